Context: an optimization exercise on an open-source flow, tuned for small area, a short achievable clock period and few clock cycles. The choices shown serve that exercise and are no tape-out recipe. RTL that was checked went through simulation tests only; none was proved equivalent to the original. Runs are listed by start time; runs that overlapped did not see each other's results, and the first one shown may already differ from the original design. Some runs may be left out. An edit can pass the tests and still lose a function that they never use. No functional check of the RTL was part of runs 3, 8, 9, 11 and 13. Power is estimated from default activity; no workload was simulated.

==> flow/run.sh <==
#!/bin/bash
# synth_recipe.tcl (not shown) runs the flow's synth.tcl, then flattens the netlist and writes it again
# the make line also repeats each setting of config.mk as NAME=value (left out here)
make -C /OpenROAD-flow-scripts/flow DESIGN_CONFIG=/design/flow/config.mk WORK_HOME=/design/flow/orfs CLKGATE_MAP_FILE= SYNTH_SCRIPT=/design/flow/synth_recipe.tcl finish
==> flow/config.mk <==
export PLATFORM = sky130hd
export DESIGN_NAME = cpu
export DESIGN_NICKNAME = cpu
export VERILOG_FILES = /design/flow/design.v
export SDC_FILE = /design/flow/constraint.sdc
export NUM_CORES = 4
export LEC_CHECK = 0
export CAP_MARGIN = 20
export CORE_MARGIN = 2
export CORE_UTILIZATION = 40
export SLEW_MARGIN = 20
==> flow/constraint.sdc <==
create_clock -name core_clock -period 6.5 [get_ports {i_clk}]
set_input_delay 1.3000 -clock core_clock [delete_from_list [all_inputs] [get_ports {i_clk}]]
set_output_delay 1.3000 -clock core_clock [all_outputs]
set_load 0.01 [all_outputs]
==> flow/design.v <==
package cpu_pkg;
	typedef logic [8-1:0] byte_t;
	typedef logic [8-1:0] addr_t;
	typedef enum logic [4-1:0] {
		REG0 = 4'd0,
		REG1 = 4'd1,
		REG2 = 4'd2,
		REG3 = 4'd3,
		REG4 = 4'd4,
		REG5 = 4'd5,
		REG6 = 4'd6,
		REG7 = 4'd7,
		D_IN = 4'd8,
		RAX = 4'd9,
		RFL = 4'd10,
		RAM = 4'd11,
		RIP = 4'd12,
		RIP_1 = 4'd13,
		ZERO = 4'd14
	} bus_sel_t;
	typedef enum logic [4:0] {
		LOAD_ADDR,
		LOAD_ADDR_WAIT,
		LOAD_DATA,
		LOAD_DATA_WAIT,
		PRE_EXECUTE,
		FETCH,
		INC_RIP,
		EX_HALT,
		EX_NOOP,
		EX_JUMP,
		EX_MATH,
		EX_LDFM,
		EX_LDFI,
		EX_CPFR,
		EX_STOM,
		EX_JINZ,
		EX_JIEQ,
		EX_JILT,
		EX_JIGT
	} state_t;
	typedef enum logic [8-1:0] {
		HALT = 8'h00,
		NOOP = 8'h01,
		JUMP = 8'h03,
		MATH = 8'h04,
		LDFM = 8'h05,
		LDFI = 8'h06,
		CPFR = 8'h08,
		STOM = 8'h09,
		JINZ = 8'h0a,
		JIEQ = 8'h0b,
		JILT = 8'h0c,
		JIGT = 8'h0d
	} opcode_t;
	typedef enum logic [2:0] {
		ADD = 3'd0,
		SUB = 3'd1,
		AND = 3'd2,
		OR = 3'd3,
		XOR = 3'd4,
		PASS_B = 3'd5
	} alu_op_t;
	typedef struct packed {
		logic carry;
		logic equal;
		logic less_than;
		logic zero;
		logic undefined;
		logic [2:0] spare;
	} flags_t;
	typedef struct packed {
		bus_sel_t sel;
		logic load_addr;
		logic load_rip;
		logic load_alu;
		logic load_rax;
		logic write_ram;
		logic [8-1:0] load_reg;
	} ctrl_t;
	typedef struct packed {
		byte_t [8-1:0] regs;
		byte_t rax;
		flags_t rfl;
		byte_t rip;
	} arch_state_t;
endpackage
module ram (
	input  logic i_clk,
	input  cpu_pkg::addr_t i_addr,
	input  cpu_pkg::byte_t i_wdata,
	input  logic i_write,
	output cpu_pkg::byte_t o_rdata
);
	cpu_pkg::byte_t mem [256];
	always_ff @(posedge i_clk) begin
		if (i_write) mem[i_addr] <= i_wdata;
		o_rdata <= mem[i_addr];
	end
endmodule
module alu (
	input  cpu_pkg::byte_t i_a,
	input  cpu_pkg::byte_t i_b,
	input  cpu_pkg::byte_t i_op_byte,
	output cpu_pkg::byte_t o_result,
	output cpu_pkg::flags_t o_flags
);
	cpu_pkg::alu_op_t op;
	logic [8:0] wide;
	logic known;
	always_comb begin
		op = cpu_pkg::alu_op_t'(i_op_byte[2:0]);
		known = (i_op_byte[6:3] == '0);
		case (op)
			cpu_pkg::ADD: wide = {1'b0, i_a} + {1'b0, i_b};
			cpu_pkg::SUB: wide = {1'b0, i_a} - {1'b0, i_b};
			cpu_pkg::AND: wide = {1'b0, i_a & i_b};
			cpu_pkg::OR: wide = {1'b0, i_a | i_b};
			cpu_pkg::XOR: wide = {1'b0, i_a ^ i_b};
			cpu_pkg::PASS_B: wide = {1'b0, i_b};
			default: begin
				wide = '0;
				known = 1'b0;
			end
		endcase
		if (!known) wide = '0;
		o_result = wide[8-1:0];
		o_flags = '0;
		o_flags.carry = wide[8];
		o_flags.equal = (i_a == i_b);
		o_flags.less_than = (i_a < i_b);
		o_flags.zero = (o_result == '0);
		o_flags.undefined = !known;
	end
endmodule
module bus_arbiter (
	input  cpu_pkg::bus_sel_t i_sel,
	input  cpu_pkg::arch_state_t i_state,
	input  cpu_pkg::byte_t i_data_in,
	input  cpu_pkg::byte_t i_ram_word,
	output cpu_pkg::byte_t o_bus
);
	cpu_pkg::byte_t rip_next;
	assign rip_next = i_state.rip + 1'b1;
	always_comb begin
		case (i_sel)
			cpu_pkg::REG0, cpu_pkg::REG1, cpu_pkg::REG2, cpu_pkg::REG3,
			cpu_pkg::REG4, cpu_pkg::REG5, cpu_pkg::REG6, cpu_pkg::REG7: begin
				o_bus = i_state.regs[i_sel[2:0]];
			end
			cpu_pkg::D_IN: o_bus = i_data_in;
			cpu_pkg::RAX: o_bus = i_state.rax;
			cpu_pkg::RFL: o_bus = i_state.rfl;
			cpu_pkg::RAM: o_bus = i_ram_word;
			cpu_pkg::RIP: o_bus = i_state.rip;
			cpu_pkg::RIP_1: o_bus = rip_next;
			default: o_bus = '0;
		endcase
	end
endmodule
module reg_file (
	input  logic i_clk,
	input  logic i_reset,
	input  cpu_pkg::ctrl_t i_ctrl,
	input  cpu_pkg::byte_t i_bus,
	input  cpu_pkg::byte_t i_alu_result,
	input  cpu_pkg::flags_t i_alu_flags,
	output cpu_pkg::arch_state_t o_state,
	output cpu_pkg::addr_t o_mar
);
	logic rax_from_bus;
	logic rax_from_alu;
	assign rax_from_bus = i_ctrl.load_rax;
	assign rax_from_alu = i_ctrl.load_alu;
	always_ff @(posedge i_clk) begin
		if (i_reset) begin
			o_state <= '0;
			o_mar <= '0;
		end else begin
			for (int i = 0; i < 8; i++) begin
				if (i_ctrl.load_reg[i]) o_state.regs[i] <= i_bus;
			end
			if (rax_from_bus) o_state.rax <= i_bus;
			if (rax_from_alu) begin
				o_state.rax <= i_alu_result;
				o_state.rfl <= i_alu_flags;
			end
			if (i_ctrl.load_rip) o_state.rip <= i_bus;
			if (i_ctrl.load_addr) o_mar <= i_bus;
		end
	end
endmodule
module sequencer (
	input  logic i_clk,
	input  logic i_reset,
	input  logic i_load_addr,
	input  logic i_load_data,
	input  logic i_execute,
	input  cpu_pkg::byte_t i_ram_word,
	input  cpu_pkg::flags_t i_flags,
	output cpu_pkg::ctrl_t o_ctrl,
	output logic o_waiting
);
	cpu_pkg::state_t state;
	cpu_pkg::state_t next_state;
	logic [3-1:0] step;
	cpu_pkg::byte_t reg_code;
	logic latch_code;
	logic load_target;
	logic jump_taken;
	function automatic [4:0] dispatch(input [8-1:0] opcode);
		case (opcode)
			cpu_pkg::NOOP: dispatch = cpu_pkg::EX_NOOP;
			cpu_pkg::JUMP: dispatch = cpu_pkg::EX_JUMP;
			cpu_pkg::MATH: dispatch = cpu_pkg::EX_MATH;
			cpu_pkg::LDFM: dispatch = cpu_pkg::EX_LDFM;
			cpu_pkg::LDFI: dispatch = cpu_pkg::EX_LDFI;
			cpu_pkg::CPFR: dispatch = cpu_pkg::EX_CPFR;
			cpu_pkg::STOM: dispatch = cpu_pkg::EX_STOM;
			cpu_pkg::JINZ: dispatch = cpu_pkg::EX_JINZ;
			cpu_pkg::JIEQ: dispatch = cpu_pkg::EX_JIEQ;
			cpu_pkg::JILT: dispatch = cpu_pkg::EX_JILT;
			cpu_pkg::JIGT: dispatch = cpu_pkg::EX_JIGT;
			default: dispatch = cpu_pkg::EX_HALT;
		endcase
	endfunction
	function automatic [4-1:0] to_sel(input [8-1:0] code);
		if (code < 8'(cpu_pkg::ZERO)) begin
			to_sel = code[4-1:0];
		end else begin
			to_sel = cpu_pkg::ZERO;
		end
	endfunction
	always_comb begin
		case (state)
			cpu_pkg::EX_JINZ: jump_taken = !i_flags.zero;
			cpu_pkg::EX_JIEQ: jump_taken = i_flags.equal;
			cpu_pkg::EX_JILT: jump_taken = i_flags.less_than;
			cpu_pkg::EX_JIGT: jump_taken = !(i_flags.equal || i_flags.less_than);
			default: jump_taken = 1'b0;
		endcase
	end
	always_comb begin
		next_state = state;
		case (state)
			cpu_pkg::LOAD_ADDR: begin
				if (i_load_addr) begin
					next_state = cpu_pkg::LOAD_ADDR_WAIT;
				end else if (i_execute) begin
					next_state = cpu_pkg::PRE_EXECUTE;
				end
			end
			cpu_pkg::LOAD_ADDR_WAIT: if (!i_load_addr) next_state = cpu_pkg::LOAD_DATA;
			cpu_pkg::LOAD_DATA: if (i_load_data) next_state = cpu_pkg::LOAD_DATA_WAIT;
			cpu_pkg::LOAD_DATA_WAIT: if (!i_load_data) next_state = cpu_pkg::LOAD_ADDR;
			cpu_pkg::PRE_EXECUTE: if (!i_execute) next_state = cpu_pkg::FETCH;
			cpu_pkg::FETCH, cpu_pkg::INC_RIP: if (step == 2) next_state = cpu_pkg::state_t'(dispatch(i_ram_word));
			cpu_pkg::EX_HALT: next_state = cpu_pkg::LOAD_ADDR;
			cpu_pkg::EX_NOOP: next_state = cpu_pkg::INC_RIP;
			cpu_pkg::EX_JUMP: if (step == 2) next_state = cpu_pkg::FETCH;
			cpu_pkg::EX_MATH: if (step == 2) next_state = cpu_pkg::INC_RIP;
			cpu_pkg::EX_LDFI, cpu_pkg::EX_CPFR: if (step == 3) next_state = cpu_pkg::INC_RIP;
			cpu_pkg::EX_STOM: if (step == 4) next_state = cpu_pkg::INC_RIP;
			cpu_pkg::EX_LDFM: if (step == 5) next_state = cpu_pkg::INC_RIP;
			cpu_pkg::EX_JINZ, cpu_pkg::EX_JIEQ, cpu_pkg::EX_JILT, cpu_pkg::EX_JIGT: begin
				if (step == 0 && !jump_taken) begin
					next_state = cpu_pkg::INC_RIP;
				end else if (step == 2) begin
					next_state = cpu_pkg::FETCH;
				end
			end
			default: next_state = cpu_pkg::LOAD_ADDR;
		endcase
	end
	always_comb begin
		o_ctrl = '0;
		o_ctrl.sel = cpu_pkg::D_IN;
		o_waiting = 1'b0;
		latch_code = 1'b0;
		load_target = 1'b0;
		case (state)
			cpu_pkg::LOAD_ADDR: begin
				o_ctrl.load_addr = 1'b1;
				o_waiting = 1'b1;
			end
			cpu_pkg::LOAD_DATA: o_ctrl.write_ram = 1'b1;
			cpu_pkg::PRE_EXECUTE: begin
				o_ctrl.sel = cpu_pkg::ZERO;
				o_ctrl.load_rip = 1'b1;
				o_ctrl.load_addr = 1'b1;
			end
			cpu_pkg::FETCH: begin
				if (step == 0) begin
					o_ctrl.sel = cpu_pkg::RIP;
					o_ctrl.load_addr = 1'b1;
				end
			end
			cpu_pkg::INC_RIP, cpu_pkg::EX_MATH: begin
				if (step == 0) begin
					o_ctrl.sel = cpu_pkg::RIP_1;
					o_ctrl.load_rip = 1'b1;
					o_ctrl.load_addr = 1'b1;
				end else if (step == 2 && state == cpu_pkg::EX_MATH) begin
					o_ctrl.load_alu = 1'b1;
				end
			end
			cpu_pkg::EX_JUMP, cpu_pkg::EX_JINZ, cpu_pkg::EX_JIEQ, cpu_pkg::EX_JILT,
			cpu_pkg::EX_JIGT: begin
				if (step == 0) begin
					o_ctrl.sel = cpu_pkg::RIP_1;
					o_ctrl.load_addr = 1'b1;
					o_ctrl.load_rip = (state != cpu_pkg::EX_JUMP);
				end else if (step == 2) begin
					o_ctrl.sel = cpu_pkg::RAM;
					o_ctrl.load_rip = 1'b1;
				end
			end
			cpu_pkg::EX_LDFM, cpu_pkg::EX_LDFI, cpu_pkg::EX_CPFR, cpu_pkg::EX_STOM: begin
				case (step)
					3'd0, 3'd1: begin
						o_ctrl.sel = cpu_pkg::RIP_1;
						o_ctrl.load_rip = 1'b1;
						o_ctrl.load_addr = 1'b1;
					end
					3'd2: latch_code = 1'b1;
					3'd3: begin
						if (state == cpu_pkg::EX_CPFR) begin
							o_ctrl.sel = cpu_pkg::bus_sel_t'(to_sel(i_ram_word));
							load_target = 1'b1;
						end else begin
							o_ctrl.sel = cpu_pkg::RAM;
							o_ctrl.load_addr = (state != cpu_pkg::EX_LDFI);
							load_target = (state == cpu_pkg::EX_LDFI);
						end
					end
					3'd4: begin
						if (state == cpu_pkg::EX_STOM) begin
							o_ctrl.sel = cpu_pkg::bus_sel_t'(to_sel(reg_code));
							o_ctrl.write_ram = 1'b1;
						end
					end
					3'd5: begin
						o_ctrl.sel = cpu_pkg::RAM;
						load_target = 1'b1;
					end
					default: ;
				endcase
			end
			default: ;
		endcase
		if (load_target) begin
			if (reg_code < 8) begin
				o_ctrl.load_reg[reg_code[2:0]] = 1'b1;
			end else if (reg_code == 8'(cpu_pkg::RAX)) begin
				o_ctrl.load_rax = 1'b1;
			end
		end
	end
	always_ff @(posedge i_clk) begin
		if (i_reset) begin
			state <= cpu_pkg::LOAD_ADDR;
			step <= '0;
			reg_code <= '0;
		end else begin
			state <= next_state;
			if (next_state != state) begin
				step <= '0;
			end else if (step != '1) begin
				step <= step + 1'b1;
			end
			if (latch_code) reg_code <= i_ram_word;
		end
	end
endmodule
module cpu (
	input  logic i_clk,
	input  logic i_reset,
	input  logic i_load_addr,
	input  logic i_load_data,
	input  logic i_execute,
	input  cpu_pkg::byte_t i_data_in,
	output cpu_pkg::byte_t o_data_out,
	output logic o_waiting
);
	cpu_pkg::ctrl_t ctrl;
	cpu_pkg::arch_state_t arch_state;
	cpu_pkg::addr_t mar;
	cpu_pkg::byte_t ram_word;
	cpu_pkg::byte_t bus;
	cpu_pkg::byte_t alu_result;
	cpu_pkg::flags_t alu_flags;
	assign o_data_out = ram_word;
	sequencer u_sequencer (
		.i_clk(i_clk),
		.i_reset(i_reset),
		.i_load_addr(i_load_addr),
		.i_load_data(i_load_data),
		.i_execute(i_execute),
		.i_ram_word(ram_word),
		.i_flags(arch_state.rfl),
		.o_ctrl(ctrl),
		.o_waiting(o_waiting)
	);
	reg_file u_reg_file (
		.i_clk(i_clk),
		.i_reset(i_reset),
		.i_ctrl(ctrl),
		.i_bus(bus),
		.i_alu_result(alu_result),
		.i_alu_flags(alu_flags),
		.o_state(arch_state),
		.o_mar(mar)
	);
	bus_arbiter u_bus_arbiter (
		.i_sel(ctrl.sel),
		.i_state(arch_state),
		.i_data_in(i_data_in),
		.i_ram_word(ram_word),
		.o_bus(bus)
	);
	alu u_alu (
		.i_a(arch_state.rax),
		.i_b(arch_state.regs[0]),
		.i_op_byte(ram_word),
		.o_result(alu_result),
		.o_flags(alu_flags)
	);
	ram u_ram (
		.i_clk(i_clk),
		.i_addr(mar),
		.i_wdata(bus),
		.i_write(ctrl.write_ram),
		.o_rdata(ram_word)
	);
endmodule
==> results of run 1 <==
## final timing paths
check,to,slack [ns],cells after the start
worst max-delay path,u_ram.mem[235][4]$_DFFE_PP_,1.02,12
worst min-delay path,u_reg_file.o_state[70]$_SDFFE_PP0P_,0.48,2
worst max register to register,u_ram.mem[235][4]$_DFFE_PP_,1.02,12
worst min register to register,u_reg_file.o_state[70]$_SDFFE_PP0P_,0.48,2
## power breakdown
group	switching [W]	total [W]	leakage, nW	internal [W]
registers	0.000276	0.0170	19.5	0.0167
clock network	0.00526	0.0120	3.27	0.00669
logic	0.00538	0.00864	6.78	0.00326
total	0.0109	0.0376	29.5	0.0267
## final cells by class
cell class / instances / area, um2
timing repair buffer: 138 / 1450
tap: 2854 / 3570
sequential: 2165 / 63900
fill: 18300 / 119000
inverter: 70 / 315
clock inverter: 127 / 1100
antenna: 2 / 5.00
multi-input combinational: 1798 / 22000
clock buffer: 266 / 5620
## worst register-to-register path: stages, from the launching register on
cell and delay [ns]:
dfxtp_1 0.65, inv_1 0.20, ha_1 0.33, and2_1 0.19
a311o_1 0.34, o31a_4 0.38, nor3_4 0.73, a2111oi_0 0.24
nor4_1 0.48, a211oi_2 0.24, inv_8 0.27, buf_16 0.45
buf_4 0.68
## per-stage QoR
stage / instances / setup slack, ns / total power [W]
6_report: 7420 / 1.02 / 0.0376
5_1_grt: 7418 / 0.699 / 0.0388
4_1_cts: 7416 / 0.973 / 0.0379
3_5_place_dp: 7023 / 1.00 / 0.0260
3_3_place_gp: 7022 / 1.21 / 0.0259
2_1_floorplan: 4311 / 0.205 / 0.0227
## flip-flops by register name, indices dropped and copies added (netlist names)
signal	cells
u_ram.mem	2048
u_reg_file.o_mar	8
u_sequencer.reg_code	8
u_ram.o_rdata	8
u_reg_file.o_state	85
u_sequencer.state	5
u_sequencer.step	3
## cells in the mapped netlist, types with 7 or more instances
cell type     n  area share
a221oi_1     14      0.0014
a221o_1       9      0.0010
o21ai_0      52      0.0030
nor4_1       17      0.0012
clkbuf_1    145      0.0062
buf_6         7     0.00090
nand2b_1      9     0.00065
and3_1       22      0.0016
nand2_1      88      0.0038
a211oi_1     39      0.0034
nor2_1      361       0.016
a21oi_1      64      0.0037
o22ai_1      10     0.00072
o31a_1        7     0.00070
buf_4        23      0.0020
a21o_1       11     0.00095
a31oi_1      22      0.0016
a211oi_2     18      0.0026
buf_2        75      0.0043
mux4_2      656        0.17
o21bai_1      7     0.00060
dfxtp_1     117       0.027
buf_1        27      0.0012
nand4_1      20      0.0014
o211ai_1      8     0.00069
ha_1         39      0.0056
mux2i_1      22      0.0025
inv_2         7     0.00030
a2111oi_0    12      0.0012
nor2b_1      28      0.0020
o2111ai_1     8     0.00080
edfxtp_1   2048        0.70
xnor2_1      10      0.0010
o31ai_1      12      0.0010
nor3_1       15     0.00086
nand3_1      58      0.0033
inv_1        63      0.0027
o41ai_2       7      0.0013
## kinds of logic (layout without fill, tap and decap cells)
logic type | count (synthesis) | in the layout
xor+xnor | 13 | 13
compound gates | 382 | 382
flops | 2165 | 2165
other cells | 0 | 2
buf+inv | 348 | 601
simple gates | 677 | 677
mux | 683 | 683
fa+ha+maj | 43 | 43
## metal layers
metal  up-vias  track usage  wire [um]
met2      1807        0.306     103000
met1     23400        0.284      93000
met4         4       0.0576       6420
met3       359       0.0344      15900
li1      18100            -          -
met5         -      0.00303        111
==> summary.txt, run 1 <==
final hold violation count: 0
initial drt markers: 5654
placed inst area: 91100 um2
Worst R2R Start: u_sequencer.step[2]$_SDFFE_PP0P_
Slew headroom: 0.216
post-synthesis async set-or-reset flop share: 0
clock latency (worst-skew pair): 0.87 ns
1st-pass router iterations: 6
dominant synthesized flop cell: edfxtp_1
Clock Skews: 0.0444 ns
compound-gate portion of the synthesized area: 0.0342
leak pwr: 29.5 nW
Die W: 471 um
Setup violations, final: 0
synth warn: 5
Max clock buf depth: 3
Ports: 22
status: complete, no violations
syn avg cell area: 20.2 um2
Slew Viols, Final: 0
first-pass GRT wire length: 318000 um
Clock H-tree levels: 4
flops & latches, synth: 2165
Max Cap Violations: 0
Power Density: 384 nW/um2
adder-cell share of the synthesized area: 0.00628
design area: 97900 um2
Nets: 4439
Buf/Inv on CP: 4
crit path cell chain: inv_1 -> ha_1 -> and2_1 -> a311o_1 -> o31a_4 -> nor3_4 -> a2111oi_0 -> nor4_1 -> a211oi_2 -> inv_8 -> buf_16 -> buf_4
die area: 222000 um2
pin count of the biggest net entering global routing: 166
Hold WC Path Type: register to register
fin crit period: 5.48 ns
crit path from: u_sequencer.step[2]$_SDFFE_PP0P_
Reg clk slew, reported paths: 0.06 ns
CP startpoint kind: register
# Post-CTS Setup Buffers: 0
most frequent cells in the layout: edfxtp_1, mux4_2, nor2_1
largest family of logic cells by synthesized area: multiplexers
post-synthesis simple-gate area fraction: 0.0365
post-DR vias/cell: 5.89
Final period util: 0.844
most common cell after layout, fill and taps aside: edfxtp_1
post-synthesis mux area share: 0.172
core area: 217000 um2
grt ovf: 0
CTS buffer count: 212
Die Y: 471 um
crit-path max cell delay: 0.73 ns
DRC viols: 0
Avg WL per Cell: 29.5 um
Vias: 43700
Critical Path End Type: register
Cell Rows: 171
Top delay family on crit path: simple AND/OR/NAND/NOR gates
CTS Sinks: 2165
CTS hold repair buffers: 0
worst-margin pin slew: 1.17 ns
Setup TNS Final: 0 ns
CP max-delay cell: nor3_4
f_max: 182 MHz
kind of critical path: register to register
initial core utilization: 0.402
final hold slack: 0.476 ns
Post-DRT Antenna Nets: 0
EDFF count, synth: 2048
post-synthesis cell area: 87300 um2
total track usage: 0.196
distinct cell type count after synthesis: 104
RSZ-0062 raised after global routing: no
CTS root buf: clkbuf_16
Port Buffers: 21
Cells after Synth: 4311
post-synthesis sequential area ratio: 0.732
fin util: 0.451
HPWL after DPL: 134000 um
Hold Startpoint: u_reg_file.o_state[70]$_SDFFE_PP0P_
Final GP Congestion: 0.917
vias in the first global route: 43700
Post-CTS Resized: 0
Critical Path Fanout Max: 113
Syn Nets: 4365
CP arrival: 6.07 ns
Worst Path Required: 7.09 ns
initial antenna violation count: 9
Layout area overhead: 12.1%
CTS tree: built
XOR/XNOR share of the synthesized area: 0.00130
Peak supply drop: 0.365 mV
share of cells above drive strength 1: 0.257
final wirelength: 219000 um
Testbench counts, summed over its fixed seeds: cycles 75,939.
==> run 2: changes to the inputs <==
==> flow/design.v (replaced) <==
package cpu_pkg;
	typedef logic [8-1:0] byte_t;
	typedef logic [8-1:0] addr_t;
	typedef enum logic [4-1:0] {
		REG0 = 4'd0,
		REG1 = 4'd1,
		REG2 = 4'd2,
		REG3 = 4'd3,
		REG4 = 4'd4,
		REG5 = 4'd5,
		REG6 = 4'd6,
		REG7 = 4'd7,
		D_IN = 4'd8,
		RAX = 4'd9,
		RFL = 4'd10,
		RAM = 4'd11,
		RIP = 4'd12,
		RIP_1 = 4'd13,
		ZERO = 4'd14
	} bus_sel_t;
	typedef enum logic [4:0] {
		LOAD_ADDR,
		LOAD_ADDR_WAIT,
		LOAD_DATA,
		LOAD_DATA_WAIT,
		PRE_EXECUTE,
		FETCH,
		INC_RIP,
		EX_HALT,
		EX_NOOP,
		EX_JUMP,
		EX_MATH,
		EX_LDFM,
		EX_LDFI,
		EX_CPFR,
		EX_STOM,
		EX_JINZ,
		EX_JIEQ,
		EX_JILT,
		EX_JIGT
	} state_t;
	typedef enum logic [8-1:0] {
		HALT = 8'h00,
		NOOP = 8'h01,
		JUMP = 8'h03,
		MATH = 8'h04,
		LDFM = 8'h05,
		LDFI = 8'h06,
		CPFR = 8'h08,
		STOM = 8'h09,
		JINZ = 8'h0a,
		JIEQ = 8'h0b,
		JILT = 8'h0c,
		JIGT = 8'h0d
	} opcode_t;
	typedef enum logic [2:0] {
		ADD = 3'd0,
		SUB = 3'd1,
		AND = 3'd2,
		OR = 3'd3,
		XOR = 3'd4,
		PASS_B = 3'd5
	} alu_op_t;
	typedef struct packed {
		logic carry;
		logic equal;
		logic less_than;
		logic zero;
		logic undefined;
		logic [2:0] spare;
	} flags_t;
	typedef struct packed {
		bus_sel_t sel;
		logic load_addr;
		logic load_rip;
		logic load_alu;
		logic load_rax;
		logic write_ram;
		logic [8-1:0] load_reg;
	} ctrl_t;
	typedef struct packed {
		byte_t [8-1:0] regs;
		byte_t rax;
		flags_t rfl;
		byte_t rip;
	} arch_state_t;
endpackage
module ram (
	input  logic i_clk,
	input  logic [5:0] i_row0,
	input  logic [5:0] i_row1,
	input  logic [5:0] i_row2,
	input  logic [5:0] i_row3,
	input  logic [1:0] i_lo,
	input  cpu_pkg::addr_t i_waddr,
	input  cpu_pkg::byte_t i_wdata,
	input  logic i_write,
	output cpu_pkg::byte_t o_b0,
	output cpu_pkg::byte_t o_b1,
	output cpu_pkg::byte_t o_b2
);
	cpu_pkg::byte_t bank0 [64];
	cpu_pkg::byte_t bank1 [64];
	cpu_pkg::byte_t bank2 [64];
	cpu_pkg::byte_t bank3 [64];
	cpu_pkg::byte_t q0, q1, q2, q3;
	assign q0 = bank0[i_row0];
	assign q1 = bank1[i_row1];
	assign q2 = bank2[i_row2];
	assign q3 = bank3[i_row3];
	always_comb begin
		case (i_lo)
			2'd0: begin o_b0 = q0; o_b1 = q1; o_b2 = q2; end
			2'd1: begin o_b0 = q1; o_b1 = q2; o_b2 = q3; end
			2'd2: begin o_b0 = q2; o_b1 = q3; o_b2 = q0; end
			default: begin o_b0 = q3; o_b1 = q0; o_b2 = q1; end
		endcase
	end
	always_ff @(posedge i_clk) begin
		if (i_write) begin
			case (i_waddr[1:0])
				2'd0: bank0[i_waddr[7:2]] <= i_wdata;
				2'd1: bank1[i_waddr[7:2]] <= i_wdata;
				2'd2: bank2[i_waddr[7:2]] <= i_wdata;
				default: bank3[i_waddr[7:2]] <= i_wdata;
			endcase
		end
	end
endmodule
module cpu (
	input  logic i_clk,
	input  logic i_reset,
	input  logic i_load_addr,
	input  logic i_load_data,
	input  logic i_execute,
	input  cpu_pkg::byte_t i_data_in,
	output cpu_pkg::byte_t o_data_out,
	output logic o_waiting
);
	logic run;
	logic waiting;
	cpu_pkg::byte_t regs [8];
	cpu_pkg::byte_t rax;
	cpu_pkg::byte_t rfl;
	cpu_pkg::byte_t pa;
	logic [5:0] prow0, prow1, prow2, prow3;
	logic [1:0] plo;
	logic e_math, e_ldfm, e_ldfi, e_cpfr, e_stom;
	cpu_pkg::byte_t e_x, e_y, e_r2, e_r3;
	logic la_q;
	logic ld_q;
	cpu_pkg::byte_t din_q;
	cpu_pkg::byte_t haddr;
	cpu_pkg::byte_t dout;
	cpu_pkg::byte_t b0, b1, b2;
	cpu_pkg::byte_t waddr;
	cpu_pkg::byte_t wdata;
	logic write;
	assign o_data_out = dout;
	assign o_waiting = waiting;
	ram u_ram (
		.i_clk(i_clk),
		.i_row0(prow0),
		.i_row1(prow1),
		.i_row2(prow2),
		.i_row3(prow3),
		.i_lo(plo),
		.i_waddr(waddr),
		.i_wdata(wdata),
		.i_write(write),
		.o_b0(b0),
		.o_b1(b1),
		.o_b2(b2)
	);
	function automatic [25:0] rows_of(input [7:0] a);
		logic [5:0] hi, hi1;
		hi = a[7:2];
		hi1 = a[7:2] + 6'd1;
		rows_of = {hi, (a[1:0] == 2'd3) ? hi1 : hi, a[1] ? hi1 : hi,
			(a[1:0] != 2'd0) ? hi1 : hi, a[1:0]};
	endfunction
	cpu_pkg::byte_t op, x, y;
	assign op = b0;
	assign x = b1;
	assign y = b2;
	logic is_noop, is_jump, is_math, is_ldfm, is_ldfi, is_cpfr, is_stom;
	logic is_jinz, is_jieq, is_jilt, is_jigt, is_halt;
	assign is_noop = (op == 8'h01);
	assign is_jump = (op == 8'h03);
	assign is_math = (op == 8'h04);
	assign is_ldfm = (op == 8'h05);
	assign is_ldfi = (op == 8'h06);
	assign is_cpfr = (op == 8'h08);
	assign is_stom = (op == 8'h09);
	assign is_jinz = (op == 8'h0a);
	assign is_jieq = (op == 8'h0b);
	assign is_jilt = (op == 8'h0c);
	assign is_jigt = (op == 8'h0d);
	assign is_halt = !(is_noop || is_jump || is_math || is_ldfm || is_ldfi ||
		is_cpfr || is_stom || is_jinz || is_jieq || is_jilt || is_jigt);
	cpu_pkg::byte_t pa1, pa2, pa3;
	assign pa1 = pa + 8'd1;
	assign pa2 = pa + 8'd2;
	assign pa3 = pa + 8'd3;
	logic [8:0] sum, diff;
	cpu_pkg::byte_t r0;
	assign r0 = regs[0];
	assign sum = {1'b0, rax} + {1'b0, r0};
	assign diff = {1'b0, rax} - {1'b0, r0};
	logic known;
	cpu_pkg::byte_t alu_res;
	logic alu_carry;
	always_comb begin
		known = (e_x[6:3] == 4'd0);
		alu_carry = 1'b0;
		case (e_x[2:0])
			3'd0: begin alu_res = sum[7:0]; alu_carry = sum[8]; end
			3'd1: begin alu_res = diff[7:0]; alu_carry = diff[8]; end
			3'd2: alu_res = rax & r0;
			3'd3: alu_res = rax | r0;
			3'd4: alu_res = rax ^ r0;
			3'd5: alu_res = r0;
			default: begin alu_res = 8'd0; known = 1'b0; end
		endcase
		if (!known) begin
			alu_res = 8'd0;
			alu_carry = 1'b0;
		end
	end
	cpu_pkg::byte_t alu_flags;
	assign alu_flags = {alu_carry, rax == r0, diff[8], alu_res == 8'd0, !known, 3'b000};
	logic f_equal, f_less, f_zero;
	assign f_equal = e_math ? alu_flags[6] : rfl[6];
	assign f_less = e_math ? alu_flags[5] : rfl[5];
	assign f_zero = e_math ? alu_flags[4] : rfl[4];
	logic taken;
	assign taken = is_jump || (is_jinz && !f_zero) || (is_jieq && f_equal) ||
		(is_jilt && f_less) || (is_jigt && !(f_equal || f_less));
	cpu_pkg::byte_t st_off;
	logic conflict;
	assign st_off = e_y - pa;
	assign conflict = e_stom && (st_off < 8'd3);
	cpu_pkg::byte_t pa_next;
	logic [25:0] win_next;
	always_comb begin
		if (taken) begin
			pa_next = x;
			win_next = rows_of(x);
		end else if (is_noop) begin
			pa_next = pa1;
			win_next = rows_of(pa1);
		end else if (is_math || is_jinz || is_jieq || is_jilt || is_jigt) begin
			pa_next = pa2;
			win_next = rows_of(pa2);
		end else begin
			pa_next = pa3;
			win_next = is_ldfm ? rows_of(y) : rows_of(pa3);
		end
	end
	function automatic [7:0] src_val(input [7:0] code, input [7:0] r0, input [7:0] r1,
			input [7:0] r2, input [7:0] r3, input [7:0] r4, input [7:0] r5,
			input [7:0] r6, input [7:0] r7, input [7:0] d, input [7:0] a,
			input [7:0] f, input [7:0] yy, input [7:0] p2, input [7:0] p3);
		if (code[7:4] != 4'd0) begin
			src_val = 8'd0;
		end else begin
			case (code[3:0])
				4'd0: src_val = r0;
				4'd1: src_val = r1;
				4'd2: src_val = r2;
				4'd3: src_val = r3;
				4'd4: src_val = r4;
				4'd5: src_val = r5;
				4'd6: src_val = r6;
				4'd7: src_val = r7;
				4'd8: src_val = d;
				4'd9: src_val = a;
				4'd10: src_val = f;
				4'd11: src_val = yy;
				4'd12: src_val = p2;
				4'd13: src_val = p3;
				default: src_val = 8'd0;
			endcase
		end
	endfunction
	cpu_pkg::byte_t src_x, src_y;
	assign src_x = src_val(e_x, regs[0], regs[1], regs[2], regs[3], regs[4], regs[5],
		regs[6], regs[7], din_q, rax, rfl, e_y, e_r2, e_r3);
	assign src_y = src_val(e_y, regs[0], regs[1], regs[2], regs[3], regs[4], regs[5],
		regs[6], regs[7], din_q, rax, rfl, e_y, e_r2, e_r3);
	logic wr_en;
	cpu_pkg::byte_t wr_val;
	assign wr_en = e_ldfi || e_cpfr || e_ldfm;
	always_comb begin
		if (e_ldfm) wr_val = b0;
		else if (e_ldfi) wr_val = e_y;
		else wr_val = src_y;
	end
	always_comb begin
		if (run) begin
			write = e_stom;
			waddr = e_y;
			wdata = src_x;
		end else begin
			write = ld_q;
			waddr = haddr;
			wdata = din_q;
		end
	end
	always_ff @(posedge i_clk) begin
		din_q <= i_data_in;
		dout <= b0;
		if (la_q) haddr <= din_q;
		if (i_reset) begin
			run <= 1'b0;
			waiting <= 1'b1;
			la_q <= 1'b0;
			ld_q <= 1'b0;
			for (int i = 0; i < 8; i++) regs[i] <= 8'd0;
			rax <= 8'd0;
			rfl <= 8'd0;
			e_math <= 1'b0;
			e_ldfm <= 1'b0;
			e_ldfi <= 1'b0;
			e_cpfr <= 1'b0;
			e_stom <= 1'b0;
			pa <= i_data_in;
			{prow3, prow2, prow1, prow0, plo} <= rows_of(i_data_in);
		end else begin
			la_q <= i_load_addr;
			ld_q <= i_load_data;
			for (int i = 0; i < 8; i++) begin
				if (wr_en && e_x == 8'(i)) regs[i] <= wr_val;
			end
			if (wr_en && e_x == 8'd9) rax <= wr_val;
			if (e_math) begin
				rax <= alu_res;
				rfl <= alu_flags;
			end
			if (!run) begin
				if (i_execute) begin
					run <= 1'b1;
					waiting <= 1'b0;
					pa <= 8'd0;
					{prow3, prow2, prow1, prow0, plo} <= '0;
				end else begin
					pa <= i_data_in;
					{prow3, prow2, prow1, prow0, plo} <= rows_of(i_data_in);
				end
			end else if (e_ldfm || conflict) begin
				e_math <= 1'b0;
				e_ldfm <= 1'b0;
				e_ldfi <= 1'b0;
				e_cpfr <= 1'b0;
				e_stom <= 1'b0;
				{prow3, prow2, prow1, prow0, plo} <= rows_of(pa);
			end else begin
				e_math <= is_math;
				e_ldfm <= is_ldfm;
				e_ldfi <= is_ldfi;
				e_cpfr <= is_cpfr;
				e_stom <= is_stom;
				e_x <= x;
				e_y <= y;
				e_r2 <= pa2;
				e_r3 <= pa3;
				pa <= pa_next;
				{prow3, prow2, prow1, prow0, plo} <= win_next;
				if (is_halt) begin
					run <= 1'b0;
					waiting <= 1'b1;
				end
			end
		end
	end
endmodule
==> run 2 against run 1 <==
  * Largest cell class unchanged
  * Sequential cell count grew 59
  * Sequential share of layout area shrank 3.7 points
  * Clock power grew 7%
  * Largest power group unchanged
  * Still clean
==> summary.txt, run 2 <==
status: complete, no violations
CTS root buf: clkbuf_16
vias in the first global route: 53900 (+23%)
Critical Path Fanout Max: 39 (-65%)
kind of critical path: register to register
f_max: 167 MHz (-8.3%)
share of cells above drive strength 1: 0.192 (-0.0649)
Clock H-tree levels: 4 (unchanged)
Syn Nets: 5798 (+33%)
Port Buffers: 21 (unchanged)
Avg WL per Cell: 31.6 um (+7.0%)
EDFF count, synth: 2096 (+2.3%)
total track usage: 0.237 (+0.0411)
Max Cap Violations: 0 (unchanged)
Final period util: 0.921 (+0.0767)
distinct cell type count after synthesis: 98 (-5.8%)
dpl cells: 8793 (+25%)
Max clock buf depth: 3 (unchanged)
CTS Sinks: 2224 (+2.7%)
design area: 107000 um2 (+8.8%)
top-area cell type share of the netlist area: 0.664 (-0.0402)
Die Y: 491 um (+4.1%)
# Post-CTS Setup Buffers: 0 (unchanged)
# fillers: 20300 (+11%)
Die W: 491 um (+4.1%)
post-synthesis async set-or-reset flop share: 0 (unchanged)
Pwr Total: 0.0345 W (-8.2%)
Psw: 0.00942 W (-14%)
Setup violations, final: 0 (unchanged)
most frequent cells in the layout: edfxtp_1, nor2_1, mux4_2
Nets: 5931 (+34%)
Peak supply drop: 0.280 mV (-23%)
sw frac: 0.273 (-0.0172)
die area: 241000 um2 (+8.5%)
post-synthesis sequential area ratio: 0.691 (-0.0400)
DRC viols: 0 (unchanged)
Pint: 0.0251 W (-6.0%)
Layout area overhead: 12.4%
final hold slack: 0.478 ns (+0.00196 ns)
leak pwr: 33.9 nW (+15%)
Cell Rows: 178 (+4.1%)
Cells after Synth: 5737 (+33%)
final hold violation count: 0 (unchanged)
cell with the most instances after synthesis: edfxtp_1
combinational share of power: 0.157 (-0.073)
Slew headroom: 0.119 (-0.0968)
Final GP Congestion: 0.946 (+3.1%)
synth warn: 3 (-2)
Commonest cells post-synth: edfxtp_1, nor2_1, mux4_2, nand2_1, mux2i_1
CTS tree: built
Worst Path Required: 7.22 ns (+0.13 ns)
CTS hold repair buffers: 0 (unchanged)
Post-DRT Antenna Nets: 0 (unchanged)
Reg clk slew, reported paths: 0.06 ns (about the same)
most common cell after layout, fill and taps aside: edfxtp_1
top cell type by total area after synthesis: edfxtp_1
syn avg cell area: 16.5 um2 (-18%)
HPWL after DPL: 193000 um (+44%)
flops & latches, synth: 2224 (+2.7%)
placed inst area: 99200 um2 (+8.9%)
Post-CTS Resized: 0 (unchanged)
worst-margin pin slew: 1.32 ns (+0.149 ns)
1st-pass router iterations: 9 (+3)
CP arrival: 6.70 ns (+0.63 ns)
grt ovf: 0 (unchanged)
CTS buffer count: 220 (+3.8%)
Vias: 55500 (+27%)
core area: 235000 um2 (+8.5%)
CP startpoint kind: register
Critical Path End Type: register
fin crit period: 5.98 ns (+0.498 ns)
Ports: 22 (unchanged)
final wirelength: 291000 um (+33%)
first-pass GRT wire length: 411000 um (+30%)
Setup TNS Final: 0 ns (unchanged)
final non-filler cell total: 9218 (+24%)
RSZ-0062 raised after global routing: no
post-synthesis cell area: 94700 um2 (+8.5%)
pin count of the biggest net entering global routing: 212 (+28%)
Hold WC Path Type: register to register
dominant synthesized flop cell: edfxtp_1
power share of the clock group: 0.370 (+0.052)
Power Density: 324 nW/um2 (-16%)
clock latency (worst-skew pair): 0.90 ns (+0.03 ns)
initial core utilization: 0.402 (about the same)
Slew Viols, Final: 0 (unchanged)
initial drt markers: 7361 (+30%)
Clock Skews: 0.0731 ns (+0.0288 ns)
Synth area leaders: edfxtp_1, mux4_2, mux2i_1
Hold Startpoint: waiting$_SDFFE_PP1P_
post-DR vias/cell: 6.02 (+2.2%)
sequential power share: 0.472 (+0.020)
initial antenna violation count: 8 (-1)
-- run 2: changes by cell type in the layout (fill, tap and decap cells not counted), moves of 41 or more --
cell | previous run | this run
nor2b_1 | 28 | 72
buf_4 | 88 | 204
nor2_1 | 358 | 498
nand2_1 | 76 | 352
xnor2_1 | 10 | 88
a22oi_1 | 4 | 87
mux2i_1 | 22 | 311
mux2_2 | 5 | 63
edfxtp_1 | 2048 | 2096
mux4_2 | 656 | 453
o21ai_0 | 52 | 113
nand3_1 | 54 | 118
a21oi_1 | 64 | 144
nor3_1 | 14 | 55
-- run 2: metal layers --
layer  up-vias  wire length [um]  global-route usage
met1     29000            117000               0.326
met4         8             12600              0.0921
met2      2794            135000               0.370
met5         -               138             0.00278
met3       562             25400              0.0493
li1      23100                 -                   -
-- run 2: cell families (layout without fill, tap and decap cells) --
family,Yosys count,count (layout),synth area share
mux,827,827,0.148
fa+ha+maj,48,48,0.00658
flops,2224,2224,0.691
xor+xnor,119,119,0.0110
buf+inv,440,767,0.0236
compound gates,775,775,0.0576
other cells,0,4,0
simple gates,1304,1304,0.0617
-- run 2: worst max-delay path, stage by stage, from the launching register on --
cell and delay (ns):
dfxtp_4 0.82, buf_4 0.46, mux4_2 0.55, mux2i_1 0.31, o2bb2ai_1 0.15, nor3_1 0.08
o311ai_1 0.71, and3_1 0.33, inv_2 0.08, o311ai_0 0.15, a2111oi_1 0.24, o31ai_4 0.71
and3_1 0.49, o211ai_1 0.15, nand3_1 0.46
-- run 2: stage by stage --
step	util	setup WS, ns
after floorplan	-	-0.134
after global placement	0.421	0.346
after detailed placement	0.421	0.724
after CTS	0.452	0.732
after global routing	0.452	0.352
final	0.452	0.517
-- run 2: final timing paths --
| kind | end | slack (ns) | cells past startpoint |
|---|---|---|---|
| worst max register to register | register | 0.52 | 14 |
| worst min register to register | waiting$_SDFFE_PP1P_ | 0.48 | 2 |
| worst max-delay path | register | 0.52 | 14 |
| worst min-delay path | waiting$_SDFFE_PP1P_ | 0.48 | 2 |
-- run 2: layout make-up --
| cell class | instances | area [um2] | share of cell area |
|---|---|---|---|
| Sequential cell | 2224 | 65600 | 0.615 |
| Multi-Input combinational cell | 3073 | 27200 | 0.255 |
| Clock buffer | 272 | 5900 | 0.0554 |
| Tap cell | 3150 | 3940 | 0.0370 |
| Timing Repair Buffer | 247 | 2180 | 0.0204 |
| Clock inverter | 144 | 1330 | 0.0125 |
| Inverter | 104 | 390 | 0.00367 |
| Antenna cell | 4 | 10.0 | 0.0000940 |
-- run 2: power by group through the flow --
stage	sequential (W)	combinational, W	clock, W
after floorplan	0.0163	0.00348	0
after global placement	0.0166	0.00532	0
after detailed placement	0.0166	0.00533	0
after CTS	0.0163	0.00535	0.0129
after global routing	0.0163	0.00565	0.0135
final	0.0163	0.00543	0.0128
Testbench counts for the RTL of run 2, summed over its fixed seeds: cycles 11,872.
==> run 3: changes to the inputs <==
--- a/flow/design.v
+++ b/flow/design.v
@@ -98,5 +98,9 @@
 	output cpu_pkg::byte_t o_b0,
 	output cpu_pkg::byte_t o_b1,
-	output cpu_pkg::byte_t o_b2
+	output cpu_pkg::byte_t o_b2,
+	output cpu_pkg::byte_t o_q0,
+	output cpu_pkg::byte_t o_q1,
+	output cpu_pkg::byte_t o_q2,
+	output cpu_pkg::byte_t o_q3
 );
 	cpu_pkg::byte_t bank0 [64];
@@ -109,4 +113,8 @@
 	assign q2 = bank2[i_row2];
 	assign q3 = bank3[i_row3];
+	assign o_q0 = q0;
+	assign o_q1 = q1;
+	assign o_q2 = q2;
+	assign o_q3 = q3;
 	always_comb begin
 		case (i_lo)
@@ -154,4 +162,5 @@
 	cpu_pkg::byte_t dout;
 	cpu_pkg::byte_t b0, b1, b2;
+	cpu_pkg::byte_t q0, q1, q2, q3;
 	cpu_pkg::byte_t waddr;
 	cpu_pkg::byte_t wdata;
@@ -171,5 +180,9 @@
 		.o_b0(b0),
 		.o_b1(b1),
-		.o_b2(b2)
+		.o_b2(b2),
+		.o_q0(q0),
+		.o_q1(q1),
+		.o_q2(q2),
+		.o_q3(q3)
 	);
 	function automatic [25:0] rows_of(input [7:0] a);
@@ -184,19 +197,41 @@
 	assign x = b1;
 	assign y = b2;
+	function automatic [10:0] op_class(input [7:0] o);
+		op_class = '0;
+		if (o[7:4] == 4'd0) begin
+			case (o[3:0])
+				4'h1: op_class[0] = 1'b1;
+				4'h3: op_class[1] = 1'b1;
+				4'h4: op_class[2] = 1'b1;
+				4'h5: op_class[3] = 1'b1;
+				4'h6: op_class[4] = 1'b1;
+				4'h8: op_class[5] = 1'b1;
+				4'h9: op_class[6] = 1'b1;
+				4'ha: op_class[7] = 1'b1;
+				4'hb: op_class[8] = 1'b1;
+				4'hc: op_class[9] = 1'b1;
+				4'hd: op_class[10] = 1'b1;
+				default: ;
+			endcase
+		end
+	endfunction
+	logic [10:0] cls0, cls1, cls2, cls3, cls;
+	assign cls0 = op_class(q0);
+	assign cls1 = op_class(q1);
+	assign cls2 = op_class(q2);
+	assign cls3 = op_class(q3);
+	always_comb begin
+		case (plo)
+			2'd0: cls = cls0;
+			2'd1: cls = cls1;
+			2'd2: cls = cls2;
+			default: cls = cls3;
+		endcase
+	end
 	logic is_noop, is_jump, is_math, is_ldfm, is_ldfi, is_cpfr, is_stom;
 	logic is_jinz, is_jieq, is_jilt, is_jigt, is_halt;
-	assign is_noop = (op == 8'h01);
-	assign is_jump = (op == 8'h03);
-	assign is_math = (op == 8'h04);
-	assign is_ldfm = (op == 8'h05);
-	assign is_ldfi = (op == 8'h06);
-	assign is_cpfr = (op == 8'h08);
-	assign is_stom = (op == 8'h09);
-	assign is_jinz = (op == 8'h0a);
-	assign is_jieq = (op == 8'h0b);
-	assign is_jilt = (op == 8'h0c);
-	assign is_jigt = (op == 8'h0d);
-	assign is_halt = !(is_noop || is_jump || is_math || is_ldfm || is_ldfi ||
-		is_cpfr || is_stom || is_jinz || is_jieq || is_jilt || is_jigt);
+	assign {is_jigt, is_jilt, is_jieq, is_jinz, is_stom, is_cpfr, is_ldfi, is_ldfm,
+		is_math, is_jump, is_noop} = cls;
+	assign is_halt = (cls == '0);
 	cpu_pkg::byte_t pa1, pa2, pa3;
 	assign pa1 = pa + 8'd1;
@@ -234,7 +269,17 @@
 	assign f_less = e_math ? alu_flags[5] : rfl[5];
 	assign f_zero = e_math ? alu_flags[4] : rfl[4];
-	logic taken;
-	assign taken = is_jump || (is_jinz && !f_zero) || (is_jieq && f_equal) ||
-		(is_jilt && f_less) || (is_jigt && !(f_equal || f_less));
+	logic c_jinz, c_jieq, c_jilt, c_jigt;
+	assign c_jinz = !f_zero;
+	assign c_jieq = f_equal;
+	assign c_jilt = f_less;
+	assign c_jigt = !(f_equal || f_less);
+	logic taken, sel_y, sel_p1, sel_p2, sel_p3;
+	assign taken = is_jump || (is_jinz && c_jinz) || (is_jieq && c_jieq) ||
+		(is_jilt && c_jilt) || (is_jigt && c_jigt);
+	assign sel_y = is_ldfm;
+	assign sel_p1 = is_noop;
+	assign sel_p2 = is_math || (is_jinz && !c_jinz) || (is_jieq && !c_jieq) ||
+		(is_jilt && !c_jilt) || (is_jigt && !c_jigt);
+	assign sel_p3 = !(taken || sel_y || sel_p1 || sel_p2);
 	cpu_pkg::byte_t st_off;
 	logic conflict;
@@ -244,17 +289,9 @@
 	logic [25:0] win_next;
 	always_comb begin
-		if (taken) begin
-			pa_next = x;
-			win_next = rows_of(x);
-		end else if (is_noop) begin
-			pa_next = pa1;
-			win_next = rows_of(pa1);
-		end else if (is_math || is_jinz || is_jieq || is_jilt || is_jigt) begin
-			pa_next = pa2;
-			win_next = rows_of(pa2);
-		end else begin
-			pa_next = pa3;
-			win_next = is_ldfm ? rows_of(y) : rows_of(pa3);
-		end
+		pa_next = ({8{taken}} & x) | ({8{sel_p1}} & pa1) | ({8{sel_p2}} & pa2) |
+			({8{sel_y || sel_p3}} & pa3);
+		win_next = ({26{taken}} & rows_of(x)) | ({26{sel_y}} & rows_of(y)) |
+			({26{sel_p1}} & rows_of(pa1)) | ({26{sel_p2}} & rows_of(pa2)) |
+			({26{sel_p3}} & rows_of(pa3));
 	end
 	function automatic [7:0] src_val(input [7:0] code, input [7:0] r0, input [7:0] r1,
--- a/flow/config.mk
+++ b/flow/config.mk
@@ -8,4 +8,5 @@
 export CAP_MARGIN = 20
 export CORE_MARGIN = 2
-export CORE_UTILIZATION = 40
+export CORE_UTILIZATION = 55
+export SETUP_SLACK_MARGIN = 2.0
 export SLEW_MARGIN = 20
==> run 3 against run 2 <==
  * Via count increased by 1.5%
  * Final cell count decreased by 9.0%
  * Utilization increased by 18 points
  * Register-to-register slack improved by 1.1 ns
  * Largest cell class unchanged
  * Largest power group unchanged
==> summary.txt, run 3 <==
status: complete, no violations
Slew headroom: 0.0583 (-0.0611)
RSZ-0062 raised after global routing: yes
HPWL after DPL: 187000 um (-2.9%)
distinct cell type count after synthesis: 100 (+2.0%)
cell with the most instances after synthesis: edfxtp_1
most common cell after layout, fill and taps aside: edfxtp_1
1st-pass router iterations: 6 (-3)
Synth area leaders: edfxtp_1, mux4_2, mux2i_1
Setup violations, final: 0 (unchanged)
Slew Viols, Final: 0 (unchanged)
core area: 171000 um2 (-27%)
R2R Setup Slk: 1.61 ns (+1.09 ns)
kind of critical path: register to register
final hold violation count: 0 (unchanged)
Avg WL per Cell: 34.9 um (+11%)
Port Buffers: 21 (unchanged)
CTS Sinks: 2224 (unchanged)
crit path cell chain: buf_12 -> buf_16 -> mux4_2 -> mux2i_2 -> nand3_1 -> nand4_1 -> o31ai_2 -> buf_4 -> or4_4 -> or3_4 -> nand4_1 -> a22oi_2 -> nand3_4 -> buf_6 -> buf_6 -> a21boi_2 -> o211ai_1
f_max: 205 MHz (+22%)
CP startpoint kind: register
pin count of the biggest net entering global routing: 220 (+3.8%)
top cell type by total area after synthesis: edfxtp_1
CTS root buf: clkbuf_16
worst-margin pin slew: 1.41 ns (+0.0917 ns)
Layout area overhead: 15.3%
die area: 175000 um2 (-27%)
clock latency (worst-skew pair): 0.89 ns (about the same)
Commonest cells post-synth: edfxtp_1, mux4_2, nor2_1, nand2_1, mux2i_1
CP arrival: 5.54 ns (-1.16 ns)
Hold WC Path Type: register to register
final hold slack: 0.521 ns (+0.0428 ns)
Die Y: 419 um (-15%)
post-synthesis async set-or-reset flop share: 0 (unchanged)
EDFF count, synth: 2096 (unchanged)
final wirelength: 293000 um (+0.70%)
first-pass GRT wire length: 411000 um (about the same)
post-synthesis sequential area ratio: 0.692 (+0.000850)
Worst Path Required: 7.15 ns (-0.07 ns)
Setup TNS Final: 0 ns (unchanged)
Cell Rows: 152 (-15%)
Post-DRT Antenna Nets: 0 (unchanged)
Peak supply drop: 0.343 mV (+23%)
vias in the first global route: 53900 (-0.11%)
most frequent cells in the layout: edfxtp_1, mux4_2, nor2_1
initial drt markers: 7668 (+4.2%)
synth warn: 3 (unchanged)
Power Density: 380 nW/um2 (+17%)
Max Cap Violations: 0 (unchanged)
Cells after Synth: 5601 (-2.4%)
CP max-delay cell: o211ai_1
flops & latches, synth: 2224 (unchanged)
post-synthesis cell area: 94600 um2 (-0.12%)
CTS tree: built
worst reg-to-reg path cell count: 17 (+3)
CTS hold repair buffers: 0 (unchanged)
DRC viols: 0 (unchanged)
Final GP Congestion: 0.997 (+5.4%)
share of cells above drive strength 1: 0.259 (+0.0664)
Nets: 6020 (+1.5%)
total track usage: 0.333 (+0.0960)
top-area cell type share of the netlist area: 0.665 (+0.000817)
Critical Path Fanout Max: 8 (-79%)
Clock H-tree levels: 4 (unchanged)
fin crit period: 4.89 ns (-1.09 ns)
Vias: 56300 (+1.5%)
Ports: 22 (unchanged)
fin util: 0.637 (+0.185)
dominant synthesized flop cell: edfxtp_1
Die W: 419 um (-15%)
CTS buffer count: 220 (unchanged)
grt ovf: 0 (unchanged)
hold depth: 2 (unchanged)
leak pwr: 34.9 nW (+3.1%)
Final period util: 0.752 (-0.168)
post-DR vias/cell: 6.71 (+12%)
Syn Nets: 5661 (-2.4%)
syn avg cell area: 16.9 um2 (+2.3%)
initial core utilization: 0.553 (+0.150)
initial antenna violation count: 11 (+3)
Pwr Total: 0.0415 W (+20%)
Critical Path End Type: register
Max clock buf depth: 3 (unchanged)
crit-path max cell delay: 0.85 ns (+0.03 ns)
Clock Skews: 0.0383 ns (-0.0348 ns)
Reg clk slew, reported paths: 0.07 ns (about the same)
run 3: cell count changes after synthesis, moves of 14 or more:
cell / change
mux4_2: +44
a21oi_1: -43
nor2_1: -35
a32oi_1: +22
inv_1: -22
nand4_1: +22
mux2i_1: -21
o211ai_1: -21
nand2b_1: -16
buf_1: +15
buf_6: -14
nand2_1: -14
nor2b_1: -14
or2_2: +14
run 3: cell type report:
cell class	count	area, um2
clock buffer	295	5920
timing repair buffer	465	4810
antenna	2	5.00
multi-input combinational	2968	28600
tap	2233	2790
fill	12300	62100
inverter	81	315
clock inverter	118	1040
sequential	2224	65600
run 3: worst min-delay path by stage:
stage	startpoint	endpoint	slack, ns
floorplan	din_q[3]$_DFF_P_	haddr[3]$_DFFE_PP_	0.43
finish	rfl[3]$_SDFFE_PP0P_	rfl[3]$_SDFFE_PP0P_	0.52
global route	rfl[3]$_SDFFE_PP0P_	rfl[3]$_SDFFE_PP0P_	0.54
global placement	regs[5][1]$_SDFFE_PP0P_	regs[5][1]$_SDFFE_PP0P_	0.50
detailed placement	rfl[3]$_SDFFE_PP0P_	rfl[3]$_SDFFE_PP0P_	0.50
CTS	rfl[3]$_SDFFE_PP0P_	rfl[3]$_SDFFE_PP0P_	0.52
run 3: power breakdown:
group	switching, W	internal, W
clock	0.00546	0.00698
combinational	0.00757	0.00502
sequential	0.000287	0.0162
run 3: cells by family after synthesis:
group | share of synthesized area
compound gates | 0.0527
xor+xnor | 0.0102
fa+ha+maj | 0.00645
buf+inv | 0.0215
flops | 0.692
mux | 0.156
simple gates | 0.0610
run 3: through the flow:
stage                     area, um2  instances  setup slack (ns)
after CTS                    108000       8300              1.73
after floorplan               94800       5601              1.84
after detailed placement      98000       7737             0.533
final                        109000       8386              1.61
after global placement        98000       7736             0.103
after global routing         109000       8384              1.61
run 3: timing repair:
item / 4_1_cts / 5_1_grt
setup buffers: 140 / 78
pin swaps: 44 / 48
gates cloned: 10 / 5
gates resized for setup: 220 / 144
setup endpoints to repair: 195 / 151
run 3: routing by layer:
metal  global-route usage  vias to the layer above  part of all wire
met5                    0                        -           0.00015
met4                0.121                        6             0.041
met3               0.0632                      575             0.088
met2                0.520                     3060              0.47
met1                0.473                    29400              0.40
li1                     -                    23300                 -
run 3: worst max-delay path, delay by kind of cell, from the launching register on:
kind / cells / cell delay, ns
flops: 1 / 0.39
simple gates: 6 / 1.52
buf+inv: 5 / 0.74
compound gates: 4 / 1.19
mux: 2 / 0.80
==> run 4: changes to the inputs <==
==> flow/design.v: back to that of run 2 <==
==> run 4 against run 3 <==
  * Register-to-register slack improved by 0.36 ns
  * Hold slack lost 0.018 ns
  * Clock skew grew 0.0098 ns
  * Clock power about the same
  * Highest routed layer unchanged
  * Sequential power about the same
  * Fmax up 7.9%
  * Power decreased by 16%
  * Setup slack better by 0.36 ns
  * Largest cell class unchanged
  * Synthesized cell count increased by 2.4%
  * Sequential cell count did not move
  * Die area up 0.12%
==> summary.txt, run 4 <==
status: complete, no violations
Die Y: 419 um (about the same)
clock latency (worst-skew pair): 0.89 ns (about the same)
Clock Skews: 0.0482 ns (+0.00982 ns)
CTS Sinks: 2224 (unchanged)
most common cell after layout, fill and taps aside: edfxtp_1
syn avg cell area: 16.5 um2 (-2.3%)
distinct cell type count after synthesis: 98 (-2.0%)
leak pwr: 34.8 nW (-0.35%)
CP startpoint kind: register
Commonest cells post-synth: edfxtp_1, nor2_1, mux4_2, nand2_1, mux2i_1
synth warn: 3 (unchanged)
Hold WC Path Type: register to register
Max clock buf depth: 3 (unchanged)
top cell type by total area after synthesis: edfxtp_1
first-pass GRT wire length: 418000 um (+1.6%)
total track usage: 0.340 (+0.00661)
Avg WL per Cell: 35.3 um (+1.1%)
compound-gate portion of the synthesized area: 0.0576 (+0.00490)
die area: 176000 um2 (+0.12%)
CTS root buf: clkbuf_16
1st-pass router iterations: 9 (+3)
initial antenna violation count: 8 (-3)
DRC viols: 0 (unchanged)
CTS tree: built
sequential power share: 0.461 (+0.065)
Cell Rows: 152 (unchanged)
worst-margin pin slew: 1.21 ns (-0.201 ns)
Post-Place Worst Slack: 0.827 ns (+0.294 ns)
largest family of logic cells by synthesized area: multiplexers
post-synthesis simple-gate area fraction: 0.0617 (+0.000704)
# fillers: 12500 (+1.2%)
grt ovf: 0 (unchanged)
initial core utilization: 0.553 (about the same)
Final GP Congestion: 0.990 (-0.67%)
post-synthesis async set-or-reset flop share: 0 (unchanged)
CTS buffer count: 221 (+0.45%)
Clock H-tree levels: 4 (unchanged)
post-synthesis cell area: 94700 um2 (+0.12%)
final hold violation count: 0 (unchanged)
Pint: 0.0253 W (-10%)
Max Cap Violations: 0 (unchanged)
Setup violations, final: 0 (unchanged)
RSZ-0062 raised after global routing: yes
pin count of the biggest net entering global routing: 245 (+11%)
Synth area leaders: edfxtp_1, mux4_2, mux2i_1
Reg clk slew, reported paths: 0.07 ns (about the same)
XOR/XNOR share of the synthesized area: 0.0110 (+0.000820)
Layout area overhead: 13.8%
sequential cell area: 65600 um2 (about the same)
CP arrival: 5.30 ns (-0.24 ns)
share of cells above drive strength 1: 0.225 (-0.0333)
flops & latches, synth: 2224 (unchanged)
dominant synthesized flop cell: edfxtp_1
Ports: 22 (unchanged)
kind of critical path: register to register
Slew Viols, Final: 0 (unchanged)
post-DR vias/cell: 6.63 (-1.3%)
most frequent cells in the layout: edfxtp_1, nor2_1, mux4_2
EDFF count, synth: 2096 (unchanged)
Power Density: 325 nW/um2 (-15%)
initial drt markers: 7374 (-3.8%)
f_max: 221 MHz (+7.9%)
cell with the most instances after synthesis: edfxtp_1
Peak supply drop: 0.260 mV (-24%)
core area: 171000 um2 (+0.11%)
adder-cell share of the synthesized area: 0.00658 (+0.000124)
Post-DRT Antenna Nets: 0 (unchanged)
power share of the clock group: 0.355 (+0.055)
Cells after Synth: 5737 (+2.4%)
Worst Path Required: 7.26 ns (+0.11 ns)
Setup TNS Final: 0 ns (unchanged)
combinational share of power: 0.184 (-0.120)
CTS hold repair buffers: 0 (unchanged)
fin crit period: 4.53 ns (-0.358 ns)
post-synthesis mux area share: 0.148 (-0.00784)
Vias: 56300 (-0.059%)
Setup WS post-layout: 1.97 ns (+0.358 ns)
final wirelength: 300000 um (+2.4%)
Slew headroom: 0.189 (+0.131)
Critical Path End Type: register
Final period util: 0.697 (-0.0551)
Critical Path Fanout Max: 6 (-2)
sw frac: 0.277 (-0.0440)
vias in the first global route: 54400 (+1.0%)
Syn Nets: 5798 (+2.4%)
Port Buffers: 21 (unchanged)
multi-input logic area: 28000 um2 (-2.1%)
HPWL after DPL: 193000 um (+3.0%)
Nets: 6045 (+0.42%)
top-area cell type share of the netlist area: 0.664 (-0.000817)
Die W: 419 um (about the same)
Psw: 0.00970 W (-27%)
post-synthesis sequential area ratio: 0.691 (-0.000850)
run 4: changes by cell type after synthesis, moves of 22 or more:
cell	before	now
a32oi_1	40	18
mux4_2	497	453
nor2_1	485	520
inv_1	69	91
a21oi_1	102	145
nand4_1	41	19
run 4: path summary, 6_finish.rpt:
check                      start                  end  slack, ns  cells after the start
max reg2reg             register             register       1.97                     16
max                     register             register       1.97                     16
min reg2reg  rfl[3]$_SDFFE_PP0P_  rfl[3]$_SDFFE_PP0P_       0.50                      2
min          rfl[3]$_SDFFE_PP0P_  rfl[3]$_SDFFE_PP0P_       0.50                      2
run 4: final cells by class:
type | count | area share
clock buffers | 283 | 0.0554
multi-input cells | 3073 | 0.260
clock inverters | 132 | 0.00954
inverters | 104 | 0.00385
flip-flops and latches | 2224 | 0.608
well taps | 2310 | 0.0268
repair buffers | 360 | 0.0362
diodes | 5 | 0.000116
run 4: critical path, cell delays in order, from the launching register on:
cell and delay [ns]:
dfxtp_4 0.51, buf_16 0.17, mux4_2 0.51, mux2_2 0.29, a22oi_2 0.21, nand4_1 0.46
o221ai_2 0.30, buf_6 0.18, o32ai_4 0.10, buf_6 0.18, and2_2 0.24, a2bb2oi_4 0.24
nor2_2 0.10, buf_2 0.19, a22oi_2 0.39, nand3_1 0.15, a22oi_1 0.17
run 4: per-stage QoR:
stage / cell area [um2] / hold WS [ns] / total power [W] / instances / util
2_1_floorplan: 94900 / 0.447 / 0.0198 / 5737 / -
3_3_place_gp: 98100 / 0.475 / 0.0220 / 7937 / 0.572
3_5_place_dp: 98100 / 0.482 / 0.0220 / 7938 / 0.573
4_1_cts: 107000 / 0.496 / 0.0348 / 8432 / 0.623
5_1_grt: 108000 / 0.516 / 0.0359 / 8488 / 0.629
6_report: 108000 / 0.503 / 0.0350 / 8491 / 0.629
run 4: power by group through the flow:
stage          logic [W]  clock network, W  registers [W]
6_report         0.00646            0.0124         0.0162
5_1_grt          0.00668            0.0131         0.0162
4_1_cts          0.00609            0.0125         0.0162
3_5_place_dp     0.00542                 0         0.0166
3_3_place_gp     0.00543                 0         0.0166
2_1_floorplan    0.00349                 0         0.0163
run 4: logic make-up (layout without fill, tap and decap cells):
kind of cell / after synthesis / in the layout
compound gates: 775 / 775
xor+xnor: 119 / 119
fa+ha+maj: 48 / 48
buf+inv: 440 / 879
flops: 2224 / 2224
mux: 827 / 827
other cells: 0 / 5
simple gates: 1304 / 1304
run 4: repair_timing:
| item | CTS | global route |
|---|---|---|
| pin swaps | 13 | 18 |
| cloned | 7 | 7 |
| endpoints found under the setup margin | 233 | 307 |
| setup buffers | 72 | 46 |
| gates resized for setup | 143 | 94 |
run 4: metal layers:
| metal | GRT usage | part of all wire | vias up |
|---|---|---|---|
| met5 | 0 | 0.00018 | - |
| met2 | 0.528 | 0.47 | 2955 |
| met1 | 0.473 | 0.40 | 29400 |
| li1 | - | - | 23300 |
| met3 | 0.0602 | 0.082 | 647 |
| met4 | 0.156 | 0.053 | 8 |
Testbench counts for the RTL of run 4, summed over its fixed seeds: cycles 11,872.
==> run 5: changes to the inputs <==
--- a/flow/config.mk
+++ b/flow/config.mk
@@ -8,5 +8,5 @@
 export CAP_MARGIN = 20
 export CORE_MARGIN = 2
-export CORE_UTILIZATION = 55
-export SETUP_SLACK_MARGIN = 2.0
+export CORE_UTILIZATION = 65
+export SETUP_SLACK_MARGIN = 3.0
 export SLEW_MARGIN = 20
==> run 5 against run 4 <==
  * Still clean
  * Synthesized cell count stayed put
  * Sequential cell count stayed put
  * Critical path depth is 2 higher
  * Fmax hardly changed
  * First-iteration DRC count is 25% higher
==> summary.txt, run 5 <==
status: complete, no violations
top-area cell type share of the netlist area: 0.664 (unchanged)
Clock H-tree levels: 4 (unchanged)
Slew Viols, Final: 0 (unchanged)
Critical Path End Type: register
initial core utilization: 0.652 (+0.0995)
design area: 113000 um2 (+4.7%)
EDFF count, synth: 2096 (unchanged)
Worst Path Required: 7.08 ns (-0.18 ns)
Max clock buf depth: 3 (unchanged)
flops & latches, synth: 2224 (unchanged)
Die W: 386 um (-7.9%)
CTS root buf: clkbuf_16
fin util: 0.777 (+0.148)
Avg WL per Cell: 37.3 um (+5.7%)
1st-pass router iterations: 8 (-1)
placed inst area: 97500 um2 (-0.62%)
f_max: 221 MHz (about the same)
Commonest cells post-synth: edfxtp_1, nor2_1, mux4_2, nand2_1, mux2i_1
Psw: 0.0102 W (+4.8%)
Ports: 22 (unchanged)
Final GP Congestion: 0.972 (-1.8%)
Clock Skews: 0.0668 ns (+0.0186 ns)
grt ovf: 0 (unchanged)
final hold violation count: 0 (unchanged)
top cell type by total area after synthesis: edfxtp_1
sw frac: 0.283 (+0.00590)
post-synthesis sequential area ratio: 0.691 (unchanged)
Final period util: 0.697 (about the same)
Cells after Synth: 5737 (unchanged)
CP startpoint kind: register
fin crit period: 4.53 ns (+0.000760 ns)
sequential cell area: 65600 um2 (about the same)
cell with the most instances after synthesis: edfxtp_1
vias in the first global route: 56400 (+3.7%)
# fillers: 7931 (-37%)
worst reg-to-reg path cell count: 18 (+2)
Slew headroom: 0.133 (-0.0566)
leak pwr: 36.6 nW (+5.2%)
Nets: 6245 (+3.3%)
synth warn: 3 (unchanged)
RSZ-0062 raised after global routing: yes
initial antenna violation count: 7 (-1)
multi-input logic area: 30600 um2 (+9.4%)
Hold WC Path Type: register to register
CTS Sinks: 2224 (unchanged)
post-DR vias/cell: 7.23 (+9.1%)
Die Y: 386 um (-7.9%)
sequential power share: 0.448 (-0.013)
CP endpoint: pa[5]$_DFFE_PP_
DRC viols: 0 (unchanged)
Post-DRT Antenna Nets: 0 (unchanged)
syn avg cell area: 16.5 um2 (unchanged)
Setup TNS Final: 0 ns (unchanged)
Vias: 59900 (+6.5%)
pin count of the biggest net entering global routing: 213 (-13%)
dominant synthesized flop cell: edfxtp_1
share of cells above drive strength 1: 0.317 (+0.0921)
Reg clk slew, reported paths: 0.06 ns (about the same)
most common cell after layout, fill and taps aside: edfxtp_1
CTS hold repair buffers: 0 (unchanged)
Cell Rows: 140 (-7.9%)
Peak supply drop: 0.363 mV (+40%)
CP arrival: 5.11 ns (-0.19 ns)
Critical Path Fanout Max: 7 (+1)
total track usage: 0.416 (+0.0762)
CTS buffer count: 214 (-3.2%)
initial drt markers: 9190 (+25%)
Setup violations, final: 0 (unchanged)
die area: 149000 um2 (-15%)
first-pass GRT wire length: 430000 um (+2.8%)
dpl cells: 7534 (-5.1%)
distinct cell type count after synthesis: 98 (unchanged)
Pint: 0.0258 W (+1.8%)
Max Cap Violations: 0 (unchanged)
Worst R2R End: pa[5]$_DFFE_PP_
Synth area leaders: edfxtp_1, mux4_2, mux2i_1
combinational share of power: 0.206 (+0.022)
CTS tree: built
clock latency (worst-skew pair): 0.89 ns (about the same)
kind of critical path: register to register
Layout area overhead: 19.1%
post-synthesis cell area: 94700 um2 (unchanged)
worst-margin pin slew: 1.30 ns (+0.0893 ns)
core area: 145000 um2 (-15%)
most frequent cells in the layout: edfxtp_1, mux4_2, buf_4
HPWL after DPL: 185000 um (-4.1%)
R2R Setup Slk: 1.97 ns (about the same)
final wirelength: 309000 um (+3.2%)
Port Buffers: 21 (unchanged)
final non-filler cell total: 8285 (-2.4%)
power share of the clock group: 0.346 (-0.009)
Syn Nets: 5798 (unchanged)
post-synthesis async set-or-reset flop share: 0 (unchanged)
Pwr Total: 0.0360 W (+2.6%)
Power Density: 319 nW/um2 (-2.0%)
run 5: cell counts after synthesis:
Identical to the previous run, type by type.
run 5: layout make-up:
cell class,count,share of cell area
multi-input cells,3078,0.271
inverters,104,0.00388
diodes,2,0.0000444
clock inverters,151,0.0134
repair buffers,562,0.0600
well taps,1917,0.0213
flip-flops and latches,2224,0.581
clock buffers,247,0.0487
run 5: power by group through the flow:
stage,registers (W),logic [W],clock network [W]
after floorplan,0.0163,0.00350,0
after global placement,0.0166,0.00514,0
after detailed placement,0.0166,0.00515,0
after CTS,0.0161,0.00686,0.0124
after global routing,0.0161,0.00756,0.0130
final,0.0161,0.00741,0.0124
run 5: worst min-delay path by stage:
stage                                  startpoint                 endpoint  slack, ns  depth (start not counted)
final                     regs[7][0]$_SDFFE_PP0P_  regs[7][0]$_SDFFE_PP0P_       0.48                          2
after global routing      regs[5][0]$_SDFFE_PP0P_  regs[5][0]$_SDFFE_PP0P_       0.51                          2
after CTS                 regs[7][0]$_SDFFE_PP0P_  regs[7][0]$_SDFFE_PP0P_       0.48                          2
after detailed placement  regs[7][0]$_SDFFE_PP0P_  regs[7][0]$_SDFFE_PP0P_       0.47                          2
after global placement    regs[7][0]$_SDFFE_PP0P_  regs[7][0]$_SDFFE_PP0P_       0.46                          2
after floorplan           regs[5][0]$_SDFFE_PP0P_  regs[5][0]$_SDFFE_PP0P_       0.45                          2
run 5: kinds of logic after synthesis:
kind of cell,Yosys count,synth area share
compound gates,775,0.0576
xor+xnor,119,0.0110
fa+ha+maj,48,0.00658
buf+inv,440,0.0236
flops,2224,0.691
mux,827,0.148
simple gates,1304,0.0617
run 5: layer usage:
metal	GRT usage	wire length (um)
met5	0.00747	519
met4	0.191	17000
met3	0.131	42500
met2	0.610	139000
met1	0.578	111000
run 5: worst max-delay path, stage by stage, from the launching register on:
cell and delay, ns:
dfxtp_4 0.35, buf_6 0.14, buf_12 0.16, buf_16 0.16, buf_4 0.13, mux4_2 0.34, a211oi_2 0.09, a2111o_1 0.41
o211ai_1 0.61, o32ai_2 0.19, buf_4 0.19, a2bb2oi_4 0.19, and2_4 0.21, buf_12 0.13, buf_4 0.13, a21oi_1 0.39
a21oi_1 0.13, o21ai_2 0.17, o211ai_1 0.10
run 5: stage by stage:
stage               setup slack, ns  hold slack (ns)
floorplan                      1.97            0.447
global placement              0.433            0.462
detailed placement            0.415            0.470
CTS                            2.12            0.477
global route                   2.00            0.508
finish                         1.97            0.482
run 5: repair_timing:
item | in CTS | in global routing
pin swaps | 124 | 84
setup buffers | 243 | 73
resized for setup | 740 | 318
setup endpoints to repair | 3990 | 3238
cloned | 30 | 5
==> run 6: changes to the inputs <==
--- a/flow/config.mk
+++ b/flow/config.mk
@@ -6,7 +6,8 @@
 export NUM_CORES = 4
 export LEC_CHECK = 0
+export ABC_CLOCK_PERIOD_IN_PS = 3500
 export CAP_MARGIN = 20
 export CORE_MARGIN = 2
-export CORE_UTILIZATION = 65
+export CORE_UTILIZATION = 55
 export SETUP_SLACK_MARGIN = 3.0
 export SLEW_MARGIN = 20
==> run 6 against run 5 <==
  * Setup slack improved by 0.098 ns
  * First-iteration DRC count decreased by 18%
  * Via count fell by 4.0%
==> summary.txt, run 6 <==
status: complete, no violations
Final GP Congestion: 0.956 (-1.7%)
Slew headroom: 0.147 (+0.0139)
sequential power share: 0.447 (about the same)
combinational share of power: 0.199 (-0.007)
top-area cell type share of the netlist area: 0.664 (unchanged)
crit path cell chain: buf_12 -> buf_16 -> mux4_2 -> mux4_2 -> a2bb2oi_1 -> nand2_2 -> nand2_1 -> mux4_2 -> o211ai_1 -> nor2_1 -> xnor2_1 -> o21ai_2 -> a2111o_1 -> o211ai_1
EDFF count, synth: 2096 (unchanged)
Port Buffers: 21 (unchanged)
CTS tree: built
Setup TNS Final: 0 ns (unchanged)
leak pwr: 36.3 nW (-0.79%)
dominant synthesized flop cell: edfxtp_1
distinct cell type count after synthesis: 98 (unchanged)
Worst Path Required: 7.20 ns (+0.12 ns)
Commonest cells post-synth: edfxtp_1, nor2_1, mux4_2, nand2_1, mux2i_1
Pint: 0.0260 W (+0.71%)
sw frac: 0.280 (-0.00279)
final hold violation count: 0 (unchanged)
fin crit period: 4.43 ns (-0.0976 ns)
Nets: 6230 (-0.24%)
final hold slack: 0.477 ns (-0.00513 ns)
Reg clk slew, reported paths: 0.06 ns (about the same)
met2 Use GR: 0.547 (-0.0625)
CTS Sinks: 2224 (unchanged)
top cell type by total area after synthesis: edfxtp_1
vias in the first global route: 55200 (-2.2%)
Vias: 57500 (-4.0%)
worst-margin pin slew: 1.27 ns (-0.0300 ns)
kind of critical path: register to register
post-synthesis async set-or-reset flop share: 0 (unchanged)
HPWL after DPL: 192000 um (+4.0%)
die area: 176000 um2 (+18%)
Setup WS post-layout: 2.07 ns (+0.0976 ns)
pin count of the biggest net entering global routing: 161 (-24%)
total track usage: 0.348 (-0.0680)
post-synthesis cell area: 94700 um2 (unchanged)
Syn Nets: 5798 (unchanged)
Clock Skews: 0.0628 ns (-0.00396 ns)
Power Density: 321 nW/um2 (+0.68%)
clock latency (worst-skew pair): 0.88 ns (about the same)
initial antenna violation count: 7 (unchanged)
flops & latches, synth: 2224 (unchanged)
Post-DRT Antenna Nets: 0 (unchanged)
initial drt markers: 7522 (-18%)
GR Layer Usage met3: 0.0667 (-0.0645)
final wirelength: 306000 um (-1.2%)
Pwr Total: 0.0361 W (+0.32%)
design area: 112000 um2 (-0.36%)
CP max-delay cell: mux4_2
Critical Path End Type: register
Ports: 22 (unchanged)
CTS buffer count: 222 (+3.7%)
1st-pass router iterations: 8 (unchanged)
most used cell, CP: mux4_2
Peak supply drop: 0.388 mV (+6.6%)
Max Cap Violations: 0 (unchanged)
initial core utilization: 0.553 (-0.0995)
Post-Place Worst Slack: 0.585 ns (+0.170 ns)
Max clock buf depth: 3 (unchanged)
CP startpoint kind: register
Clock H-tree levels: 4 (unchanged)
CTS hold repair buffers: 0 (unchanged)
CP arrival: 5.13 ns (+0.02 ns)
core area: 171000 um2 (+18%)
post-DR vias/cell: 6.63 (-8.3%)
crit-path max cell delay: 0.57 ns (-0.04 ns)
Top Usage Layer GRT: met2
f_max: 226 MHz (+2.2%)
Synth area leaders: edfxtp_1, mux4_2, mux2i_1
DRC viols: 0 (unchanged)
Slew Viols, Final: 0 (unchanged)
cell with the most instances after synthesis: edfxtp_1
grt met1 use: 0.479 (-0.0988)
Final period util: 0.682 (-0.0150)
Psw: 0.0101 W (-0.67%)
# fillers: 12000 (+51%)
placed inst area: 98100 um2 (+0.63%)
syn avg cell area: 16.5 um2 (unchanged)
Avg WL per Cell: 35.2 um (-5.7%)
Layout area overhead: 18.7%
RSZ-0062 raised after global routing: yes
most common cell after layout, fill and taps aside: edfxtp_1
Die Y: 419 um (+8.6%)
Cell Rows: 152 (+8.6%)
post-synthesis sequential area ratio: 0.691 (unchanged)
power share of the clock group: 0.353 (+0.007)
Critical Path Fanout Max: 8 (+1)
share of cells above drive strength 1: 0.313 (-0.00457)
CTS root buf: clkbuf_16
first-pass GRT wire length: 427000 um (-0.47%)
Cells after Synth: 5737 (unchanged)
synth warn: 3 (unchanged)
Hold WC Path Type: register to register
most frequent cells in the layout: edfxtp_1, mux4_2, buf_4
grt ovf: 0 (unchanged)
Setup violations, final: 0 (unchanged)
Die W: 419 um (+8.6%)
[run 6: cell types whose count changed in the layout (fill, tap and decap cells not counted), sizes merged]
| cell | previous run | this run |
|---|---|---|
| buf | 526 | 510 |
| bufbuf | 12 | 3 |
| clkbuf | 251 | 285 |
| clkinv | 124 | 119 |
| clkinvlp | 12 | 16 |
| diode | 2 | 1 |
| inv | 100 | 90 |
| nand2b | 40 | 39 |
| o22ai | 58 | 57 |
| or3 | 9 | 10 |
[run 6: critical path, delay by kind of cell, from the launching register on]
kind / cells / cell delay [ns]
mux: 3 / 1.64
compound gates: 5 / 1.24
simple gates: 3 / 0.40
flops: 1 / 0.35
buf+inv: 2 / 0.35
xor+xnor: 1 / 0.29
[run 6: path summary, 6_finish.rpt]
path,startpoint,end,slack [ns],cells past startpoint
worst max-delay path,register,register,2.07,14
worst min register to register,waiting$_SDFFE_PP1P_,waiting$_SDFFE_PP1P_,0.48,2
worst max register to register,register,register,2.07,14
worst min-delay path,waiting$_SDFFE_PP1P_,waiting$_SDFFE_PP1P_,0.48,2
[run 6: final cells by class]
| cell class | instances | area [um2] | area share |
|---|---|---|---|
| Timing Repair Buffer | 540 | 6020 | 0.0536 |
| Tap cell | 2310 | 2890 | 0.0257 |
| Multi-Input combinational cell | 3077 | 30300 | 0.269 |
| Clock buffer | 278 | 5880 | 0.0523 |
| Clock inverter | 140 | 1320 | 0.0117 |
| Antenna cell | 1 | 2.50 | 0.0000223 |
| Inverter | 104 | 438 | 0.00390 |
| Sequential cell | 2224 | 65600 | 0.584 |
[run 6: cells by family (layout without fill, tap and decap cells)]
group / Yosys count / after routing / share of synthesized area
adders and majority gates: 48 / 48 / 0.00658
and+or+nand+nor: 1304 / 1305 / 0.0617
DFF: 2224 / 2224 / 0.691
AOI/OAI and AO/OA: 775 / 778 / 0.0576
other: 0 / 1 / 0
muxes: 827 / 827 / 0.148
xor gates and xnor gates: 119 / 119 / 0.0110
buffers and inverters: 440 / 1062 / 0.0236
[run 6: repair_timing]
action	in CTS	in global routing
resized for setup	707	215
setup endpoints to repair	3937	1346
pin swaps	102	80
setup buffers	213	80
gates cloned	21	7
[run 6: routing by layer]
metal	wire length (um)	vias to the layer above
met2	144000	3172
met5	69	-
li1	-	23700
met1	118000	29900
met3	27300	739
met4	16100	10
[run 6: metrics by stage]
stage,std cells,utilization
6_report,8674,0.656
5_1_grt,8673,0.656
4_1_cts,8586,0.646
3_5_place_dp,7934,0.572
3_3_place_gp,7933,0.572
2_1_floorplan,5737,-
[run 6: power by group through the flow]
stage	sequential, W	clock, W	combinational, W
floorplan	0.0163	0	0.00350
global placement	0.0167	0	0.00529
detailed placement	0.0167	0	0.00530
CTS	0.0161	0.0129	0.00673
global route	0.0161	0.0134	0.00741
finish	0.0161	0.0127	0.00719
==> run 7: changes to the inputs <==
--- a/flow/config.mk
+++ b/flow/config.mk
@@ -6,8 +6,10 @@
 export NUM_CORES = 4
 export LEC_CHECK = 0
-export ABC_CLOCK_PERIOD_IN_PS = 3500
 export CAP_MARGIN = 20
 export CORE_MARGIN = 2
 export CORE_UTILIZATION = 55
-export SETUP_SLACK_MARGIN = 3.0
+export CTS_BUF_LIST = sky130_fd_sc_hd__clkbuf_8
+export CTS_CLUSTER_DIAMETER = 50
+export CTS_CLUSTER_SIZE = 16
+export SETUP_SLACK_MARGIN = 2.0
 export SLEW_MARGIN = 20
==> run 7 against run 6 <==
  * Area after synthesis is the same
  * Setup slack lost 0.16 ns
  * Synthesized cell count is the same
  * Hold slack gained 0.025 ns
  * Non-clock buffer count shrank 188
  * Sequential share of layout area grew 4.3 points
  * Global-route usage shrank 0.92 points
  * Fmax shrank 3.4%
  * Clock-buffer cell count shrank 78
  * Sequential cell count is the same
  * Sequential power is essentially flat
  * Clock power shrank 33%
  * Still clean on timing, DRC and antenna
  * Highest routed layer unchanged
==> summary.txt, run 7 <==
final hold violation count: 0 (unchanged)
worst-margin pin slew: 1.29 ns (+0.0187 ns)
grt ovf: 0 (unchanged)
1st-pass router iterations: 6 (-2)
power share of the clock group: 0.274 (-0.079)
Hold WC Path Type: register to register
Cell Rows: 152 (unchanged)
initial core utilization: 0.553 (unchanged)
f_max: 218 MHz (-3.4%)
Pwr Total: 0.0310 W (-14%)
Final GP Congestion: 0.990 (+3.5%)
crit path from: run$_SDFF_PP0_
dominant synthesized flop cell: edfxtp_1
Die Y: 419 um (unchanged)
Synth area leaders: edfxtp_1, mux4_2, mux2i_1
fin util: 0.610 (-0.0456)
design area: 105000 um2 (-6.9%)
CP max-delay cell: nor2_1
Max clock buf depth: 3 (unchanged)
first-pass GRT wire length: 416000 um (-2.6%)
Vias: 55600 (-3.4%)
Max Cap Violations: 0 (unchanged)
Clock Skews: 0.0592 ns (-0.00364 ns)
leak pwr: 33.3 nW (-8.3%)
CTS root buf: clkbuf_8
most used cell, CP: nor2_1
CTS buffer count: 193 (-13%)
Slew headroom: 0.137 (-0.00957)
Final period util: 0.706 (+0.0243)
Nets: 6009 (-3.5%)
Reg clk slew, reported paths: 0.09 ns (+0.03 ns)
Layout area overhead: 10.4%
most common cell after layout, fill and taps aside: edfxtp_1
placed inst area: 98100 um2 (about the same)
vias in the first global route: 53900 (-2.2%)
core area: 171000 um2 (unchanged)
synth warn: 3 (unchanged)
pin count of the biggest net entering global routing: 245 (+52%)
cell with the most instances after synthesis: edfxtp_1
HPWL after DPL: 193000 um (+0.31%)
Port Buffers: 21 (unchanged)
kind of critical path: register to register
crit path cell chain: mux2_2 -> nor2_1 -> nand2_1 -> nor2_1
Pint: 0.0218 W (-16%)
Syn Nets: 5798 (unchanged)
DRC viols: 0 (unchanged)
CP startpoint kind: register
fin crit period: 4.59 ns (+0.158 ns)
Hold Startpoint: rfl[3]$_SDFFE_PP0P_
CTS Sinks: 2224 (unchanged)
top cell type by total area after synthesis: edfxtp_1
dpl cells: 7938 (+0.050%)
Avg WL per Cell: 35.4 um (+0.39%)
sequential power share: 0.519 (+0.072)
Clock H-tree levels: 4 (unchanged)
CTS tree: built
initial drt markers: 7270 (-3.4%)
Power Density: 297 nW/um2 (-7.5%)
Post-DRT Antenna Nets: 0 (unchanged)
RSZ-0062 raised after global routing: yes
Worst R2R Start: run$_SDFF_PP0_
Cells after Synth: 5737 (unchanged)
Worst Path Required: 7.11 ns (-0.09 ns)
distinct cell type count after synthesis: 98 (unchanged)
Setup TNS Final: 0 ns (unchanged)
Setup violations, final: 0 (unchanged)
most frequent cells in the layout: edfxtp_1, nor2_1, mux4_2
flops & latches, synth: 2224 (unchanged)
sw frac: 0.297 (+0.0166)
Ports: 22 (unchanged)
post-DR vias/cell: 6.62 (-0.19%)
EDFF count, synth: 2096 (unchanged)
Peak supply drop: 0.234 mV (-40%)
Critical Path End Type: register
CTS hold repair buffers: 0 (unchanged)
post-synthesis async set-or-reset flop share: 0 (unchanged)
syn avg cell area: 16.5 um2 (unchanged)
crit-path max cell delay: 1.05 ns (+0.48 ns)
clock latency (worst-skew pair): 1.02 ns (+0.14 ns)
Psw: 0.00921 W (-8.8%)
Critical Path Fanout Max: 33 (+25)
Commonest cells post-synth: edfxtp_1, nor2_1, mux4_2, nand2_1, mux2i_1
initial antenna violation count: 7 (unchanged)
share of cells above drive strength 1: 0.226 (-0.0869)
Die W: 419 um (unchanged)
final wirelength: 297000 um (-2.8%)
die area: 176000 um2 (unchanged)
CP arrival: 5.20 ns (+0.07 ns)
Slew Viols, Final: 0 (unchanged)
post-synthesis cell area: 94700 um2 (unchanged)
combinational share of power: 0.206 (+0.007)
final non-filler cell total: 8399 (-3.2%)
total track usage: 0.339 (-0.00922)
status: complete, no violations
post-synthesis sequential area ratio: 0.691 (unchanged)
top-area cell type share of the netlist area: 0.664 (unchanged)
[run 7: cell counts after synthesis]
Identical to the previous run, type by type.
[run 7: per-stage QoR]
| step | hold slack, ns | worst slack (ns) |
|---|---|---|
| global placement | 0.475 | 0.863 |
| detailed placement | 0.482 | 0.827 |
| finish | 0.503 | 1.91 |
| CTS | 0.490 | 1.88 |
| floorplan | 0.447 | 1.97 |
| global route | 0.518 | 1.92 |
[run 7: metal layers]
metal / wire [um] / vias to the layer above / share of wire / global-route usage
met1: 118000 / 29000 / 0.40 / 0.473
li1: - / 23100 / - / -
met3: 24100 / 602 / 0.081 / 0.0576
met5: 13 / - / 0.000044 / 0
met4: 15500 / 2 / 0.052 / 0.153
met2: 139000 / 2845 / 0.47 / 0.528
[run 7: logic make-up (layout without fill, tap and decap cells)]
family,Yosys count,count (layout),synth area share
adder cells (fa/ha/maj),48,48,0.00658
other,0,10,0
multiplexers,827,827,0.148
flip-flops,2224,2224,0.691
AND/OR/NAND/NOR,1304,1304,0.0617
buffers and inverters,440,782,0.0236
AO/OA/AOI/OAI,775,775,0.0576
XOR/XNOR,119,119,0.0110
[run 7: area by class of cell]
| type | count | area (um2) |
|---|---|---|
| fill | 12800 | 66800 |
| sequential | 2224 | 65600 |
| inverter | 104 | 413 |
| antenna | 10 | 25.0 |
| clock buffer | 200 | 2750 |
| multi-input combinational | 3073 | 28000 |
| clock inverter | 126 | 1200 |
| timing repair buffer | 352 | 3750 |
| tap | 2310 | 2890 |
[run 7: critical path, delay by kind of cell, from the launching register on]
kind             cells  cell delay, ns
flip-flops           1            0.92
AND/OR/NAND/NOR      3            2.75
multiplexers         1            0.49
[run 7: timing repair]
action	4_1_cts	5_1_grt
pin swaps	14	26
gates resized for setup	142	96
cloned	6	3
setup buffers	81	34
endpoints found under the setup margin	263	99
[run 7: power groups by stage]
stage               combinational, W  clock [W]  sequential, W
finish                       0.00640    0.00852         0.0161
global route                 0.00662    0.00913         0.0161
CTS                          0.00611    0.00864         0.0161
detailed placement           0.00542          0         0.0166
global placement             0.00543          0         0.0166
floorplan                    0.00349          0         0.0163
[run 7: worst paths after layout]
| path | endpoint | slack [ns] | cells after the start |
|---|---|---|---|
| hold / removal | rfl[3]$_SDFFE_PP0P_ | 0.50 | 2 |
| setup reg to reg | u_ram.bank0[16][3]$_DFFE_PP_ | 1.91 | 4 |
| setup / recovery | u_ram.bank0[16][3]$_DFFE_PP_ | 1.91 | 4 |
| hold reg to reg | rfl[3]$_SDFFE_PP0P_ | 0.50 | 2 |
==> run 8: changes to the inputs <==
--- a/flow/design.v
+++ b/flow/design.v
@@ -234,7 +234,19 @@
 	assign f_less = e_math ? alu_flags[5] : rfl[5];
 	assign f_zero = e_math ? alu_flags[4] : rfl[4];
-	logic taken;
-	assign taken = is_jump || (is_jinz && !f_zero) || (is_jieq && f_equal) ||
-		(is_jilt && f_less) || (is_jigt && !(f_equal || f_less));
+	logic [3:0] opl;
+	assign opl = op[3:0];
+	logic c_jinz, c_jieq, c_jilt, c_jigt;
+	assign c_jinz = !f_zero;
+	assign c_jieq = f_equal;
+	assign c_jilt = f_less;
+	assign c_jigt = !(f_equal || f_less);
+	logic n_x, n_y, n_p1, n_p2, n_p3;
+	assign n_x = (opl == 4'h3) || (opl == 4'ha && c_jinz) || (opl == 4'hb && c_jieq) ||
+		(opl == 4'hc && c_jilt) || (opl == 4'hd && c_jigt);
+	assign n_y = (opl == 4'h5);
+	assign n_p1 = (opl == 4'h1);
+	assign n_p2 = (opl == 4'h4) || (opl == 4'ha && !c_jinz) || (opl == 4'hb && !c_jieq) ||
+		(opl == 4'hc && !c_jilt) || (opl == 4'hd && !c_jigt);
+	assign n_p3 = !(n_x || n_y || n_p1 || n_p2);
 	cpu_pkg::byte_t st_off;
 	logic conflict;
@@ -244,17 +256,9 @@
 	logic [25:0] win_next;
 	always_comb begin
-		if (taken) begin
-			pa_next = x;
-			win_next = rows_of(x);
-		end else if (is_noop) begin
-			pa_next = pa1;
-			win_next = rows_of(pa1);
-		end else if (is_math || is_jinz || is_jieq || is_jilt || is_jigt) begin
-			pa_next = pa2;
-			win_next = rows_of(pa2);
-		end else begin
-			pa_next = pa3;
-			win_next = is_ldfm ? rows_of(y) : rows_of(pa3);
-		end
+		pa_next = ({8{n_x}} & x) | ({8{n_p1}} & pa1) | ({8{n_p2}} & pa2) |
+			({8{n_y || n_p3}} & pa3);
+		win_next = ({26{n_x}} & rows_of(x)) | ({26{n_y}} & rows_of(y)) |
+			({26{n_p1}} & rows_of(pa1)) | ({26{n_p2}} & rows_of(pa2)) |
+			({26{n_p3}} & rows_of(pa3));
 	end
 	function automatic [7:0] src_val(input [7:0] code, input [7:0] r0, input [7:0] r1,
--- a/flow/config.mk
+++ b/flow/config.mk
@@ -9,7 +9,4 @@
 export CORE_MARGIN = 2
 export CORE_UTILIZATION = 55
-export CTS_BUF_LIST = sky130_fd_sc_hd__clkbuf_8
-export CTS_CLUSTER_DIAMETER = 50
-export CTS_CLUSTER_SIZE = 16
 export SETUP_SLACK_MARGIN = 2.0
 export SLEW_MARGIN = 20
==> run 8 against run 7 <==
  * Critical path type unchanged
  * Still clean on timing, DRC and antenna
  * Via count decreased by 0.59%
  * Global-route usage decreased by 0.55 points
  * Clock power increased by about 50%
  * Clock skew decreased by 0.0030 ns
  * Combinational power increased to 3.0 times the previous value
  * Critical path depth increased by 2
  * Register-to-register slack got worse by 0.07 ns
  * Power increased by 56%
  * Final cell count decreased by 1.2%
  * Utilization increased by 2.6 points
  * Hold slack got worse by 0.026 ns
  * Critical endpoint is now u_ram.bank3[15][0]$_DFFE_PP_
==> summary.txt, run 8 <==
status: complete, no violations
1st-pass router iterations: 8 (+2)
CP startpoint kind: register
EDFF count, synth: 2096 (unchanged)
distinct cell type count after synthesis: 106 (+8.2%)
initial drt markers: 7223 (-0.65%)
worst reg-to-reg path cell count: 6 (+2)
CTS hold repair buffers: 0 (unchanged)
initial core utilization: 0.552 (-0.000687)
hold depth: 2 (unchanged)
first-pass GRT wire length: 409000 um (-1.7%)
crit-path max cell delay: 0.84 ns (-0.21 ns)
initial antenna violation count: 7 (unchanged)
final non-filler cell total: 8295 (-1.2%)
Port Buffers: 21 (unchanged)
Buf/Inv on CP: 1 (+1)
Synth area leaders: edfxtp_1, mux4_2, mux2i_1
Clock H-tree levels: 4 (unchanged)
Pwr Total: 0.0485 W (+56%)
final hold violation count: 0 (unchanged)
kind of critical path: register to register
Commonest cells post-synth: edfxtp_1, nor2_1, mux4_2, nand2_1, mux2i_1
Nets: 5931 (-1.3%)
Setup TNS Final: 0 ns (unchanged)
worst-margin pin slew: 1.27 ns (-0.0151 ns)
Worst path depth: 6 (+2)
Final period util: 0.717 (+0.0102)
f_max: 215 MHz (-1.4%)
Power Density: 446 nW/um2 (+50%)
fin crit period: 4.66 ns (+0.0661 ns)
dpl cells: 7702 (-3.0%)
Final GP Congestion: 0.961 (-2.9%)
DRC viols: 0 (unchanged)
Reg clk slew, reported paths: 0.07 ns (-0.02 ns)
grt ovf: 0 (unchanged)
Cell Rows: 152 (unchanged)
clock latency (worst-skew pair): 0.91 ns (-0.11 ns)
Slew Viols, Final: 0 (unchanged)
post-DR vias/cell: 6.66 (+0.66%)
post-synthesis async set-or-reset flop share: 0 (unchanged)
Die W: 418 um (-0.17%)
Max clock buf depth: 3 (unchanged)
Layout area overhead: 15.2%
design area: 109000 um2 (+4.0%)
Worst Path Required: 7.00 ns (-0.11 ns)
Setup violations, final: 0 (unchanged)
Hold WC Path Type: register to register
vias in the first global route: 53200 (-1.4%)
syn avg cell area: 17.0 um2 (+2.9%)
flops & latches, synth: 2224 (unchanged)
# fillers: 12200 (-4.9%)
cell with the most instances after synthesis: edfxtp_1
Avg WL per Cell: 35.1 um (-0.77%)
Slew headroom: 0.150 (+0.0133)
Top delay family on crit path: simple AND/OR/NAND/NOR gates
most common cell after layout, fill and taps aside: edfxtp_1
total track usage: 0.333 (-0.00549)
die area: 175000 um2 (-0.34%)
top-area cell type share of the netlist area: 0.667 (+0.00231)
dominant synthesized flop cell: edfxtp_1
CP arrival: 5.15 ns (-0.05 ns)
pin count of the biggest net entering global routing: 193 (-21%)
leak pwr: 34.8 nW (+4.4%)
core area: 171000 um2 (-0.22%)
most frequent cells in the layout: edfxtp_1, mux4_2, nor2_1
Critical Path Fanout Max: 20 (-39%)
synth warn: 3 (unchanged)
Clock Skews: 0.0562 ns (-0.00298 ns)
Syn Nets: 5616 (-3.1%)
top cell type by total area after synthesis: edfxtp_1
HPWL after DPL: 187000 um (-3.2%)
Vias: 55300 (-0.59%)
post-synthesis cell area: 94400 um2 (-0.35%)
Die Y: 418 um (-0.17%)
CTS root buf: clkbuf_16
Post-DRT Antenna Nets: 0 (unchanged)
share of cells above drive strength 1: 0.258 (+0.0317)
CTS Sinks: 2224 (unchanged)
Cells after Synth: 5556 (-3.2%)
CP max-delay cell: edfxtp_1
post-synthesis sequential area ratio: 0.694 (+0.00240)
Max Cap Violations: 0 (unchanged)
crit path cell chain: buf_4 -> and2_1 -> a21oi_1 -> nor2_2 -> nand2_1 -> nor2_2
CTS buffer count: 219 (+13%)
RSZ-0062 raised after global routing: yes
Peak supply drop: 0.373 mV (+60%)
Critical Path End Type: register
placed inst area: 97900 um2 (-0.24%)
CTS tree: built
Ports: 22 (unchanged)
final wirelength: 291000 um (-2.0%)
most used cell, CP: nor2_2
## run 8: timing repair
item	4_1_cts	5_1_grt
setup buffers	101	62
hold endpoints to repair	0	0
resized for setup	170	160
pin swaps	21	52
gates cloned	9	5
setup endpoints to repair	699	446
## run 8: final timing paths
path	slack, ns	end	start
max	1.84	u_ram.bank3[15][0]$_DFFE_PP_	e_y[3]$_DFFE_PP_
min reg2reg	0.48	regs[7][5]$_SDFFE_PP0P_	regs[7][5]$_SDFFE_PP0P_
min	0.48	regs[7][5]$_SDFFE_PP0P_	regs[7][5]$_SDFFE_PP0P_
max reg2reg	1.84	u_ram.bank3[15][0]$_DFFE_PP_	e_y[3]$_DFFE_PP_
## run 8: final cells by class
cell class / instances / area (um2) / area share
diodes: 5 / 12.5 / 0.000115
clock buffers: 258 / 5690 / 0.0523
clock inverters: 149 / 1560 / 0.0143
inverters: 100 / 393 / 0.00361
multi-input cells: 2905 / 28100 / 0.258
flip-flops and latches: 2224 / 65600 / 0.603
well taps: 2233 / 2790 / 0.0257
repair buffers: 420 / 4620 / 0.0425
repair inverters: 1 / 5.00 / 0.0000460
## run 8: power by group
group	switching, W	internal, W	total (W)
Clock	0.00557	0.00727	0.0128
Combinational	0.0109	0.00800	0.0189
Sequential	0.000519	0.0163	0.0168
## run 8: per-layer routing
layer,global-route usage,wire (um),vias to the layer above,share of wire
met2,0.503,133000,2837,0.46
met5,0.00556,120,-,0.00041
met3,0.0698,26300,536,0.090
met1,0.482,119000,29000,0.41
met4,0.126,12300,10,0.042
li1,-,-,22800,-
## run 8: through the flow
| step | utilization | hold WS (ns) | setup slack (ns) |
|---|---|---|---|
| final | 0.636 | 0.476 | 1.84 |
| after detailed placement | 0.572 | 0.464 | 0.650 |
| after global routing | 0.636 | 0.513 | 1.79 |
| after floorplan | - | 0.420 | 1.56 |
| after global placement | 0.572 | 0.458 | 0.268 |
| after CTS | 0.627 | 0.474 | 1.86 |
## run 8: logic make-up after synthesis
family,after synthesis,synth area share
buf+inv,427,0.0237
xor+xnor,118,0.0109
fa+ha+maj,47,0.00647
simple gates,1206,0.0573
flops,2224,0.694
mux,841,0.154
compound gates,693,0.0535
## run 8: tightest hold or removal path: stages (launching register included)
cell and delay [ns]:
dfxtp_1 0.32, nand2_1 0.06, a21oi_1 0.05
==> run 9: changes to the inputs <==
--- a/flow/config.mk
+++ b/flow/config.mk
@@ -9,4 +9,7 @@
 export CORE_MARGIN = 2
 export CORE_UTILIZATION = 55
-export SETUP_SLACK_MARGIN = 2.0
+export CTS_BUF_LIST = sky130_fd_sc_hd__clkbuf_8
+export CTS_CLUSTER_DIAMETER = 50
+export CTS_CLUSTER_SIZE = 16
+export SETUP_SLACK_MARGIN = 2.6
 export SLEW_MARGIN = 20
==> run 9 against run 8 <==
  * Combinational power grew 6%
  * Critical path depth grew 11
  * Sequential cell count is the same
  * Design area shrank 2.0%
  * Register-to-register slack gained 0.06 ns
  * Die area is the same
  * Sequential share of layout area grew 1.2 points
  * Clock skew grew 0.020 ns
  * Largest power group unchanged
==> summary.txt, run 9 <==
Peak supply drop: 0.381 mV (+2.3%)
CTS buffer count: 192 (-12%)
Final GP Congestion: 0.942 (-2.0%)
Clock H-tree levels: 4 (unchanged)
Critical Path Fanout Max: 8 (-60%)
Max Cap Violations: 0 (unchanged)
CP startpoint kind: register
share of cells above drive strength 1: 0.289 (+0.0311)
crit path cell chain: buf_16 -> buf_4 -> buf_12 -> mux4_2 -> mux2i_4 -> a22oi_2 -> nor4bb_1 -> a41o_2 -> mux4_2 -> buf_6 -> a311oi_2 -> a31o_4 -> nor3_4 -> buf_6 -> buf_6 -> o21ai_4 -> o221ai_2
Slew headroom: 0.118 (-0.0322)
Cell Rows: 152 (unchanged)
dpl cells: 7673 (-0.38%)
initial core utilization: 0.552 (unchanged)
most used cell, CP: buf_6
Hold Startpoint: regs[7][1]$_SDFFE_PP0P_
leak pwr: 33.4 nW (-4.0%)
EDFF count, synth: 2096 (unchanged)
worst-margin pin slew: 1.32 ns (+0.0482 ns)
post-synthesis cell area: 94400 um2 (unchanged)
f_max: 217 MHz (+1.3%)
HPWL after DPL: 187000 um (-0.14%)
Setup violations, final: 0 (unchanged)
met2 Use GR: 0.504 (+0.00138)
crit-path max cell delay: 0.59 ns (-0.25 ns)
post-synthesis sequential area ratio: 0.694 (unchanged)
Vias: 55100 (-0.22%)
top-area cell type share of the netlist area: 0.667 (unchanged)
Cells after Synth: 5556 (unchanged)
Avg WL per Cell: 35.7 um (+1.6%)
distinct cell type count after synthesis: 106 (unchanged)
R2R Setup Slk: 1.90 ns (+0.06 ns)
top cell type by total area after synthesis: edfxtp_1
kind of critical path: register to register
total track usage: 0.334 (+0.000486)
final hold violation count: 0 (unchanged)
die area: 175000 um2 (unchanged)
Setup TNS Final: 0 ns (unchanged)
GR Layer Usage met3: 0.0659 (-0.00395)
post-DR vias/cell: 6.72 (+0.83%)
Max clock buf depth: 3 (unchanged)
Syn Nets: 5616 (unchanged)
# fillers: 12500 (+2.3%)
vias in the first global route: 52800 (-0.64%)
synth warn: 3 (unchanged)
grt ovf: 0 (unchanged)
worst reg-to-reg path cell count: 17 (+11)
CTS tree: built
final non-filler cell total: 8209 (-1.0%)
dominant synthesized flop cell: edfxtp_1
Ports: 22 (unchanged)
fin crit period: 4.60 ns (-0.0588 ns)
Final period util: 0.707 (-0.00905)
1st-pass router iterations: 9 (+1)
Reg clk slew, reported paths: 0.09 ns (+0.02 ns)
initial antenna violation count: 9 (+2)
Top Usage Layer GRT: met2
Die W: 418 um (unchanged)
post-synthesis async set-or-reset flop share: 0 (unchanged)
CTS hold repair buffers: 0 (unchanged)
CTS Sinks: 2224 (unchanged)
Critical Path End Type: register
core area: 171000 um2 (unchanged)
pin count of the biggest net entering global routing: 177 (-8.3%)
Synth area leaders: edfxtp_1, mux4_2, mux2i_1
Die Y: 418 um (unchanged)
final wirelength: 293000 um (+0.53%)
CTS root buf: clkbuf_8
worst hold endpoint: regs[7][1]$_SDFFE_PP0P_
DRC viols: 0 (unchanged)
Layout area overhead: 12.9%
syn avg cell area: 17.0 um2 (unchanged)
initial drt markers: 7526 (+4.2%)
cell with the most instances after synthesis: edfxtp_1
clock latency (worst-skew pair): 1.03 ns (+0.12 ns)
Worst R2R End: pa[5]$_DFFE_PP_
Nets: 5891 (-0.67%)
status: complete, no violations
flops & latches, synth: 2224 (unchanged)
hold depth: 2 (unchanged)
Power Density: 424 nW/um2 (-5.1%)
Hold WC Path Type: register to register
most frequent cells in the layout: edfxtp_1, mux4_2, nand2_1
grt met1 use: 0.486 (+0.00460)
Port Buffers: 21 (unchanged)
RSZ-0062 raised after global routing: yes
CP arrival: 5.30 ns (+0.15 ns)
Worst Path Required: 7.20 ns (+0.20 ns)
most common cell after layout, fill and taps aside: edfxtp_1
Commonest cells post-synth: edfxtp_1, nor2_1, mux4_2, nand2_1, mux2i_1
fin util: 0.623 (-0.0126)
Post-DRT Antenna Nets: 0 (unchanged)
CP max-delay cell: mux4_2
first-pass GRT wire length: 409000 um (unchanged)
Slew Viols, Final: 0 (unchanged)
Clock Skews: 0.0765 ns (+0.0203 ns)
==> run 9: cell counts after synthesis <==
Identical to the previous run, type by type.
==> run 9: how the worst max path moves through the flow <==
| stage | cells after the start | from | slack, ns | end |
|---|---|---|---|---|
| 4_1_cts | 13 | register | 2.08 | register |
| 5_1_grt | 18 | register | 1.78 | pa[5]$_DFFE_PP_ |
| 6_report | 17 | register | 1.90 | pa[5]$_DFFE_PP_ |
| 3_5_place_dp | 15 | register | 0.29 | register |
| 3_3_place_gp | 15 | register | 0.35 | register |
| 2_1_floorplan | 11 | e_x[1]$_DFFE_PP_ | 1.92 | u_ram.bank0[0][6]$_DFFE_PP_ |
==> run 9: layer usage <==
metal | part of all wire | wire (um) | vias up
met1 | 0.41 | 119000 | 28900
met5 | 0.00028 | 82 | -
met4 | 0.040 | 11700 | 4
met2 | 0.46 | 134000 | 3012
li1 | - | - | 22700
met3 | 0.095 | 27700 | 521
==> run 9: what timing repair did <==
action                                  4_1_cts  5_1_grt
gates cloned                                 10        2
endpoints found under the setup margin     2413     1494
hold endpoints to repair                      0        0
pin swaps                                    42       44
gates resized for setup                     496      191
setup buffers                               125       59
==> run 9: where the power goes <==
| group | internal, W | total (W) | switching (W) | leakage [nW] |
|---|---|---|---|---|
| Combinational | 0.00853 | 0.0200 | 0.0114 | 11.3 |
| Clock | 0.00341 | 0.00839 | 0.00498 | 2.08 |
| Sequential | 0.0163 | 0.0168 | 0.000534 | 20.1 |
| Total | 0.0282 | 0.0451 | 0.0170 | 33.4 |
==> run 9: worst max-delay path, delay by kind of cell (launching register included) <==
family                 cells  cell delay [ns]
AO/OA/AOI/OAI              6             1.45
buffers and inverters      6             0.79
flip-flops                 1             0.41
multiplexers               3             1.33
AND/OR/NAND/NOR            2             0.27
==> run 9: logic make-up (layout without fill, tap and decap cells) <==
| logic type | count (synthesis) | in the layout | synth area share |
|---|---|---|---|
| XOR/XNOR | 118 | 118 | 0.0109 |
| AO/OA/AOI/OAI | 693 | 694 | 0.0535 |
| other | 0 | 3 | 0 |
| buffers and inverters | 427 | 843 | 0.0237 |
| flip-flops | 2224 | 2224 | 0.694 |
| AND/OR/NAND/NOR | 1206 | 1206 | 0.0573 |
| adder cells (fa/ha/maj) | 47 | 47 | 0.00647 |
| multiplexers | 841 | 841 | 0.154 |
==> run 9: area by class of cell <==
type	instances	area, um2	area share
multi-input combinational	2906	29300	0.275
inverter	100	397	0.00372
clock inverter	134	1130	0.0106
timing repair buffer	407	4600	0.0432
tap	2233	2790	0.0262
sequential	2224	65600	0.615
clock buffer	202	2780	0.0261
antenna	3	7.51	0.0000704
==> run 9: through the flow <==
step / hold slack, ns / setup WS, ns / power, W / instance area (um2)
floorplan: 0.420 / 1.92 / 0.0266 / 94600
global placement: 0.454 / 0.345 / 0.0322 / 97600
detailed placement: 0.460 / 0.287 / 0.0321 / 97600
CTS: 0.471 / 2.08 / 0.0438 / 105000
global route: 0.489 / 1.78 / 0.0464 / 107000
finish: 0.471 / 1.90 / 0.0451 / 107000
==> run 10: changes to the inputs <==
--- a/flow/design.v
+++ b/flow/design.v
@@ -149,5 +149,4 @@
 	cpu_pkg::byte_t e_x, e_y, e_r2, e_r3;
 	logic la_q;
-	logic ld_q;
 	cpu_pkg::byte_t din_q;
 	cpu_pkg::byte_t haddr;
@@ -301,24 +300,24 @@
 		else wr_val = src_y;
 	end
-	always_comb begin
-		if (run) begin
-			write = e_stom;
-			waddr = e_y;
-			wdata = src_x;
-		end else begin
-			write = ld_q;
-			waddr = haddr;
-			wdata = din_q;
-		end
-	end
+	assign write = e_stom;
+	assign waddr = e_y;
+	assign wdata = src_x;
 	always_ff @(posedge i_clk) begin
 		din_q <= i_data_in;
 		dout <= b0;
 		if (la_q) haddr <= din_q;
+		if (run) begin
+			e_x <= x;
+			e_y <= y;
+			e_r2 <= pa2;
+			e_r3 <= pa3;
+		end else begin
+			e_x <= 8'd8;
+			e_y <= haddr;
+		end
 		if (i_reset) begin
 			run <= 1'b0;
 			waiting <= 1'b1;
 			la_q <= 1'b0;
-			ld_q <= 1'b0;
 			for (int i = 0; i < 8; i++) regs[i] <= 8'd0;
 			rax <= 8'd0;
@@ -333,5 +332,4 @@
 		end else begin
 			la_q <= i_load_addr;
-			ld_q <= i_load_data;
 			for (int i = 0; i < 8; i++) begin
 				if (wr_en && e_x == 8'(i)) regs[i] <= wr_val;
@@ -346,7 +344,9 @@
 					run <= 1'b1;
 					waiting <= 1'b0;
+					e_stom <= 1'b0;
 					pa <= 8'd0;
 					{prow3, prow2, prow1, prow0, plo} <= '0;
 				end else begin
+					e_stom <= i_load_data;
 					pa <= i_data_in;
 					{prow3, prow2, prow1, prow0, plo} <= rows_of(i_data_in);
@@ -365,8 +365,4 @@
 				e_cpfr <= is_cpfr;
 				e_stom <= is_stom;
-				e_x <= x;
-				e_y <= y;
-				e_r2 <= pa2;
-				e_r3 <= pa3;
 				pa <= pa_next;
 				{prow3, prow2, prow1, prow0, plo} <= win_next;
==> run 10 against run 9 <==
  * Clock-buffer cell count rose by 4
  * Clock skew decreased by 0.015 ns
  * Non-clock buffer count grew 62
  * Largest cell class unchanged
  * Clock power up 6.6%
  * Area after synthesis is 0.73% lower
  * First-iteration DRC count is 6.3% higher
  * Synthesized cell count fell by 1.9%
  * Power rose by 18%
  * Sequential share of layout area is 0.22 points lower
==> summary.txt, run 10 <==
Buf/Inv on CP: 5 (-1)
CP max-delay cell: mux4_2
worst reg-to-reg path cell count: 16 (-1)
Max clock buf depth: 3 (unchanged)
pin count of the biggest net entering global routing: 216 (+22%)
clock latency (worst-skew pair): 1.03 ns (about the same)
core area: 169000 um2 (-0.99%)
Clock H-tree levels: 4 (unchanged)
total track usage: 0.339 (+0.00549)
worst-margin pin slew: 1.30 ns (-0.0202 ns)
Die W: 417 um (-0.36%)
final wirelength: 297000 um (+1.6%)
CTS Sinks: 2223 (-0.045%)
Clock Skews: 0.0617 ns (-0.0148 ns)
Hold WC Path Type: register to register
Cell Rows: 151 (-0.66%)
post-synthesis cell area: 93700 um2 (-0.73%)
dominant synthesized flop cell: edfxtp_1
Max Cap Violations: 0 (unchanged)
Layout area overhead: 13.8%
1st-pass router iterations: 6 (-3)
# fillers: 12200 (-2.3%)
synth warn: 3 (unchanged)
Ports: 22 (unchanged)
Critical Path Fanout Max: 7 (-1)
Port Buffers: 21 (unchanged)
Commonest cells post-synth: edfxtp_1, mux4_2, nor2_1, nand2_1, mux2i_1
flops & latches, synth: 2223 (-0.045%)
Top delay family on crit path: compound AO/OA/AOI/OAI gates
GR Layer Usage met3: 0.0820 (+0.0161)
RSZ-0062 raised after global routing: yes
EDFF count, synth: 2080 (-0.76%)
syn avg cell area: 17.2 um2 (+1.2%)
vias in the first global route: 52500 (-0.62%)
Hold Startpoint: haddr[5]$_DFFE_PP_
Final GP Congestion: 1.02 (+7.9%)
f_max: 233 MHz (+7.1%)
Peak supply drop: 0.492 mV (+29%)
most frequent cells in the layout: edfxtp_1, mux4_2, nor2_1
Cells after Synth: 5452 (-1.9%)
CP arrival: 5.19 ns (-0.11 ns)
Synth area leaders: edfxtp_1, mux4_2, dfxtp_1
Critical Path End Type: register
crit path cell chain: buf_12 -> buf_16 -> mux4_2 -> mux4_2 -> o21a_4 -> or3b_4 -> a21o_4 -> buf_12 -> nand3_4 -> buf_4 -> or3_4 -> buf_4 -> o221a_2 -> o221a_2 -> o21ai_0 -> a22o_1
Slew Viols, Final: 0 (unchanged)
CP startpoint kind: register
fin crit period: 4.29 ns (-0.304 ns)
initial antenna violation count: 14 (+5)
die area: 174000 um2 (-0.72%)
CTS root buf: clkbuf_8
Post-DRT Antenna Nets: 0 (unchanged)
Setup TNS Final: 0 ns (unchanged)
first-pass GRT wire length: 412000 um (+0.64%)
final hold violation count: 0 (unchanged)
DRC viols: 0 (unchanged)
hold depth: 2 (unchanged)
Reg clk slew, reported paths: 0.10 ns (about the same)
Slew headroom: 0.132 (+0.0135)
most common cell after layout, fill and taps aside: edfxtp_1
Vias: 55600 (+0.82%)
kind of critical path: register to register
leak pwr: 33.7 nW (+0.94%)
Final period util: 0.661 (-0.0468)
worst hold endpoint: e_y[5]$_DFF_P_
initial drt markers: 7997 (+6.3%)
Power Density: 501 nW/um2 (+18%)
grt met1 use: 0.498 (+0.0119)
placed inst area: 96900 um2 (-0.77%)
top-area cell type share of the netlist area: 0.666 (about the same)
Pwr Total: 0.0535 W (+18%)
distinct cell type count after synthesis: 104 (-1.9%)
multi-input logic area: 28300 um2 (-3.2%)
grt ovf: 0 (unchanged)
CTS tree: built
sequential cell area: 65400 um2 (-0.29%)
status: complete, no violations
Nets: 5857 (-0.58%)
initial core utilization: 0.554 (+0.00146)
crit-path max cell delay: 0.52 ns (-0.07 ns)
CTS buffer count: 195 (+1.6%)
met2 Use GR: 0.499 (-0.00504)
Syn Nets: 5512 (-1.9%)
Avg WL per Cell: 36.4 um (+2.0%)
post-synthesis sequential area ratio: 0.697 (+0.00316)
cell with the most instances after synthesis: edfxtp_1
post-DR vias/cell: 6.80 (+1.3%)
R2R Setup Slk: 2.21 ns (+0.30 ns)
design area: 107000 um2 (about the same)
top cell type by total area after synthesis: edfxtp_1
Worst Path Required: 7.39 ns (+0.19 ns)
Top Usage Layer GRT: met2
post-synthesis async set-or-reset flop share: 0 (unchanged)
Setup violations, final: 0 (unchanged)
HPWL after DPL: 183000 um (-1.7%)
Die Y: 417 um (-0.36%)
share of cells above drive strength 1: 0.290 (+0.00120)
==> run 10: routing by layer <==
| layer | part of all wire | vias to the layer above | wire, um |
|---|---|---|---|
| li1 | - | 22400 | - |
| met1 | 0.41 | 29300 | 121000 |
| met4 | 0.042 | 8 | 12400 |
| met2 | 0.45 | 3254 | 133000 |
| met3 | 0.10 | 575 | 30900 |
| met5 | 0.00015 | - | 46 |
==> run 10: timing repair <==
action	4_1_cts	5_1_grt
pin swaps	57	63
setup endpoints to repair	1471	926
gates cloned	21	7
hold buffers	0	0
resized for setup	315	222
setup buffers	177	64
==> run 10: final cells by class <==
class,count,area share
clock inverter,132,0.0131
tap,2218,0.0260
sequential,2223,0.613
clock buffer,206,0.0266
timing repair buffer,469,0.0518
antenna,15,0.000352
inverter,84,0.00331
multi-input combinational,2824,0.266
==> run 10: worst min-delay path: cells and delay by family (launching register included) <==
kind / cells / cell delay (ns)
AO/OA/AOI/OAI: 1 / 0.05
AND/OR/NAND/NOR: 1 / 0.05
flip-flops: 1 / 0.33
==> run 10: worst max path at each step <==
stage | startpoint | endpoint | slack, ns | cells after the start
finish | register | register | 2.21 | 16
global route | register | pa[3]$_DFFE_PP_ | 2.18 | 15
CTS | register | register | 2.28 | 16
detailed placement | register | register | 0.94 | 15
global placement | register | register | 1.01 | 15
floorplan | e_x[0]$_SDFF_PN0_ | u_ram.bank0[0][0]$_DFFE_PP_ | 2.02 | 10
==> run 10: through the flow <==
| stage | cells | utilization | setup slack, ns | hold slack, ns |
|---|---|---|---|---|
| final | 8171 | 0.630 | 2.21 | 0.447 |
| after global routing | 8161 | 0.630 | 2.18 | 0.489 |
| after CTS | 8083 | 0.620 | 2.28 | 0.447 |
| after detailed placement | 7547 | 0.572 | 0.942 | 0.436 |
| after global placement | 7544 | 0.572 | 1.01 | 0.432 |
| after floorplan | 5452 | - | 2.02 | 0.422 |
==> run 10: where the power goes <==
group          switching, W  internal [W]
clock               0.00513       0.00381
combinational        0.0151       0.00916
sequential         0.000603        0.0197
total                0.0208        0.0327
==> run 10: cell families after synthesis <==
group / Yosys count / share of synthesized area
compound gates: 662 / 0.0490
xor+xnor: 114 / 0.0107
fa+ha+maj: 47 / 0.00652
buf+inv: 409 / 0.0213
flops: 2223 / 0.697
mux: 801 / 0.158
simple gates: 1196 / 0.0571
Testbench counts for the RTL of run 10, summed over its fixed seeds: cycles 11,872.
==> run 11: changes to the inputs <==
--- a/flow/design.v
+++ b/flow/design.v
@@ -247,5 +247,6 @@
 	assign n_p2 = (opl == 4'h4) || (opl == 4'ha && !c_jinz) || (opl == 4'hb && !c_jieq) ||
 		(opl == 4'hc && !c_jilt) || (opl == 4'hd && !c_jigt);
-	assign n_p3 = !(n_x || n_y || n_p1 || n_p2);
+	assign n_p3 = !(opl == 4'h1 || opl == 4'h3 || opl == 4'h4 || opl == 4'h5 ||
+		opl == 4'ha || opl == 4'hb || opl == 4'hc || opl == 4'hd);
 	cpu_pkg::byte_t st_off;
 	logic conflict;
@@ -353,4 +354,5 @@
 				end
 			end else if (e_ldfm || conflict) begin
+				pa <= e_r3;
 				e_math <= 1'b0;
 				e_ldfm <= 1'b0;
@@ -358,5 +360,5 @@
 				e_cpfr <= 1'b0;
 				e_stom <= 1'b0;
-				{prow3, prow2, prow1, prow0, plo} <= rows_of(pa);
+				{prow3, prow2, prow1, prow0, plo} <= rows_of(e_r3);
 			end else begin
 				e_math <= is_math;
==> run 11 against run 10 <==
  * Sequential cell count is the same
  * Area after synthesis rose by 1.0%
  * Register-to-register slack better by 0.02 ns
==> summary.txt, run 11 <==
XOR/XNOR share of the synthesized area: 0.0103 (-0.000384)
status: complete, no violations
Max Cap Violations: 0 (unchanged)
post-synthesis mux area share: 0.157 (-0.00129)
Power Density: 522 nW/um2 (+4.1%)
Cells after Synth: 5686 (+4.3%)
initial core utilization: 0.552 (-0.00117)
fin crit period: 4.27 ns (-0.0204 ns)
Buf/Inv on CP: 4 (-1)
top cell type by total area after synthesis: edfxtp_1
total track usage: 0.356 (+0.0169)
CTS buffer count: 195 (unchanged)
Final GP Congestion: 0.969 (-4.8%)
grt ovf: 0 (unchanged)
Nets: 6181 (+5.5%)
CP max-delay cell: or3_4
leak pwr: 35.4 nW (+5.0%)
CP startpoint kind: register
Slew Viols, Final: 0 (unchanged)
Final period util: 0.658 (-0.00313)
CP arrival: 5.12 ns (-0.07 ns)
CTS tree: built
Setup WS post-layout: 2.23 ns (+0.0204 ns)
post-DR vias/cell: 6.79 (-0.23%)
final non-filler cell total: 8591 (+5.1%)
RSZ-0062 raised after global routing: yes
adder-cell share of the synthesized area: 0.00645 (-0.0000651)
HPWL after DPL: 196000 um (+7.0%)
final hold violation count: 0 (unchanged)
flops & latches, synth: 2223 (unchanged)
synth warn: 3 (unchanged)
most common cell after layout, fill and taps aside: edfxtp_1
Ports: 22 (unchanged)
initial drt markers: 9157 (+15%)
worst-margin pin slew: 1.26 ns (-0.0430 ns)
most frequent cells in the layout: edfxtp_1, mux4_2, nor2_1
clock latency (worst-skew pair): 0.98 ns (-0.05 ns)
first-pass GRT wire length: 435000 um (+5.6%)
final wirelength: 314000 um (+5.6%)
DRC viols: 0 (unchanged)
CTS Sinks: 2223 (unchanged)
die area: 175000 um2 (+1.0%)
Max clock buf depth: 3 (unchanged)
Critical Path End Type: register
distinct cell type count after synthesis: 105 (+0.96%)
largest family of logic cells by synthesized area: multiplexers
core area: 171000 um2 (+1.2%)
Worst Path Required: 7.35 ns (-0.04 ns)
Synth area leaders: edfxtp_1, mux4_2, mux2i_1
syn avg cell area: 16.6 um2 (-3.1%)
f_max: 234 MHz (+0.48%)
cell with the most instances after synthesis: edfxtp_1
Clock H-tree levels: 4 (unchanged)
Avg WL per Cell: 36.5 um (+0.40%)
Post-Place Worst Slack: 0.616 ns (-0.326 ns)
dpl cells: 7882 (+4.4%)
initial antenna violation count: 15 (+1)
vias in the first global route: 55400 (+5.5%)
final hold slack: 0.500 ns (+0.0535 ns)
compound-gate portion of the synthesized area: 0.0563 (+0.00731)
Cell Rows: 152 (+0.66%)
Port Buffers: 21 (unchanged)
post-synthesis sequential area ratio: 0.689 (-0.00781)
crit-path max cell delay: 0.53 ns (about the same)
Peak supply drop: 0.569 mV (+16%)
Commonest cells post-synth: edfxtp_1, nor2_1, mux4_2, mux2i_1, nand2_1
crit path cell chain: buf_12 -> buf_12 -> mux4_2 -> mux2_4 -> mux2_4 -> a2bb2oi_4 -> nand4_1 -> nor4b_4 -> a31oi_2 -> or3_4 -> buf_8 -> nor3_4 -> buf_4 -> mux2i_4 -> a31oi_4
EDFF count, synth: 2072 (-0.38%)
Clock Skews: 0.0448 ns (-0.0169 ns)
post-synthesis async set-or-reset flop share: 0 (unchanged)
Hold WC Path Type: register to register
Reg clk slew, reported paths: 0.11 ns (about the same)
1st-pass router iterations: 7 (+1)
Slew headroom: 0.156 (+0.0241)
Layout area overhead: 16.0%
Syn Nets: 5746 (+4.2%)
Setup violations, final: 0 (unchanged)
Post-DRT Antenna Nets: 0 (unchanged)
Top delay family on crit path: simple AND/OR/NAND/NOR gates
post-synthesis simple-gate area fraction: 0.0576 (+0.000567)
dominant synthesized flop cell: edfxtp_1
share of cells above drive strength 1: 0.303 (+0.0128)
# fillers: 12200 (+0.29%)
Critical Path Fanout Max: 7 (unchanged)
Die W: 419 um (+0.50%)
pin count of the biggest net entering global routing: 187 (-13%)
CTS root buf: clkbuf_8
Vias: 58300 (+4.9%)
Die Y: 419 um (+0.50%)
top-area cell type share of the netlist area: 0.657 (-0.00920)
post-synthesis cell area: 94700 um2 (+1.0%)
kind of critical path: register to register
run 11: cell types whose count changed in the layout (fill, tap and decap cells not counted), sizes merged, moves of 17 or more:
cell / before / now
nand2: 346 / 289
buf: 438 / 544
a22oi: 67 / 134
mux4: 537 / 449
nor2b: 47 / 64
mux2i: 217 / 414
nor2: 499 / 527
run 11: path summary, 6_finish.rpt:
check	to	cells past startpoint	slack [ns]	from
worst min-delay path	e_y[6]$_DFF_P_	2	0.50	haddr[6]$_DFFE_PP_
worst min register to register	e_y[6]$_DFF_P_	2	0.50	haddr[6]$_DFFE_PP_
worst max register to register	register	15	2.23	register
worst max-delay path	register	15	2.23	register
run 11: layer usage:
layer | GRT usage | up-vias | wire (um)
li1 | - | 23500 | -
met1 | 0.516 | 30300 | 125000
met2 | 0.518 | 3812 | 138000
met3 | 0.0899 | 700 | 35700
met4 | 0.151 | 10 | 14900
met5 | 0 | - | 66
run 11: per-stage QoR:
step / util / setup TNS, ns / power [W] / area [um2]
6_report: 0.641 / 0 / 0.0573 / 110000
5_1_grt: 0.641 / 0 / 0.0587 / 110000
4_1_cts: 0.633 / 0 / 0.0553 / 108000
3_5_place_dp: 0.572 / 0 / 0.0407 / 98000
3_3_place_gp: 0.571 / -1.02 / 0.0405 / 97900
2_1_floorplan: - / 0 / 0.0326 / 94900
run 11: layout make-up:
| class | count | area (um2) | area share |
|---|---|---|---|
| Multi-Input combinational cell | 3032 | 30200 | 0.275 |
| Tap cell | 2310 | 2890 | 0.0263 |
| Clock inverter | 147 | 1620 | 0.0147 |
| Inverter | 92 | 394 | 0.00359 |
| Sequential cell | 2223 | 65400 | 0.595 |
| Antenna cell | 6 | 15.0 | 0.000137 |
| Clock buffer | 204 | 2810 | 0.0256 |
| Timing Repair Buffer | 577 | 6450 | 0.0588 |
run 11: report_power, final:
| part | total (W) | internal [W] | switching (W) |
|---|---|---|---|
| registers | 0.0203 | 0.0196 | 0.000687 |
| clock network | 0.00920 | 0.00409 | 0.00511 |
| logic | 0.0278 | 0.0106 | 0.0172 |
run 11: worst min-delay path, stage by stage, from the launching register on:
cell	delay (ns)
edfxtp_1	0.35
nand2_1	0.05
o21ai_0	0.06
run 11: cells by family after synthesis:
logic type               count (synthesis)
multiplexers                           911
buffers and inverters                  432
AND/OR/NAND/NOR                       1207
XOR/XNOR                               111
flip-flops                            2223
adder cells (fa/ha/maj)                 47
AO/OA/AOI/OAI                          755
run 11: what timing repair did:
item | CTS | global route
pin swaps | 120 | 80
gates resized for setup | 628 | 183
setup endpoints to repair | 501 | 356
hold buffers | 0 | 0
setup buffers | 265 | 63
gates cloned | 20 | 3
==> run 12: changes to the inputs <==
--- a/flow/design.v
+++ b/flow/design.v
@@ -247,6 +247,5 @@
 	assign n_p2 = (opl == 4'h4) || (opl == 4'ha && !c_jinz) || (opl == 4'hb && !c_jieq) ||
 		(opl == 4'hc && !c_jilt) || (opl == 4'hd && !c_jigt);
-	assign n_p3 = !(opl == 4'h1 || opl == 4'h3 || opl == 4'h4 || opl == 4'h5 ||
-		opl == 4'ha || opl == 4'hb || opl == 4'hc || opl == 4'hd);
+	assign n_p3 = !(n_x || n_y || n_p1 || n_p2);
 	cpu_pkg::byte_t st_off;
 	logic conflict;
@@ -354,5 +353,4 @@
 				end
 			end else if (e_ldfm || conflict) begin
-				pa <= e_r3;
 				e_math <= 1'b0;
 				e_ldfm <= 1'b0;
@@ -360,5 +358,5 @@
 				e_cpfr <= 1'b0;
 				e_stom <= 1'b0;
-				{prow3, prow2, prow1, prow0, plo} <= rows_of(e_r3);
+				{prow3, prow2, prow1, prow0, plo} <= rows_of(pa);
 			end else begin
 				e_math <= is_math;
--- a/flow/config.mk
+++ b/flow/config.mk
@@ -12,4 +12,4 @@
 export CTS_CLUSTER_DIAMETER = 50
 export CTS_CLUSTER_SIZE = 16
-export SETUP_SLACK_MARGIN = 2.6
+export SETUP_SLACK_MARGIN = 2.2
 export SLEW_MARGIN = 20
==> run 12 against run 11 <==
  * Global-route usage is 2.0 points lower
  * Die area decreased by 0.99%
  * Non-clock buffer count down 200
  * Utilization shrank 2.2 points
  * Via count fell by 5.8%
  * Critical path type unchanged
  * Setup slack lost 0.26 ns
  * Synthesized cell count decreased by 4.1%
  * Clock skew is 0.010 ns higher
  * Routed wire length shrank 6.4%
  * Sequential share of layout area rose by 2.9 points
  * Final cell count is 5.9% lower
  * Sequential power barely moved
==> summary.txt, run 12 <==
CP max-delay cell: nor2_1
R2R Setup Slk: 1.97 ns (-0.26 ns)
Worst Path Required: 7.09 ns (-0.26 ns)
Setup TNS Final: 0 ns (unchanged)
cell with the most instances after synthesis: edfxtp_1
Cells after Synth: 5452 (-4.1%)
DRC viols: 0 (unchanged)
pin count of the biggest net entering global routing: 216 (+16%)
Pwr Total: 0.0518 W (-9.7%)
Final period util: 0.698 (+0.0401)
Post-DRT Antenna Nets: 0 (unchanged)
CTS buffer count: 195 (unchanged)
Critical Path End Type: register
share of cells above drive strength 1: 0.257 (-0.0459)
Port Buffers: 21 (unchanged)
kind of critical path: register to register
final wirelength: 294000 um (-6.4%)
CTS root buf: clkbuf_8
Syn Nets: 5512 (-4.1%)
worst-margin pin slew: 1.29 ns (+0.0273 ns)
f_max: 221 MHz (-5.8%)
post-synthesis async set-or-reset flop share: 0 (unchanged)
Slew Viols, Final: 0 (unchanged)
most frequent cells in the layout: edfxtp_1, mux4_2, nor2_1
final hold slack: 0.444 ns (-0.0557 ns)
synth warn: 3 (unchanged)
post-synthesis sequential area ratio: 0.697 (+0.00781)
vias in the first global route: 52100 (-6.0%)
Reg clk slew, reported paths: 0.10 ns (about the same)
Peak supply drop: 0.483 mV (-15%)
Die Y: 417 um (-0.50%)
CTS Sinks: 2223 (unchanged)
hold depth: 2 (unchanged)
Cell Rows: 151 (-0.66%)
post-synthesis cell area: 93700 um2 (-1.0%)
Post-Place Worst Slack: 0.942 ns (+0.326 ns)
Hold WC Path Type: register to register
HPWL after DPL: 183000 um (-6.5%)
Avg WL per Cell: 36.4 um (-0.48%)
worst reg-to-reg path cell count: 4 (-11)
Slew headroom: 0.142 (-0.0136)
Synth area leaders: edfxtp_1, mux4_2, dfxtp_1
final hold violation count: 0 (unchanged)
multi-input logic area: 27600 um2 (-8.9%)
initial antenna violation count: 15 (unchanged)
1st-pass router iterations: 8 (+1)
Power Density: 494 nW/um2 (-5.4%)
leak pwr: 33.0 nW (-6.8%)
Ports: 22 (unchanged)
Setup WS post-layout: 1.97 ns (-0.261 ns)
Commonest cells post-synth: edfxtp_1, mux4_2, nor2_1, nand2_1, mux2i_1
Max clock buf depth: 3 (unchanged)
Hold Startpoint: haddr[5]$_DFFE_PP_
CP arrival: 5.13 ns (about the same)
dominant synthesized flop cell: edfxtp_1
crit-path max cell delay: 1.07 ns (+0.54 ns)
crit path cell chain: nand2_1 -> nor2_1 -> nand2_1 -> nor2_1
top-area cell type share of the netlist area: 0.666 (+0.00920)
total track usage: 0.336 (-0.0199)
Die W: 417 um (-0.50%)
initial core utilization: 0.554 (+0.00117)
clock latency (worst-skew pair): 1.02 ns (+0.04 ns)
Vias: 54900 (-5.8%)
initial drt markers: 7618 (-17%)
Worst R2R End: u_ram.bank2[39][7]$_DFFE_PP_
Critical Path Fanout Max: 12 (+5)
most common cell after layout, fill and taps aside: edfxtp_1
sequential cell area: 65400 um2 (about the same)
syn avg cell area: 17.2 um2 (+3.2%)
first-pass GRT wire length: 408000 um (-6.2%)
flops & latches, synth: 2223 (unchanged)
Layout area overhead: 11.8%
post-DR vias/cell: 6.80 (+0.11%)
Final GP Congestion: 1.02 (+5.0%)
CP startpoint kind: register
grt ovf: 0 (unchanged)
RSZ-0062 raised after global routing: yes
Worst R2R Start: e_y[2]$_DFF_P_
distinct cell type count after synthesis: 104 (-0.95%)
CTS hold repair buffers: 0 (unchanged)
Clock H-tree levels: 4 (unchanged)
Clock Skews: 0.0550 ns (+0.0102 ns)
worst hold endpoint: e_y[5]$_DFF_P_
EDFF count, synth: 2080 (+0.39%)
# fillers: 12400 (+1.5%)
Nets: 5763 (-6.8%)
Setup violations, final: 0 (unchanged)
Max Cap Violations: 0 (unchanged)
CTS tree: built
die area: 174000 um2 (-0.99%)
core area: 169000 um2 (-1.2%)
fin crit period: 4.53 ns (+0.261 ns)
status: complete, no violations
top cell type by total area after synthesis: edfxtp_1
## run 12: worst max-delay path by stage
stage / startpoint / slack (ns) / end / cells past startpoint
detailed placement: register / 0.94 / register / 15
global placement: register / 1.01 / register / 15
global route: register / 2.09 / register / 13
floorplan: e_x[0]$_SDFF_PN0_ / 2.02 / u_ram.bank0[0][0]$_DFFE_PP_ / 10
finish: e_y[2]$_DFF_P_ / 1.97 / u_ram.bank2[39][7]$_DFFE_PP_ / 4
CTS: register / 2.13 / register / 16
## run 12: area by class of cell
type | count | share of cell area
Timing Repair Buffer | 377 | 0.0423
Multi-Input combinational cell | 2822 | 0.263
Antenna cell | 19 | 0.000454
Clock buffer | 206 | 0.0271
Sequential cell | 2223 | 0.624
Clock inverter | 132 | 0.0133
Tap cell | 2218 | 0.0265
Inverter | 84 | 0.00327
## run 12: what timing repair did
item                       4_1_cts  5_1_grt
setup endpoints to repair      273      335
gates cloned                    15        7
pin swaps                       15       41
resized for setup              144      162
setup buffers                   94       58
## run 12: power by group
group / switching [W] / internal [W] / total [W]
Clock: 0.00512 / 0.00381 / 0.00893
Sequential: 0.000609 / 0.0197 / 0.0203
Combinational: 0.0144 / 0.00813 / 0.0226
## run 12: kinds of logic after synthesis
family          count (synthesis)  synth area share
compound gates                662            0.0490
fa+ha+maj                      47           0.00652
simple gates                 1196            0.0571
xor+xnor                      114            0.0107
buf+inv                       409            0.0213
flops                        2223             0.697
mux                           801             0.158
## run 12: critical path: cells and delay by family (launching register included)
family | cells | cell delay (ns)
DFF | 1 | 0.98
and+or+nand+nor | 4 | 3.12
## run 12: stage by stage
step	cells	utilization	instance area, um2
3_5_place_dp	7547	0.572	96900
3_3_place_gp	7544	0.572	96800
5_1_grt	8065	0.619	105000
4_1_cts	7994	0.610	103000
2_1_floorplan	5452	-	93900
6_report	8081	0.619	105000
## run 12: layer usage
layer  routed length [um]  vias to the layer above  track usage
met3                30200                      587       0.0806
met2               131000                     3108        0.491
met1               120000                    29000        0.497
met4                12200                       22        0.123
met5                  147                        -            0
li1                     -                    22200            -
Testbench counts for the RTL of run 12, summed over its fixed seeds: cycles 11,872.
==> run 13: changes to the inputs <==
--- a/flow/design.v
+++ b/flow/design.v
@@ -88,40 +88,48 @@
 module ram (
 	input  logic i_clk,
-	input  logic [5:0] i_row0,
-	input  logic [5:0] i_row1,
-	input  logic [5:0] i_row2,
-	input  logic [5:0] i_row3,
-	input  logic [1:0] i_lo,
+	input  logic [39:0] i_rows,
+	input  logic [2:0] i_lo,
 	input  cpu_pkg::addr_t i_waddr,
 	input  cpu_pkg::byte_t i_wdata,
 	input  logic i_write,
-	output cpu_pkg::byte_t o_b0,
-	output cpu_pkg::byte_t o_b1,
-	output cpu_pkg::byte_t o_b2
+	output cpu_pkg::byte_t o_w0,
+	output cpu_pkg::byte_t o_w1,
+	output cpu_pkg::byte_t o_w2,
+	output cpu_pkg::byte_t o_w3,
+	output cpu_pkg::byte_t o_w4
 );
-	cpu_pkg::byte_t bank0 [64];
-	cpu_pkg::byte_t bank1 [64];
-	cpu_pkg::byte_t bank2 [64];
-	cpu_pkg::byte_t bank3 [64];
-	cpu_pkg::byte_t q0, q1, q2, q3;
-	assign q0 = bank0[i_row0];
-	assign q1 = bank1[i_row1];
-	assign q2 = bank2[i_row2];
-	assign q3 = bank3[i_row3];
-	always_comb begin
-		case (i_lo)
-			2'd0: begin o_b0 = q0; o_b1 = q1; o_b2 = q2; end
-			2'd1: begin o_b0 = q1; o_b1 = q2; o_b2 = q3; end
-			2'd2: begin o_b0 = q2; o_b1 = q3; o_b2 = q0; end
-			default: begin o_b0 = q3; o_b1 = q0; o_b2 = q1; end
-		endcase
-	end
+	cpu_pkg::byte_t bank0 [32];
+	cpu_pkg::byte_t bank1 [32];
+	cpu_pkg::byte_t bank2 [32];
+	cpu_pkg::byte_t bank3 [32];
+	cpu_pkg::byte_t bank4 [32];
+	cpu_pkg::byte_t bank5 [32];
+	cpu_pkg::byte_t bank6 [32];
+	cpu_pkg::byte_t bank7 [32];
+	cpu_pkg::byte_t q [8];
+	assign q[0] = bank0[i_rows[4:0]];
+	assign q[1] = bank1[i_rows[9:5]];
+	assign q[2] = bank2[i_rows[14:10]];
+	assign q[3] = bank3[i_rows[19:15]];
+	assign q[4] = bank4[i_rows[24:20]];
+	assign q[5] = bank5[i_rows[29:25]];
+	assign q[6] = bank6[i_rows[34:30]];
+	assign q[7] = bank7[i_rows[39:35]];
+	assign o_w0 = q[i_lo];
+	assign o_w1 = q[3'(i_lo + 3'd1)];
+	assign o_w2 = q[3'(i_lo + 3'd2)];
+	assign o_w3 = q[3'(i_lo + 3'd3)];
+	assign o_w4 = q[3'(i_lo + 3'd4)];
 	always_ff @(posedge i_clk) begin
 		if (i_write) begin
-			case (i_waddr[1:0])
-				2'd0: bank0[i_waddr[7:2]] <= i_wdata;
-				2'd1: bank1[i_waddr[7:2]] <= i_wdata;
-				2'd2: bank2[i_waddr[7:2]] <= i_wdata;
-				default: bank3[i_waddr[7:2]] <= i_wdata;
+			case (i_waddr[2:0])
+				3'd0: bank0[i_waddr[7:3]] <= i_wdata;
+				3'd1: bank1[i_waddr[7:3]] <= i_wdata;
+				3'd2: bank2[i_waddr[7:3]] <= i_wdata;
+				3'd3: bank3[i_waddr[7:3]] <= i_wdata;
+				3'd4: bank4[i_waddr[7:3]] <= i_wdata;
+				3'd5: bank5[i_waddr[7:3]] <= i_wdata;
+				3'd6: bank6[i_waddr[7:3]] <= i_wdata;
+				default: bank7[i_waddr[7:3]] <= i_wdata;
 			endcase
 		end
@@ -144,6 +152,6 @@
 	cpu_pkg::byte_t rfl;
 	cpu_pkg::byte_t pa;
-	logic [5:0] prow0, prow1, prow2, prow3;
-	logic [1:0] plo;
+	logic [39:0] prows;
+	logic [2:0] plo;
 	logic e_math, e_ldfm, e_ldfi, e_cpfr, e_stom;
 	cpu_pkg::byte_t e_x, e_y, e_r2, e_r3;
@@ -152,5 +160,5 @@
 	cpu_pkg::byte_t haddr;
 	cpu_pkg::byte_t dout;
-	cpu_pkg::byte_t b0, b1, b2;
+	cpu_pkg::byte_t b0, b1, b2, b3, b4;
 	cpu_pkg::byte_t waddr;
 	cpu_pkg::byte_t wdata;
@@ -160,27 +168,30 @@
 	ram u_ram (
 		.i_clk(i_clk),
-		.i_row0(prow0),
-		.i_row1(prow1),
-		.i_row2(prow2),
-		.i_row3(prow3),
+		.i_rows(prows),
 		.i_lo(plo),
 		.i_waddr(waddr),
 		.i_wdata(wdata),
 		.i_write(write),
-		.o_b0(b0),
-		.o_b1(b1),
-		.o_b2(b2)
+		.o_w0(b0),
+		.o_w1(b1),
+		.o_w2(b2),
+		.o_w3(b3),
+		.o_w4(b4)
 	);
-	function automatic [25:0] rows_of(input [7:0] a);
-		logic [5:0] hi, hi1;
-		hi = a[7:2];
-		hi1 = a[7:2] + 6'd1;
-		rows_of = {hi, (a[1:0] == 2'd3) ? hi1 : hi, a[1] ? hi1 : hi,
-			(a[1:0] != 2'd0) ? hi1 : hi, a[1:0]};
+	function automatic [42:0] rows_of(input [7:0] a);
+		logic [4:0] hi, hi1;
+		hi = a[7:3];
+		hi1 = a[7:3] + 5'd1;
+		rows_of[2:0] = a[2:0];
+		for (int b = 0; b < 8; b++) begin
+			rows_of[3 + 5 * b +: 5] = (3'(b) < a[2:0]) ? hi1 : hi;
+		end
 	endfunction
-	cpu_pkg::byte_t op, x, y;
+	cpu_pkg::byte_t op, x, y, op3, x3;
 	assign op = b0;
 	assign x = b1;
 	assign y = b2;
+	assign op3 = b3;
+	assign x3 = b4;
 	logic is_noop, is_jump, is_math, is_ldfm, is_ldfi, is_cpfr, is_stom;
 	logic is_jinz, is_jieq, is_jilt, is_jigt, is_halt;
@@ -198,8 +209,9 @@
 	assign is_halt = !(is_noop || is_jump || is_math || is_ldfm || is_ldfi ||
 		is_cpfr || is_stom || is_jinz || is_jieq || is_jilt || is_jigt);
-	cpu_pkg::byte_t pa1, pa2, pa3;
+	cpu_pkg::byte_t pa1, pa2, pa3, pa5;
 	assign pa1 = pa + 8'd1;
 	assign pa2 = pa + 8'd2;
 	assign pa3 = pa + 8'd3;
+	assign pa5 = pa + 8'd5;
 	logic [8:0] sum, diff;
 	cpu_pkg::byte_t r0;
@@ -240,5 +252,13 @@
 	assign c_jilt = f_less;
 	assign c_jigt = !(f_equal || f_less);
-	logic n_x, n_y, n_p1, n_p2, n_p3;
+	logic fuse, br3, tk3;
+	assign br3 = (op3 == 8'h03) || (op3 == 8'h0a) || (op3 == 8'h0b) ||
+		(op3 == 8'h0c) || (op3 == 8'h0d);
+	assign tk3 = (op3 == 8'h03) || (op3 == 8'h0a && c_jinz) || (op3 == 8'h0b && c_jieq) ||
+		(op3 == 8'h0c && c_jilt) || (op3 == 8'h0d && c_jigt);
+	assign fuse = (opl == 4'h6 || opl == 4'h8) && br3;
+	logic n_x, n_y, n_p1, n_p2, n_p3, n_x3, n_p5;
+	assign n_x3 = fuse && tk3;
+	assign n_p5 = fuse && !tk3;
 	assign n_x = (opl == 4'h3) || (opl == 4'ha && c_jinz) || (opl == 4'hb && c_jieq) ||
 		(opl == 4'hc && c_jilt) || (opl == 4'hd && c_jigt);
@@ -247,17 +267,20 @@
 	assign n_p2 = (opl == 4'h4) || (opl == 4'ha && !c_jinz) || (opl == 4'hb && !c_jieq) ||
 		(opl == 4'hc && !c_jilt) || (opl == 4'hd && !c_jigt);
-	assign n_p3 = !(n_x || n_y || n_p1 || n_p2);
+	assign n_p3 = ((opl == 4'h6 || opl == 4'h8) && !br3) || opl == 4'h9 ||
+		!(opl == 4'h1 || opl == 4'h3 || opl == 4'h4 || opl == 4'h5 || opl == 4'h6 ||
+		opl == 4'h8 || opl == 4'ha || opl == 4'hb || opl == 4'hc || opl == 4'hd);
 	cpu_pkg::byte_t st_off;
 	logic conflict;
 	assign st_off = e_y - pa;
-	assign conflict = e_stom && (st_off < 8'd3);
+	assign conflict = e_stom && (st_off < 8'd5);
 	cpu_pkg::byte_t pa_next;
-	logic [25:0] win_next;
+	logic [42:0] win_next;
 	always_comb begin
 		pa_next = ({8{n_x}} & x) | ({8{n_p1}} & pa1) | ({8{n_p2}} & pa2) |
-			({8{n_y || n_p3}} & pa3);
-		win_next = ({26{n_x}} & rows_of(x)) | ({26{n_y}} & rows_of(y)) |
-			({26{n_p1}} & rows_of(pa1)) | ({26{n_p2}} & rows_of(pa2)) |
-			({26{n_p3}} & rows_of(pa3));
+			({8{n_y || n_p3}} & pa3) | ({8{n_x3}} & x3) | ({8{n_p5}} & pa5);
+		win_next = ({43{n_x}} & rows_of(x)) | ({43{n_y}} & rows_of(y)) |
+			({43{n_p1}} & rows_of(pa1)) | ({43{n_p2}} & rows_of(pa2)) |
+			({43{n_p3}} & rows_of(pa3)) | ({43{n_x3}} & rows_of(x3)) |
+			({43{n_p5}} & rows_of(pa5));
 	end
 	function automatic [7:0] src_val(input [7:0] code, input [7:0] r0, input [7:0] r1,
@@ -329,5 +352,5 @@
 			e_stom <= 1'b0;
 			pa <= i_data_in;
-			{prow3, prow2, prow1, prow0, plo} <= rows_of(i_data_in);
+			{prows, plo} <= rows_of(i_data_in);
 		end else begin
 			la_q <= i_load_addr;
@@ -346,9 +369,9 @@
 					e_stom <= 1'b0;
 					pa <= 8'd0;
-					{prow3, prow2, prow1, prow0, plo} <= '0;
+					{prows, plo} <= '0;
 				end else begin
 					e_stom <= i_load_data;
 					pa <= i_data_in;
-					{prow3, prow2, prow1, prow0, plo} <= rows_of(i_data_in);
+					{prows, plo} <= rows_of(i_data_in);
 				end
 			end else if (e_ldfm || conflict) begin
@@ -358,5 +381,5 @@
 				e_cpfr <= 1'b0;
 				e_stom <= 1'b0;
-				{prow3, prow2, prow1, prow0, plo} <= rows_of(pa);
+				{prows, plo} <= rows_of(pa);
 			end else begin
 				e_math <= is_math;
@@ -366,5 +389,5 @@
 				e_stom <= is_stom;
 				pa <= pa_next;
-				{prow3, prow2, prow1, prow0, plo} <= win_next;
+				{prows, plo} <= win_next;
 				if (is_halt) begin
 					run <= 1'b0;
--- a/flow/config.mk
+++ b/flow/config.mk
@@ -12,4 +12,4 @@
 export CTS_CLUSTER_DIAMETER = 50
 export CTS_CLUSTER_SIZE = 16
-export SETUP_SLACK_MARGIN = 2.2
+export SETUP_SLACK_MARGIN = 2.6
 export SLEW_MARGIN = 20
==> run 13 against run 12 <==
  * Sequential share of layout area fell by 4.6 points
  * Die area rose by 6.1%
  * Design area rose by 8.6%
  * Fmax decreased by 6.0%
  * Sequential power barely moved
  * Combinational power is 58% higher
  * Critical path depth is 13 higher
  * Via count rose by 19%
  * Register-to-register slack lost 0.29 ns
  * Hold slack improved by 0.011 ns
  * Synthesized cell count up 24%
  * Non-clock buffer count up 242
==> summary.txt, run 13 <==
Commonest cells post-synth: edfxtp_1, nor2_1, mux2i_1, nand2_1, mux4_2
Setup WS post-layout: 1.68 ns (-0.289 ns)
CP max-delay cell: mux4_2
die area: 184000 um2 (+6.1%)
fin crit period: 4.82 ns (+0.289 ns)
R2R Setup Slk: 1.68 ns (-0.29 ns)
f_max: 207 MHz (-6.0%)
syn avg cell area: 14.7 um2 (-14%)
vias in the first global route: 62100 (+19%)
Nets: 7217 (+25%)
distinct cell type count after synthesis: 90 (-13%)
top cell type by total area after synthesis: edfxtp_1
Post-DRT Antenna Nets: 0 (unchanged)
CTS hold repair buffers: 0 (unchanged)
CP startpoint kind: register
initial antenna violation count: 28 (+13)
post-synthesis cell area: 99500 um2 (+6.2%)
EDFF count, synth: 2080 (unchanged)
final hold violation count: 0 (unchanged)
Hold WC Path Type: register to register
first-pass GRT wire length: 484000 um (+19%)
Critical Path End Type: register
clock latency (worst-skew pair): 1.06 ns (+0.04 ns)
post-DR vias/cell: 6.78 (-0.21%)
Cells after Synth: 6749 (+24%)
share of cells above drive strength 1: 0.240 (-0.0165)
initial drt markers: 9732 (+28%)
Final GP Congestion: 1.12 (+10%)
pin count of the biggest net entering global routing: 169 (-22%)
Worst Path Required: 7.35 ns (+0.26 ns)
Syn Nets: 6816 (+24%)
final wirelength: 351000 um (+19%)
Pwr Total: 0.0647 W (+25%)
Max Cap Violations: 0 (unchanged)
Cell Rows: 156 (+3.3%)
Peak supply drop: 0.643 mV (+33%)
Layout area overhead: 14.4%
most common cell after layout, fill and taps aside: edfxtp_1
Final period util: 0.742 (+0.0445)
CTS Sinks: 2240 (+0.76%)
Slew headroom: 0.175 (+0.0330)
Setup violations, final: 0 (unchanged)
Synth area leaders: edfxtp_1, mux4_2, mux2i_1
Post-Place Worst Slack: -0.0558 ns (-0.998 ns)
Hold Startpoint: haddr[0]$_DFFE_PP_
kind of critical path: register to register
initial core utilization: 0.552 (-0.00187)
dpl cells: 9045 (+20%)
Critical Path Fanout Max: 6 (-6)
Avg WL per Cell: 36.3 um (-0.22%)
core area: 180000 um2 (+6.5%)
Clock H-tree levels: 4 (unchanged)
Die W: 429 um (+3.0%)
final non-filler cell total: 9667 (+20%)
Top delay family on crit path: compound AO/OA/AOI/OAI gates
1st-pass router iterations: 8 (unchanged)
crit-path max cell delay: 0.52 ns (-0.55 ns)
dominant synthesized flop cell: edfxtp_1
top-area cell type share of the netlist area: 0.628 (-0.0388)
HPWL after DPL: 227000 um (+24%)
post-synthesis sequential area ratio: 0.660 (-0.0371)
post-synthesis async set-or-reset flop share: 0 (unchanged)
leak pwr: 36.6 nW (+11%)
CTS root buf: clkbuf_8
DRC viols: 0 (unchanged)
grt ovf: 0 (unchanged)
most frequent cells in the layout: edfxtp_1, nor2_1, mux2i_1
synth warn: 4 (+1)
crit path cell chain: clkbuf_16 -> mux4_2 -> mux4_2 -> mux2i_4 -> buf_12 -> nor2_4 -> a221o_1 -> a2111oi_4 -> buf_6 -> a21o_4 -> buf_8 -> mux2i_4 -> o32ai_4 -> buf_6 -> a221o_1 -> a221oi_4 -> a31oi_4
Power Density: 568 nW/um2 (+15%)
status: complete, no violations
CP arrival: 5.68 ns (+0.55 ns)
worst-margin pin slew: 1.23 ns (-0.0538 ns)
Die Y: 429 um (+3.0%)
Port Buffers: 21 (unchanged)
RSZ-0062 raised after global routing: yes
CTS buffer count: 196 (+0.51%)
Vias: 65600 (+19%)
cell with the most instances after synthesis: edfxtp_1
Clock Skews: 0.0490 ns (-0.00601 ns)
Reg clk slew, reported paths: 0.09 ns (about the same)
flops & latches, synth: 2240 (+0.76%)
Ports: 22 (unchanged)
Setup TNS Final: 0 ns (unchanged)
Max clock buf depth: 3 (unchanged)
Buf/Inv on CP: 5 (+5)
CTS tree: built
total track usage: 0.375 (+0.0382)
Slew Viols, Final: 0 (unchanged)
## run 13: changes by cell type in the layout (fill, tap and decap cells not counted), moves of 29 or more
cell     delta
buf_4     +206
a21oi_1    +74
nand3_1    +33
xor2_1     +30
nor2_1    +125
nand2_1   +130
nand2_2    +29
a22oi_1   +172
o21ai_0    +44
buf_6      +40
mux2i_1   +357
mux4_2    -192
xnor2_1    +92
## run 13: logic make-up after synthesis
kind of cell	Yosys count	synth area share
AO/OA/AOI/OAI	1132	0.0781
AND/OR/NAND/NOR	1623	0.0731
adder cells (fa/ha/maj)	54	0.00702
multiplexers	949	0.138
flip-flops	2240	0.660
buffers and inverters	501	0.0219
XOR/XNOR	250	0.0220
## run 13: final timing paths
kind                                  endpoint  cells after the start
worst min-delay path            e_y[0]$_DFF_P_                      2
worst max-delay path                  register                     17
worst min register to register  e_y[0]$_DFF_P_                      2
worst max register to register        register                     17
## run 13: layer usage
metal / up-vias / share of wire / global-route usage
li1: 27100 / - / -
met1: 33400 / 0.38 / 0.514
met2: 4063 / 0.43 / 0.539
met3: 944 / 0.11 / 0.102
met4: 32 / 0.070 / 0.219
met5: - / 0.00058 / 0
## run 13: area by class of cell
type	instances	area [um2]
fill	13400	66600
sequential	2240	65800
multi-input combinational	4009	34200
timing repair buffer	619	6250
tap	2370	2970
clock buffer	203	2790
clock inverter	131	1400
inverter	84	352
antenna	11	27.5
## run 13: timing repair
action                                 in CTS  in global routing
resized for setup                         335                261
setup buffers                             143                115
gates cloned                               12                  5
setup endpoints to repair                 532                864
endpoints found under the hold margin       0                  0
pin swaps                                  64                 90
## run 13: per-stage QoR
step / hold WS, ns / cell area, um2 / util
after floorplan: 0.422 / 99700 / -
after global placement: 0.431 / 104000 / 0.577
after detailed placement: 0.437 / 104000 / 0.577
after CTS: 0.460 / 112000 / 0.618
after global routing: 0.477 / 114000 / 0.631
final: 0.455 / 114000 / 0.631
## run 13: tightest hold or removal path, stage by stage, from the launching register on
cell	delay (ns)
edfxtp_1	0.33
nand2_1	0.05
o21ai_0	0.05
## run 13: power by group
| group | total, W | leakage (nW) | internal (W) | switching (W) |
|---|---|---|---|---|
| clock network | 0.00885 | 2.17 | 0.00380 | 0.00506 |
| registers | 0.0200 | 20.4 | 0.0192 | 0.000794 |
| logic | 0.0358 | 14.0 | 0.0129 | 0.0229 |
==> run 14: changes to the inputs <==
--- a/flow/design.v
+++ b/flow/design.v
@@ -88,48 +88,40 @@
 module ram (
 	input  logic i_clk,
-	input  logic [39:0] i_rows,
-	input  logic [2:0] i_lo,
+	input  logic [5:0] i_row0,
+	input  logic [5:0] i_row1,
+	input  logic [5:0] i_row2,
+	input  logic [5:0] i_row3,
+	input  logic [1:0] i_lo,
 	input  cpu_pkg::addr_t i_waddr,
 	input  cpu_pkg::byte_t i_wdata,
 	input  logic i_write,
-	output cpu_pkg::byte_t o_w0,
-	output cpu_pkg::byte_t o_w1,
-	output cpu_pkg::byte_t o_w2,
-	output cpu_pkg::byte_t o_w3,
-	output cpu_pkg::byte_t o_w4
+	output cpu_pkg::byte_t o_b0,
+	output cpu_pkg::byte_t o_b1,
+	output cpu_pkg::byte_t o_b2
 );
-	cpu_pkg::byte_t bank0 [32];
-	cpu_pkg::byte_t bank1 [32];
-	cpu_pkg::byte_t bank2 [32];
-	cpu_pkg::byte_t bank3 [32];
-	cpu_pkg::byte_t bank4 [32];
-	cpu_pkg::byte_t bank5 [32];
-	cpu_pkg::byte_t bank6 [32];
-	cpu_pkg::byte_t bank7 [32];
-	cpu_pkg::byte_t q [8];
-	assign q[0] = bank0[i_rows[4:0]];
-	assign q[1] = bank1[i_rows[9:5]];
-	assign q[2] = bank2[i_rows[14:10]];
-	assign q[3] = bank3[i_rows[19:15]];
-	assign q[4] = bank4[i_rows[24:20]];
-	assign q[5] = bank5[i_rows[29:25]];
-	assign q[6] = bank6[i_rows[34:30]];
-	assign q[7] = bank7[i_rows[39:35]];
-	assign o_w0 = q[i_lo];
-	assign o_w1 = q[3'(i_lo + 3'd1)];
-	assign o_w2 = q[3'(i_lo + 3'd2)];
-	assign o_w3 = q[3'(i_lo + 3'd3)];
-	assign o_w4 = q[3'(i_lo + 3'd4)];
+	cpu_pkg::byte_t bank0 [64];
+	cpu_pkg::byte_t bank1 [64];
+	cpu_pkg::byte_t bank2 [64];
+	cpu_pkg::byte_t bank3 [64];
+	cpu_pkg::byte_t q0, q1, q2, q3;
+	assign q0 = bank0[i_row0];
+	assign q1 = bank1[i_row1];
+	assign q2 = bank2[i_row2];
+	assign q3 = bank3[i_row3];
+	always_comb begin
+		case (i_lo)
+			2'd0: begin o_b0 = q0; o_b1 = q1; o_b2 = q2; end
+			2'd1: begin o_b0 = q1; o_b1 = q2; o_b2 = q3; end
+			2'd2: begin o_b0 = q2; o_b1 = q3; o_b2 = q0; end
+			default: begin o_b0 = q3; o_b1 = q0; o_b2 = q1; end
+		endcase
+	end
 	always_ff @(posedge i_clk) begin
 		if (i_write) begin
-			case (i_waddr[2:0])
-				3'd0: bank0[i_waddr[7:3]] <= i_wdata;
-				3'd1: bank1[i_waddr[7:3]] <= i_wdata;
-				3'd2: bank2[i_waddr[7:3]] <= i_wdata;
-				3'd3: bank3[i_waddr[7:3]] <= i_wdata;
-				3'd4: bank4[i_waddr[7:3]] <= i_wdata;
-				3'd5: bank5[i_waddr[7:3]] <= i_wdata;
-				3'd6: bank6[i_waddr[7:3]] <= i_wdata;
-				default: bank7[i_waddr[7:3]] <= i_wdata;
+			case (i_waddr[1:0])
+				2'd0: bank0[i_waddr[7:2]] <= i_wdata;
+				2'd1: bank1[i_waddr[7:2]] <= i_wdata;
+				2'd2: bank2[i_waddr[7:2]] <= i_wdata;
+				default: bank3[i_waddr[7:2]] <= i_wdata;
 			endcase
 		end
@@ -152,6 +144,7 @@
 	cpu_pkg::byte_t rfl;
 	cpu_pkg::byte_t pa;
-	logic [39:0] prows;
-	logic [2:0] plo;
+	logic [5:0] prow0, prow1, prow2, prow3;
+	logic [1:0] plo;
+	assign pa = {prow3, plo};
 	logic e_math, e_ldfm, e_ldfi, e_cpfr, e_stom;
 	cpu_pkg::byte_t e_x, e_y, e_r2, e_r3;
@@ -160,5 +153,5 @@
 	cpu_pkg::byte_t haddr;
 	cpu_pkg::byte_t dout;
-	cpu_pkg::byte_t b0, b1, b2, b3, b4;
+	cpu_pkg::byte_t b0, b1, b2;
 	cpu_pkg::byte_t waddr;
 	cpu_pkg::byte_t wdata;
@@ -168,30 +161,27 @@
 	ram u_ram (
 		.i_clk(i_clk),
-		.i_rows(prows),
+		.i_row0(prow0),
+		.i_row1(prow1),
+		.i_row2(prow2),
+		.i_row3(prow3),
 		.i_lo(plo),
 		.i_waddr(waddr),
 		.i_wdata(wdata),
 		.i_write(write),
-		.o_w0(b0),
-		.o_w1(b1),
-		.o_w2(b2),
-		.o_w3(b3),
-		.o_w4(b4)
+		.o_b0(b0),
+		.o_b1(b1),
+		.o_b2(b2)
 	);
-	function automatic [42:0] rows_of(input [7:0] a);
-		logic [4:0] hi, hi1;
-		hi = a[7:3];
-		hi1 = a[7:3] + 5'd1;
-		rows_of[2:0] = a[2:0];
-		for (int b = 0; b < 8; b++) begin
-			rows_of[3 + 5 * b +: 5] = (3'(b) < a[2:0]) ? hi1 : hi;
-		end
+	function automatic [25:0] rows_of(input [7:0] a);
+		logic [5:0] hi, hi1;
+		hi = a[7:2];
+		hi1 = a[7:2] + 6'd1;
+		rows_of = {hi, (a[1:0] == 2'd3) ? hi1 : hi, a[1] ? hi1 : hi,
+			(a[1:0] != 2'd0) ? hi1 : hi, a[1:0]};
 	endfunction
-	cpu_pkg::byte_t op, x, y, op3, x3;
+	cpu_pkg::byte_t op, x, y;
 	assign op = b0;
 	assign x = b1;
 	assign y = b2;
-	assign op3 = b3;
-	assign x3 = b4;
 	logic is_noop, is_jump, is_math, is_ldfm, is_ldfi, is_cpfr, is_stom;
 	logic is_jinz, is_jieq, is_jilt, is_jigt, is_halt;
@@ -209,9 +199,8 @@
 	assign is_halt = !(is_noop || is_jump || is_math || is_ldfm || is_ldfi ||
 		is_cpfr || is_stom || is_jinz || is_jieq || is_jilt || is_jigt);
-	cpu_pkg::byte_t pa1, pa2, pa3, pa5;
+	cpu_pkg::byte_t pa1, pa2, pa3;
 	assign pa1 = pa + 8'd1;
 	assign pa2 = pa + 8'd2;
 	assign pa3 = pa + 8'd3;
-	assign pa5 = pa + 8'd5;
 	logic [8:0] sum, diff;
 	cpu_pkg::byte_t r0;
@@ -252,13 +241,5 @@
 	assign c_jilt = f_less;
 	assign c_jigt = !(f_equal || f_less);
-	logic fuse, br3, tk3;
-	assign br3 = (op3 == 8'h03) || (op3 == 8'h0a) || (op3 == 8'h0b) ||
-		(op3 == 8'h0c) || (op3 == 8'h0d);
-	assign tk3 = (op3 == 8'h03) || (op3 == 8'h0a && c_jinz) || (op3 == 8'h0b && c_jieq) ||
-		(op3 == 8'h0c && c_jilt) || (op3 == 8'h0d && c_jigt);
-	assign fuse = (opl == 4'h6 || opl == 4'h8) && br3;
-	logic n_x, n_y, n_p1, n_p2, n_p3, n_x3, n_p5;
-	assign n_x3 = fuse && tk3;
-	assign n_p5 = fuse && !tk3;
+	logic n_x, n_y, n_p1, n_p2, n_p3;
 	assign n_x = (opl == 4'h3) || (opl == 4'ha && c_jinz) || (opl == 4'hb && c_jieq) ||
 		(opl == 4'hc && c_jilt) || (opl == 4'hd && c_jigt);
@@ -267,20 +248,14 @@
 	assign n_p2 = (opl == 4'h4) || (opl == 4'ha && !c_jinz) || (opl == 4'hb && !c_jieq) ||
 		(opl == 4'hc && !c_jilt) || (opl == 4'hd && !c_jigt);
-	assign n_p3 = ((opl == 4'h6 || opl == 4'h8) && !br3) || opl == 4'h9 ||
-		!(opl == 4'h1 || opl == 4'h3 || opl == 4'h4 || opl == 4'h5 || opl == 4'h6 ||
-		opl == 4'h8 || opl == 4'ha || opl == 4'hb || opl == 4'hc || opl == 4'hd);
+	assign n_p3 = !(n_x || n_y || n_p1 || n_p2);
 	cpu_pkg::byte_t st_off;
 	logic conflict;
 	assign st_off = e_y - pa;
-	assign conflict = e_stom && (st_off < 8'd5);
-	cpu_pkg::byte_t pa_next;
-	logic [42:0] win_next;
+	assign conflict = e_stom && (st_off < 8'd3);
+	logic [25:0] win_next;
 	always_comb begin
-		pa_next = ({8{n_x}} & x) | ({8{n_p1}} & pa1) | ({8{n_p2}} & pa2) |
-			({8{n_y || n_p3}} & pa3) | ({8{n_x3}} & x3) | ({8{n_p5}} & pa5);
-		win_next = ({43{n_x}} & rows_of(x)) | ({43{n_y}} & rows_of(y)) |
-			({43{n_p1}} & rows_of(pa1)) | ({43{n_p2}} & rows_of(pa2)) |
-			({43{n_p3}} & rows_of(pa3)) | ({43{n_x3}} & rows_of(x3)) |
-			({43{n_p5}} & rows_of(pa5));
+		win_next = ({26{n_x}} & rows_of(x)) | ({26{n_y}} & rows_of(y)) |
+			({26{n_p1}} & rows_of(pa1)) | ({26{n_p2}} & rows_of(pa2)) |
+			({26{n_p3}} & rows_of(pa3));
 	end
 	function automatic [7:0] src_val(input [7:0] code, input [7:0] r0, input [7:0] r1,
@@ -351,6 +326,5 @@
 			e_cpfr <= 1'b0;
 			e_stom <= 1'b0;
-			pa <= i_data_in;
-			{prows, plo} <= rows_of(i_data_in);
+			{prow3, prow2, prow1, prow0, plo} <= rows_of(i_data_in);
 		end else begin
 			la_q <= i_load_addr;
@@ -368,10 +342,8 @@
 					waiting <= 1'b0;
 					e_stom <= 1'b0;
-					pa <= 8'd0;
-					{prows, plo} <= '0;
+					{prow3, prow2, prow1, prow0, plo} <= '0;
 				end else begin
 					e_stom <= i_load_data;
-					pa <= i_data_in;
-					{prows, plo} <= rows_of(i_data_in);
+							{prow3, prow2, prow1, prow0, plo} <= rows_of(i_data_in);
 				end
 			end else if (e_ldfm || conflict) begin
@@ -381,5 +353,5 @@
 				e_cpfr <= 1'b0;
 				e_stom <= 1'b0;
-				{prows, plo} <= rows_of(pa);
+				{prow3, prow2, prow1, prow0, plo} <= rows_of(e_r3);
 			end else begin
 				e_math <= is_math;
@@ -388,6 +360,5 @@
 				e_cpfr <= is_cpfr;
 				e_stom <= is_stom;
-				pa <= pa_next;
-				{prows, plo} <= win_next;
+				{prow3, prow2, prow1, prow0, plo} <= win_next;
 				if (is_halt) begin
 					run <= 1'b0;
==> run 14 against run 13 <==
  * Clock power increased by 1%
  * Setup slack improved by 0.41 ns
  * Hold slack improved by 0.0083 ns
  * Utilization decreased by 0.65 points
==> summary.txt, run 14 <==
core area: 170000 um2 (-5.9%)
Critical Path Fanout Max: 11 (+5)
post-synthesis sequential area ratio: 0.692 (+0.0323)
combinational share of power: 0.385 (-0.168)
power share of the clock group: 0.198 (+0.061)
Top delay family on crit path: compound AO/OA/AOI/OAI gates
Reg clk slew, reported paths: 0.10 ns (about the same)
final hold violation count: 0 (unchanged)
first-pass GRT wire length: 428000 um (-12%)
clock latency (worst-skew pair): 1.02 ns (-0.04 ns)
crit-path max cell delay: 0.48 ns (-0.04 ns)
Final GP Congestion: 0.987 (-12%)
post-DR vias/cell: 6.76 (-0.31%)
post-synthesis async set-or-reset flop share: 0 (unchanged)
top cell type by total area after synthesis: edfxtp_1
Ports: 22 (unchanged)
Peak supply drop: 0.467 mV (-27%)
CTS tree: built
Port Buffers: 21 (unchanged)
Avg WL per Cell: 36.6 um (+0.81%)
Slew headroom: 0.168 (-0.00717)
Layout area overhead: 12.7%
Synth area leaders: edfxtp_1, mux4_2, mux2i_1
Buf/Inv on CP: 6 (+1)
distinct cell type count after synthesis: 98 (+8.9%)
most common cell after layout, fill and taps aside: edfxtp_1
sequential power share: 0.417 (+0.107)
Final period util: 0.680 (-0.0624)
dpl cells: 7885 (-13%)
DRC viols: 0 (unchanged)
share of cells above drive strength 1: 0.244 (+0.00331)
initial core utilization: 0.554 (+0.00246)
die area: 174000 um2 (-5.5%)
status: complete, no violations
RSZ-0062 raised after global routing: yes
kind of critical path: register to register
Hold Startpoint: haddr[5]$_DFFE_PP_
Max Cap Violations: 0 (unchanged)
Vias: 57000 (-13%)
Setup violations, final: 0 (unchanged)
syn avg cell area: 16.2 um2 (+10%)
EDFF count, synth: 2072 (-0.38%)
Cells after Synth: 5793 (-14%)
CTS hold repair buffers: 0 (unchanged)
worst-margin pin slew: 1.25 ns (+0.0121 ns)
sw frac: 0.371 (-0.0741)
Max clock buf depth: 3 (unchanged)
Die Y: 417 um (-2.8%)
most frequent cells in the layout: edfxtp_1, nor2_1, mux2i_1
hold depth: 2 (unchanged)
Worst path depth: 18 (+1)
initial antenna violation count: 12 (-57%)
1st-pass router iterations: 7 (-1)
top-area cell type share of the netlist area: 0.662 (+0.0340)
Pint: 0.0285 W (-21%)
leak pwr: 34.3 nW (-6.2%)
Syn Nets: 5854 (-14%)
final non-filler cell total: 8435 (-13%)
Setup TNS Final: 0 ns (unchanged)
f_max: 226 MHz (+9.2%)
grt ovf: 0 (unchanged)
Commonest cells post-synth: edfxtp_1, nor2_1, mux2i_1, mux4_2, nand2_1
Power Density: 428 nW/um2 (-25%)
worst hold endpoint: e_y[5]$_DFF_P_
Hold WC Path Type: register to register
Clock Skews: 0.0489 ns (-0.0000963 ns)
Psw: 0.0168 W (-42%)
CP max-delay cell: nand4_1
Critical Path End Type: register
Worst Path Required: 7.38 ns (+0.03 ns)
vias in the first global route: 54400 (-12%)
flops & latches, synth: 2215 (-1.1%)
CTS Sinks: 2215 (-1.1%)
total track usage: 0.352 (-0.0227)
Cell Rows: 151 (-3.2%)
CTS buffer count: 200 (+2.0%)
worst reg-to-reg path cell count: 18 (+1)
CTS root buf: clkbuf_8
synth warn: 3 (-1)
initial drt markers: 7589 (-22%)
Clock H-tree levels: 4 (unchanged)
fin crit period: 4.42 ns (-0.405 ns)
Post-DRT Antenna Nets: 0 (unchanged)
Slew Viols, Final: 0 (unchanged)
final wirelength: 308000 um (-12%)
cell with the most instances after synthesis: edfxtp_1
Nets: 6130 (-15%)
Die W: 417 um (-2.8%)
pin count of the biggest net entering global routing: 197 (+17%)
CP arrival: 5.30 ns (-0.38 ns)
HPWL after DPL: 194000 um (-15%)
crit path cell chain: bufbuf_16 -> buf_16 -> nor2b_1 -> buf_6 -> a22oi_1 -> nand4_1 -> nand4_1 -> nor2_2 -> nor3_2 -> o31ai_4 -> buf_12 -> inv_2 -> o31ai_4 -> a2bb2oi_4 -> buf_4 -> o22ai_1 -> a2111oi_2 -> o21ai_0
post-synthesis cell area: 94000 um2 (-5.5%)
R2R Setup Slk: 2.08 ns (+0.41 ns)
dominant synthesized flop cell: edfxtp_1
CP startpoint kind: register
-- run 14: cell count changes after synthesis, sizes merged, moves of 45 or more --
cell,change
nor2,-72
clkbuf,-50
nand2,-179
a21oi,-115
mux2i,-137
xnor2,-92
a22oi,-102
mux4,+45
-- run 14: kinds of logic after synthesis --
group,count (synthesis),synth area share
fa+ha+maj,48,0.00663
mux,878,0.144
simple gates,1273,0.0610
xor+xnor,123,0.0115
flops,2215,0.692
buf+inv,447,0.0238
compound gates,809,0.0606
-- run 14: how the worst max path moves through the flow --
stage,startpoint,end
CTS,register,register
detailed placement,register,register
floorplan,e_x[0]$_SDFF_PN0_,u_ram.bank0[0][1]$_DFFE_PP_
global route,rax[0]$_SDFFE_PP0P_,register
global placement,register,register
finish,register,register
-- run 14: power by group through the flow --
stage / combinational [W] / clock (W) / sequential [W]
3_3_place_gp: 0.0134 / 0 / 0.0195
4_1_cts: 0.0164 / 0.00906 / 0.0188
3_5_place_dp: 0.0136 / 0 / 0.0195
6_report: 0.0175 / 0.00898 / 0.0189
5_1_grt: 0.0180 / 0.00956 / 0.0189
2_1_floorplan: 0.00842 / 0 / 0.0191
-- run 14: metrics by stage --
stage	hold slack, ns	instance area [um2]	setup WS [ns]	util	power, W
after floorplan	0.422	94200	1.95	-	0.0275
after global placement	0.442	97100	0.252	0.573	0.0330
after detailed placement	0.441	97200	0.236	0.573	0.0331
after CTS	0.461	105000	2.27	0.617	0.0443
after global routing	0.497	106000	2.12	0.624	0.0465
final	0.464	106000	2.08	0.624	0.0453
-- run 14: layout make-up --
type	count	area (um2)
antenna	15	37.5
clock buffer	205	2820
clock inverter	130	1450
fill	12500	63700
inverter	86	344
multi-input combinational	3133	28500
sequential	2215	65200
tap	2218	2780
timing repair buffer	433	4860
-- run 14: repair_timing --
item                       4_1_cts  5_1_grt
setup endpoints to repair      152      448
resized for setup              286      147
setup buffers                  136       47
pin swaps                       53       48
gates cloned                    13        4
-- run 14: worst min-delay path: stages (launching register included) --
cell      delay, ns
edfxtp_1       0.34
nand2_1        0.05
o21ai_0        0.05
-- run 14: metal layers --
metal,global-route usage,wire (um),vias up
met5,0,27,-
met4,0.154,15700,4
met3,0.0710,29600,648
met2,0.534,140000,3248
met1,0.499,123000,29800
li1,-,-,23400
Testbench counts for the RTL of run 14, summed over its fixed seeds: cycles 11,872.
==> run 15: changes to the inputs <==
--- a/flow/design.v
+++ b/flow/design.v
@@ -146,5 +146,4 @@
 	logic [5:0] prow0, prow1, prow2, prow3;
 	logic [1:0] plo;
-	assign pa = {prow3, plo};
 	logic e_math, e_ldfm, e_ldfi, e_cpfr, e_stom;
 	cpu_pkg::byte_t e_x, e_y, e_r2, e_r3;
@@ -253,6 +252,9 @@
 	assign st_off = e_y - pa;
 	assign conflict = e_stom && (st_off < 8'd3);
+	cpu_pkg::byte_t pa_next;
 	logic [25:0] win_next;
 	always_comb begin
+		pa_next = ({8{n_x}} & x) | ({8{n_p1}} & pa1) | ({8{n_p2}} & pa2) |
+			({8{n_y || n_p3}} & pa3);
 		win_next = ({26{n_x}} & rows_of(x)) | ({26{n_y}} & rows_of(y)) |
 			({26{n_p1}} & rows_of(pa1)) | ({26{n_p2}} & rows_of(pa2)) |
@@ -326,4 +328,5 @@
 			e_cpfr <= 1'b0;
 			e_stom <= 1'b0;
+			pa <= i_data_in;
 			{prow3, prow2, prow1, prow0, plo} <= rows_of(i_data_in);
 		end else begin
@@ -342,8 +345,10 @@
 					waiting <= 1'b0;
 					e_stom <= 1'b0;
+					pa <= 8'd0;
 					{prow3, prow2, prow1, prow0, plo} <= '0;
 				end else begin
 					e_stom <= i_load_data;
-							{prow3, prow2, prow1, prow0, plo} <= rows_of(i_data_in);
+					pa <= i_data_in;
+					{prow3, prow2, prow1, prow0, plo} <= rows_of(i_data_in);
 				end
 			end else if (e_ldfm || conflict) begin
@@ -353,5 +358,5 @@
 				e_cpfr <= 1'b0;
 				e_stom <= 1'b0;
-				{prow3, prow2, prow1, prow0, plo} <= rows_of(e_r3);
+				{prow3, prow2, prow1, prow0, plo} <= rows_of(pa);
 			end else begin
 				e_math <= is_math;
@@ -360,4 +365,5 @@
 				e_cpfr <= is_cpfr;
 				e_stom <= is_stom;
+				pa <= pa_next;
 				{prow3, prow2, prow1, prow0, plo} <= win_next;
 				if (is_halt) begin
--- a/flow/config.mk
+++ b/flow/config.mk
@@ -14,2 +14,3 @@
 export SETUP_SLACK_MARGIN = 2.6
 export SLEW_MARGIN = 20
+export TNS_END_PERCENT = 10
==> run 15 against run 14 <==
  * Still clean
  * Hold slack worse by 0.017 ns
  * Synthesized cell count down 5.9%
  * Setup slack better by 0.12 ns
  * Largest power group is now combinational logic
  * Highest routed layer unchanged
==> summary.txt, run 15 <==
status: complete, no violations
sequential power share: 0.381 (-0.036)
Pint: 0.0326 W (+14%)
final non-filler cell total: 8161 (-3.2%)
CTS Sinks: 2223 (+0.36%)
leak pwr: 33.6 nW (-1.9%)
dpl cells: 7547 (-4.3%)
Setup WS post-layout: 2.20 ns (+0.122 ns)
power share of the clock group: 0.168 (-0.030)
Synth area leaders: edfxtp_1, mux4_2, dfxtp_1
grt met1 use: 0.498 (about the same)
initial drt markers: 7898 (+4.1%)
Setup violations, final: 0 (unchanged)
largest family of logic cells by synthesized area: multiplexers
CTS hold repair buffers: 0 (unchanged)
post-DR vias/cell: 6.82 (+0.94%)
Die W: 417 um (-0.16%)
EDFF count, synth: 2080 (+0.39%)
initial antenna violation count: 19 (+7)
core area: 169000 um2 (-0.22%)
Cell Rows: 151 (unchanged)
design area: 106000 um2 (+0.40%)
Final GP Congestion: 1.02 (+3.0%)
Nets: 5839 (-4.7%)
clock latency (worst-skew pair): 1.03 ns (about the same)
HPWL after DPL: 183000 um (-5.6%)
CP arrival: 5.19 ns (-0.11 ns)
GR Layer Usage met3: 0.0820 (+0.0110)
Hold WC Path Type: register to register
Max Cap Violations: 0 (unchanged)
met2 Use GR: 0.499 (-0.0349)
Critical Path Fanout Max: 7 (-4)
cell with the most instances after synthesis: edfxtp_1
Psw: 0.0207 W (+23%)
Die Y: 417 um (-0.16%)
combinational share of power: 0.452 (+0.067)
CTS tree: built
worst-margin pin slew: 1.29 ns (+0.0470 ns)
post-synthesis async set-or-reset flop share: 0 (unchanged)
Avg WL per Cell: 36.3 um (-0.71%)
Commonest cells post-synth: edfxtp_1, mux4_2, nor2_1, nand2_1, mux2i_1
Clock H-tree levels: 4 (unchanged)
Top Usage Layer GRT: met2
most common cell after layout, fill and taps aside: edfxtp_1
synth warn: 3 (unchanged)
top-area cell type share of the netlist area: 0.666 (+0.00475)
grt ovf: 0 (unchanged)
Worst Path Required: 7.39 ns (about the same)
adder-cell share of the synthesized area: 0.00652 (-0.000112)
kind of critical path: register to register
distinct cell type count after synthesis: 104 (+6.1%)
syn avg cell area: 17.2 um2 (+5.9%)
XOR/XNOR share of the synthesized area: 0.0107 (-0.000803)
most frequent cells in the layout: edfxtp_1, mux4_2, nor2_1
f_max: 233 MHz (+2.8%)
fin crit period: 4.30 ns (-0.122 ns)
Post-DRT Antenna Nets: 0 (unchanged)
pin count of the biggest net entering global routing: 216 (+9.6%)
Ports: 22 (unchanged)
top cell type by total area after synthesis: edfxtp_1
Port Buffers: 21 (unchanged)
CTS buffer count: 195 (-2.5%)
placed inst area: 96900 um2 (-0.36%)
Peak supply drop: 0.490 mV (+4.8%)
Post-Place Worst Slack: 0.942 ns (+0.707 ns)
Power Density: 501 nW/um2 (+17%)
Clock Skews: 0.0609 ns (+0.0120 ns)
CTS root buf: clkbuf_8
post-synthesis sequential area ratio: 0.697 (+0.00485)
first-pass GRT wire length: 412000 um (-3.8%)
Slew headroom: 0.139 (-0.0293)
share of cells above drive strength 1: 0.279 (+0.0356)
Final period util: 0.661 (-0.0188)
Vias: 55700 (-2.3%)
DRC viols: 0 (unchanged)
total track usage: 0.339 (-0.0124)
1st-pass router iterations: 8 (+1)
Max clock buf depth: 3 (unchanged)
sw frac: 0.389 (+0.0174)
post-synthesis mux area share: 0.158 (+0.0142)
Slew Viols, Final: 0 (unchanged)
Cells after Synth: 5452 (-5.9%)
die area: 174000 um2 (-0.33%)
Layout area overhead: 13.5%
Reg clk slew, reported paths: 0.10 ns (about the same)
final hold violation count: 0 (unchanged)
vias in the first global route: 52500 (-3.5%)
initial core utilization: 0.554 (-0.000589)
Critical Path End Type: register
post-synthesis cell area: 93700 um2 (-0.33%)
Setup TNS Final: 0 ns (unchanged)
RSZ-0062 raised after global routing: yes
compound-gate portion of the synthesized area: 0.0490 (-0.0116)
final hold slack: 0.447 ns (-0.0165 ns)
CP startpoint kind: register
post-synthesis simple-gate area fraction: 0.0571 (-0.00396)
dominant synthesized flop cell: edfxtp_1
Syn Nets: 5512 (-5.8%)
final wirelength: 296000 um (-3.9%)
flops & latches, synth: 2223 (+0.36%)
run 15: cells by family (layout without fill, tap and decap cells):
kind of cell,Yosys count,in the layout
adder cells (fa/ha/maj),47,47
other,0,23
flip-flops,2223,2223
AO/OA/AOI/OAI,662,662
XOR/XNOR,114,114
AND/OR/NAND/NOR,1196,1198
buffers and inverters,409,875
multiplexers,801,801
run 15: timing repair:
item,CTS,global route
pin swaps,57,61
endpoints found under the setup margin,1471,926
resized for setup,315,161
setup buffers,177,49
cloned,21,4
run 15: worst max-delay path, cell delays in order (launching register included):
cell and delay, ns:
dfxtp_4 0.51, buf_12 0.16, buf_16 0.12, mux4_2 0.50, mux4_2 0.53, o21a_4 0.24
or3b_4 0.46, a21o_4 0.27, buf_12 0.13, nand3_4 0.08, buf_4 0.12, or3_4 0.20
buf_4 0.20, o221a_2 0.20, o221a_2 0.16, o21ai_0 0.08, a22o_1 0.19
run 15: worst paths after layout:
| kind | from | endpoint | slack, ns | depth (start not counted) |
|---|---|---|---|---|
| max | register | register | 2.20 | 16 |
| min reg2reg | haddr[5]$_DFFE_PP_ | e_y[5]$_DFF_P_ | 0.45 | 2 |
| min | haddr[5]$_DFFE_PP_ | e_y[5]$_DFF_P_ | 0.45 | 2 |
| max reg2reg | register | register | 2.20 | 16 |
run 15: cell type report:
cell class	count	area, um2
timing repair buffer	453	5380
inverter	84	353
sequential	2223	65400
multi-input combinational	2822	28200
fill	12200	62900
antenna	23	57.6
tap	2218	2780
clock buffer	206	2840
clock inverter	132	1400
run 15: stage by stage:
step / power, W / util
6_report: 0.0533 / 0.628
5_1_grt: 0.0546 / 0.628
4_1_cts: 0.0515 / 0.620
3_5_place_dp: 0.0391 / 0.572
3_3_place_gp: 0.0389 / 0.572
2_1_floorplan: 0.0317 / -
run 15: layer usage:
| layer | part of all wire | wire length, um | vias up |
|---|---|---|---|
| met1 | 0.41 | 121000 | 29400 |
| met4 | 0.041 | 12000 | 14 |
| met5 | 0.00069 | 205 | - |
| met2 | 0.45 | 133000 | 3344 |
| li1 | - | - | 22400 |
| met3 | 0.10 | 30700 | 578 |
run 15: power groups by stage:
stage | combinational (W) | sequential (W) | clock [W]
after CTS | 0.0222 | 0.0202 | 0.00900
final | 0.0241 | 0.0203 | 0.00893
after detailed placement | 0.0181 | 0.0210 | 0
after global placement | 0.0179 | 0.0210 | 0
after floorplan | 0.0113 | 0.0204 | 0
after global routing | 0.0249 | 0.0203 | 0.00950
Testbench counts for the RTL of run 15, summed over its fixed seeds: cycles 11,872.
==> run 16: changes to the inputs <==
--- a/flow/config.mk
+++ b/flow/config.mk
@@ -6,5 +6,5 @@
 export NUM_CORES = 4
 export LEC_CHECK = 0
-export CAP_MARGIN = 20
+export CAP_MARGIN = 10
 export CORE_MARGIN = 2
 export CORE_UTILIZATION = 55
@@ -13,4 +13,4 @@
 export CTS_CLUSTER_SIZE = 16
 export SETUP_SLACK_MARGIN = 2.6
-export SLEW_MARGIN = 20
+export SLEW_MARGIN = 10
 export TNS_END_PERCENT = 10
==> run 16 against run 15 <==
  * Largest power group unchanged
  * Hold slack is essentially flat
  * Utilization shrank 0.53 points
  * Clock skew shrank 0.011 ns
  * Register-to-register slack lost 0.04 ns
  * Global-route usage is essentially flat
  * Critical path type unchanged
  * Power shrank 1.6%
  * Still clean on timing, DRC and antenna
==> summary.txt, run 16 <==
Max Cap Violations: 0 (unchanged)
Vias: 55200 (-0.93%)
Die Y: 417 um (unchanged)
final hold violation count: 0 (unchanged)
Peak supply drop: 0.543 mV (+11%)
1st-pass router iterations: 8 (unchanged)
die area: 174000 um2 (unchanged)
clock latency (worst-skew pair): 1.02 ns (about the same)
top cell type by total area after synthesis: edfxtp_1
post-synthesis sequential area ratio: 0.697 (unchanged)
Slew Viols, Final: 0 (unchanged)
EDFF count, synth: 2080 (unchanged)
share of cells above drive strength 1: 0.269 (-0.0105)
Setup TNS Final: 0 ns (unchanged)
post-synthesis async set-or-reset flop share: 0 (unchanged)
vias in the first global route: 52600 (+0.24%)
Final period util: 0.667 (+0.00615)
synth warn: 3 (unchanged)
dominant synthesized flop cell: edfxtp_1
worst-margin pin slew: 1.31 ns (+0.0224 ns)
cell with the most instances after synthesis: edfxtp_1
CTS buffer count: 195 (unchanged)
DRC viols: 0 (unchanged)
CP arrival: 5.24 ns (+0.05 ns)
status: complete, no violations
Max clock buf depth: 3 (unchanged)
Top delay family on crit path: compound AO/OA/AOI/OAI gates
crit-path max cell delay: 0.57 ns (+0.04 ns)
initial core utilization: 0.554 (unchanged)
post-synthesis cell area: 93700 um2 (unchanged)
core area: 169000 um2 (unchanged)
Pwr Total: 0.0524 W (-1.6%)
Cells after Synth: 5452 (unchanged)
CTS tree: built
Synth area leaders: edfxtp_1, mux4_2, dfxtp_1
most common cell after layout, fill and taps aside: edfxtp_1
worst reg-to-reg path cell count: 18 (+2)
Syn Nets: 5512 (unchanged)
CP startpoint kind: register
Commonest cells post-synth: edfxtp_1, mux4_2, nor2_1, nand2_1, mux2i_1
Critical Path Fanout Max: 7 (unchanged)
top-area cell type share of the netlist area: 0.666 (unchanged)
Nets: 5815 (-0.41%)
Reg clk slew, reported paths: 0.10 ns (about the same)
first-pass GRT wire length: 411000 um (about the same)
RSZ-0062 raised after global routing: yes
initial drt markers: 7635 (-3.3%)
Cell Rows: 151 (unchanged)
CTS Sinks: 2223 (unchanged)
CTS root buf: clkbuf_8
Port Buffers: 21 (unchanged)
Final GP Congestion: 1.02 (unchanged)
Slew headroom: 0.124 (-0.0149)
distinct cell type count after synthesis: 104 (unchanged)
final wirelength: 296000 um (-0.12%)
post-DR vias/cell: 6.78 (-0.71%)
syn avg cell area: 17.2 um2 (unchanged)
Critical Path End Type: register
leak pwr: 33.4 nW (-0.84%)
Setup violations, final: 0 (unchanged)
Layout area overhead: 12.5%
Worst path depth: 18 (+2)
total track usage: 0.339 (about the same)
Clock Skews: 0.0501 ns (-0.0108 ns)
grt ovf: 0 (unchanged)
Ports: 22 (unchanged)
kind of critical path: register to register
CP max-delay cell: mux4_2
hold depth: 2 (unchanged)
most frequent cells in the layout: edfxtp_1, mux4_2, nor2_1
fin crit period: 4.34 ns (+0.0400 ns)
flops & latches, synth: 2223 (unchanged)
Avg WL per Cell: 36.3 um (about the same)
Die W: 417 um (unchanged)
Buf/Inv on CP: 6 (+1)
Hold WC Path Type: register to register
f_max: 231 MHz (-0.92%)
crit path cell chain: buf_12 -> buf_16 -> mux4_2 -> mux4_2 -> a22oi_2 -> nand2_4 -> buf_6 -> o32ai_4 -> nor3_4 -> a21boi_4 -> a221oi_2 -> a31oi_2 -> buf_6 -> buf_12 -> o22ai_4 -> nor2_2 -> buf_4 -> a22oi_2
Power Density: 497 nW/um2 (-0.80%)
Worst Path Required: 7.41 ns (+0.02 ns)
HPWL after DPL: 183000 um (-0.11%)
pin count of the biggest net entering global routing: 216 (unchanged)
Post-DRT Antenna Nets: 0 (unchanged)
Clock H-tree levels: 4 (unchanged)
initial antenna violation count: 17 (-2)
run 16: timing repair:
action | CTS | global route
pin swaps | 67 | 35
endpoints found under the setup margin | 1773 | 959
resized for setup | 332 | 71
cloned | 21 | 3
setup buffers | 177 | 29
hold buffers | 0 | 0
run 16: worst paths after layout:
| kind | slack [ns] | from | endpoint |
|---|---|---|---|
| worst min register to register | 0.45 | haddr[5]$_DFFE_PP_ | e_y[5]$_DFF_P_ |
| worst max register to register | 2.16 | register | register |
| worst min-delay path | 0.45 | haddr[5]$_DFFE_PP_ | e_y[5]$_DFF_P_ |
| worst max-delay path | 2.16 | register | register |
run 16: final cells by class:
cell class | count | area, um2
flip-flops and latches | 2223 | 65400
fillers | 12300 | 63800
multi-input cells | 2823 | 27900
repair buffers | 428 | 4890
clock buffers | 202 | 2780
well taps | 2218 | 2780
clock inverters | 142 | 1360
inverters | 84 | 333
diodes | 23 | 57.6
run 16: worst register-to-register path: cells and delay by family (launching register included):
family | cells | cell delay, ns
compound gates | 7 | 1.41
buf+inv | 6 | 0.93
flops | 1 | 0.46
mux | 2 | 1.13
simple gates | 3 | 0.32
run 16: cells by family (layout without fill, tap and decap cells):
| kind of cell | count (synthesis) | after routing | share of synthesized area |
|---|---|---|---|
| buffers and inverters | 409 | 856 | 0.0213 |
| and+or+nand+nor | 1196 | 1199 | 0.0571 |
| DFF | 2223 | 2223 | 0.697 |
| other | 0 | 23 | 0 |
| AOI/OAI and AO/OA | 662 | 662 | 0.0490 |
| adders and majority gates | 47 | 47 | 0.00652 |
| xor gates and xnor gates | 114 | 114 | 0.0107 |
| muxes | 801 | 801 | 0.158 |
run 16: report_power, final:
| group | switching [W] | leakage [nW] | internal, W | total, W |
|---|---|---|---|---|
| Clock | 0.00507 | 2.14 | 0.00367 | 0.00874 |
| Combinational | 0.0147 | 11.0 | 0.00863 | 0.0234 |
| Sequential | 0.000612 | 20.2 | 0.0197 | 0.0203 |
run 16: per-layer routing:
layer / track usage / vias to the layer above / share of wire
met2: 0.500 / 3198 / 0.45
met3: 0.0769 / 590 / 0.10
met1: 0.500 / 29000 / 0.41
met4: 0.124 / 29 / 0.042
li1: - / 22400 / -
met5: 0 / - / 0.00082
run 16: through the flow:
stage | worst slack [ns] | cells | hold WS, ns | instance area, um2 | utilization
global placement | 1.01 | 7544 | 0.432 | 96800 | 0.572
global route | 2.15 | 8121 | 0.470 | 105000 | 0.623
finish | 2.16 | 8143 | 0.448 | 105000 | 0.623
floorplan | 2.02 | 5452 | 0.422 | 93900 | -
detailed placement | 0.942 | 7546 | 0.436 | 96800 | 0.572
CTS | 2.31 | 8088 | 0.452 | 105000 | 0.619
==> run 17: changes to the inputs <==
--- a/flow/design.v
+++ b/flow/design.v
@@ -146,4 +146,5 @@
 	logic [5:0] prow0, prow1, prow2, prow3;
 	logic [1:0] plo;
+	assign pa = {prow3, plo};
 	logic e_math, e_ldfm, e_ldfi, e_cpfr, e_stom;
 	cpu_pkg::byte_t e_x, e_y, e_r2, e_r3;
@@ -252,9 +253,6 @@
 	assign st_off = e_y - pa;
 	assign conflict = e_stom && (st_off < 8'd3);
-	cpu_pkg::byte_t pa_next;
 	logic [25:0] win_next;
 	always_comb begin
-		pa_next = ({8{n_x}} & x) | ({8{n_p1}} & pa1) | ({8{n_p2}} & pa2) |
-			({8{n_y || n_p3}} & pa3);
 		win_next = ({26{n_x}} & rows_of(x)) | ({26{n_y}} & rows_of(y)) |
 			({26{n_p1}} & rows_of(pa1)) | ({26{n_p2}} & rows_of(pa2)) |
@@ -328,5 +326,4 @@
 			e_cpfr <= 1'b0;
 			e_stom <= 1'b0;
-			pa <= i_data_in;
 			{prow3, prow2, prow1, prow0, plo} <= rows_of(i_data_in);
 		end else begin
@@ -345,10 +342,8 @@
 					waiting <= 1'b0;
 					e_stom <= 1'b0;
-					pa <= 8'd0;
 					{prow3, prow2, prow1, prow0, plo} <= '0;
 				end else begin
 					e_stom <= i_load_data;
-					pa <= i_data_in;
-					{prow3, prow2, prow1, prow0, plo} <= rows_of(i_data_in);
+							{prow3, prow2, prow1, prow0, plo} <= rows_of(i_data_in);
 				end
 			end else if (e_ldfm || conflict) begin
@@ -358,5 +353,5 @@
 				e_cpfr <= 1'b0;
 				e_stom <= 1'b0;
-				{prow3, prow2, prow1, prow0, plo} <= rows_of(pa);
+				{prow3, prow2, prow1, prow0, plo} <= rows_of(e_r3);
 			end else begin
 				e_math <= is_math;
@@ -365,5 +360,4 @@
 				e_cpfr <= is_cpfr;
 				e_stom <= is_stom;
-				pa <= pa_next;
 				{prow3, prow2, prow1, prow0, plo} <= win_next;
 				if (is_halt) begin
==> flow/config.mk (replaced) <==
export PLATFORM = sky130hd
export DESIGN_NAME = cpu
export DESIGN_NICKNAME = cpu
export VERILOG_FILES = /design/flow/design.v
export SDC_FILE = /design/flow/constraint.sdc
export NUM_CORES = 4
export LEC_CHECK = 0
export CAP_MARGIN = 20
export CORE_MARGIN = 2
export CORE_UTILIZATION = 65
export CTS_BUF_LIST = sky130_fd_sc_hd__clkbuf_8
export CTS_CLUSTER_DIAMETER = 50
export CTS_CLUSTER_SIZE = 16
export SETUP_SLACK_MARGIN = 2.6
export SLEW_MARGIN = 20
==> run 17 against run 16 <==
  * Hold slack better by 0.022 ns
  * Clock skew is 0.0011 ns higher
  * Clock power is 6.5% lower
==> summary.txt, run 17 <==
XOR/XNOR share of the synthesized area: 0.0115 (+0.000803)
total track usage: 0.400 (+0.0612)
Worst Path Required: 7.27 ns (-0.14 ns)
post-synthesis mux area share: 0.144 (-0.0142)
Slew headroom: 0.174 (+0.0504)
post-synthesis async set-or-reset flop share: 0 (unchanged)
Avg WL per Cell: 36.6 um (+0.74%)
CP arrival: 5.04 ns (-0.20 ns)
CTS tree: built
power share of the clock group: 0.183 (+0.016)
sequential cell area: 65200 um2 (-0.34%)
status: complete, no violations
Post-DRT Antenna Nets: 0 (unchanged)
post-synthesis sequential area ratio: 0.692 (-0.00485)
Cell Rows: 139 (-7.9%)
kind of critical path: register to register
Final GP Congestion: 0.985 (-3.1%)
initial drt markers: 9188 (+20%)
Pint: 0.0282 W (-12%)
clock latency (worst-skew pair): 0.96 ns (-0.06 ns)
sequential power share: 0.422 (+0.034)
Reg clk slew, reported paths: 0.09 ns (about the same)
RSZ-0062 raised after global routing: yes
top cell type by total area after synthesis: edfxtp_1
distinct cell type count after synthesis: 98 (-5.8%)
CTS buffer count: 187 (-4.1%)
grt ovf: 0 (unchanged)
dpl cells: 7560 (+0.19%)
Max Cap Violations: 0 (unchanged)
CTS Sinks: 2215 (-0.36%)
leak pwr: 34.2 nW (+2.4%)
Nets: 6132 (+5.5%)
CTS root buf: clkbuf_8
# fillers: 8785 (-28%)
post-DR vias/cell: 7.17 (+5.8%)
Hold WC Path Type: register to register
final wirelength: 296000 um (about the same)
combinational share of power: 0.395 (-0.051)
fin util: 0.731 (+0.108)
largest family of logic cells by synthesized area: multiplexers
Commonest cells post-synth: edfxtp_1, nor2_1, mux2i_1, mux4_2, nand2_1
Critical Path End Type: register
Clock H-tree levels: 4 (unchanged)
Layout area overhead: 11.8%
post-synthesis simple-gate area fraction: 0.0610 (+0.00396)
vias in the first global route: 54900 (+4.3%)
Cells after Synth: 5793 (+6.3%)
share of cells above drive strength 1: 0.239 (-0.0297)
Power Density: 425 nW/um2 (-14%)
top-area cell type share of the netlist area: 0.662 (-0.00475)
Clock Skews: 0.0513 ns (+0.00115 ns)
initial antenna violation count: 14 (-3)
Setup violations, final: 0 (unchanged)
Setup WS post-layout: 2.23 ns (+0.0670 ns)
pin count of the biggest net entering global routing: 229 (+6.0%)
1st-pass router iterations: 7 (-1)
sw frac: 0.369 (-0.0200)
Synth area leaders: edfxtp_1, mux4_2, mux2i_1
Vias: 57900 (+5.0%)
R2R Setup Slk: 2.23 ns (+0.07 ns)
initial core utilization: 0.655 (+0.101)
DRC viols: 0 (unchanged)
multi-input logic area: 28400 um2 (+2.1%)
Psw: 0.0165 W (-19%)
Slew Viols, Final: 0 (unchanged)
CP startpoint kind: register
flops & latches, synth: 2215 (-0.36%)
final non-filler cell total: 8085 (-0.71%)
HPWL after DPL: 187000 um (+2.1%)
Peak supply drop: 0.512 mV (-5.6%)
worst-margin pin slew: 1.24 ns (-0.0785 ns)
Die Y: 384 um (-7.8%)
Critical Path Fanout Max: 10 (+3)
f_max: 234 MHz (+1.6%)
Final period util: 0.657 (-0.0103)
worst reg-to-reg path cell count: 15 (-3)
Post-Place Worst Slack: 0.475 ns (-0.467 ns)
synth warn: 3 (unchanged)
dominant synthesized flop cell: edfxtp_1
Die W: 384 um (-7.8%)
Ports: 22 (unchanged)
cell with the most instances after synthesis: edfxtp_1
final hold violation count: 0 (unchanged)
die area: 148000 um2 (-15%)
most common cell after layout, fill and taps aside: edfxtp_1
core area: 144000 um2 (-15%)
adder-cell share of the synthesized area: 0.00663 (+0.000112)
post-synthesis cell area: 94000 um2 (+0.33%)
first-pass GRT wire length: 412000 um (+0.19%)
Port Buffers: 21 (unchanged)
Max clock buf depth: 3 (unchanged)
syn avg cell area: 16.2 um2 (-5.6%)
compound-gate portion of the synthesized area: 0.0606 (+0.0116)
EDFF count, synth: 2072 (-0.38%)
Setup TNS Final: 0 ns (unchanged)
most frequent cells in the layout: edfxtp_1, nor2_1, mux2i_1
fin crit period: 4.27 ns (-0.0670 ns)
Syn Nets: 5854 (+6.2%)
## run 17: timing repair
item                                   in CTS  in global routing
setup buffers                             154                 56
endpoints found under the hold margin       0                  0
setup endpoints to repair                 132                309
resized for setup                         339                137
gates cloned                                9                  5
hold buffers                                0                  0
pin swaps                                  61                 45
## run 17: how the worst min path moves through the flow
stage	end	slack [ns]	cells past startpoint	startpoint
after detailed placement	e_y[6]$_DFF_P_	0.44	2	haddr[6]$_DFFE_PP_
after global placement	e_y[6]$_DFF_P_	0.44	2	haddr[6]$_DFFE_PP_
after floorplan	e_y[5]$_DFF_P_	0.42	2	haddr[5]$_DFFE_PP_
after global routing	e_y[0]$_DFF_P_	0.49	1	haddr[0]$_DFFE_PP_
final	e_y[6]$_DFF_P_	0.47	2	haddr[6]$_DFFE_PP_
after CTS	e_y[6]$_DFF_P_	0.47	2	haddr[6]$_DFFE_PP_
## run 17: through the flow
| step | cell area, um2 | total power, W | hold WS (ns) |
|---|---|---|---|
| after global placement | 96700 | 0.0329 | 0.442 |
| after floorplan | 94200 | 0.0275 | 0.422 |
| after global routing | 105000 | 0.0456 | 0.489 |
| after detailed placement | 96700 | 0.0330 | 0.441 |
| final | 105000 | 0.0447 | 0.469 |
| after CTS | 104000 | 0.0433 | 0.471 |
## run 17: layer usage
metal,vias up,GRT usage,share of wire
met2,4389,0.588,0.45
met1,29400,0.554,0.36
li1,23300,-,-
met4,8,0.208,0.062
met3,810,0.112,0.13
met5,-,0,0.00019
## run 17: power groups by stage
stage                     Clock (W)  Combinational (W)  Sequential [W]
after floorplan                   0            0.00842          0.0191
after global placement            0             0.0134          0.0195
after detailed placement          0             0.0136          0.0195
after CTS                   0.00818             0.0163          0.0188
after global routing        0.00866             0.0181          0.0189
final                       0.00817             0.0176          0.0189
## run 17: critical path, stage by stage, from the launching register on
cell and delay, ns:
dfxtp_1 0.84, nor2b_1 0.51, a22o_1 0.22, o21ai_1 0.07, and4_4 0.20, a21oi_4 0.25, and2_4 0.22, o31ai_4 0.06
buf_12 0.15, inv_2 0.15, nand2_1 0.19, a31oi_4 0.36, buf_6 0.18, nor2_1 0.08, a2111oi_4 0.45, o22ai_2 0.15
## run 17: area by class of cell
cell class,count,share of cell area
Sequential cell,2215,0.620
Multi-Input combinational cell,3132,0.271
Timing Repair Buffer,449,0.0476
Clock buffer,190,0.0249
Tap cell,1903,0.0227
Clock inverter,100,0.0103
Inverter,86,0.00346
Antenna cell,10,0.000238
## run 17: kinds of logic (layout without fill, tap and decap cells)
| kind of cell | after synthesis | in the layout |
|---|---|---|
| flops | 2215 | 2215 |
| xor+xnor | 123 | 123 |
| compound gates | 809 | 809 |
| other cells | 0 | 10 |
| simple gates | 1273 | 1274 |
| buf+inv | 447 | 825 |
| fa+ha+maj | 48 | 48 |
| mux | 878 | 878 |
Testbench counts for the RTL of run 17, summed over its fixed seeds: cycles 11,872.

==> afterwards: timing with drivers on the ports <==
The flow's constraints put no driver on any port. The routed layouts listed below were extracted and timed again, unchanged, in two steps. Step 1 assumes that a clkbuf_16 drives the clock port and a buf_2 every other input. Step 2, shift: input delay + t, output delay - t, t = (earliest + latest rising clock arrival at the registers) / 2. This alone moves slack from input paths to output paths. Slacks: ideal ports / drivers / drivers and shift; pairs: ideal ports / drivers.
| run | t, ns | slack for setup (ns) | worst setup path after step 2 |
|---|---|---|---|
| run 1 | 0.947 | 1.015 / 1.015 / 1.015 | register to register |
| run 2 | 0.956 | 0.517 / 0.517 / 0.517 | register to register |
| run 3 | 0.956 | 1.612 / 1.612 / 1.612 | register to register |
| run 4 | 0.955 | 1.970 / 1.970 / 1.970 | register to register |
| run 5 | 0.938 | 1.969 / 1.969 / 1.969 | register to register |
| run 6 | 0.945 | 2.067 / 2.067 / 2.067 | register to register |
| run 7 | 1.072 | 1.909 / 1.909 / 1.909 | register to register |
| run 8 | 0.968 | 1.843 / 1.843 / 1.843 | register to register |
| run 9 | 1.072 | 1.901 / 1.901 / 1.901 | register to register |
| run 10 | 1.083 | 2.205 / 2.205 / 2.205 | register to register |
| run 11 | 1.047 | 2.226 / 2.226 / 2.226 | register to register |
| run 12 | 1.071 | 1.965 / 1.965 / 1.965 | register to register |
| run 13 | 1.115 | 1.676 / 1.676 / 1.514 | input to register |
| run 14 | 1.075 | 2.081 / 2.081 / 2.081 | register to register |
| run 15 | 1.078 | 2.203 / 2.203 / 2.203 | register to register |
| run 16 | 1.071 | 2.163 / 2.163 / 2.163 | register to register |
| run 17 | 1.008 | 2.230 / 2.230 / 2.230 | register to register |
After both steps every run listed still meets setup and hold. For run 13, which loses most, drivers alone change the setup slack by 0.000 ns; drivers and shift together by -0.162 ns.
